Source: an optimization exercise on an open RTL-to-GDS flow (aim: small area). Production flows keep margins and buffers that such runs may drop. At most, simulation tests tie the RTL to the original design; equivalence was not proved. Runs are listed by start time; runs that overlapped did not see each other's results, and the first one shown may already differ from the original design. Some runs may be left out. An edit can pass the tests and still lose a function that they never use. Function not checked in runs 7 and 8: the RTL went through the layout flow alone. The clock port is modelled as an ideal driver; clocking choices that lean on that would not hold on a real chip. Power is estimated from default activity; no workload was simulated.

==> flow/config.mk <==
export PLATFORM = sky130hd
export DESIGN_NAME = xbar_bank
export DESIGN_NICKNAME = xbar_bank
export VERILOG_FILES = /design/flow/design.v
export SDC_FILE = /design/flow/constraint.sdc
export NUM_CORES = 4
export LEC_CHECK = 0
export CAP_MARGIN = 20
export CORE_MARGIN = 2
export CORE_UTILIZATION = 40
export SLEW_MARGIN = 20
==> flow/constraint.sdc <==
create_clock -name core_clock -period 5.0 [get_ports {sclk}]
set_input_delay 1.0000 -clock core_clock [delete_from_list [all_inputs] [get_ports {sclk}]]
set_output_delay 1.0000 -clock core_clock [all_outputs]
set_load 0.01 [all_outputs]
==> flow/design.v <==
package xbar_pkg;
  localparam int ADDR_BITS = 19;        
  localparam int POS_BITS  = 11;        
  localparam int WORD_BITS = 16;        
  localparam int PATTERN_WORDS  = 32;   
  localparam int INDEX_BITS     = 5;    
  localparam int BIT_COUNT_BITS = 9;    
  localparam logic [2:0] REGION_COMMAND = 3'd1;
  localparam logic [7:0] REG_ID     = 8'h09;
  localparam logic [7:0] REG_STATUS = 8'h0A;
  localparam logic [WORD_BITS-1:0] ID_VALUE = 16'h7ba2;
  typedef union packed {
    struct packed {
      logic [2:0]            region;   
      logic [INDEX_BITS-1:0] index;    
    } word;
    logic [7:0] offset;                
  } xbar_offset_t;
endpackage
import xbar_pkg::*;
module xbar_regs
#(
  parameter int POSITION = 0   
) (
  input  logic                  sclk,
  input  logic                  reset,
  input  logic                  enable,        
  input  logic                  re,            
  input  logic                  wr,            
  input  logic [ADDR_BITS-1:0]  addr,
  input  logic [WORD_BITS-1:0]  data,
  input  logic                  busy,          
  input  logic [INDEX_BITS-1:0] word_index,    
  output logic [WORD_BITS-1:0]  data_out,      
  output logic                  start,         
  output logic [WORD_BITS-1:0]  pattern_word   
);
  logic                 cs;
  xbar_pkg::xbar_offset_t offs;
  logic [WORD_BITS-1:0] command;
  logic [WORD_BITS-1:0] status_word;
  logic [WORD_BITS-1:0] pattern_mem [PATTERN_WORDS];
  assign cs = enable && (addr[ADDR_BITS-1 -: POS_BITS] == POS_BITS'(POSITION));
  assign offs = addr[7:0];   
  assign start = (command != '0);
  assign status_word = {{(WORD_BITS - 2){1'b0}}, start, busy};
  assign pattern_word = pattern_mem[word_index];
  always_ff @(posedge sclk) begin
    if (reset) begin
      for (int w = 0; w < PATTERN_WORDS; w++) begin
        pattern_mem[w] <= '0;   
      end
    end else if (cs && wr && (offs.word.region != REGION_COMMAND)) begin
      pattern_mem[offs.word.index] <= data;   
    end
  end
  always_ff @(posedge sclk) begin
    if (reset) begin
      command <= '0;
    end else begin
      if (cs && wr && (offs.word.region == REGION_COMMAND)) begin
        command <= data;
      end
      if (busy) begin
        command <= '0;
      end
    end
  end
  always_ff @(posedge sclk) begin
    if (reset) begin
      data_out <= '0;
    end else if (cs && re) begin
      case (offs.offset)
        REG_STATUS: data_out <= status_word;
        REG_ID:     data_out <= ID_VALUE;
        default:    data_out <= data_out;   
      endcase
    end else begin
      data_out <= '0;   
    end
  end
endmodule
import xbar_pkg::*;
module xbar_shifter
(
  input  logic                  sclk,
  input  logic                  reset,
  input  logic                  start,          
  input  logic [WORD_BITS-1:0]  pattern_word,   
  output logic                  busy,
  output logic [INDEX_BITS-1:0] word_index,
  output logic                  xbar_clock,     
  output logic                  pclk,           
  output logic                  sin             
);
  localparam logic [4:0] IDLE           = 5'b00001;
  localparam logic [4:0] LOAD           = 5'b00010;
  localparam logic [4:0] PULSE_PCLK     = 5'b00100;
  localparam logic [4:0] PULSE_XBAR_CLK = 5'b01000;
  localparam logic [4:0] LOAD_SHIFT     = 5'b10000;
  localparam int LOW_BITS = $clog2(WORD_BITS);
  localparam logic [BIT_COUNT_BITS-1:0] LAST_BIT =
    BIT_COUNT_BITS'(PATTERN_WORDS * WORD_BITS - 1);
  logic [4:0]                state;
  logic [4:0]                next_state;
  logic [BIT_COUNT_BITS-1:0] bit_count;
  logic [WORD_BITS-1:0]      shift_reg;
  logic                      word_done;    
  logic                      last_bit;     
  assign word_done = &bit_count[LOW_BITS-1:0];
  assign last_bit  = (bit_count == LAST_BIT);
  assign word_index = bit_count[BIT_COUNT_BITS-1 -: INDEX_BITS];
  assign sin = shift_reg[WORD_BITS-1];   
  always_comb begin
    next_state = state;
    case (state)
      IDLE: begin
        if (start) begin
          next_state = LOAD_SHIFT;
        end
      end
      LOAD_SHIFT: begin
        next_state = LOAD;   
      end
      LOAD: begin
        next_state = PULSE_XBAR_CLK;   
      end
      PULSE_XBAR_CLK: begin
        if (last_bit) begin
          next_state = PULSE_PCLK;
        end else if (word_done) begin
          next_state = LOAD_SHIFT;   
        end else begin
          next_state = LOAD;
        end
      end
      PULSE_PCLK: begin
        next_state = IDLE;
      end
      default: begin
        next_state = IDLE;   
      end
    endcase
  end
  always_ff @(posedge sclk) begin
    if (reset) begin
      state <= IDLE;
    end else begin
      state <= next_state;
    end
  end
  always_ff @(posedge sclk) begin
    if (reset) begin
      busy       <= 1'b0;
      xbar_clock <= 1'b0;
      pclk       <= 1'b1;   
    end else begin
      busy       <= (next_state != IDLE);
      xbar_clock <= (next_state == PULSE_XBAR_CLK);
      pclk       <= (next_state != PULSE_PCLK);
    end
  end
  always_ff @(posedge sclk) begin
    if (reset) begin
      bit_count <= '0;
    end else if (state == IDLE) begin
      bit_count <= '0;   
    end else if (state == PULSE_XBAR_CLK) begin
      bit_count <= bit_count + 1'b1;   
    end
  end
  always_ff @(posedge sclk) begin
    if (reset) begin
      shift_reg <= '0;   
    end else if (state == LOAD_SHIFT) begin
      shift_reg <= pattern_word;
    end else if (state == PULSE_XBAR_CLK) begin
      shift_reg <= {shift_reg[WORD_BITS-2:0], 1'b0};
    end
  end
endmodule
import xbar_pkg::*;
module xbar_bank
#(
  parameter int NUM_CHANNELS   = 2,   
  parameter int FIRST_POSITION = 0    
) (
  input  logic                    sclk,
  input  logic                    reset,
  input  logic                    enable,
  input  logic                    re,
  input  logic                    wr,
  input  logic [ADDR_BITS-1:0]    addr,
  input  logic [WORD_BITS-1:0]    data,
  output logic [WORD_BITS-1:0]    data_out,
  output logic [NUM_CHANNELS-1:0] xbar_clock,
  output logic [NUM_CHANNELS-1:0] pclk,
  output logic [NUM_CHANNELS-1:0] sin
);
  logic [WORD_BITS-1:0]  chan_data    [NUM_CHANNELS];   
  logic [WORD_BITS-1:0]  pattern_word [NUM_CHANNELS];
  logic [INDEX_BITS-1:0] word_index   [NUM_CHANNELS];
  logic [NUM_CHANNELS-1:0] start;
  logic [NUM_CHANNELS-1:0] busy;
  for (genvar g = 0; g < NUM_CHANNELS; g++) begin : g_chan
    xbar_regs #(
      .POSITION(FIRST_POSITION + g)   
    ) u_regs (
      .sclk        (sclk),
      .reset       (reset),
      .enable      (enable),
      .re          (re),
      .wr          (wr),
      .addr        (addr),
      .data        (data),
      .busy        (busy[g]),
      .word_index  (word_index[g]),
      .data_out    (chan_data[g]),
      .start       (start[g]),
      .pattern_word(pattern_word[g])
    );
    xbar_shifter u_shifter (
      .sclk        (sclk),
      .reset       (reset),
      .start       (start[g]),
      .pattern_word(pattern_word[g]),
      .busy        (busy[g]),
      .word_index  (word_index[g]),
      .xbar_clock  (xbar_clock[g]),
      .pclk        (pclk[g]),
      .sin         (sin[g])
    );
  end
  always_comb begin
    data_out = '0;
    for (int c = 0; c < NUM_CHANNELS; c++) begin
      data_out = data_out | chan_data[c];
    end
  end
endmodule
==> flow/run.sh <==
#!/bin/bash
# synth_recipe.tcl (not shown) runs the flow's synth.tcl, then flattens the netlist and writes it again
# the make line also repeats each setting of config.mk as NAME=value (left out here)
make -C /OpenROAD-flow-scripts/flow DESIGN_CONFIG=/design/flow/config.mk WORK_HOME=/design/flow/orfs CLKGATE_MAP_FILE= SYNTH_SCRIPT=/design/flow/synth_recipe.tcl finish
==> impl_metrics.env, run 1 <==
export IMPL_numClockSinks=1138
export IMPL_root_buffer="sky130_fd_sc_hd__clkbuf_16"
export IMPL_number_of_placement_rows=129
export IMPL_layout_cells_non_filler=5516
export IMPL_final_nets=3827
export IMPL_hold_viol=0
export IMPL_postCtsSetupRepairBufs=0
export IMPL_gpl_final_weighted_congestion=0.856
export IMPL_synth_edf_count=1024
export IMPL_total_power_after_layout_uw=20400
export IMPL_synth_warnings=7
export IMPL_core_area_mm2=0.123
export IMPL_synth_top_cell_area_share_pct=62.0
export IMPL_power_per_cell_area_mw_per_mm2=364
export IMPL_final_setup_worst_slack_ns=1.60
export IMPL_pin_count=62
export IMPL_globalRoute_totalOverflow=0
export IMPL_synth_area_mm2=0.0496
export IMPL_critPathCaptureType="register"
export IMPL_yosysSeqAreaShare_pct=66.6
export IMPL_synth_main_ff_cell="sky130_fd_sc_hd__edfxtp_1"
export IMPL_initial_core_util_pct=40.2
export IMPL_post_synth_cell_area_avg_um2=13.1
export IMPL_unrepaired_setup_endpoints_after_global_routing="no"
export IMPL_result_of_the_run="finished clean"
export IMPL_timing_critical_path_arrival_ns=4.05
export IMPL_layout_min_cycle_time_ns=3.40
export IMPL_syn_inst=3780
export IMPL_drcViolationCount=0
export IMPL_async_reset_ff_share_pct=0
export IMPL_die_width_um=356
export IMPL_design_die_area_mm2=0.127
export IMPL_synth_common_cells="1024 x sky130_fd_sc_hd__edfxtp_1, 1010 x sky130_fd_sc_hd__nor2_1, 287 x sky130_fd_sc_hd__mux2i_1"
export IMPL_cap_viol_max_count=0
export IMPL_grt_max_degree=95
export IMPL_cts_resized=0
export IMPL_dp_hpwl_mm=98.2
export IMPL_worst_clock_skew_ns=0.0231
export IMPL_final_max_slew_viols=0
export IMPL_fmax_mhz=294
export IMPL_dp_cells=5301
export IMPL_first_pass_iters=6
export IMPL_largest_reg_flops=1024
export IMPL_worst_slew_pin_slew_ns=1.19
export IMPL_viasPerCell=5.72
export IMPL_path_class="register to register"
export IMPL_dieHeight_um=356
export IMPL_first_iter_violations=3882
export IMPL_setup_violations=0
export IMPL_setup_total_negative_slack_ns=0
export IMPL_antenna_found_initial=4
export IMPL_synth_area_top_cells="sky130_fd_sc_hd__edfxtp_1 62%, sky130_fd_sc_hd__nor2_1 7.6%, sky130_fd_sc_hd__mux4_2 6.6%"
export IMPL_avgRoutedWirePerCell_um=27.3
export IMPL_yosysMostFrequentCell="sky130_fd_sc_hd__edfxtp_1"
export IMPL_placed_area_mm2=0.0521
export IMPL_worst_skew_pair_late_latency_ns=0.73
export IMPL_post_route_cells_drive_above_1_share_pct=13.0
export IMPL_placement_setup_worst_slack_ns=0.965
export IMPL_number_of_clock_buffers_inserted_by_tritoncts=117
export IMPL_synth_seq_cells=1138
export IMPL_clkSlewWorstSetupHoldPaths_ns=0.06
export IMPL_gr_usage_all_layers_pct=23.7
export IMPL_drt_total_wl_mm=151
export IMPL_worstPathRequired_ns=5.65
export IMPL_final_antenna_net_count=0
export IMPL_via_count_of_the_first_global_routing_pass=30800
export IMPL_holdCritPathClass="register to register"
export IMPL_power_static_leakage_uw=0.0169
export IMPL_via_count=31500
export IMPL_tritoncts="built"
export IMPL_cts_htree_levels=3
export IMPL_netlist_cell_type_count=61
export IMPL_startpoint_type="register"
export IMPL_portBuffers=55
export IMPL_grt_pass1_wl_mm=217
export IMPL_worst_slew_margin_rel_pct=20.4
export IMPL_cts_max_path_buffers=3
export IMPL_area_growth_syn_to_layout_pct=12.7
export IMPL_ctsHoldBuffers=0
export IMPL_yosys_area_top_type="sky130_fd_sc_hd__edfxtp_1"
export IMPL_peak_fanout_along_the_critical_path=18
export IMPL_n_fill_cell=11000
export IMPL_vdd_ir_drop_worst_uv=321
export IMPL_finish_instance_area_mm2=0.0558
export IMPL_final_min_period_over_clock_period_pct=68.1
export IMPL_timing_reg2reg_setup_slack_ns=1.60
-- critical path, stage by stage, from the launching register on --
cell and delay (ns):
sky130_fd_sc_hd__dfxtp_1 0.37, sky130_fd_sc_hd__or4b_4 0.59, sky130_fd_sc_hd__nor3_4 0.58, sky130_fd_sc_hd__nand3b_1 0.80, sky130_fd_sc_hd__o22ai_1 0.79, sky130_fd_sc_hd__a311o_1 0.19
-- metrics by stage --
step / hold WS [ns] / utilization (%)
floorplan: 0.432 / -
global placement: 0.438 / 42.3
detailed placement: 0.445 / 42.3
CTS: 0.452 / 45.3
global route: 0.469 / 45.3
finish: 0.451 / 45.3
-- layer usage --
metal	up-vias	track usage, %	part of all wire, %
li1	13700	-	-
met2	1345	38.5	48
met4	0	7.77	3.5
met5	-	0	0
met3	250	4.06	7.5
met1	16200	32.3	41
-- area by class of cell --
type	instances	area [µm²]	area share, %
Sequential cell	1138	33000	59.2
Multi-Input combinational cell	2329	15200	27.3
Clock buffer	144	3070	5.50
Tap cell	1637	2050	3.67
Timing Repair Buffer	191	1800	3.22
Clock inverter	70	633	1.13
Inverter	6	22.5	0.0403
Antenna cell	1	2.50	0.00448
-- cells by family after synthesis --
| logic type | count (synthesis) | share of synthesized area [%] |
|---|---|---|
| simple gates | 1489 | 12.4 |
| flops | 1138 | 66.6 |
| mux | 432 | 12.4 |
| compound gates | 384 | 5.34 |
| buf+inv | 318 | 2.86 |
| xor+xnor | 14 | 0.247 |
| fa+ha+maj | 4 | 0.101 |
| other cells | 1 | 0.00757 |
-- power by group --
part           leakage, µW  internal (µW)  total, µW  switching [µW]
clock network      0.00181           4940       8660            3720
logic              0.00445            241        839             598
registers           0.0106          10700      10900             109
-- placed cells by master, fill, tap and decap left out, drive strengths merged, types with 6 or more instances in the layout --
cell type         n
o21a             16
mux2i           287
nand2b           11
xor2              6
a21oi           119
a22oi           123
nor2b             6
or2              18
xnor2             8
clkbuf          144
a311o            15
nor4             28
clkdlybuf4s50    52
dfxtp           114
edfxtp         1024
a21o             60
bufinv           12
nand2           282
inv               8
and3              9
a31oi            21
buf             139
nor3             12
mux4            145
o22ai            16
and2             66
nand3            14
conb              6
clkinv           51
nor2           1010
-- final timing paths --
check	depth (start not counted)	endpoint	start
worst max-delay path	5	g_chan[1].u_shifter.shift_reg[14]	g_chan[1].u_shifter.state[0]
worst min-delay path	2	g_chan[0].u_regs.command[0]	g_chan[0].u_regs.command[0]
worst max register to register	5	g_chan[1].u_shifter.shift_reg[14]	g_chan[1].u_shifter.state[0]
worst min register to register	2	g_chan[0].u_regs.command[0]	g_chan[0].u_regs.command[0]
==> inputs of run 2 (changes only) <==
==> flow/design.v (replaced) <==
package xbar_pkg;
  localparam int ADDR_BITS = 19;        
  localparam int POS_BITS  = 11;        
  localparam int WORD_BITS = 16;        
  localparam int PATTERN_WORDS  = 32;   
  localparam int INDEX_BITS     = 5;    
  localparam int BIT_COUNT_BITS = 9;    
  localparam int PATTERN_BITS   = PATTERN_WORDS * WORD_BITS;
  localparam logic [2:0] REGION_COMMAND = 3'd1;
  localparam logic [7:0] REG_ID     = 8'h09;
  localparam logic [7:0] REG_STATUS = 8'h0A;
  localparam logic [WORD_BITS-1:0] ID_VALUE = 16'h7ba2;
endpackage
import xbar_pkg::*;
module xbar_regs
(
  input  logic                      sclk,
  input  logic                      reset,
  input  logic                      wsel,        
  input  logic                      csel,        
  input  logic [INDEX_BITS-1:0]     windex,      
  input  logic [WORD_BITS-1:0]      data,
  input  logic                      busy,        
  input  logic [BIT_COUNT_BITS-1:0] bit_index,   
  output logic                      start,       
  output logic                      bit_out      
);
  logic [PATTERN_BITS-1:0] mem;   
  for (genvar w = 0; w < PATTERN_WORDS; w++) begin : g_word
    logic wen, hold;
    assign wen  = wsel && (windex == INDEX_BITS'(w)) && !reset;
    assign hold = !(wsel && (windex == INDEX_BITS'(w))) && !reset;
    always_ff @(posedge sclk) begin
      mem[w*WORD_BITS +: WORD_BITS] <= ({WORD_BITS{wen}} & data) |
                                       ({WORD_BITS{hold}} & mem[w*WORD_BITS +: WORD_BITS]);
    end
  end
  logic [PATTERN_WORDS-1:0] word_sel;
  logic [WORD_BITS-1:0]     word;
  always_comb begin
    word = '0;
    for (int w = 0; w < PATTERN_WORDS; w++) begin
      word_sel[w] = (bit_index[BIT_COUNT_BITS-1 -: INDEX_BITS] == INDEX_BITS'(w));
      word = word | ({WORD_BITS{word_sel[w]}} & mem[w*WORD_BITS +: WORD_BITS]);
    end
  end
  assign bit_out = word[~bit_index[3:0]];
  always_ff @(posedge sclk) begin
    if (reset) begin
      start <= 1'b0;
    end else begin
      if (csel) begin
        start <= (data != '0);
      end
      if (busy) begin
        start <= 1'b0;   
      end
    end
  end
endmodule
import xbar_pkg::*;
module xbar_shifter
(
  input  logic                      sclk,
  input  logic                      reset,
  input  logic                      start,       
  input  logic                      bit_in,      
  output logic                      busy,
  output logic [BIT_COUNT_BITS-1:0] bit_count,
  output logic                      xbar_clock,
  output logic                      pclk,
  output logic                      sin
);
  logic fetch;
  logic word_done;
  logic last_bit;
  assign word_done = &bit_count[3:0];
  assign last_bit  = &bit_count;
  always_ff @(posedge sclk) begin
    if (reset) begin
      busy       <= 1'b0;
      fetch      <= 1'b0;
      xbar_clock <= 1'b0;
      pclk       <= 1'b1;
    end else begin
      busy       <= busy ? pclk : start;
      fetch      <= (!busy && start) || (xbar_clock && word_done && !last_bit);
      xbar_clock <= busy && pclk && !fetch && !xbar_clock;
      pclk       <= !(xbar_clock && last_bit);
    end
  end
  always_ff @(posedge sclk) begin
    if (reset) begin
      bit_count <= '0;
    end else if (xbar_clock) begin
      bit_count <= bit_count + 1'b1;   
    end
  end
  assign sin = busy && pclk && !fetch && bit_in;
endmodule
import xbar_pkg::*;
module xbar_bank
#(
  parameter int NUM_CHANNELS   = 2,   
  parameter int FIRST_POSITION = 0    
) (
  input  logic                    sclk,
  input  logic                    reset,
  input  logic                    enable,
  input  logic                    re,
  input  logic                    wr,
  input  logic [ADDR_BITS-1:0]    addr,
  input  logic [WORD_BITS-1:0]    data,
  output logic [WORD_BITS-1:0]    data_out,
  output logic [NUM_CHANNELS-1:0] xbar_clock,
  output logic [NUM_CHANNELS-1:0] pclk,
  output logic [NUM_CHANNELS-1:0] sin
);
  logic [NUM_CHANNELS-1:0] cs;
  logic [NUM_CHANNELS-1:0] start;
  logic [NUM_CHANNELS-1:0] busy;
  logic [NUM_CHANNELS-1:0] bit_val;
  logic [BIT_COUNT_BITS-1:0] bit_count [NUM_CHANNELS];
  logic is_cmd;
  assign is_cmd = (addr[7:5] == REGION_COMMAND);
  for (genvar g = 0; g < NUM_CHANNELS; g++) begin : g_chan
    assign cs[g] = enable && (addr[ADDR_BITS-1 -: POS_BITS] == POS_BITS'(FIRST_POSITION + g));
    xbar_regs u_regs (
      .sclk     (sclk),
      .reset    (reset),
      .wsel     (cs[g] && wr && !is_cmd),
      .csel     (cs[g] && wr && is_cmd),
      .windex   (addr[INDEX_BITS-1:0]),
      .data     (data),
      .busy     (busy[g]),
      .bit_index(bit_count[g]),
      .start    (start[g]),
      .bit_out  (bit_val[g])
    );
    xbar_shifter u_shifter (
      .sclk      (sclk),
      .reset     (reset),
      .start     (start[g]),
      .bit_in    (bit_val[g]),
      .busy      (busy[g]),
      .bit_count (bit_count[g]),
      .xbar_clock(xbar_clock[g]),
      .pclk      (pclk[g]),
      .sin       (sin[g])
    );
  end
  logic       rd_id;
  logic [1:0] rd_status;
  logic       rd_owner;
  logic       rd_hit;
  logic       rd_chan;
  assign rd_hit  = re && (|cs);
  assign rd_chan = cs[1];
  always_ff @(posedge sclk) begin
    if (reset || !rd_hit) begin
      rd_id     <= 1'b0;
      rd_status <= '0;
    end else if (addr[7:0] == REG_STATUS) begin
      rd_id     <= 1'b0;
      rd_status <= {start[rd_chan], busy[rd_chan]};
    end else if (addr[7:0] == REG_ID) begin
      rd_id     <= 1'b1;
      rd_status <= '0;
    end else if (rd_owner != rd_chan) begin
      rd_id     <= 1'b0;
      rd_status <= '0;
    end
  end
  always_ff @(posedge sclk) begin
    rd_owner <= rd_chan;
  end
  assign data_out = ({WORD_BITS{rd_id}} & ID_VALUE) | {{(WORD_BITS - 2){1'b0}}, rd_status};
endmodule
==> run 2 against run 1 <==
- still clean on timing, DRC and antenna
- clock-buffer cell count grew 8
- sequential power shrank 23%
- register-to-register slack gained 1.2 ns
- synthesized area shrank 18%
- clock power shrank 0.7%
- largest cell class unchanged
- highest routed layer is now met5
==> impl_metrics.env, run 2 <==
export IMPL_result_of_the_run="finished clean"
export IMPL_path_class="register to output port"
export IMPL_area_growth_syn_to_layout_pct=18.6
export IMPL_root_buffer="sky130_fd_sc_hd__clkbuf_16"
export IMPL_clkSlewWorstSetupHoldPaths_ns=0.06
export IMPL_async_reset_ff_share_pct=0
export IMPL_grt_pass1_wl_mm=280
export IMPL_cts_htree_levels=3
export IMPL_via_count=37200
export IMPL_synth_area_top_cells="sky130_fd_sc_hd__dfxtp_1 52%, sky130_fd_sc_hd__a22o_1 23%, sky130_fd_sc_hd__a22oi_1 5.5%"
export IMPL_gr_usage_all_layers_pct=38.1
export IMPL_avgRoutedWirePerCell_um=38.6
export IMPL_synth_area_mm2=0.0405
export IMPL_number_of_clock_buffers_inserted_by_tritoncts=108
export IMPL_synth_warnings=4
export IMPL_viasPerCell=7.03
export IMPL_worst_skew_pair_late_latency_ns=0.70
export IMPL_core_area_mm2=0.100
export IMPL_yosys_area_top_type="sky130_fd_sc_hd__dfxtp_1"
export IMPL_antenna_found_initial=6
export IMPL_design_die_area_mm2=0.104
export IMPL_final_max_slew_viols=0
export IMPL_critPathCaptureType="output port"
export IMPL_final_antenna_net_count=0
export IMPL_grt_max_degree=66
export IMPL_worst_path_largest_cell_delay_ns=0.48
export IMPL_yosysSeqAreaShare_pct=52.2
export IMPL_peak_fanout_along_the_critical_path=12
export IMPL_portBuffers=55
export IMPL_post_route_cells_drive_above_1_share_pct=18.2
export IMPL_timing_critical_path_cells="or3_1 > nor2_2 > buf_4 > buf_4 > a22oi_1 > nand4_1 > nor4_1 > a211oi_1 > a32o_1 > dlygate4sd2_1"
export IMPL_worst_clock_skew_ns=0.0136
export IMPL_final_layout_worst_hold_slack_ns=0.454
export IMPL_worstPathRequired_ns=4.00
export IMPL_layout_min_cycle_time_ns=4.92
export IMPL_cp_top_family="simple AND/OR/NAND/NOR gates"
export IMPL_max_flop_register="g_chan.u_regs.mem"
export IMPL_tritoncts="built"
export IMPL_largest_reg_flops=1024
export IMPL_drt_total_wl_mm=204
export IMPL_die_width_um=322
export IMPL_worstPathBufferInverterCount=3
export IMPL_ctsHoldBuffers=0
export IMPL_cap_viol_max_count=0
export IMPL_synth_common_cells="1056 x sky130_fd_sc_hd__dfxtp_1, 1044 x sky130_fd_sc_hd__a22o_1, 294 x sky130_fd_sc_hd__a22oi_1"
export IMPL_hold_viol=0
export IMPL_dieHeight_um=322
export IMPL_layout_commonest_cell="sky130_fd_sc_hd__dfxtp_1"
export IMPL_initial_core_util_pct=40.4
export IMPL_syn_inst=3791
export IMPL_drcViolationCount=0
export IMPL_fmax_mhz=203
export IMPL_gpl_final_weighted_congestion=1.10
export IMPL_pin_count=62
export IMPL_worst_slew_margin_rel_pct=16.9
export IMPL_cell_with_the_largest_stage_delay_on_the_worst_path="sky130_fd_sc_hd__nor4_1"
export IMPL_worst_slew_pin_slew_ns=1.25
export IMPL_first_pass_iters=7
export IMPL_yosysMostFrequentCell="sky130_fd_sc_hd__dfxtp_1"
export IMPL_unrepaired_setup_endpoints_after_global_routing="no"
export IMPL_synth_top_cell_area_share_pct=52.2
export IMPL_synth_seq_cells=1056
export IMPL_startpoint_type="register"
export IMPL_final_min_period_over_clock_period_pct=98.4
export IMPL_netlist_cell_type_count=75
export IMPL_post_synth_cell_area_avg_um2=10.7
export IMPL_timing_critical_path_arrival_ns=3.92
export IMPL_dp_hpwl_mm=134
export IMPL_placement_setup_worst_slack_ns=0.141
export IMPL_holdCritPathClass="register to register"
export IMPL_final_core_utilization_pct=47.9
export IMPL_crit_path_frequent_cell="sky130_fd_sc_hd__buf_4"
export IMPL_number_of_placement_rows=116
export IMPL_first_iter_violations=5589
export IMPL_numClockSinks=1056
export IMPL_final_nets=3946
export IMPL_layout_cells_most_common_list="1046 x sky130_fd_sc_hd__dfxtp_1, 1044 x sky130_fd_sc_hd__a22o_1, 348 x sky130_fd_sc_hd__buf_4"
export IMPL_synth_edf_count=0
export IMPL_finish_instance_area_mm2=0.0480
export IMPL_vdd_ir_drop_worst_uv=318
export IMPL_synth_main_ff_cell="sky130_fd_sc_hd__dfxtp_1"
export IMPL_power_per_cell_area_mw_per_mm2=368
export IMPL_setup_violations=0
export IMPL_cts_max_path_buffers=3
export IMPL_placed_area_mm2=0.0439
export IMPL_final_setup_worst_slack_ns=0.0798
export IMPL_globalRoute_totalOverflow=0
export IMPL_via_count_of_the_first_global_routing_pass=34500
export IMPL_power_static_leakage_uw=0.0183
## run 2: changes by cell type in the layout (fill, tap and decap cells not counted), sizes merged, moves of 183 or more
cell / before / now
dfxtp: 114 / 1056
mux2i: 287 / 31
edfxtp: 1024 / 0
buf: 139 / 370
nor2: 1010 / 157
nand2: 282 / 99
a22o: 0 / 1044
## run 2: metrics by stage
stage	total power [µW]	setup TNS, ns	instances
5_1_grt	17900	0	5291
3_5_place_dp	9210	0	5084
4_1_cts	17600	0	5291
2_1_floorplan	8860	0	3796
6_report	17600	0	5292
3_3_place_gp	9210	-0.0973	5084
## run 2: area by class of cell
class / instances / area [µm²]
diodes: 1 / 2.50
clock buffers: 152 / 3190
clock inverters: 49 / 571
fillers: 9275 / 52100
inverters: 10 / 37.5
multi-input cells: 2317 / 18000
flip-flops and latches: 1056 / 21200
well taps: 1298 / 1620
repair buffers: 409 / 3420
## run 2: worst register-to-register path, delay by kind of cell (launching register included)
family | cells | cell delay [ns]
buf+inv | 1 | 0.30
fa+ha+maj | 1 | 0.23
compound gates | 1 | 0.17
simple gates | 2 | 0.86
flops | 1 | 0.54
## run 2: power breakdown
group	total [µW]	internal (µW)	switching (µW)
clock network	8600	5010	3580
logic	643	78.2	565
registers	8410	8410	0.0256
total	17600	13500	4150
## run 2: final timing paths
check | to | from | slack (ns) | cells after the start
max reg2reg | g_chan[0].u_shifter.bit_count[6] | g_chan[0].u_shifter.bit_count[0] | 2.82 | 5
min reg2reg | g_chan[1].u_shifter.xbar_clock | g_chan[1].u_shifter.fetch | 0.45 | 1
min | g_chan[1].u_shifter.xbar_clock | g_chan[1].u_shifter.fetch | 0.45 | 1
max | sin[1] | g_chan[1].u_shifter.bit_count[5] | 0.08 | 10
## run 2: repair_timing
action                                 CTS  global route
setup endpoints to repair                2             2
pin swaps                                8             0
setup buffers                            5             0
gates resized for setup                 86             2
endpoints found under the hold margin    0             0
cloned                                   1             0
## run 2: cells by family (layout without fill, tap and decap cells)
kind of cell / after synthesis / after routing / share of synthesized area [%]
adder cells (fa/ha/maj): 4 / 4 / 0.124
buffers and inverters: 423 / 620 / 4.67
other: 1 / 7 / 0.00927
XOR/XNOR: 12 / 12 / 0.260
AO/OA/AOI/OAI: 1594 / 1594 / 32.7
flip-flops: 1056 / 1056 / 52.2
multiplexers: 45 / 45 / 1.21
AND/OR/NAND/NOR: 656 / 656 / 8.77
## run 2: routing by layer
layer	global-route usage (%)	vias up	routed length, µm
met5	0.0473	-	56
met4	31.5	8	20800
met3	8.27	826	21900
met2	56.8	2908	85600
met1	47.2	18300	75800
li1	-	15100	-
==> inputs of run 3 (changes only) <==
--- a/flow/design.v
+++ b/flow/design.v
@@ -16,35 +16,42 @@
 (
   input  logic                      sclk,
   input  logic                      reset,
-  input  logic                      wsel,        
-  input  logic                      csel,        
-  input  logic [INDEX_BITS-1:0]     windex,      
+  input  logic [INDEX_BITS-1:0]     phase,        
+  input  logic                      parity,       
+  input  logic [PATTERN_WORDS-1:0]  slot_hit,     
+  input  logic [WORD_BITS-1:0]      ring_data,    
+  input  logic                      wsel,         
+  input  logic                      csel,         
+  input  logic [INDEX_BITS-1:0]     windex,       
   input  logic [WORD_BITS-1:0]      data,
-  input  logic                      busy,        
-  input  logic [BIT_COUNT_BITS-1:0] bit_index,   
-  output logic                      start,       
-  output logic                      bit_out      
+  input  logic                      busy,         
+  input  logic [INDEX_BITS-1:0]     target,       
+  output logic                      start,        
+  output logic [WORD_BITS-1:0]      next_word     
 );
-  logic [PATTERN_BITS-1:0] mem;   
-  for (genvar w = 0; w < PATTERN_WORDS; w++) begin : g_word
-    logic wen, hold;
-    assign wen  = wsel && (windex == INDEX_BITS'(w)) && !reset;
-    assign hold = !(wsel && (windex == INDEX_BITS'(w))) && !reset;
+  logic [WORD_BITS-1:0] ring [PATTERN_WORDS];
+  for (genvar s = 0; s < PATTERN_WORDS; s++) begin : g_slot
+    logic we, keep;
+    assign we   = reset || (wsel && slot_hit[s]);
+    assign keep = reset || !(wsel && slot_hit[s]);
     always_ff @(posedge sclk) begin
-      mem[w*WORD_BITS +: WORD_BITS] <= ({WORD_BITS{wen}} & data) |
-                                       ({WORD_BITS{hold}} & mem[w*WORD_BITS +: WORD_BITS]);
-    end
-  end
-  logic [PATTERN_WORDS-1:0] word_sel;
-  logic [WORD_BITS-1:0]     word;
-  always_comb begin
-    word = '0;
-    for (int w = 0; w < PATTERN_WORDS; w++) begin
-      word_sel[w] = (bit_index[BIT_COUNT_BITS-1 -: INDEX_BITS] == INDEX_BITS'(w));
-      word = word | ({WORD_BITS{word_sel[w]}} & mem[w*WORD_BITS +: WORD_BITS]);
-    end
-  end
-  assign bit_out = word[~bit_index[3:0]];
+      ring[s] <= ~((ring_data | {WORD_BITS{keep}}) &
+                   (ring[(s + PATTERN_WORDS - 1) % PATTERN_WORDS] | {WORD_BITS{we}}));
+    end
+  end
+  logic at_port;    
+  logic snoop;      
+  assign at_port = ((target + phase) == '0);
+  assign snoop   = wsel && (windex == target);
+  always_ff @(posedge sclk) begin
+    if (reset) begin
+      next_word <= '0;
+    end else if (snoop) begin
+      next_word <= data;
+    end else if (at_port) begin
+      next_word <= ring[0] ^ {WORD_BITS{parity}};
+    end
+  end
   always_ff @(posedge sclk) begin
     if (reset) begin
       start <= 1'b0;
@@ -61,21 +68,24 @@
 import xbar_pkg::*;
 module xbar_shifter
 (
-  input  logic                      sclk,
-  input  logic                      reset,
-  input  logic                      start,       
-  input  logic                      bit_in,      
-  output logic                      busy,
-  output logic [BIT_COUNT_BITS-1:0] bit_count,
-  output logic                      xbar_clock,
-  output logic                      pclk,
-  output logic                      sin
+  input  logic                  sclk,
+  input  logic                  reset,
+  input  logic                  start,       
+  input  logic [WORD_BITS-1:0]  next_word,   
+  output logic                  busy,
+  output logic [INDEX_BITS-1:0] target,      
+  output logic                  xbar_clock,
+  output logic                  pclk,
+  output logic                  sin
 );
-  logic fetch;
-  logic word_done;
-  logic last_bit;
+  logic                      fetch;
+  logic [BIT_COUNT_BITS-1:0] bit_count;
+  logic [WORD_BITS-1:0]      shift_reg;
+  logic                      word_done;
+  logic                      last_bit;
   assign word_done = &bit_count[3:0];
   assign last_bit  = &bit_count;
+  assign target = (busy && pclk) ? bit_count[BIT_COUNT_BITS-1 -: INDEX_BITS] + 1'b1 : '0;
   always_ff @(posedge sclk) begin
     if (reset) begin
       busy       <= 1'b0;
@@ -96,7 +106,16 @@
       bit_count <= bit_count + 1'b1;   
     end
   end
-  assign sin = busy && pclk && !fetch && bit_in;
+  always_ff @(posedge sclk) begin
+    if (reset) begin
+      shift_reg <= '0;   
+    end else if (fetch) begin
+      shift_reg <= next_word;
+    end else if (xbar_clock) begin
+      shift_reg <= {shift_reg[WORD_BITS-2:0], 1'b0};
+    end
+  end
+  assign sin = shift_reg[WORD_BITS-1];   
 endmodule
 import xbar_pkg::*;
 module xbar_bank
@@ -119,31 +138,53 @@
   logic [NUM_CHANNELS-1:0] cs;
   logic [NUM_CHANNELS-1:0] start;
   logic [NUM_CHANNELS-1:0] busy;
-  logic [NUM_CHANNELS-1:0] bit_val;
-  logic [BIT_COUNT_BITS-1:0] bit_count [NUM_CHANNELS];
+  logic [WORD_BITS-1:0]    next_word [NUM_CHANNELS];
+  logic [INDEX_BITS-1:0]   target    [NUM_CHANNELS];
   logic is_cmd;
   assign is_cmd = (addr[7:5] == REGION_COMMAND);
+  logic [INDEX_BITS-1:0]    phase;
+  logic [INDEX_BITS-1:0]    wslot;
+  logic [PATTERN_WORDS-1:0] slot_hit;
+  logic [WORD_BITS-1:0]     ring_data;
+  always_ff @(posedge sclk) begin
+    if (reset) begin
+      phase <= '0;
+    end else begin
+      phase <= phase + 1'b1;
+    end
+  end
+  assign wslot = addr[INDEX_BITS-1:0] + phase + 1'b1;
+  always_comb begin
+    for (int s = 0; s < PATTERN_WORDS; s++) begin
+      slot_hit[s] = (wslot == INDEX_BITS'(s));
+    end
+  end
+  assign ring_data = data ^ {WORD_BITS{phase[0]}};
   for (genvar g = 0; g < NUM_CHANNELS; g++) begin : g_chan
     assign cs[g] = enable && (addr[ADDR_BITS-1 -: POS_BITS] == POS_BITS'(FIRST_POSITION + g));
     xbar_regs u_regs (
       .sclk     (sclk),
       .reset    (reset),
+      .phase    (phase),
+      .parity   (phase[0]),
+      .slot_hit (slot_hit),
+      .ring_data(ring_data),
       .wsel     (cs[g] && wr && !is_cmd),
       .csel     (cs[g] && wr && is_cmd),
       .windex   (addr[INDEX_BITS-1:0]),
       .data     (data),
       .busy     (busy[g]),
-      .bit_index(bit_count[g]),
+      .target   (target[g]),
       .start    (start[g]),
-      .bit_out  (bit_val[g])
+      .next_word(next_word[g])
     );
     xbar_shifter u_shifter (
       .sclk      (sclk),
       .reset     (reset),
       .start     (start[g]),
-      .bit_in    (bit_val[g]),
+      .next_word (next_word[g]),
       .busy      (busy[g]),
-      .bit_count (bit_count[g]),
+      .target    (target[g]),
       .xbar_clock(xbar_clock[g]),
       .pclk      (pclk[g]),
       .sin       (sin[g])
==> run 3 against run 2 <==
- global-route usage decreased by 18 points
- critical path depth up 2
- still clean
- power up 11%
- first-iteration DRC count down 68%
- largest power group is now sequential cells
==> impl_metrics.env, run 3 <==
export IMPL_synth_edf_count=0
export IMPL_timing_critical_path_arrival_ns=4.69
export IMPL_worst_skew_pair_late_latency_ns=0.66
export IMPL_worst_slew_margin_rel_pct=18.8
export IMPL_grt_busiest_layer="met2"
export IMPL_result_of_the_run="finished clean"
export IMPL_layout_min_cycle_time_ns=4.16
export IMPL_hold_viol=0
export IMPL_postCtsSetupRepairBufs=0
export IMPL_first_pass_iters=5
export IMPL_grt_pass1_wl_mm=146
export IMPL_final_setup_worst_slack_ns=0.838
export IMPL_initial_core_util_pct=40.3
export IMPL_synth_seq_cells=1125
export IMPL_post_synth_cell_area_avg_um2=11.4
export IMPL_synth_area_mm2=0.0356
export IMPL_grt_max_degree=67
export IMPL_final_nets=3147
export IMPL_power_per_cell_area_mw_per_mm2=482
export IMPL_synth_area_top_cells="sky130_fd_sc_hd__dfxtp_1 63%, sky130_fd_sc_hd__o22ai_1 18%, sky130_fd_sc_hd__mux2i_1 2.0%"
export IMPL_final_min_period_over_clock_period_pct=83.2
export IMPL_cts_htree_levels=3
export IMPL_finish_instance_area_mm2=0.0406
export IMPL_yosys_area_top_type="sky130_fd_sc_hd__dfxtp_1"
export IMPL_use_met2_pct=30.8
export IMPL_number_of_clock_buffers_inserted_by_tritoncts=104
export IMPL_die_width_um=302
export IMPL_netlist_cell_type_count=65
export IMPL_first_iter_violations=1793
export IMPL_syn_inst=3136
export IMPL_viasPerCell=5.67
export IMPL_number_of_placement_rows=109
export IMPL_final_antenna_net_count=0
export IMPL_worstPathRequired_ns=5.53
export IMPL_core_area_mm2=0.0882
export IMPL_avgRoutedWirePerCell_um=21.7
export IMPL_tritoncts="built"
export IMPL_power_static_leakage_uw=0.0151
export IMPL_drt_total_wl_mm=94.0
export IMPL_post_route_cells_drive_above_1_share_pct=12.4
export IMPL_grt_use_met3_pct=2.97
export IMPL_fmax_mhz=240
export IMPL_antenna_found_initial=0
export IMPL_antennaDiodeCount=0
export IMPL_final_max_slew_viols=0
export IMPL_largest_reg_flops=1024
export IMPL_yosysSeqAreaShare_pct=63.3
export IMPL_gpl_final_weighted_congestion=0.854
export IMPL_grt_util_met1_pct=29.5
export IMPL_layout_commonest_cell="sky130_fd_sc_hd__dfxtp_1"
export IMPL_critPathCaptureType="register"
export IMPL_gr_usage_all_layers_pct=20.3
export IMPL_dieHeight_um=302
export IMPL_worst_slew_pin_slew_ns=1.21
export IMPL_startpoint_type="input pin"
export IMPL_root_buffer="sky130_fd_sc_hd__clkbuf_16"
export IMPL_area_growth_syn_to_layout_pct=14.1
export IMPL_globalRoute_totalOverflow=0
export IMPL_synth_common_cells="1125 x sky130_fd_sc_hd__dfxtp_1, 1024 x sky130_fd_sc_hd__o22ai_1, 174 x sky130_fd_sc_hd__clkbuf_1"
export IMPL_drcViolationCount=0
export IMPL_worst_clock_skew_ns=0.0251
export IMPL_via_count=24600
export IMPL_design_die_area_mm2=0.0914
export IMPL_layout_cells_most_common_list="1123 x sky130_fd_sc_hd__dfxtp_1, 1024 x sky130_fd_sc_hd__o22ai_1, 106 x sky130_fd_sc_hd__clkbuf_16"
export IMPL_portBuffers=55
export IMPL_placement_setup_worst_slack_ns=-0.0484
export IMPL_synth_top_cell_area_share_pct=63.3
export IMPL_holdCritPathClass="register to register"
export IMPL_vdd_ir_drop_worst_uv=262
export IMPL_cts_resized=0
export IMPL_path_class="input pin to register"
export IMPL_clkSlewWorstSetupHoldPaths_ns=0.06
export IMPL_final_core_utilization_pct=46.0
export IMPL_ctsHoldBuffers=0
export IMPL_async_reset_ff_share_pct=0
export IMPL_yosysMostFrequentCell="sky130_fd_sc_hd__dfxtp_1"
export IMPL_synth_warnings=6
export IMPL_pin_count=62
export IMPL_dp_hpwl_mm=59.8
export IMPL_setup_violations=0
export IMPL_peak_fanout_along_the_critical_path=16
export IMPL_unrepaired_setup_endpoints_after_global_routing="no"
export IMPL_numClockSinks=1125
export IMPL_placed_area_mm2=0.0369
export IMPL_via_count_of_the_first_global_routing_pass=23700
export IMPL_synth_main_ff_cell="sky130_fd_sc_hd__dfxtp_1"
export IMPL_cts_max_path_buffers=3
export IMPL_cap_viol_max_count=0
[run 3: kinds of logic (layout without fill, tap and decap cells)]
| logic type | Yosys count | count (layout) | synth area share, % |
|---|---|---|---|
| buffers and inverters | 338 | 366 | 4.85 |
| DFF | 1125 | 1125 | 63.3 |
| adders and majority gates | 22 | 22 | 0.837 |
| muxes | 72 | 72 | 2.03 |
| xor gates and xnor gates | 83 | 83 | 2.04 |
| AOI/OAI and AO/OA | 1214 | 1214 | 22.6 |
| and+or+nand+nor | 281 | 281 | 4.37 |
| other | 1 | 6 | 0.0105 |
[run 3: power by group]
group          switching, µW  total [µW]  internal (µW)
Sequential               224        9810           9590
Clock                   3410        8410           5000
Combinational            866        1350            479
Total                   4500       19600          15100
[run 3: final timing paths]
kind	from	end	slack [ns]	cells after the start
setup / recovery	addr[0]	g_chan[1].u_regs.ring[15][7]	0.84	12
hold / removal	g_chan[1].u_regs.ring[13][7]	g_chan[1].u_regs.ring[14][7]	0.39	1
setup reg to reg	phase[1]	g_chan[1].u_regs.ring[15][7]	1.55	10
hold reg to reg	g_chan[1].u_regs.ring[13][7]	g_chan[1].u_regs.ring[14][7]	0.39	1
[run 3: through the flow]
stage	setup TNS, ns	hold WS (ns)	instances	total power, µW
6_report	0	0.390	4334	19600
5_1_grt	0	0.406	4334	20200
4_1_cts	0	0.398	4333	19600
3_5_place_dp	-0.482	0.394	4143	11300
3_3_place_gp	0	0.389	4143	11300
2_1_floorplan	0	0.388	3141	10800
[run 3: layer usage]
metal	vias to the layer above	part of all wire [%]
li1	11700	-
met1	11900	48
met2	773	44
met3	155	5.7
met4	0	2.5
met5	-	0
[run 3: layout make-up]
cell class | count | area (µm²)
fill | 7933 | 47600
sequential | 1125 | 22500
timing repair buffer | 164 | 1480
clock inverter | 47 | 649
tap | 1165 | 1460
multi-input combinational | 1678 | 11400
inverter | 12 | 45.0
clock buffer | 143 | 3020
[run 3: critical path, stage by stage]
cell and delay, ns:
sky130_fd_sc_hd__clkdlybuf4s50_1 0.63, sky130_fd_sc_hd__inv_1 0.20, sky130_fd_sc_hd__ha_1 0.27, sky130_fd_sc_hd__fa_1 0.49
sky130_fd_sc_hd__nor2b_1 0.19, sky130_fd_sc_hd__o21a_1 0.17, sky130_fd_sc_hd__nor3_2 0.11, sky130_fd_sc_hd__nor3_4 0.67
sky130_fd_sc_hd__buf_4 0.31, sky130_fd_sc_hd__nand2_1 0.07, sky130_fd_sc_hd__buf_4 0.25, sky130_fd_sc_hd__o22ai_1 0.32
==> inputs of run 4 (changes only) <==
--- a/flow/config.mk
+++ b/flow/config.mk
@@ -8,4 +8,5 @@
 export CAP_MARGIN = 20
 export CORE_MARGIN = 2
 export CORE_UTILIZATION = 40
+export GPL_TIMING_DRIVEN = 0
 export SLEW_MARGIN = 20
==> run 4 against run 3 <==
- critical endpoint is now g_chan[1].u_regs.ring[9][15]
- synthesized area unchanged
- clock-buffer cell count increased by 16
- worst hold slack got worse by 0.0087 ns
- clock skew decreased by 0.0018 ns
- routed wire length increased by 10%
- highest routed layer unchanged
- register-to-register slack got worse by 1.4 ns
- die area unchanged
- sequential power about the same
- power increased by 1.2%
- core utilization increased by 1.0 points
- clock power increased by 1%
- critical path depth unchanged
==> impl_metrics.env, run 4 <==
export IMPL_post_synth_cell_area_avg_um2=11.4
export IMPL_area_growth_syn_to_layout_pct=16.6
export IMPL_tritoncts="built"
export IMPL_via_count_of_the_first_global_routing_pass=24500
export IMPL_gr_usage_all_layers_pct=22.2
export IMPL_layout_min_cycle_time_ns=4.86
export IMPL_final_nets=3369
export IMPL_final_layout_worst_hold_slack_ns=0.381
export IMPL_gpl_final_weighted_congestion=0.905
export IMPL_dieHeight_um=302
export IMPL_synth_top_cell_area_share_pct=63.3
export IMPL_portBuffers=53
export IMPL_avgRoutedWirePerCell_um=22.8
export IMPL_min_delay_path_depth=1
export IMPL_synth_area_mm2=0.0356
export IMPL_grt_max_degree=16
export IMPL_postCtsSetupRepairBufs=0
export IMPL_layout_cells_most_common_list="1125 x sky130_fd_sc_hd__dfxtp_1, 1023 x sky130_fd_sc_hd__o22ai_1, 184 x sky130_fd_sc_hd__clkbuf_1"
export IMPL_power_switching_fraction_pct=23.5
export IMPL_fmax_mhz=206
export IMPL_timing_critical_path_arrival_ns=5.37
export IMPL_timing_critical_path_cells="clkbuf_2 > clkbuf_2 > buf_2 > inv_1 > ha_1 > fa_1 > xor2_2 > clkbuf_1 > nand4_1 > clkbuf_1 > clkbuf_1 > o22ai_1"
export IMPL_cp_top_family="buffers and inverters"
export IMPL_timing_rr_end="g_chan[1].u_regs.ring[9][15]"
export IMPL_worst_slew_pin_slew_ns=1.29
export IMPL_worst_slew_margin_rel_pct=13.2
export IMPL_numClockSinks=1125
export IMPL_yosysMostFrequentCell="sky130_fd_sc_hd__dfxtp_1"
export IMPL_synth_comb_area_leader="compound AO/OA/AOI/OAI gates"
export IMPL_synth_area_top_cells="sky130_fd_sc_hd__dfxtp_1 63%, sky130_fd_sc_hd__o22ai_1 18%, sky130_fd_sc_hd__mux2i_1 2.0%"
export IMPL_number_of_placement_rows=109
export IMPL_root_buffer="sky130_fd_sc_hd__clkbuf_16"
export IMPL_post_synth_fa_ha_maj_area_fraction_pct=0.837
export IMPL_peak_fanout_along_the_critical_path=10
export IMPL_synth_xor_area_share_pct=2.04
export IMPL_worstReg2RegStart="phase[0]"
export IMPL_first_iter_violations=2027
export IMPL_layout_cells_non_filler=4559
export IMPL_cell_with_the_largest_stage_delay_on_the_worst_path="sky130_fd_sc_hd__clkbuf_1"
export IMPL_net_switching_power_uw=4650
export IMPL_syn_inst=3136
export IMPL_globalRoute_totalOverflow=0
export IMPL_synth_common_cells="1125 x sky130_fd_sc_hd__dfxtp_1, 1024 x sky130_fd_sc_hd__o22ai_1, 174 x sky130_fd_sc_hd__clkbuf_1"
export IMPL_yosys_area_top_type="sky130_fd_sc_hd__dfxtp_1"
export IMPL_pin_count=62
export IMPL_cts_max_path_buffers=3
export IMPL_finish_instance_area_mm2=0.0415
export IMPL_core_area_mm2=0.0882
export IMPL_clkSlewWorstSetupHoldPaths_ns=0.06
export IMPL_timing_reg2reg_worst_path_depth=12
export IMPL_via_count=25700
export IMPL_post_route_cells_drive_above_1_share_pct=13.0
export IMPL_antennaDiodeCount=0
export IMPL_largest_reg_flops=1024
export IMPL_synth_main_ff_cell="sky130_fd_sc_hd__dfxtp_1"
export IMPL_timing_reg2reg_setup_slack_ns=0.14
export IMPL_holdCritPathClass="register to register"
export IMPL_clock_power_share_pct=42.9
export IMPL_crit_path_frequent_cell="sky130_fd_sc_hd__clkbuf_1"
export IMPL_worst_skew_pair_late_latency_ns=0.67
export IMPL_unrepaired_setup_endpoints_after_global_routing="no"
export IMPL_synth_edf_count=0
export IMPL_path_class="register to register"
export IMPL_yosys_area_share_simple_pct=4.37
export IMPL_vdd_ir_drop_worst_uv=258
export IMPL_power_static_leakage_uw=0.0155
export IMPL_p_int_uw=15100
export IMPL_result_of_the_run="finished clean"
export IMPL_cap_viol_max_count=0
export IMPL_async_reset_ff_share_pct=0
export IMPL_first_pass_iters=6
export IMPL_layout_commonest_cell="sky130_fd_sc_hd__dfxtp_1"
export IMPL_netlist_cell_type_count=65
export IMPL_final_max_slew_viols=0
export IMPL_grt_pass1_wl_mm=155
export IMPL_worstPathRequired_ns=5.50
export IMPL_initial_core_util_pct=40.3
export IMPL_synth_compound_area_share_pct=22.6
export IMPL_worst_clock_skew_ns=0.0233
export IMPL_viasPerCell=5.63
export IMPL_worst_hold_startpoint="g_chan[0].u_regs.ring[6][7]"
export IMPL_synth_warnings=6
export IMPL_worstPathBufferInverterCount=7
export IMPL_yosysSeqAreaShare_pct=63.3
export IMPL_design_die_area_mm2=0.0914
export IMPL_synth_seq_cells=1125
export IMPL_dp_cells=4363
export IMPL_drcViolationCount=0
export IMPL_final_min_period_over_clock_period_pct=97.3
export IMPL_placed_area_mm2=0.0377
export IMPL_number_of_clock_buffers_inserted_by_tritoncts=107
export IMPL_antenna_found_initial=2
export IMPL_drt_total_wl_mm=104
export IMPL_setup_violations=0
export IMPL_critPathCaptureType="register"
export IMPL_combinationalPowerShare_pct=7.5
export IMPL_power_per_cell_area_mw_per_mm2=477
export IMPL_final_antenna_net_count=0
export IMPL_die_width_um=302
export IMPL_cts_htree_levels=3
export IMPL_total_power_after_layout_uw=19800
export IMPL_muxShareOfSynthArea_pct=2.03
export IMPL_hold_viol=0
export IMPL_startpoint_type="register"
export IMPL_min_to="g_chan[0].u_regs.ring[7][7]"
export IMPL_share_seq_of_total_power_pct=49.6
export IMPL_worst_path_largest_cell_delay_ns=0.71
export IMPL_dp_hpwl_mm=74.2
[run 4: cell count changes in the layout (fill, tap and decap cells not counted), sizes merged]
cell	before	now
buf	110	156
bufinv	15	12
clkbuf	143	333
clkdlybuf4s50	54	53
clkinv	24	18
clkinvlp	4	2
inv	16	17
[run 4: area by class of cell]
cell class	instances	area (µm²)
clock buffer	159	3220
multi-input combinational	1678	11500
inverter	12	45.0
timing repair buffer	57	579
clock inverter	37	527
buffer	326	1700
sequential	1125	22500
fill	8016	46700
tap	1165	1460
[run 4: worst max-delay path by stage]
| stage | from | to | slack (ns) | cells after the start |
|---|---|---|---|---|
| CTS | phase[0] | g_chan[1].u_regs.ring[5][6] | 0.01 | 12 |
| global placement | addr[1] | g_chan[0].u_regs.ring[16][4] | -0.44 | 9 |
| floorplan | phase[0] | g_chan[0].u_regs.ring[26][10] | 1.02 | 14 |
| finish | phase[0] | g_chan[1].u_regs.ring[9][15] | 0.14 | 12 |
| global route | phase[0] | g_chan[1].u_regs.ring[19][14] | 0.02 | 12 |
| detailed placement | phase[0] | g_chan[1].u_regs.ring[23][14] | -0.64 | 12 |
[run 4: logic make-up after synthesis]
kind of cell             Yosys count
multiplexers                      72
flip-flops                      1125
AND/OR/NAND/NOR                  281
adder cells (fa/ha/maj)           22
other                              1
XOR/XNOR                          83
AO/OA/AOI/OAI                   1214
buffers and inverters            338
[run 4: power by group through the flow]
stage               logic, µW  registers (µW)  clock network (µW)
floorplan                 925            9910                   0
global placement         1400           10000                   0
detailed placement       1440           10000                   0
CTS                      1450            9810                8580
global route             1570            9860                8970
finish                   1480            9820                8500
[run 4: worst register-to-register path: cells and delay by family, from the launching register on]
family / cells / cell delay, ns
XOR/XNOR: 1 / 0.27
buffers and inverters: 7 / 2.78
AO/OA/AOI/OAI: 1 / 0.19
adder cells (fa/ha/maj): 2 / 0.70
AND/OR/NAND/NOR: 1 / 0.32
flip-flops: 1 / 0.45
[run 4: layer usage]
layer | wire [µm] | global-route usage, % | vias to the layer above
met3 | 6940 | 4.19 | 218
li1 | - | - | 12200
met1 | 46100 | 29.9 | 12500
met4 | 4360 | 9.63 | 0
met2 | 46400 | 34.9 | 779
met5 | 0 | 0 | -
[run 4: repair_timing]
action,CTS,global route
hold buffers,0,0
setup endpoints to repair,972,368
pin swaps,0,0
resized for setup,9,10
[run 4: stage by stage]
stage | util (%) | TNS [ns] | worst slack, ns
floorplan | - | 0 | 1.02
global placement | 42.6 | -94.38 | -0.442
detailed placement | 42.8 | -261.58 | -0.635
CTS | 47.0 | 0 | 0.00956
global route | 47.1 | 0 | 0.0155
finish | 47.1 | 0 | 0.137
==> inputs of run 5 (changes only) <==
--- a/flow/config.mk
+++ b/flow/config.mk
@@ -8,5 +8,6 @@
 export CAP_MARGIN = 20
 export CORE_MARGIN = 2
 export CORE_UTILIZATION = 40
-export GPL_TIMING_DRIVEN = 0
+export CTS_CLUSTER_DIAMETER = 80
+export CTS_CLUSTER_SIZE = 20
 export SLEW_MARGIN = 20
==> run 5 against run 4 <==
- clock power is 37% lower
- final cell count fell by 7.5%
- routed wire length fell by 10%
- clock skew fell by 0.00098 ns
- largest power group unchanged
- core utilization is 3.2 points lower
- sequential share of layout area increased by 4.0 points
- final area decreased by 6.8%
==> impl_metrics.env, run 5 <==
export IMPL_root_buffer="sky130_fd_sc_hd__clkbuf_16"
export IMPL_final_min_period_over_clock_period_pct=83.3
export IMPL_post_route_cells_drive_above_1_share_pct=9.44
export IMPL_fmax_mhz=240
export IMPL_first_pass_iters=5
export IMPL_number_of_placement_rows=109
export IMPL_gpl_final_weighted_congestion=0.854
export IMPL_final_max_slew_viols=0
export IMPL_dieHeight_um=302
export IMPL_gr_usage_all_layers_pct=20.1
export IMPL_antennaDiodeCount=0
export IMPL_first_iter_violations=1886
export IMPL_design_die_area_mm2=0.0914
export IMPL_tritoncts="built"
export IMPL_clkSlewWorstSetupHoldPaths_ns=0.08
export IMPL_holdCritPathClass="register to register"
export IMPL_dp_hpwl_mm=59.8
export IMPL_grt_pass1_wl_mm=145
export IMPL_yosysSeqAreaShare_pct=63.3
export IMPL_viasPerCell=5.71
export IMPL_synth_main_ff_cell="sky130_fd_sc_hd__dfxtp_1"
export IMPL_worstPathRequired_ns=5.54
export IMPL_worstPathBufferInverterCount=3
export IMPL_cell_with_the_largest_stage_delay_on_the_worst_path="sky130_fd_sc_hd__nor3_4"
export IMPL_finish_instance_area_mm2=0.0387
export IMPL_synth_common_cells="1125 x sky130_fd_sc_hd__dfxtp_1, 1024 x sky130_fd_sc_hd__o22ai_1, 174 x sky130_fd_sc_hd__clkbuf_1"
export IMPL_placed_area_mm2=0.0369
export IMPL_timing_reg2reg_setup_slack_ns=1.56
export IMPL_portBuffers=55
export IMPL_syn_inst=3136
export IMPL_synth_area_mm2=0.0356
export IMPL_critPathCaptureType="register"
export IMPL_power_per_cell_area_mw_per_mm2=425
export IMPL_async_reset_ff_share_pct=0
export IMPL_worst_slew_margin_rel_pct=17.6
export IMPL_cp_top_family="simple AND/OR/NAND/NOR gates"
export IMPL_cts_resized=0
export IMPL_min_to="g_chan[1].u_regs.ring[13][7]"
export IMPL_number_of_clock_buffers_inserted_by_tritoncts=66
export IMPL_area_growth_syn_to_layout_pct=8.71
export IMPL_netlist_cell_type_count=65
export IMPL_layout_cells_most_common_list="1123 x sky130_fd_sc_hd__dfxtp_1, 1024 x sky130_fd_sc_hd__o22ai_1, 100 x sky130_fd_sc_hd__buf_4"
export IMPL_yosysMostFrequentCell="sky130_fd_sc_hd__dfxtp_1"
export IMPL_timing_rr_end="g_chan[1].u_regs.ring[19][13]"
export IMPL_timing_reg2reg_worst_path_depth=7
export IMPL_cts_htree_levels=3
export IMPL_unrepaired_setup_endpoints_after_global_routing="no"
export IMPL_result_of_the_run="finished clean"
export IMPL_timing_critical_path_cells="clkdlybuf4s50_1 > inv_1 > ha_1 > fa_1 > nor2b_1 > o21a_1 > nor3_2 > nor3_4 > buf_4 > nand2_1 > o22ai_1"
export IMPL_pin_count=62
export IMPL_timing_critical_path_arrival_ns=4.70
export IMPL_via_count=24100
export IMPL_synth_seq_cells=1125
export IMPL_core_area_mm2=0.0882
export IMPL_worstReg2RegStart="phase[1]"
export IMPL_drcViolationCount=0
export IMPL_power_static_leakage_uw=0.0142
export IMPL_peak_fanout_along_the_critical_path=16
export IMPL_numClockSinks=1125
export IMPL_worst_clock_skew_ns=0.0224
export IMPL_final_layout_worst_hold_slack_ns=0.392
export IMPL_worst_hold_startpoint="g_chan[1].u_regs.ring[12][7]"
export IMPL_die_width_um=302
export IMPL_worst_slew_pin_slew_ns=1.23
export IMPL_synth_warnings=6
export IMPL_synth_top_cell_area_share_pct=63.3
export IMPL_path_class="input pin to register"
export IMPL_worst_skew_pair_late_latency_ns=0.63
export IMPL_grt_max_degree=67
export IMPL_postCtsSetupRepairBufs=0
export IMPL_startpoint_type="input pin"
export IMPL_globalRoute_totalOverflow=0
export IMPL_hold_viol=0
export IMPL_largest_reg_flops=1024
export IMPL_setup_violations=0
export IMPL_cts_max_path_buffers=3
export IMPL_final_antenna_net_count=0
export IMPL_final_nets=3108
export IMPL_cap_viol_max_count=0
export IMPL_via_count_of_the_first_global_routing_pass=23300
export IMPL_synth_area_top_cells="sky130_fd_sc_hd__dfxtp_1 63%, sky130_fd_sc_hd__o22ai_1 18%, sky130_fd_sc_hd__mux2i_1 2.0%"
export IMPL_post_synth_cell_area_avg_um2=11.4
export IMPL_min_delay_path_depth=1
export IMPL_avgRoutedWirePerCell_um=22.0
export IMPL_layout_min_cycle_time_ns=4.16
export IMPL_initial_core_util_pct=40.3
export IMPL_ctsHoldBuffers=0
export IMPL_vdd_ir_drop_worst_uv=220
export IMPL_worst_path_largest_cell_delay_ns=0.66
export IMPL_synth_edf_count=0
export IMPL_antenna_found_initial=0
export IMPL_drt_total_wl_mm=92.9
export IMPL_yosys_area_top_type="sky130_fd_sc_hd__dfxtp_1"
export IMPL_layout_commonest_cell="sky130_fd_sc_hd__dfxtp_1"
-- run 5: changes by cell type in the layout (fill, tap and decap cells not counted), moves of 24 or more --
cell                        change
sky130_fd_sc_hd__clkbuf_8      -30
sky130_fd_sc_hd__buf_2         -63
sky130_fd_sc_hd__clkbuf_1     -183
sky130_fd_sc_hd__buf_6         -24
sky130_fd_sc_hd__clkbuf_16     -40
sky130_fd_sc_hd__buf_4         +45
-- run 5: worst register-to-register path: cells and delay by family (launching register included) --
family	cells	cell delay (ns)
adder cells (fa/ha/maj)	1	0.31
flip-flops	1	0.58
AO/OA/AOI/OAI	4	1.69
AND/OR/NAND/NOR	2	0.70
-- run 5: routing by layer --
| layer | up-vias | share of wire [%] | track usage, % | wire length [µm] |
|---|---|---|---|---|
| li1 | 11600 | - | - | - |
| met1 | 11700 | 49 | 29.5 | 45400 |
| met2 | 654 | 43 | 30.4 | 40300 |
| met3 | 151 | 5.0 | 2.78 | 4630 |
| met4 | 0 | 2.9 | 6.51 | 2650 |
| met5 | - | 0 | 0 | 0 |
-- run 5: worst max path at each step --
stage,start,to,slack [ns],cells past startpoint
after floorplan,phase[0],g_chan[0].u_regs.ring[26][10],1.02,14
after global placement,addr[0],g_chan[0].u_regs.ring[27][5],0.07,9
after detailed placement,addr[0],g_chan[0].u_regs.ring[27][13],-0.05,9
after CTS,addr[0],g_chan[0].u_regs.ring[27][11],0.62,9
after global routing,addr[0],g_chan[0].u_regs.ring[27][8],0.63,9
final,addr[0],g_chan[1].u_regs.ring[15][5],0.84,11
-- run 5: kinds of logic after synthesis --
logic type | after synthesis | synth area share, %
AND/OR/NAND/NOR | 281 | 4.37
other | 1 | 0.0105
XOR/XNOR | 83 | 2.04
adder cells (fa/ha/maj) | 22 | 0.837
AO/OA/AOI/OAI | 1214 | 22.6
multiplexers | 72 | 2.03
buffers and inverters | 338 | 4.85
flip-flops | 1125 | 63.3
-- run 5: stage by stage --
stage / TNS (ns) / setup slack [ns] / cells / utilization [%] / power, µW
finish: 0 / 0.836 / 4217 / 43.9 / 16500
global route: 0 / 0.626 / 4217 / 43.9 / 17100
CTS: 0 / 0.619 / 4217 / 43.8 / 16500
detailed placement: -0.482 / -0.0484 / 4143 / 41.8 / 11300
global placement: 0 / 0.0730 / 4143 / 41.8 / 11300
floorplan: 0 / 1.02 / 3141 / - / 10800
-- run 5: report_power, final --
| part | internal [µW] | total (µW) | switching, µW |
|---|---|---|---|
| logic | 478 | 1340 | 862 |
| registers | 9570 | 9800 | 225 |
| clock network | 2480 | 5330 | 2850 |
| total | 12500 | 16500 | 3940 |
-- run 5: cell type report --
class / instances / area (µm²)
multi-input cells: 1678 / 11400
clock buffers: 70 / 1730
flip-flops and latches: 1125 / 22500
fillers: 8113 / 49500
clock inverters: 4 / 36.3
repair buffers: 163 / 1470
well taps: 1165 / 1460
inverters: 12 / 45.0
==> inputs of run 6 (changes only) <==
--- a/flow/config.mk
+++ b/flow/config.mk
@@ -8,6 +8,6 @@
 export CAP_MARGIN = 20
 export CORE_MARGIN = 2
 export CORE_UTILIZATION = 40
-export CTS_CLUSTER_DIAMETER = 80
-export CTS_CLUSTER_SIZE = 20
+export CTS_CLUSTER_DIAMETER = 100
+export CTS_CLUSTER_SIZE = 25
 export SLEW_MARGIN = 20
==> run 6 against run 5 <==
- first-iteration DRC count is 3.5% lower
- final cell count down 0.52%
- worst setup slack worse by 0.063 ns
- critical endpoint unchanged
- clock skew grew 0.0029 ns
- final area down 1.2%
==> impl_metrics.env, run 6 <==
export IMPL_via_count=23900
export IMPL_tritoncts="built"
export IMPL_multi_input_comb_area_mm2=0.0114
export IMPL_final_max_slew_viols=0
export IMPL_cell_with_the_largest_stage_delay_on_the_worst_path="sky130_fd_sc_hd__clkdlybuf4s50_1"
export IMPL_holdCritPathClass="register to register"
export IMPL_timing_rr_end="g_chan[1].u_regs.ring[15][5]"
export IMPL_grt_max_degree=67
export IMPL_path_class="input pin to register"
export IMPL_design_die_area_mm2=0.0914
export IMPL_result_of_the_run="finished clean"
export IMPL_final_seq_area_mm2=0.0225
export IMPL_timing_critical_path_cells="clkdlybuf4s50_1 > inv_1 > ha_1 > fa_1 > nor2b_1 > o21a_1 > nor3_2 > nor3_4 > buf_4 > nand2_1 > o22ai_1"
export IMPL_cap_viol_max_count=0
export IMPL_synth_top_cell_area_share_pct=63.3
export IMPL_peak_fanout_along_the_critical_path=16
export IMPL_unrepaired_setup_endpoints_after_global_routing="no"
export IMPL_numClockSinks=1125
export IMPL_post_route_cells_drive_above_1_share_pct=8.84
export IMPL_synth_main_ff_cell="sky130_fd_sc_hd__dfxtp_1"
export IMPL_area_growth_syn_to_layout_pct=7.38
export IMPL_synth_warnings=6
export IMPL_gpl_final_weighted_congestion=0.854
export IMPL_post_synth_cell_area_avg_um2=11.4
export IMPL_worstPathRequired_ns=5.54
export IMPL_portBuffers=55
export IMPL_number_of_placement_rows=109
export IMPL_fmax_mhz=237
export IMPL_globalRoute_totalOverflow=0
export IMPL_critPathCaptureType="register"
export IMPL_antennaDiodeCount=0
export IMPL_yosysMostFrequentCell="sky130_fd_sc_hd__dfxtp_1"
export IMPL_layout_commonest_cell="sky130_fd_sc_hd__dfxtp_1"
export IMPL_initial_core_util_pct=40.3
export IMPL_layout_min_cycle_time_ns=4.23
export IMPL_startpoint_type="input pin"
export IMPL_viasPerCell=5.71
export IMPL_timing_reg2reg_setup_slack_ns=1.54
export IMPL_antenna_found_initial=0
export IMPL_placement_setup_worst_slack_ns=-0.0484
export IMPL_yosysSeqAreaShare_pct=63.3
export IMPL_worstReg2RegStart="phase[1]"
export IMPL_final_antenna_net_count=0
export IMPL_layout_cells_most_common_list="1123 x sky130_fd_sc_hd__dfxtp_1, 1024 x sky130_fd_sc_hd__o22ai_1, 100 x sky130_fd_sc_hd__buf_4"
export IMPL_power_per_cell_area_mw_per_mm2=410
export IMPL_min_delay_path_depth=1
export IMPL_cts_max_path_buffers=3
export IMPL_cts_resized=0
export IMPL_first_pass_iters=6
export IMPL_avgRoutedWirePerCell_um=22.0
export IMPL_die_width_um=302
export IMPL_number_of_clock_buffers_inserted_by_tritoncts=50
export IMPL_hold_viol=0
export IMPL_synth_common_cells="1125 x sky130_fd_sc_hd__dfxtp_1, 1024 x sky130_fd_sc_hd__o22ai_1, 174 x sky130_fd_sc_hd__clkbuf_1"
export IMPL_final_core_utilization_pct=43.3
export IMPL_synth_area_top_cells="sky130_fd_sc_hd__dfxtp_1 63%, sky130_fd_sc_hd__o22ai_1 18%, sky130_fd_sc_hd__mux2i_1 2.0%"
export IMPL_synth_area_mm2=0.0356
export IMPL_final_nets=3092
export IMPL_final_setup_worst_slack_ns=0.772
export IMPL_clkSlewWorstSetupHoldPaths_ns=0.10
export IMPL_synth_seq_cells=1125
export IMPL_setup_violations=0
export IMPL_drt_total_wl_mm=92.4
export IMPL_drcViolationCount=0
export IMPL_power_static_leakage_uw=0.0139
export IMPL_cp_top_family="simple AND/OR/NAND/NOR gates"
export IMPL_root_buffer="sky130_fd_sc_hd__clkbuf_16"
export IMPL_worst_path_largest_cell_delay_ns=0.66
export IMPL_min_to="g_chan[0].u_regs.ring[2][9]"
export IMPL_ctsHoldBuffers=0
export IMPL_dp_hpwl_mm=59.8
export IMPL_yosys_area_top_type="sky130_fd_sc_hd__dfxtp_1"
export IMPL_largest_reg_flops=1024
export IMPL_worst_slew_pin_slew_ns=1.19
export IMPL_finish_instance_area_mm2=0.0382
export IMPL_worstPathBufferInverterCount=3
export IMPL_vdd_ir_drop_worst_uv=305
export IMPL_n_fill_cell=8163
export IMPL_gr_usage_all_layers_pct=19.9
export IMPL_core_area_mm2=0.0882
export IMPL_final_min_period_over_clock_period_pct=84.6
export IMPL_netlist_cell_type_count=65
export IMPL_dieHeight_um=302
export IMPL_synth_edf_count=0
export IMPL_worst_clock_skew_ns=0.0252
export IMPL_via_count_of_the_first_global_routing_pass=23100
export IMPL_worst_skew_pair_late_latency_ns=0.64
export IMPL_timing_critical_path_arrival_ns=4.77
export IMPL_cts_htree_levels=2
export IMPL_first_iter_violations=1820
export IMPL_async_reset_ff_share_pct=0
export IMPL_timing_reg2reg_worst_path_depth=9
export IMPL_placed_area_mm2=0.0369
export IMPL_worst_hold_startpoint="g_chan[0].u_regs.ring[1][9]"
export IMPL_pin_count=62
export IMPL_worst_slew_margin_rel_pct=19.9
export IMPL_grt_pass1_wl_mm=144
export IMPL_syn_inst=3136
export IMPL_postCtsSetupRepairBufs=0
-- run 6: how the worst max path moves through the flow --
stage	startpoint	endpoint	slack, ns	cells past startpoint
after floorplan	phase[0]	g_chan[0].u_regs.ring[26][10]	1.02	14
after global placement	addr[0]	g_chan[0].u_regs.ring[27][5]	0.07	9
after detailed placement	addr[0]	g_chan[0].u_regs.ring[27][13]	-0.05	9
after CTS	addr[0]	g_chan[0].u_regs.ring[27][13]	0.63	9
after global routing	addr[0]	g_chan[1].u_regs.ring[15][5]	0.60	11
final	addr[0]	g_chan[1].u_regs.ring[15][5]	0.77	11
-- run 6: cells by family (layout without fill, tap and decap cells) --
kind of cell	Yosys count	after routing	synth area share (%)
buffers and inverters	338	227	4.85
AOI/OAI and AO/OA	1214	1214	22.6
adders and majority gates	22	22	0.837
other	1	6	0.0105
xor gates and xnor gates	83	83	2.04
muxes	72	72	2.03
and+or+nand+nor	281	281	4.37
DFF	1125	1125	63.3
-- run 6: through the flow --
stage          total power, µW  std cells  setup TNS [ns]  hold WS (ns)
2_1_floorplan            10800       3141               0         0.388
3_3_place_gp             11300       4143               0         0.389
3_5_place_dp             11300       4143          -0.482         0.394
4_1_cts                  15700       4195               0         0.394
5_1_grt                  16200       4195               0         0.411
6_report                 15700       4195               0         0.397
-- run 6: cell type report --
type | count | share of cell area, %
multi-input cells | 1678 | 29.9
flip-flops and latches | 1125 | 58.9
clock buffers | 51 | 3.34
well taps | 1165 | 3.81
clock inverters | 1 | 0.0229
repair buffers | 163 | 3.85
inverters | 12 | 0.118
-- run 6: metal layers --
| layer | wire length, µm | up-vias | global-route usage [%] |
|---|---|---|---|
| met3 | 4980 | 132 | 2.71 |
| met1 | 45100 | 11600 | 29.5 |
| met5 | 0 | - | 0 |
| met2 | 40100 | 645 | 30.3 |
| met4 | 2340 | 0 | 5.26 |
| li1 | - | 11500 | - |
-- run 6: power by group --
part	internal [µW]	switching (µW)	total, µW
registers	9580	224	9800
logic	479	863	1340
clock network	1830	2680	4510
==> inputs of run 7 (changes only) <==
--- a/flow/design.v
+++ b/flow/design.v
@@ -16,7 +16,7 @@
 (
   input  logic                      sclk,
   input  logic                      reset,
-  input  logic [INDEX_BITS-1:0]     phase,        
+  input  logic [INDEX_BITS-1:0]     wphase,       
   input  logic                      parity,       
   input  logic [PATTERN_WORDS-1:0]  slot_hit,     
   input  logic [WORD_BITS-1:0]      ring_data,    
@@ -27,7 +27,8 @@
   input  logic                      busy,         
   input  logic [INDEX_BITS-1:0]     target,       
   output logic                      start,        
-  output logic [WORD_BITS-1:0]      next_word     
+  output logic [WORD_BITS-1:0]      next_word,    
+  output logic                      next_inv      
 );
   logic [WORD_BITS-1:0] ring [PATTERN_WORDS];
   for (genvar s = 0; s < PATTERN_WORDS; s++) begin : g_slot
@@ -41,15 +42,18 @@
   end
   logic at_port;    
   logic snoop;      
-  assign at_port = ((target + phase) == '0);
+  assign at_port = ((target + wphase) == INDEX_BITS'(1));
   assign snoop   = wsel && (windex == target);
   always_ff @(posedge sclk) begin
     if (reset) begin
       next_word <= '0;
+      next_inv  <= 1'b0;
     end else if (snoop) begin
       next_word <= data;
+      next_inv  <= 1'b0;
     end else if (at_port) begin
-      next_word <= ring[0] ^ {WORD_BITS{parity}};
+      next_word <= ring[0];
+      next_inv  <= parity;
     end
   end
   always_ff @(posedge sclk) begin
@@ -72,6 +76,7 @@
   input  logic                  reset,
   input  logic                  start,       
   input  logic [WORD_BITS-1:0]  next_word,   
+  input  logic                  next_inv,    
   output logic                  busy,
   output logic [INDEX_BITS-1:0] target,      
   output logic                  xbar_clock,
@@ -81,6 +86,7 @@
   logic                      fetch;
   logic [BIT_COUNT_BITS-1:0] bit_count;
   logic [WORD_BITS-1:0]      shift_reg;
+  logic                      shift_inv;    
   logic                      word_done;
   logic                      last_bit;
   assign word_done = &bit_count[3:0];
@@ -108,14 +114,16 @@
   end
   always_ff @(posedge sclk) begin
     if (reset) begin
-      shift_reg <= '0;   
+      shift_reg <= '0;
+      shift_inv <= 1'b0;
     end else if (fetch) begin
       shift_reg <= next_word;
+      shift_inv <= next_inv;
     end else if (xbar_clock) begin
       shift_reg <= {shift_reg[WORD_BITS-2:0], 1'b0};
     end
   end
-  assign sin = shift_reg[WORD_BITS-1];   
+  assign sin = busy && pclk && !fetch && (shift_reg[WORD_BITS-1] ^ shift_inv);
 endmodule
 import xbar_pkg::*;
 module xbar_bank
@@ -139,34 +147,37 @@
   logic [NUM_CHANNELS-1:0] start;
   logic [NUM_CHANNELS-1:0] busy;
   logic [WORD_BITS-1:0]    next_word [NUM_CHANNELS];
+  logic [NUM_CHANNELS-1:0] next_inv;
   logic [INDEX_BITS-1:0]   target    [NUM_CHANNELS];
   logic is_cmd;
   assign is_cmd = (addr[7:5] == REGION_COMMAND);
-  logic [INDEX_BITS-1:0]    phase;
+  logic [INDEX_BITS-1:0]    wphase;    
+  logic                     parity;    
   logic [INDEX_BITS-1:0]    wslot;
   logic [PATTERN_WORDS-1:0] slot_hit;
   logic [WORD_BITS-1:0]     ring_data;
   always_ff @(posedge sclk) begin
     if (reset) begin
-      phase <= '0;
+      wphase <= INDEX_BITS'(1);
     end else begin
-      phase <= phase + 1'b1;
-    end
-  end
-  assign wslot = addr[INDEX_BITS-1:0] + phase + 1'b1;
+      wphase <= wphase + 1'b1;
+    end
+  end
+  assign wslot  = addr[INDEX_BITS-1:0] + wphase;
+  assign parity = !wphase[0];
   always_comb begin
     for (int s = 0; s < PATTERN_WORDS; s++) begin
       slot_hit[s] = (wslot == INDEX_BITS'(s));
     end
   end
-  assign ring_data = data ^ {WORD_BITS{phase[0]}};
+  assign ring_data = data ^ {WORD_BITS{parity}};
   for (genvar g = 0; g < NUM_CHANNELS; g++) begin : g_chan
     assign cs[g] = enable && (addr[ADDR_BITS-1 -: POS_BITS] == POS_BITS'(FIRST_POSITION + g));
     xbar_regs u_regs (
       .sclk     (sclk),
       .reset    (reset),
-      .phase    (phase),
-      .parity   (phase[0]),
+      .wphase   (wphase),
+      .parity   (parity),
       .slot_hit (slot_hit),
       .ring_data(ring_data),
       .wsel     (cs[g] && wr && !is_cmd),
@@ -176,13 +187,15 @@
       .busy     (busy[g]),
       .target   (target[g]),
       .start    (start[g]),
-      .next_word(next_word[g])
+      .next_word(next_word[g]),
+      .next_inv (next_inv[g])
     );
     xbar_shifter u_shifter (
       .sclk      (sclk),
       .reset     (reset),
       .start     (start[g]),
       .next_word (next_word[g]),
+      .next_inv  (next_inv[g]),
       .busy      (busy[g]),
       .target    (target[g]),
       .xbar_clock(xbar_clock[g]),
--- a/flow/config.mk
+++ b/flow/config.mk
@@ -5,9 +5,9 @@
 export SDC_FILE = /design/flow/constraint.sdc
 export NUM_CORES = 4
 export LEC_CHECK = 0
-export CAP_MARGIN = 20
+export CAP_MARGIN = 0
 export CORE_MARGIN = 2
 export CORE_UTILIZATION = 40
 export CTS_CLUSTER_DIAMETER = 100
 export CTS_CLUSTER_SIZE = 25
-export SLEW_MARGIN = 20
+export SLEW_MARGIN = 0
==> run 7 against run 6 <==
- combinational power up 16%
- synthesized cell count increased by 1.9%
- non-clock buffer count increased by 30
- worst setup slack got worse by 0.034 ns
- critical path depth shrank 2
- final area grew 0.44%
- critical path type unchanged
==> impl_metrics.env, run 7 <==
export IMPL_pin_count=62
export IMPL_grt_pass1_wl_mm=156
export IMPL_post_synth_fa_ha_maj_area_fraction_pct=0.846
export IMPL_muxShareOfSynthArea_pct=1.65
export IMPL_drcViolationCount=0
export IMPL_synth_compound_area_share_pct=22.5
export IMPL_yosys_area_share_simple_pct=4.67
export IMPL_die_width_um=301
export IMPL_synth_top_cell_area_share_pct=64.2
export IMPL_root_buffer="sky130_fd_sc_hd__clkbuf_16"
export IMPL_placed_area_mm2=0.0370
export IMPL_result_of_the_run="finished clean"
export IMPL_antennaDiodeCount=0
export IMPL_final_core_utilization_pct=44.1
export IMPL_worst_clock_skew_ns=0.0190
export IMPL_layout_min_cycle_time_ns=4.26
export IMPL_worstPathRequired_ns=5.49
export IMPL_globalRoute_totalOverflow=0
export IMPL_worst_slew_margin_rel_pct=22.0
export IMPL_via_count=25000
export IMPL_post_route_cells_drive_above_1_share_pct=9.11
export IMPL_cts_resized=0
export IMPL_cts_max_path_buffers=3
export IMPL_total_power_after_layout_uw=16000
export IMPL_worstReg2RegStart="wphase[1]"
export IMPL_worst_hold_startpoint="g_chan[1].u_regs.ring[19][10]"
export IMPL_placement_setup_worst_slack_ns=0.0949
export IMPL_wl_met2_mm=47.2
export IMPL_drt_total_wl_mm=105
export IMPL_routed_top_layer="met4"
export IMPL_worst_skew_pair_late_latency_ns=0.64
export IMPL_initial_core_util_pct=40.4
export IMPL_timing_reg2reg_worst_path_depth=7
export IMPL_portBuffers=55
export IMPL_first_iter_violations=2226
export IMPL_m1WireLength_mm=47.7
export IMPL_syn_inst=3197
export IMPL_final_nets=3174
export IMPL_synth_area_mm2=0.0352
export IMPL_layout_commonest_cell="sky130_fd_sc_hd__dfxtp_1"
export IMPL_synth_warnings=6
export IMPL_number_of_placement_rows=108
export IMPL_via_count_of_the_first_global_routing_pass=24100
export IMPL_hold_viol=0
export IMPL_cap_viol_max_count=0
export IMPL_timing_rr_end="g_chan[0].u_regs.ring[19][6]"
export IMPL_synth_edf_count=0
export IMPL_postCtsSetupRepairBufs=0
export IMPL_cts_htree_levels=2
export IMPL_largest_reg_flops=1024
export IMPL_final_antenna_net_count=0
export IMPL_numClockSinks=1129
export IMPL_synth_area_top_cells="sky130_fd_sc_hd__dfxtp_1 64%, sky130_fd_sc_hd__o22ai_1 18%, sky130_fd_sc_hd__clkbuf_1 2.4%"
export IMPL_min_to="g_chan[1].u_regs.ring[20][10]"
export IMPL_yosysMostFrequentCell="sky130_fd_sc_hd__dfxtp_1"
export IMPL_number_of_clock_buffers_inserted_by_tritoncts=51
export IMPL_clkSlewWorstSetupHoldPaths_ns=0.09
export IMPL_area_growth_syn_to_layout_pct=9.13
export IMPL_design_die_area_mm2=0.0903
export IMPL_netlist_cell_type_count=56
export IMPL_first_pass_iters=5
export IMPL_synth_seq_cells=1129
export IMPL_startpoint_type="input pin"
export IMPL_grt_max_degree=69
export IMPL_finish_instance_area_mm2=0.0384
export IMPL_dp_hpwl_mm=65.9
export IMPL_final_max_slew_viols=0
export IMPL_dr_wl_met3_mm=6.53
export IMPL_setup_total_negative_slack_ns=0
export IMPL_gr_usage_all_layers_pct=22.5
export IMPL_gpl_final_weighted_congestion=0.888
export IMPL_min_delay_path_depth=1
export IMPL_antenna_found_initial=0
export IMPL_yosys_area_top_type="sky130_fd_sc_hd__dfxtp_1"
export IMPL_async_reset_ff_share_pct=0
export IMPL_setup_violations=0
export IMPL_post_synth_cell_area_avg_um2=11.0
export IMPL_peak_fanout_along_the_critical_path=16
export IMPL_worst_slew_pin_slew_ns=1.16
export IMPL_yosysSeqAreaShare_pct=64.2
export IMPL_dieHeight_um=301
export IMPL_synth_comb_area_leader="compound AO/OA/AOI/OAI gates"
export IMPL_power_per_cell_area_mw_per_mm2=418
export IMPL_critPathCaptureType="register"
export IMPL_unrepaired_setup_endpoints_after_global_routing="no"
export IMPL_viasPerCell=5.86
export IMPL_timing_critical_path_arrival_ns=4.75
export IMPL_ctsHoldBuffers=0
export IMPL_power_static_leakage_uw=0.0139
export IMPL_tritoncts="built"
export IMPL_holdCritPathClass="register to register"
export IMPL_vdd_ir_drop_worst_uv=247
export IMPL_layout_cells_most_common_list="1128 x sky130_fd_sc_hd__dfxtp_1, 1024 x sky130_fd_sc_hd__o22ai_1, 132 x sky130_fd_sc_hd__buf_4"
export IMPL_path_class="input pin to register"
export IMPL_core_area_mm2=0.0870
export IMPL_final_setup_worst_slack_ns=0.738
export IMPL_synth_common_cells="1129 x sky130_fd_sc_hd__dfxtp_1, 1024 x sky130_fd_sc_hd__o22ai_1, 223 x sky130_fd_sc_hd__clkbuf_1"
export IMPL_final_min_period_over_clock_period_pct=85.2
export IMPL_fmax_mhz=235
export IMPL_synth_xor_area_share_pct=1.86
export IMPL_timing_reg2reg_setup_slack_ns=1.28
export IMPL_avgRoutedWirePerCell_um=24.6
export IMPL_synth_main_ff_cell="sky130_fd_sc_hd__dfxtp_1"
==> run 7: cell type report <==
cell class	count	area, µm²
Sequential cell	1129	22600
Fill cell	8252	48600
Inverter	10	37.5
Clock buffer	53	1310
Tap cell	1155	1450
Clock inverter	4	50.0
Timing Repair Buffer	193	1660
Multi-Input combinational cell	1727	11300
==> run 7: power breakdown <==
part / leakage (µW) / switching (µW) / internal (µW)
Sequential: 0.00944 / 254 / 9600
Combinational: 0.00376 / 1040 / 514
Clock: 0.000665 / 2740 / 1890
Total: 0.0139 / 4030 / 12000
==> run 7: cell families (layout without fill, tap and decap cells) <==
kind of cell               after synthesis  after routing
DFF                                   1129           1129
buffers and inverters                  346            260
adders and majority gates               22             22
other                                    1              6
AOI/OAI and AO/OA                     1205           1205
and+or+nand+nor                        363            363
xor gates and xnor gates                73             73
muxes                                   58             58
==> run 7: stage by stage <==
stage | instances | hold slack [ns]
6_report | 4271 | 0.399
5_1_grt | 4271 | 0.398
4_1_cts | 4271 | 0.396
3_5_place_dp | 4214 | 0.394
3_3_place_gp | 4214 | 0.390
2_1_floorplan | 3202 | 0.388
==> run 7: layer usage <==
metal / vias up / global-route usage (%)
li1: 11700 / -
met1: 12300 / 31.7
met2: 862 / 35.5
met3: 158 / 3.27
met4: 0 / 7.43
met5: - / 0
==> run 7: worst max-delay path, stage by stage <==
cell and delay (ns):
sky130_fd_sc_hd__clkdlybuf4s50_1 0.58, sky130_fd_sc_hd__ha_1 0.32, sky130_fd_sc_hd__fa_1 0.44, sky130_fd_sc_hd__a21o_1 0.20
sky130_fd_sc_hd__a21oi_2 0.18, sky130_fd_sc_hd__xor2_1 0.65, sky130_fd_sc_hd__nand2_2 0.49, sky130_fd_sc_hd__o21bai_2 0.68
sky130_fd_sc_hd__o22ai_1 0.19
==> run 7: how the worst max path moves through the flow <==
stage                       start                             to  slack (ns)  cells past startpoint
after floorplan           addr[0]  g_chan[0].u_regs.ring[24][10]        1.57                     10
final                     addr[0]   g_chan[1].u_regs.ring[22][4]        0.74                      9
after global placement    addr[0]   g_chan[1].u_regs.ring[19][1]        0.14                      9
after detailed placement  addr[0]  g_chan[1].u_regs.ring[23][11]        0.09                      9
after CTS                 addr[0]   g_chan[1].u_regs.ring[31][9]        0.79                      9
after global routing      addr[0]  g_chan[1].u_regs.ring[19][10]        0.46                      9
==> inputs of run 8 (changes only) <==
--- a/flow/config.mk
+++ b/flow/config.mk
@@ -5,9 +5,9 @@
 export SDC_FILE = /design/flow/constraint.sdc
 export NUM_CORES = 4
 export LEC_CHECK = 0
-export CAP_MARGIN = 0
+export CAP_MARGIN = 20
 export CORE_MARGIN = 2
 export CORE_UTILIZATION = 40
 export CTS_CLUSTER_DIAMETER = 100
 export CTS_CLUSTER_SIZE = 25
-export SLEW_MARGIN = 0
+export SLEW_MARGIN = 20
==> run 8 against run 7 <==
- core utilization about the same
- via count down 0.16%
- routed wire length about the same
- clock power about the same
- clock skew up 0.0027 ns
- combinational power about the same
- sequential power about the same
- non-clock buffer count unchanged
- synthesized area unchanged
- power about the same
- clock-buffer cell count unchanged
==> impl_metrics.env, run 8 <==
export IMPL_result_of_the_run="finished clean"
export IMPL_post_route_cells_drive_above_1_share_pct=9.11
export IMPL_p_int_uw=12000
export IMPL_area_growth_syn_to_layout_pct=9.19
export IMPL_syn_inst=3197
export IMPL_synth_seq_cells=1129
export IMPL_dieHeight_um=301
export IMPL_design_die_area_mm2=0.0903
export IMPL_cts_max_path_buffers=3
export IMPL_peak_fanout_along_the_critical_path=16
export IMPL_cts_htree_levels=2
export IMPL_clkSlewWorstSetupHoldPaths_ns=0.09
export IMPL_net_switching_power_uw=4030
export IMPL_cts_resized=0
export IMPL_placed_area_mm2=0.0370
export IMPL_via_count=25000
export IMPL_synth_area_mm2=0.0352
export IMPL_viasPerCell=5.86
export IMPL_numClockSinks=1129
export IMPL_dp_cells=4214
export IMPL_core_area_mm2=0.0870
export IMPL_timing_critical_path_cells="clkdlybuf4s50_1 > ha_1 > fa_1 > a21o_1 > a21oi_2 > xor2_1 > nand2_2 > o21bai_2 > o22ai_1"
export IMPL_yosysSeqAreaShare_pct=64.2
export IMPL_final_min_period_over_clock_period_pct=86.4
export IMPL_number_of_clock_buffers_inserted_by_tritoncts=51
export IMPL_layout_cells_most_common_list="1128 x sky130_fd_sc_hd__dfxtp_1, 1024 x sky130_fd_sc_hd__o22ai_1, 132 x sky130_fd_sc_hd__buf_4"
export IMPL_timing_critical_path_depth=9
export IMPL_worst_slew_pin_slew_ns=1.17
export IMPL_avgRoutedWirePerCell_um=24.6
export IMPL_power_per_cell_area_mw_per_mm2=417
export IMPL_dp_hpwl_mm=65.9
export IMPL_clock_power_share_pct=28.8
export IMPL_root_buffer="sky130_fd_sc_hd__clkbuf_16"
export IMPL_async_reset_ff_share_pct=0
export IMPL_path_class="input pin to register"
export IMPL_holdCritPathClass="register to register"
export IMPL_drt_total_wl_mm=105
export IMPL_synth_common_cells="1129 x sky130_fd_sc_hd__dfxtp_1, 1024 x sky130_fd_sc_hd__o22ai_1, 223 x sky130_fd_sc_hd__clkbuf_1"
export IMPL_first_iter_violations=2292
export IMPL_setup_total_negative_slack_ns=0
export IMPL_timing_rr_end="g_chan[0].u_regs.ring[19][3]"
export IMPL_cap_viol_max_count=0
export IMPL_combinationalPowerShare_pct=9.7
export IMPL_synth_edf_count=0
export IMPL_timing_critical_path_arrival_ns=4.81
export IMPL_via_count_of_the_first_global_routing_pass=24100
export IMPL_yosys_area_top_type="sky130_fd_sc_hd__dfxtp_1"
export IMPL_worst_clock_skew_ns=0.0218
export IMPL_worstPathBufferInverterCount=1
export IMPL_worstReg2RegStart="wphase[1]"
export IMPL_layout_cells_non_filler=4271
export IMPL_final_antenna_net_count=0
export IMPL_portBuffers=55
export IMPL_setup_violations=0
export IMPL_yosysMostFrequentCell="sky130_fd_sc_hd__dfxtp_1"
export IMPL_post_synth_cell_area_avg_um2=11.0
export IMPL_tritoncts="built"
export IMPL_antennaDiodeCount=0
export IMPL_critPathLaunch="addr[0]"
export IMPL_synth_main_ff_cell="sky130_fd_sc_hd__dfxtp_1"
export IMPL_power_switching_fraction_pct=25.1
export IMPL_initial_core_util_pct=40.4
export IMPL_startpoint_type="input pin"
export IMPL_share_seq_of_total_power_pct=61.5
export IMPL_die_width_um=301
export IMPL_worstPathRequired_ns=5.49
export IMPL_critical_path_endpoint="g_chan[1].u_regs.ring[22][10]"
export IMPL_globalRoute_totalOverflow=0
export IMPL_multi_input_comb_area_mm2=0.0113
export IMPL_layout_commonest_cell="sky130_fd_sc_hd__dfxtp_1"
export IMPL_gpl_final_weighted_congestion=0.888
export IMPL_finish_instance_area_mm2=0.0384
export IMPL_final_nets=3174
export IMPL_drcViolationCount=0
export IMPL_pin_count=62
export IMPL_ctsHoldBuffers=0
export IMPL_timing_reg2reg_setup_slack_ns=1.27
export IMPL_number_of_placement_rows=108
export IMPL_postCtsSetupRepairBufs=0
export IMPL_critPathCaptureType="register"
export IMPL_grt_max_degree=69
export IMPL_fmax_mhz=232
export IMPL_cell_with_the_largest_stage_delay_on_the_worst_path="sky130_fd_sc_hd__o21bai_2"
export IMPL_cp_top_family="compound AO/OA/AOI/OAI gates"
export IMPL_grt_pass1_wl_mm=156
export IMPL_gr_usage_all_layers_pct=22.5
export IMPL_vdd_ir_drop_worst_uv=246
export IMPL_largest_reg_flops=1024
export IMPL_synth_area_top_cells="sky130_fd_sc_hd__dfxtp_1 64%, sky130_fd_sc_hd__o22ai_1 18%, sky130_fd_sc_hd__clkbuf_1 2.4%"
export IMPL_worst_slew_margin_rel_pct=21.4
export IMPL_layout_min_cycle_time_ns=4.32
export IMPL_worst_skew_pair_late_latency_ns=0.64
export IMPL_hold_viol=0
export IMPL_n_fill_cell=8250
export IMPL_netlist_cell_type_count=56
export IMPL_final_seq_area_mm2=0.0226
export IMPL_timing_reg2reg_worst_path_depth=7
export IMPL_power_static_leakage_uw=0.0139
export IMPL_final_max_slew_viols=0
export IMPL_synth_warnings=6
export IMPL_synth_top_cell_area_share_pct=64.2
export IMPL_unrepaired_setup_endpoints_after_global_routing="no"
export IMPL_worst_path_largest_cell_delay_ns=0.70
export IMPL_first_pass_iters=6
export IMPL_antenna_found_initial=0
[run 8: cell counts after synthesis]
Identical to the previous run, type by type.
[run 8: cells by family after synthesis]
kind of cell,share of synthesized area [%]
compound gates,22.5
mux,1.65
xor+xnor,1.86
buf+inv,4.25
fa+ha+maj,0.847
simple gates,4.67
flops,64.2
other cells,0.0107
[run 8: per-stage QoR]
step           worst slack (ns)  total power (µW)  hold WS [ns]  utilization (%)
2_1_floorplan              1.57             10900         0.388                -
3_3_place_gp              0.137             11600         0.390             42.6
3_5_place_dp             0.0949             11600         0.394             42.6
4_1_cts                   0.786             16100         0.396             44.1
5_1_grt                   0.456             16500         0.398             44.1
6_report                  0.681             16000         0.396             44.1
[run 8: final cells by class]
type	count	area share [%]
clock buffers	53	3.40
clock inverters	4	0.130
inverters	10	0.0977
multi-input cells	1727	29.4
flip-flops and latches	1129	58.8
well taps	1155	3.76
repair buffers	193	4.33
[run 8: how the worst min path moves through the flow]
stage	end	slack, ns	depth (start not counted)	startpoint
global placement	g_chan[0].u_regs.ring[2][12]	0.39	1	g_chan[0].u_regs.ring[1][12]
global route	g_chan[1].u_regs.ring[21][8]	0.40	1	g_chan[1].u_regs.ring[20][8]
CTS	g_chan[1].u_regs.ring[20][10]	0.40	1	g_chan[1].u_regs.ring[19][10]
detailed placement	g_chan[0].u_regs.ring[22][13]	0.39	1	g_chan[0].u_regs.ring[21][13]
floorplan	g_chan[0].u_regs.ring[10][0]	0.39	1	g_chan[0].u_regs.ring[9][0]
finish	g_chan[1].u_regs.ring[20][10]	0.40	1	g_chan[1].u_regs.ring[19][10]
[run 8: metal layers]
metal	part of all wire (%)	track usage, %
met1	46	31.7
met5	0	0
met2	45	35.5
met3	6.2	3.27
met4	3.3	7.43
[run 8: power by group through the flow]
stage / clock network, µW / registers, µW / logic (µW)
5_1_grt: 5000 / 9900 / 1650
3_3_place_gp: 0 / 10100 / 1490
6_report: 4630 / 9860 / 1550
3_5_place_dp: 0 / 10000 / 1510
4_1_cts: 4690 / 9850 / 1520
2_1_floorplan: 0 / 9930 / 939
==> inputs of run 9 (changes only) <==
--- a/flow/design.v
+++ b/flow/design.v
@@ -25,10 +25,10 @@
   input  logic [INDEX_BITS-1:0]     windex,       
   input  logic [WORD_BITS-1:0]      data,
   input  logic                      busy,         
-  input  logic [INDEX_BITS-1:0]     target,       
+  input  logic [INDEX_BITS-1:0]     word_index,   
+  input  logic [WORD_BITS-1:0]      sent,         
   output logic                      start,        
-  output logic [WORD_BITS-1:0]      next_word,    
-  output logic                      next_inv      
+  output logic [WORD_BITS-1:0]      cur_word      
 );
   logic [WORD_BITS-1:0] ring [PATTERN_WORDS];
   for (genvar s = 0; s < PATTERN_WORDS; s++) begin : g_slot
@@ -40,20 +40,26 @@
                    (ring[(s + PATTERN_WORDS - 1) % PATTERN_WORDS] | {WORD_BITS{we}}));
     end
   end
-  logic at_port;    
-  logic snoop;      
-  assign at_port = ((target + wphase) == INDEX_BITS'(1));
-  assign snoop   = wsel && (windex == target);
-  always_ff @(posedge sclk) begin
-    if (reset) begin
-      next_word <= '0;
-      next_inv  <= 1'b0;
-    end else if (snoop) begin
-      next_word <= data;
-      next_inv  <= 1'b0;
-    end else if (at_port) begin
-      next_word <= ring[0];
-      next_inv  <= parity;
+  logic [INDEX_BITS-1:0] port_pos;   
+  logic                  at_this;    
+  logic                  at_next;    
+  logic                  snoop;      
+  logic [WORD_BITS-1:0]  port_word;
+  assign port_pos  = word_index + wphase;
+  assign at_this   = (port_pos == INDEX_BITS'(1));
+  assign at_next   = (port_pos == INDEX_BITS'(0));
+  assign snoop     = wsel && (windex == word_index);
+  assign port_word = ring[0] ^ {WORD_BITS{parity}};
+  for (genvar b = 0; b < WORD_BITS; b++) begin : g_bit
+    localparam int C = WORD_BITS - 1 - b;
+    always_ff @(posedge sclk) begin
+      if (reset) begin
+        cur_word[C] <= 1'b0;
+      end else if (snoop) begin
+        cur_word[C] <= data[C];
+      end else if (sent[b] ? at_next : at_this) begin
+        cur_word[C] <= port_word[C];
+      end
     end
   end
   always_ff @(posedge sclk) begin
@@ -74,24 +80,31 @@
 (
   input  logic                  sclk,
   input  logic                  reset,
-  input  logic                  start,       
-  input  logic [WORD_BITS-1:0]  next_word,   
-  input  logic                  next_inv,    
+  input  logic                  start,        
+  input  logic [WORD_BITS-1:0]  cur_word,     
   output logic                  busy,
-  output logic [INDEX_BITS-1:0] target,      
+  output logic [INDEX_BITS-1:0] word_index,   
+  output logic [WORD_BITS-1:0]  sent,         
   output logic                  xbar_clock,
   output logic                  pclk,
   output logic                  sin
 );
   logic                      fetch;
   logic [BIT_COUNT_BITS-1:0] bit_count;
-  logic [WORD_BITS-1:0]      shift_reg;
-  logic                      shift_inv;    
+  logic [3:0]                bit_pos;
   logic                      word_done;
   logic                      last_bit;
-  assign word_done = &bit_count[3:0];
-  assign last_bit  = &bit_count;
-  assign target = (busy && pclk) ? bit_count[BIT_COUNT_BITS-1 -: INDEX_BITS] + 1'b1 : '0;
+  logic                      presenting;   
+  assign bit_pos    = bit_count[3:0];
+  assign word_index = bit_count[BIT_COUNT_BITS-1 -: INDEX_BITS];
+  assign word_done  = &bit_pos;
+  assign last_bit   = &bit_count;
+  assign presenting = busy && pclk && !fetch;
+  always_comb begin
+    for (int b = 0; b < WORD_BITS; b++) begin
+      sent[b] = presenting && ((4'(b) < bit_pos) || ((4'(b) == bit_pos) && xbar_clock));
+    end
+  end
   always_ff @(posedge sclk) begin
     if (reset) begin
       busy       <= 1'b0;
@@ -112,18 +125,7 @@
       bit_count <= bit_count + 1'b1;   
     end
   end
-  always_ff @(posedge sclk) begin
-    if (reset) begin
-      shift_reg <= '0;
-      shift_inv <= 1'b0;
-    end else if (fetch) begin
-      shift_reg <= next_word;
-      shift_inv <= next_inv;
-    end else if (xbar_clock) begin
-      shift_reg <= {shift_reg[WORD_BITS-2:0], 1'b0};
-    end
-  end
-  assign sin = busy && pclk && !fetch && (shift_reg[WORD_BITS-1] ^ shift_inv);
+  assign sin = presenting && cur_word[~bit_pos];
 endmodule
 import xbar_pkg::*;
 module xbar_bank
@@ -146,9 +148,9 @@
   logic [NUM_CHANNELS-1:0] cs;
   logic [NUM_CHANNELS-1:0] start;
   logic [NUM_CHANNELS-1:0] busy;
-  logic [WORD_BITS-1:0]    next_word [NUM_CHANNELS];
-  logic [NUM_CHANNELS-1:0] next_inv;
-  logic [INDEX_BITS-1:0]   target    [NUM_CHANNELS];
+  logic [WORD_BITS-1:0]    cur_word   [NUM_CHANNELS];
+  logic [WORD_BITS-1:0]    sent       [NUM_CHANNELS];
+  logic [INDEX_BITS-1:0]   word_index [NUM_CHANNELS];
   logic is_cmd;
   assign is_cmd = (addr[7:5] == REGION_COMMAND);
   logic [INDEX_BITS-1:0]    wphase;    
@@ -185,19 +187,19 @@
       .windex   (addr[INDEX_BITS-1:0]),
       .data     (data),
       .busy     (busy[g]),
-      .target   (target[g]),
+      .word_index(word_index[g]),
+      .sent     (sent[g]),
       .start    (start[g]),
-      .next_word(next_word[g]),
-      .next_inv (next_inv[g])
+      .cur_word (cur_word[g])
     );
     xbar_shifter u_shifter (
       .sclk      (sclk),
       .reset     (reset),
       .start     (start[g]),
-      .next_word (next_word[g]),
-      .next_inv  (next_inv[g]),
+      .cur_word  (cur_word[g]),
       .busy      (busy[g]),
-      .target    (target[g]),
+      .word_index(word_index[g]),
+      .sent      (sent[g]),
       .xbar_clock(xbar_clock[g]),
       .pclk      (pclk[g]),
       .sin       (sin[g])
==> run 9 against run 8 <==
- critical path depth fell by 5
- clock skew rose by 0.00096 ns
- worst setup slack improved by 0.23 ns
- fmax rose by 5.6%
- clock power fell by 2%
- worst hold slack got worse by 0.0021 ns
- routed wire length fell by 0.97%
- power fell by 1.6%
- sequential share of layout area fell by 0.94 points
- sequential cell count fell by 36
- final cell count fell by 1.8%
- critical path type is now register to output port
- largest power group unchanged
==> impl_metrics.env, run 9 <==
export IMPL_unrepaired_setup_endpoints_after_global_routing="no"
export IMPL_initial_core_util_pct=40.2
export IMPL_worst_clock_skew_ns=0.0227
export IMPL_die_width_um=299
export IMPL_final_min_period_over_clock_period_pct=81.8
export IMPL_area_growth_syn_to_layout_pct=8.69
export IMPL_final_nets=3096
export IMPL_synth_area_mm2=0.0348
export IMPL_drcViolationCount=0
export IMPL_final_max_slew_viols=0
export IMPL_worst_skew_pair_late_latency_ns=0.64
export IMPL_layout_commonest_cell="sky130_fd_sc_hd__dfxtp_1"
export IMPL_cell_with_the_largest_stage_delay_on_the_worst_path="sky130_fd_sc_hd__dfxtp_1"
export IMPL_async_reset_ff_share_pct=0
export IMPL_number_of_placement_rows=108
export IMPL_number_of_clock_buffers_inserted_by_tritoncts=49
export IMPL_layout_cells_non_filler=4192
export IMPL_design_die_area_mm2=0.0893
export IMPL_placed_area_mm2=0.0365
export IMPL_worstPathRequired_ns=4.00
export IMPL_layout_min_cycle_time_ns=4.09
export IMPL_final_antenna_net_count=0
export IMPL_dp_cells=4136
export IMPL_timing_critical_path_cells="mux4_2 > mux4_2 > nor2b_1 > clkdlybuf4s50_1"
export IMPL_peak_fanout_along_the_critical_path=11
export IMPL_hold_viol=0
export IMPL_grt_pass1_wl_mm=155
export IMPL_post_route_cells_drive_above_1_share_pct=9.45
export IMPL_power_per_cell_area_mw_per_mm2=418
export IMPL_synth_top_cell_area_share_pct=62.9
export IMPL_dp_hpwl_mm=65.2
export IMPL_drt_total_wl_mm=104
export IMPL_yosysMostFrequentCell="sky130_fd_sc_hd__dfxtp_1"
export IMPL_setup_violations=0
export IMPL_layout_cells_most_common_list="1092 x sky130_fd_sc_hd__dfxtp_1, 1024 x sky130_fd_sc_hd__o22ai_1, 128 x sky130_fd_sc_hd__buf_4"
export IMPL_tritoncts="built"
export IMPL_gr_usage_all_layers_pct=22.5
export IMPL_antenna_found_initial=0
export IMPL_synth_area_top_cells="sky130_fd_sc_hd__dfxtp_1 63%, sky130_fd_sc_hd__o22ai_1 18%, sky130_fd_sc_hd__clkbuf_1 2.4%"
export IMPL_postCtsSetupRepairBufs=0
export IMPL_finish_instance_area_mm2=0.0378
export IMPL_cts_resized=0
export IMPL_via_count=24700
export IMPL_holdCritPathClass="register to register"
export IMPL_worst_slew_pin_slew_ns=1.17
export IMPL_netlist_cell_type_count=56
export IMPL_numClockSinks=1093
export IMPL_worst_path_largest_cell_delay_ns=0.72
export IMPL_synth_warnings=7
export IMPL_post_synth_cell_area_avg_um2=11.1
export IMPL_yosysSeqAreaShare_pct=62.9
export IMPL_max_flop_register="g_chan.u_regs.ring"
export IMPL_ctsHoldBuffers=0
export IMPL_via_count_of_the_first_global_routing_pass=23600
export IMPL_yosys_area_top_type="sky130_fd_sc_hd__dfxtp_1"
export IMPL_portBuffers=55
export IMPL_fmax_mhz=244
export IMPL_cts_max_path_buffers=3
export IMPL_root_buffer="sky130_fd_sc_hd__clkbuf_16"
export IMPL_path_class="register to output port"
export IMPL_avgRoutedWirePerCell_um=24.8
export IMPL_first_iter_violations=2458
export IMPL_worst_slew_margin_rel_pct=21.7
export IMPL_crit_path_frequent_cell="sky130_fd_sc_hd__mux4_2"
export IMPL_cap_viol_max_count=0
export IMPL_globalRoute_totalOverflow=0
export IMPL_dieHeight_um=299
export IMPL_cp_top_family="multiplexers"
export IMPL_power_static_leakage_uw=0.0136
export IMPL_synth_edf_count=0
export IMPL_synth_seq_cells=1093
export IMPL_clkSlewWorstSetupHoldPaths_ns=0.11
export IMPL_syn_inst=3122
export IMPL_setup_total_negative_slack_ns=0
export IMPL_total_power_after_layout_uw=15800
export IMPL_gpl_final_weighted_congestion=0.868
export IMPL_vdd_ir_drop_worst_uv=250
export IMPL_cts_htree_levels=2
export IMPL_first_pass_iters=6
export IMPL_worstPathBufferInverterCount=1
export IMPL_synth_main_ff_cell="sky130_fd_sc_hd__dfxtp_1"
export IMPL_pin_count=62
export IMPL_final_setup_worst_slack_ns=0.908
export IMPL_viasPerCell=5.90
export IMPL_timing_critical_path_arrival_ns=3.09
export IMPL_placement_setup_worst_slack_ns=0.382
export IMPL_result_of_the_run="finished clean"
export IMPL_core_area_mm2=0.0865
export IMPL_startpoint_type="register"
export IMPL_grt_max_degree=68
export IMPL_critPathCaptureType="output port"
export IMPL_largest_reg_flops=1024
export IMPL_synth_common_cells="1093 x sky130_fd_sc_hd__dfxtp_1, 1024 x sky130_fd_sc_hd__o22ai_1, 220 x sky130_fd_sc_hd__clkbuf_1"
[run 9: worst paths after layout]
kind / start / end / slack, ns / cells after the start
worst max-delay path: g_chan[1].u_shifter.bit_count[0] / sin[1] / 0.91 / 4
worst min-delay path: g_chan[0].u_regs.ring[13][5] / g_chan[0].u_regs.ring[14][5] / 0.39 / 1
worst max register to register: wphase[0] / g_chan[1].u_regs.ring[19][12] / 1.30 / 4
worst min register to register: g_chan[0].u_regs.ring[13][5] / g_chan[0].u_regs.ring[14][5] / 0.39 / 1
[run 9: report_power, final]
group | internal, µW | total, µW | switching (µW)
combinational | 591 | 1690 | 1100
clock | 1890 | 4530 | 2640
sequential | 9320 | 9570 | 247
[run 9: cell families after synthesis]
| logic type | synth area share, % |
|---|---|
| compound gates | 23.1 |
| flops | 62.9 |
| buf+inv | 4.46 |
| simple gates | 4.07 |
| xor+xnor | 3.22 |
| mux | 1.31 |
| fa+ha+maj | 0.928 |
| other cells | 0.0108 |
[run 9: final cells by class]
cell class | instances | area (µm²)
antenna | 1 | 2.50
inverter | 7 | 26.3
tap | 1155 | 1450
clock buffer | 52 | 1280
multi-input combinational | 1696 | 11600
fill | 8135 | 48700
sequential | 1093 | 21900
timing repair buffer | 185 | 1560
clock inverter | 3 | 43.8
[run 9: stage by stage]
stage	utilization (%)	hold WS, ns
3_5_place_dp	42.2	0.394
5_1_grt	43.7	0.410
3_3_place_gp	42.2	0.389
6_report	43.7	0.394
2_1_floorplan	-	0.388
4_1_cts	43.7	0.399
[run 9: per-layer routing]
metal	up-vias	part of all wire, %	global-route usage [%]
met3	167	6.9	3.48
met1	12200	45	32.1
li1	11500	-	-
met5	-	0	0
met4	0	3.2	7.29
met2	905	45	34.8
==> inputs of run 10 (changes only) <==
--- a/flow/config.mk
+++ b/flow/config.mk
@@ -7,7 +7,7 @@
 export LEC_CHECK = 0
 export CAP_MARGIN = 20
 export CORE_MARGIN = 2
-export CORE_UTILIZATION = 40
+export CORE_UTILIZATION = 55
 export CTS_CLUSTER_DIAMETER = 100
 export CTS_CLUSTER_SIZE = 25
 export SLEW_MARGIN = 20
==> run 10 against run 9 <==
- sequential power is essentially flat
- routed wire length grew 0.31%
- final cell count shrank 6.8%
- register-to-register slack lost 0.08 ns
- non-clock buffer count grew 24
- via count grew 1.7%
- clock-buffer cell count shrank 2
- synthesized cell count is the same
- critical path depth is the same
- final area shrank 0.59%
- sequential share of layout area grew 0.35 points
- critical path type unchanged
- highest routed layer is now met5
==> impl_metrics.env, run 10 <==
export IMPL_cts_max_path_buffers=3
export IMPL_die_width_um=255
export IMPL_cts_resized=0
export IMPL_p_int_uw=11800
export IMPL_number_of_clock_buffers_inserted_by_tritoncts=49
export IMPL_layout_cells_most_common_list="1092 x sky130_fd_sc_hd__dfxtp_1, 1024 x sky130_fd_sc_hd__o22ai_1, 153 x sky130_fd_sc_hd__buf_4"
export IMPL_initial_core_util_pct=55.4
export IMPL_result_of_the_run="finished clean"
export IMPL_largest_reg_flops=1024
export IMPL_post_route_cells_drive_above_1_share_pct=10.2
export IMPL_worst_slew_pin_slew_ns=1.23
export IMPL_grt_max_degree=69
export IMPL_path_class="register to output port"
export IMPL_area_growth_syn_to_layout_pct=8.04
export IMPL_dp_hpwl_mm=67.2
export IMPL_synth_seq_cells=1093
export IMPL_placed_area_mm2=0.0362
export IMPL_netlist_cell_type_count=56
export IMPL_share_seq_of_total_power_pct=60.8
export IMPL_n_fill_cell=5229
export IMPL_setup_total_negative_slack_ns=0
export IMPL_cap_viol_max_count=0
export IMPL_synth_main_ff_cell="sky130_fd_sc_hd__dfxtp_1"
export IMPL_clock_power_share_pct=28.5
export IMPL_core_area_mm2=0.0627
export IMPL_final_min_period_over_clock_period_pct=81.4
export IMPL_synth_top_cell_area_share_pct=62.9
export IMPL_antenna_found_initial=1
export IMPL_grt_pass1_wl_mm=154
export IMPL_hold_viol=0
export IMPL_postCtsSetupRepairBufs=0
export IMPL_number_of_placement_rows=92
export IMPL_holdCritPathClass="register to register"
export IMPL_via_count_of_the_first_global_routing_pass=24100
export IMPL_clkSlewWorstSetupHoldPaths_ns=0.11
export IMPL_first_pass_iters=5
export IMPL_root_buffer="sky130_fd_sc_hd__clkbuf_16"
export IMPL_layout_commonest_cell="sky130_fd_sc_hd__dfxtp_1"
export IMPL_synth_area_top_cells="sky130_fd_sc_hd__dfxtp_1 63%, sky130_fd_sc_hd__o22ai_1 18%, sky130_fd_sc_hd__clkbuf_1 2.4%"
export IMPL_total_power_after_layout_uw=15800
export IMPL_synth_common_cells="1093 x sky130_fd_sc_hd__dfxtp_1, 1024 x sky130_fd_sc_hd__o22ai_1, 220 x sky130_fd_sc_hd__clkbuf_1"
export IMPL_portBuffers=55
export IMPL_cts_htree_levels=2
export IMPL_worst_clock_skew_ns=0.0264
export IMPL_final_antenna_net_count=0
export IMPL_worst_slew_margin_rel_pct=17.6
export IMPL_power_switching_fraction_pct=25.4
export IMPL_worstPathRequired_ns=4.00
export IMPL_fmax_mhz=246
export IMPL_synth_warnings=7
export IMPL_final_layout_worst_hold_slack_ns=0.393
export IMPL_cell_with_the_largest_stage_delay_on_the_worst_path="sky130_fd_sc_hd__dfxtp_1"
export IMPL_power_per_cell_area_mw_per_mm2=419
export IMPL_design_die_area_mm2=0.0653
export IMPL_globalRoute_totalOverflow=0
export IMPL_yosys_area_top_type="sky130_fd_sc_hd__dfxtp_1"
export IMPL_layout_min_cycle_time_ns=4.07
export IMPL_unrepaired_setup_endpoints_after_global_routing="no"
export IMPL_setup_violations=0
export IMPL_avgRoutedWirePerCell_um=26.7
export IMPL_max_flop_register="g_chan.u_regs.ring"
export IMPL_antennaDiodeCount=0
export IMPL_pin_count=62
export IMPL_worst_skew_pair_late_latency_ns=0.65
export IMPL_final_max_slew_viols=0
export IMPL_first_iter_violations=2553
export IMPL_gr_usage_all_layers_pct=30.8
export IMPL_timing_critical_path_cells="mux4_2 > mux4_2 > nor2b_1 > clkdlybuf4s50_1"
export IMPL_crit_path_frequent_cell="sky130_fd_sc_hd__mux4_2"
export IMPL_startpoint_type="register"
export IMPL_post_synth_cell_area_avg_um2=11.1
export IMPL_yosysMostFrequentCell="sky130_fd_sc_hd__dfxtp_1"
export IMPL_finish_instance_area_mm2=0.0376
export IMPL_timing_critical_path_arrival_ns=3.07
export IMPL_critPathCaptureType="output port"
export IMPL_synth_area_mm2=0.0348
export IMPL_via_count=25200
export IMPL_tritoncts="built"
export IMPL_dieHeight_um=255
export IMPL_gpl_final_weighted_congestion=0.907
export IMPL_worst_path_largest_cell_delay_ns=0.71
export IMPL_yosysSeqAreaShare_pct=62.9
export IMPL_vdd_ir_drop_worst_uv=345
export IMPL_net_switching_power_uw=4010
export IMPL_viasPerCell=6.44
export IMPL_peak_fanout_along_the_critical_path=11
export IMPL_combinationalPowerShare_pct=10.8
export IMPL_async_reset_ff_share_pct=0
export IMPL_power_static_leakage_uw=0.0136
export IMPL_numClockSinks=1093
export IMPL_drcViolationCount=0
export IMPL_ctsHoldBuffers=0
export IMPL_syn_inst=3122
export IMPL_synth_edf_count=0
export IMPL_drt_total_wl_mm=104
export IMPL_final_nets=3120
run 10: cell counts after synthesis:
Identical to the previous run, type by type.
run 10: area by class of cell:
cell class	instances	area [µm²]	area share, %
Sequential cell	1093	21900	58.2
Multi-Input combinational cell	1696	11600	30.8
Timing Repair Buffer	209	1730	4.60
Clock buffer	50	1230	3.27
Tap cell	846	1060	2.82
Clock inverter	5	72.6	0.193
Inverter	7	26.3	0.0699
run 10: layer usage:
layer	part of all wire [%]	track usage, %	routed length, µm	up-vias
li1	-	-	-	11500
met2	45	47.3	46400	986
met5	0.088	0.877	92	-
met1	44	43.4	46100	12500
met3	7.7	6.30	8060	191
met4	3.4	10.3	3560	4
run 10: kinds of logic after synthesis:
logic type	count (synthesis)	synth area share, %
AOI/OAI and AO/OA	1204	23.1
DFF	1093	62.9
buffers and inverters	338	4.46
and+or+nand+nor	301	4.07
xor gates and xnor gates	128	3.22
muxes	33	1.31
adders and majority gates	24	0.928
other	1	0.0108
run 10: worst paths after layout:
check / cells after the start / endpoint / slack (ns) / start
worst max-delay path: 4 / sin[1] / 0.93 / g_chan[1].u_shifter.bit_count[0]
worst min-delay path: 1 / g_chan[1].u_regs.ring[6][5] / 0.39 / g_chan[1].u_regs.ring[5][5]
worst max register to register: 4 / g_chan[1].u_regs.ring[17][9] / 1.22 / wphase[0]
worst min register to register: 1 / g_chan[1].u_regs.ring[6][5] / 0.39 / g_chan[1].u_regs.ring[5][5]
run 10: stage by stage:
stage               utilization (%)  worst slack (ns)  std cells
global placement               57.8             0.491       3851
finish                         59.9             0.931       3906
detailed placement             57.8             0.463       3851
floorplan                         -              1.54       3127
global route                   59.9             0.821       3906
CTS                            59.8             0.884       3906
run 10: worst max-delay path, delay by kind of cell, from the launching register on:
| family | cells | cell delay [ns] |
|---|---|---|
| buf+inv | 1 | 0.50 |
| flops | 1 | 0.71 |
| mux | 2 | 1.06 |
| simple gates | 1 | 0.14 |
run 10: power groups by stage:
stage | sequential, µW | combinational (µW) | clock (µW)
2_1_floorplan | 9650 | 1050 | 0
3_3_place_gp | 9760 | 1610 | 0
3_5_place_dp | 9760 | 1640 | 0
4_1_cts | 9570 | 1650 | 4530
5_1_grt | 9620 | 1780 | 4840
6_report | 9580 | 1700 | 4490
==> inputs of run 11 (changes only) <==
--- a/flow/design.v
+++ b/flow/design.v
@@ -17,9 +17,14 @@
   input  logic                      sclk,
   input  logic                      reset,
   input  logic [INDEX_BITS-1:0]     wphase,       
-  input  logic                      parity,       
-  input  logic [PATTERN_WORDS-1:0]  slot_hit,     
-  input  logic [WORD_BITS-1:0]      ring_data,    
+  input  logic                      clear,        
+  input  logic                      port_inv,     
+  input  logic [PATTERN_WORDS/2-1:0] direct_hit,  
+  input  logic [PATTERN_WORDS/2-1:0] late_hit,    
+  input  logic [WORD_BITS-1:0]      direct_data,  
+  input  logic [WORD_BITS-1:0]      late_data,    
+  input  logic                      direct_we,    
+  input  logic                      late_we,      
   input  logic                      wsel,         
   input  logic                      csel,         
   input  logic [INDEX_BITS-1:0]     windex,       
@@ -30,16 +35,20 @@
   output logic                      start,        
   output logic [WORD_BITS-1:0]      cur_word      
 );
-  logic [WORD_BITS-1:0] ring [PATTERN_WORDS];
-  for (genvar s = 0; s < PATTERN_WORDS; s++) begin : g_slot
-    logic we, keep;
-    assign we   = reset || (wsel && slot_hit[s]);
-    assign keep = reset || !(wsel && slot_hit[s]);
-    always_ff @(posedge sclk) begin
-      ring[s] <= ~((ring_data | {WORD_BITS{keep}}) &
-                   (ring[(s + PATTERN_WORDS - 1) % PATTERN_WORDS] | {WORD_BITS{we}}));
-    end
-  end
+  logic [PATTERN_WORDS/2-1:0] we1, we2, shift;
+  logic [WORD_BITS-1:0]       port_raw;
+  assign we1   = {(PATTERN_WORDS/2){direct_we}} & direct_hit;
+  assign we2   = {(PATTERN_WORDS/2){late_we}} & late_hit;
+  assign shift = {(PATTERN_WORDS/2){!clear}} & ~we1 & ~we2;
+  xbar_ring u_ring (
+    .sclk       (sclk),
+    .we1        (we1),
+    .we2        (we2),
+    .shift      (shift),
+    .direct_data(direct_data),
+    .late_data  (late_data),
+    .port       (port_raw)
+  );
   logic [INDEX_BITS-1:0] port_pos;   
   logic                  at_this;    
   logic                  at_next;    
@@ -49,7 +58,7 @@
   assign at_this   = (port_pos == INDEX_BITS'(1));
   assign at_next   = (port_pos == INDEX_BITS'(0));
   assign snoop     = wsel && (windex == word_index);
-  assign port_word = ring[0] ^ {WORD_BITS{parity}};
+  assign port_word = port_raw ^ {WORD_BITS{port_inv}};
   for (genvar b = 0; b < WORD_BITS; b++) begin : g_bit
     localparam int C = WORD_BITS - 1 - b;
     always_ff @(posedge sclk) begin
@@ -74,6 +83,28 @@
       end
     end
   end
+endmodule
+import xbar_pkg::*;
+module xbar_ring
+(
+  input  logic                       sclk,
+  input  logic [PATTERN_WORDS/2-1:0] we1,           
+  input  logic [PATTERN_WORDS/2-1:0] we2,           
+  input  logic [PATTERN_WORDS/2-1:0] shift,         
+  input  logic [WORD_BITS-1:0]       direct_data,
+  input  logic [WORD_BITS-1:0]       late_data,
+  output logic [WORD_BITS-1:0]       port           
+);
+  logic [WORD_BITS-1:0] ring [PATTERN_WORDS];
+  for (genvar s = 0; s < PATTERN_WORDS; s += 2) begin : g_slot
+    always_ff @(posedge sclk) begin
+      ring[s]     <= ~(({WORD_BITS{we1[s / 2]}} & direct_data) |
+                       ({WORD_BITS{we2[s / 2]}} & late_data) |
+                       ({WORD_BITS{shift[s / 2]}} & ring[(s + PATTERN_WORDS - 1) % PATTERN_WORDS]));
+      ring[s + 1] <= ring[s];
+    end
+  end
+  assign port = ring[0];
 endmodule
 import xbar_pkg::*;
 module xbar_shifter
@@ -153,36 +184,59 @@
   logic [INDEX_BITS-1:0]   word_index [NUM_CHANNELS];
   logic is_cmd;
   assign is_cmd = (addr[7:5] == REGION_COMMAND);
-  logic [INDEX_BITS-1:0]    wphase;    
-  logic                     parity;    
-  logic [INDEX_BITS-1:0]    wslot;
-  logic [PATTERN_WORDS-1:0] slot_hit;
-  logic [WORD_BITS-1:0]     ring_data;
-  always_ff @(posedge sclk) begin
-    if (reset) begin
-      wphase <= INDEX_BITS'(1);
+  logic [INDEX_BITS-1:0]      wphase;       
+  logic                       reset_q;      
+  logic                       clear;
+  logic                       port_inv;
+  logic [INDEX_BITS-1:0]      wslot;        
+  logic [PATTERN_WORDS/2-1:0] direct_hit;
+  logic [PATTERN_WORDS/2-1:0] late_hit;
+  logic [WORD_BITS-1:0]       direct_data;
+  logic [WORD_BITS-1:0]       late_data;    
+  logic [INDEX_BITS-2:0]      late_slot;    
+  logic [NUM_CHANNELS-1:0]    late_chan;    
+  logic [NUM_CHANNELS-1:0]    wsel;
+  logic                       late_kill;    
+  always_ff @(posedge sclk) begin
+    if (reset) begin
+      wphase <= '0;
     end else begin
       wphase <= wphase + 1'b1;
     end
-  end
-  assign wslot  = addr[INDEX_BITS-1:0] + wphase;
-  assign parity = !wphase[0];
+    reset_q <= reset;
+  end
+  assign clear    = reset || reset_q;
+  assign port_inv = !wphase[1];
+  assign wslot = addr[INDEX_BITS-1:0] + wphase;
   always_comb begin
-    for (int s = 0; s < PATTERN_WORDS; s++) begin
-      slot_hit[s] = (wslot == INDEX_BITS'(s));
-    end
-  end
-  assign ring_data = data ^ {WORD_BITS{parity}};
+    for (int j = 0; j < PATTERN_WORDS / 2; j++) begin
+      direct_hit[j] = (wslot == INDEX_BITS'(2 * j));
+      late_hit[j]   = (late_slot == (INDEX_BITS - 1)'(j));
+    end
+  end
+  assign direct_data = data ^ {WORD_BITS{wphase[1] ^ wphase[0]}};
+  always_ff @(posedge sclk) begin
+    late_data <= data ^ {WORD_BITS{!wphase[1]}};
+    late_slot <= wslot[INDEX_BITS-1:1] + 1'b1;
+    late_chan <= wsel & {NUM_CHANNELS{!reset && wslot[0]}};
+  end
+  assign late_kill = |(late_chan & wsel) && !wslot[0] && (wslot[INDEX_BITS-1:1] == late_slot);
   for (genvar g = 0; g < NUM_CHANNELS; g++) begin : g_chan
-    assign cs[g] = enable && (addr[ADDR_BITS-1 -: POS_BITS] == POS_BITS'(FIRST_POSITION + g));
+    assign cs[g]   = enable && (addr[ADDR_BITS-1 -: POS_BITS] == POS_BITS'(FIRST_POSITION + g));
+    assign wsel[g] = cs[g] && wr && !is_cmd;
     xbar_regs u_regs (
       .sclk     (sclk),
       .reset    (reset),
       .wphase   (wphase),
-      .parity   (parity),
-      .slot_hit (slot_hit),
-      .ring_data(ring_data),
-      .wsel     (cs[g] && wr && !is_cmd),
+      .clear      (clear),
+      .port_inv   (port_inv),
+      .direct_hit (direct_hit),
+      .late_hit   (late_hit),
+      .direct_data(direct_data),
+      .late_data  (late_data),
+      .direct_we  (wsel[g] && !reset && !wslot[0]),
+      .late_we    (late_chan[g] && !reset && !late_kill),
+      .wsel     (wsel[g]),
       .csel     (cs[g] && wr && is_cmd),
       .windex   (addr[INDEX_BITS-1:0]),
       .data     (data),
--- a/flow/config.mk
+++ b/flow/config.mk
@@ -11,3 +11,4 @@
 export CTS_CLUSTER_DIAMETER = 100
 export CTS_CLUSTER_SIZE = 25
 export SLEW_MARGIN = 20
+export SYNTH_HIERARCHICAL = 1
==> run 11 against run 10 <==
- non-clock buffer count is 18 lower
- global-route usage is 1.3 points lower
- via count is 11% lower
- synthesized area is 2.2% lower
- die area is 2.1% lower
- clock-buffer cell count is 2 higher
- critical path depth is 9 higher
- sequential cell count is 23 higher
- sequential share of layout area is 2.7 points higher
- first-iteration DRC count is 77% higher
- worst setup slack worse by 0.53 ns
- fmax is 11% lower
- critical endpoint is now g_chan[1].u_regs.u_ring.ring[14][5]
- largest power group unchanged
==> impl_metrics.env, run 11 <==
export IMPL_result_of_the_run="finished clean"
export IMPL_viasPerCell=6.69
export IMPL_synth_seq_cells=1116
export IMPL_final_seq_area_mm2=0.0224
export IMPL_min_to="g_chan[1].u_regs.u_ring.ring[3][8]"
export IMPL_critPathLaunch="addr[0]"
export IMPL_clkSlewWorstSetupHoldPaths_ns=0.10
export IMPL_antennaDiodeCount=0
export IMPL_n_fill_cell=4849
export IMPL_worst_skew_pair_late_latency_ns=0.64
export IMPL_worstPathBufferInverterCount=4
export IMPL_synth_area_top_cells="sky130_fd_sc_hd__dfxtp_1 66%, sky130_fd_sc_hd__a222oi_1 15%, sky130_fd_sc_hd__xnor2_1 1.9%"
export IMPL_vdd_ir_drop_worst_uv=289
export IMPL_share_seq_of_total_power_pct=61.1
export IMPL_number_of_clock_buffers_inserted_by_tritoncts=50
export IMPL_combinationalPowerShare_pct=11.2
export IMPL_setup_violations=0
export IMPL_synth_edf_count=0
export IMPL_power_static_leakage_uw=0.0135
export IMPL_grt_pass1_wl_mm=141
export IMPL_startpoint_type="input pin"
export IMPL_cp_top_family="simple AND/OR/NAND/NOR gates"
export IMPL_antenna_found_initial=1
export IMPL_ctsHoldBuffers=0
export IMPL_clock_power_share_pct=27.7
export IMPL_globalRoute_totalOverflow=0
export IMPL_worstPathRequired_ns=5.47
export IMPL_synth_top_cell_area_share_pct=65.7
export IMPL_worst_slew_margin_rel_pct=17.7
export IMPL_grt_max_degree=62
export IMPL_final_layout_worst_hold_slack_ns=0.322
export IMPL_cts_max_path_buffers=3
export IMPL_tritoncts="built"
export IMPL_worst_path_largest_cell_delay_ns=0.89
export IMPL_first_pass_iters=15
export IMPL_initial_core_util_pct=55.3
export IMPL_finish_instance_area_mm2=0.0367
export IMPL_core_area_mm2=0.0615
export IMPL_drt_total_wl_mm=96.2
export IMPL_synth_warnings=14
export IMPL_drcViolationCount=0
export IMPL_worst_hold_startpoint="g_chan[1].u_regs.u_ring.ring[2][8]"
export IMPL_fmax_mhz=218
export IMPL_netlist_cell_type_count=59
export IMPL_timing_critical_path_cells="clkdlybuf4s50_1 > ha_1 > inv_1 > fa_1 > nand2b_1 > a21oi_1 > buf_4 > xnor2_1 > nor4_1 > and2_1 > nor3_1 > buf_4 > a222oi_1"
export IMPL_yosys_area_top_type="sky130_fd_sc_hd__dfxtp_1"
export IMPL_synth_area_mm2=0.0340
export IMPL_final_antenna_net_count=0
export IMPL_gpl_final_weighted_congestion=0.954
export IMPL_post_synth_fa_ha_maj_area_fraction_pct=0.986
export IMPL_multi_input_comb_area_mm2=0.0103
export IMPL_layout_commonest_cell="sky130_fd_sc_hd__dfxtp_1"
export IMPL_placement_setup_worst_slack_ns=-0.0283
export IMPL_synth_comb_area_leader="compound AO/OA/AOI/OAI gates"
export IMPL_muxShareOfSynthArea_pct=0.883
export IMPL_cts_htree_levels=2
export IMPL_critPathCaptureType="register"
export IMPL_yosysSeqAreaShare_pct=65.7
export IMPL_timing_critical_path_arrival_ns=5.06
export IMPL_dp_hpwl_mm=56.9
export IMPL_via_count=22400
export IMPL_path_class="input pin to register"
export IMPL_layout_min_cycle_time_ns=4.60
export IMPL_net_switching_power_uw=4270
export IMPL_avgRoutedWirePerCell_um=28.7
export IMPL_dp_cells=3292
export IMPL_worst_clock_skew_ns=0.0260
export IMPL_final_nets=2622
export IMPL_cap_viol_max_count=0
export IMPL_post_synth_cell_area_avg_um2=13.3
export IMPL_layout_cells_most_common_list="1100 x sky130_fd_sc_hd__dfxtp_1, 512 x sky130_fd_sc_hd__a222oi_1, 133 x sky130_fd_sc_hd__buf_4"
export IMPL_power_switching_fraction_pct=26.6
export IMPL_final_max_slew_viols=0
export IMPL_unrepaired_setup_endpoints_after_global_routing="no"
export IMPL_peak_fanout_along_the_critical_path=16
export IMPL_timing_reg2reg_worst_path_depth=12
export IMPL_cts_resized=0
export IMPL_timing_rr_end="g_chan[1].u_regs.u_ring.ring[14][5]"
export IMPL_yosysMostFrequentCell="sky130_fd_sc_hd__dfxtp_1"
export IMPL_power_per_cell_area_mw_per_mm2=437
export IMPL_dieHeight_um=253
export IMPL_portBuffers=55
export IMPL_timing_critical_path_depth=13
export IMPL_synth_main_ff_cell="sky130_fd_sc_hd__dfxtp_1"
export IMPL_cell_with_the_largest_stage_delay_on_the_worst_path="sky130_fd_sc_hd__nor4_1"
export IMPL_final_setup_worst_slack_ns=0.405
export IMPL_p_int_uw=11800
export IMPL_synth_xor_area_share_pct=3.57
export IMPL_postCtsSetupRepairBufs=0
export IMPL_gr_usage_all_layers_pct=29.5
export IMPL_crit_path_frequent_cell="sky130_fd_sc_hd__buf_4"
export IMPL_hold_viol=0
export IMPL_die_width_um=253
export IMPL_number_of_placement_rows=91
export IMPL_first_iter_violations=4517
export IMPL_pin_count=62
export IMPL_design_die_area_mm2=0.0639
export IMPL_post_route_cells_drive_above_1_share_pct=10.3
export IMPL_min_delay_path_depth=0
export IMPL_via_count_of_the_first_global_routing_pass=21300
export IMPL_final_min_period_over_clock_period_pct=91.9
export IMPL_holdCritPathClass="register to register"
export IMPL_synth_compound_area_share_pct=16.9
export IMPL_yosys_area_share_simple_pct=6.98
export IMPL_async_reset_ff_share_pct=0
export IMPL_layout_cells_non_filler=3351
export IMPL_area_growth_syn_to_layout_pct=7.78
export IMPL_placed_area_mm2=0.0353
export IMPL_max_flop_register="g_chan.u_regs.u_ring.ring"
export IMPL_worst_slew_pin_slew_ns=1.24
export IMPL_numClockSinks=1116
export IMPL_root_buffer="sky130_fd_sc_hd__clkbuf_16"
export IMPL_largest_reg_flops=1024
export IMPL_timing_reg2reg_setup_slack_ns=0.72
export IMPL_worstReg2RegStart="wphase[0]"
export IMPL_syn_inst=2552
export IMPL_synth_common_cells="1116 x sky130_fd_sc_hd__dfxtp_1, 512 x sky130_fd_sc_hd__a222oi_1, 113 x sky130_fd_sc_hd__buf_2"
==> run 11: cell count changes in the layout (fill, tap and decap cells not counted), moves of 17 or more <==
cell	change
sky130_fd_sc_hd__xor2_1	-20
sky130_fd_sc_hd__buf_4	-20
sky130_fd_sc_hd__o21bai_4	-20
sky130_fd_sc_hd__a222oi_1	+512
sky130_fd_sc_hd__nor4_1	+33
sky130_fd_sc_hd__nand2_1	-93
sky130_fd_sc_hd__and4_1	+30
sky130_fd_sc_hd__nor4_2	+17
sky130_fd_sc_hd__o22ai_1	-1022
sky130_fd_sc_hd__o21bai_2	-32
sky130_fd_sc_hd__a211oi_1	+27
sky130_fd_sc_hd__and2_1	+62
sky130_fd_sc_hd__xnor2_1	+22
==> run 11: area by class of cell <==
class	count	area share, %
clock buffers	52	3.49
clock inverters	4	0.123
inverters	18	0.184
multi-input cells	1180	28.2
flip-flops and latches	1116	61.0
well taps	790	2.70
repair buffers	191	4.37
==> run 11: power groups by stage <==
stage	clock network (µW)	registers, µW	logic (µW)
2_1_floorplan	0	9760	988
3_3_place_gp	0	10000	1640
3_5_place_dp	0	10000	1660
4_1_cts	4540	9830	1670
5_1_grt	4860	9840	1850
6_report	4440	9800	1800
==> run 11: layer usage <==
| layer | routed length (µm) | GRT usage, % | part of all wire, % | vias to the layer above |
|---|---|---|---|---|
| li1 | - | - | - | 10000 |
| met1 | 40600 | 43.1 | 42 | 10800 |
| met2 | 40500 | 43.0 | 42 | 1365 |
| met3 | 11500 | 6.35 | 12 | 200 |
| met4 | 3510 | 11.0 | 3.6 | 2 |
| met5 | 10 | 0 | 0.010 | - |
==> run 11: kinds of logic (layout without fill, tap and decap cells) <==
logic type,after synthesis,in the layout
AO/OA/AOI/OAI,610,610
XOR/XNOR,133,133
adder cells (fa/ha/maj),25,25
buffers and inverters,261,265
flip-flops,1116,1116
multiplexers,17,17
other,1,6
AND/OR/NAND/NOR,389,389
==> run 11: modules after synthesis, one instance, submodules excluded <==
module	cells	cell area, µm²	flip-flops and latches	times used
xbar_bank	228	2010	32	1
xbar_shifter	102	890	13	2
xbar_ring	848	13400	512	2
xbar_regs	212	1760	17	2
==> run 11: how the worst max path moves through the flow <==
stage | slack (ns) | endpoint
final | 0.40 | g_chan[1].u_regs.u_ring.ring[14][5]
after global routing | 0.42 | g_chan[1].u_regs.u_ring.ring[18][14]
after global placement | 0.05 | g_chan[1].u_regs.u_ring.ring[14][5]
after detailed placement | -0.03 | g_chan[1].u_regs.u_ring.ring[14][5]
after CTS | 0.64 | g_chan[1].u_regs.u_ring.ring[14][5]
after floorplan | 0.85 | g_chan[0].u_regs.u_ring.ring[10][10]
==> run 11: through the flow <==
stage                     TNS (ns)  utilization [%]  power (µW)
final                            0             59.6       16000
after global placement           0             57.4       11700
after detailed placement   -0.0283             57.4       11700
after global routing             0             59.6       16500
after CTS                        0             59.5       16000
after floorplan                  0                -       10800
==> run 11: worst register-to-register path, delay by kind of cell (launching register included) <==
family / cells / cell delay (ns)
xor gates and xnor gates: 1 / 0.20
adders and majority gates: 2 / 0.66
and+or+nand+nor: 4 / 1.38
DFF: 1 / 0.54
buffers and inverters: 3 / 0.50
AOI/OAI and AO/OA: 2 / 0.84
==> inputs of run 12 (changes only) <==
--- a/flow/config.mk
+++ b/flow/config.mk
@@ -7,8 +7,9 @@
 export LEC_CHECK = 0
 export CAP_MARGIN = 20
 export CORE_MARGIN = 2
-export CORE_UTILIZATION = 55
+export CORE_UTILIZATION = 40
 export CTS_CLUSTER_DIAMETER = 100
 export CTS_CLUSTER_SIZE = 25
 export SLEW_MARGIN = 20
 export SYNTH_HIERARCHICAL = 1
+export SYNTH_MINIMUM_KEEP_SIZE = 1000
==> run 12 against run 11 <==
- highest routed layer is now met4
- register-to-register slack improved by 0.21 ns
- routed wire length rose by 2.4%
- critical path type unchanged
- via count rose by 1.7%
- still clean
- clock power rose by 4%
- die area rose by 36%
- final cell count rose by 9.0%
- fmax rose by 1.8%
- sequential share of layout area fell by 0.73 points
==> impl_metrics.env, run 12 <==
export IMPL_result_of_the_run="finished clean"
export IMPL_pin_count=62
export IMPL_initial_core_util_pct=40.4
export IMPL_timing_critical_path_arrival_ns=4.97
export IMPL_gpl_final_weighted_congestion=0.866
export IMPL_worst_skew_pair_late_latency_ns=0.64
export IMPL_path_class="input pin to register"
export IMPL_grt_busiest_layer="met2"
export IMPL_layout_min_cycle_time_ns=4.51
export IMPL_placement_setup_worst_slack_ns=-0.0780
export IMPL_holdCritPathClass="register to register"
export IMPL_layout_commonest_cell="sky130_fd_sc_hd__dfxtp_1"
export IMPL_final_max_slew_viols=0
export IMPL_first_iter_violations=4343
export IMPL_synth_warnings=14
export IMPL_synth_area_mm2=0.0337
export IMPL_worst_slew_pin_slew_ns=1.23
export IMPL_worstPathRequired_ns=5.46
export IMPL_syn_inst=2553
export IMPL_final_setup_worst_slack_ns=0.486
export IMPL_worst_clock_skew_ns=0.0258
export IMPL_via_count=22800
export IMPL_cts_resized=0
export IMPL_net_switching_power_uw=4320
export IMPL_synth_seq_cells=1116
export IMPL_globalRoute_totalOverflow=0
export IMPL_netlist_cell_type_count=57
export IMPL_combinationalPowerShare_pct=10.7
export IMPL_async_reset_ff_share_pct=0
export IMPL_grt_util_met1_pct=29.3
export IMPL_cell_with_the_largest_stage_delay_on_the_worst_path="sky130_fd_sc_hd__a211oi_2"
export IMPL_portBuffers=55
export IMPL_post_route_cells_drive_above_1_share_pct=11.5
export IMPL_numClockSinks=1116
export IMPL_synth_top_cell_area_share_pct=66.3
export IMPL_worstPathBufferInverterCount=2
export IMPL_die_width_um=294
export IMPL_p_int_uw=11800
export IMPL_first_pass_iters=15
export IMPL_grt_pass1_wl_mm=146
export IMPL_antennaDiodeCount=0
export IMPL_clkSlewWorstSetupHoldPaths_ns=0.09
export IMPL_final_antenna_net_count=0
export IMPL_final_min_period_over_clock_period_pct=90.3
export IMPL_grt_max_degree=34
export IMPL_synth_common_cells="1116 x sky130_fd_sc_hd__dfxtp_1, 512 x sky130_fd_sc_hd__a222oi_1, 102 x sky130_fd_sc_hd__buf_2"
export IMPL_viasPerCell=6.24
export IMPL_yosysSeqAreaShare_pct=66.3
export IMPL_core_area_mm2=0.0836
export IMPL_drt_total_wl_mm=98.5
export IMPL_yosysMostFrequentCell="sky130_fd_sc_hd__dfxtp_1"
export IMPL_cts_htree_levels=2
export IMPL_grt_use_met3_pct=3.74
export IMPL_n_fill_cell=7591
export IMPL_clock_power_share_pct=28.6
export IMPL_timing_critical_path_cells="clkdlybuf4s50_1 > ha_1 > fa_1 > a21o_1 > a21oi_4 > xnor3_2 > nor4_4 > buf_4 > nor3_2 > a211oi_2 > a222oi_1"
export IMPL_worst_path_largest_cell_delay_ns=0.86
export IMPL_post_synth_cell_area_avg_um2=13.2
export IMPL_max_flop_register="g_chan.u_regs.u_ring.ring"
export IMPL_power_switching_fraction_pct=26.7
export IMPL_hold_viol=0
export IMPL_drcViolationCount=0
export IMPL_worst_slew_margin_rel_pct=18.0
export IMPL_synth_area_top_cells="sky130_fd_sc_hd__dfxtp_1 66%, sky130_fd_sc_hd__a222oi_1 15%, sky130_fd_sc_hd__xnor2_1 2.6%"
export IMPL_peak_fanout_along_the_critical_path=16
export IMPL_number_of_clock_buffers_inserted_by_tritoncts=51
export IMPL_min_delay_path_depth=0
export IMPL_largest_reg_flops=1024
export IMPL_dp_cells=3593
export IMPL_antenna_found_initial=0
export IMPL_power_static_leakage_uw=0.0133
export IMPL_cts_max_path_buffers=3
export IMPL_root_buffer="sky130_fd_sc_hd__clkbuf_16"
export IMPL_power_per_cell_area_mw_per_mm2=436
export IMPL_critPathCaptureType="register"
export IMPL_startpoint_type="input pin"
export IMPL_postCtsSetupRepairBufs=0
export IMPL_final_nets=2633
export IMPL_fmax_mhz=222
export IMPL_layout_cells_non_filler=3653
export IMPL_synth_main_ff_cell="sky130_fd_sc_hd__dfxtp_1"
export IMPL_unrepaired_setup_endpoints_after_global_routing="no"
export IMPL_avgRoutedWirePerCell_um=27.0
export IMPL_tritoncts="built"
export IMPL_setup_violations=0
export IMPL_design_die_area_mm2=0.0866
export IMPL_area_growth_syn_to_layout_pct=10.1
export IMPL_yosys_area_top_type="sky130_fd_sc_hd__dfxtp_1"
export IMPL_timing_critical_path_depth=11
export IMPL_ctsHoldBuffers=0
export IMPL_dieHeight_um=294
export IMPL_timing_reg2reg_worst_path_depth=10
export IMPL_cp_top_family="compound AO/OA/AOI/OAI gates"
export IMPL_vdd_ir_drop_worst_uv=298
export IMPL_gr_usage_all_layers_pct=22.1
export IMPL_layout_cells_most_common_list="1099 x sky130_fd_sc_hd__dfxtp_1, 512 x sky130_fd_sc_hd__a222oi_1, 135 x sky130_fd_sc_hd__buf_4"
export IMPL_via_count_of_the_first_global_routing_pass=22900
export IMPL_number_of_placement_rows=106
export IMPL_dp_hpwl_mm=59.5
export IMPL_cap_viol_max_count=0
export IMPL_synth_edf_count=0
export IMPL_use_met2_pct=36.0
export IMPL_share_seq_of_total_power_pct=60.7
[run 12: cell count changes in the layout (fill, tap and decap cells not counted), moves of 14 or more]
cell / previous run / this run
sky130_fd_sc_hd__nand2_1: 17 / 60
sky130_fd_sc_hd__and2_1: 65 / 8
sky130_fd_sc_hd__nor4_2: 18 / 4
sky130_fd_sc_hd__o21ai_0: 12 / 33
sky130_fd_sc_hd__nor3_2: 0 / 25
sky130_fd_sc_hd__xnor2_1: 74 / 97
sky130_fd_sc_hd__mux2i_1: 9 / 36
sky130_fd_sc_hd__and4_1: 31 / 2
sky130_fd_sc_hd__xor2_1: 39 / 18
sky130_fd_sc_hd__a211oi_1: 32 / 10
[run 12: layer usage]
layer,up-vias,share of wire [%]
li1,10000,-
met1,11400,41
met2,1185,46
met3,217,8.7
met4,0,3.7
met5,-,0
[run 12: per-stage QoR]
step                      setup TNS [ns]  total power (µW)  util, %  hold WS (ns)  instance area, µm²
after floorplan                        0             10700        -         0.310               33700
after global placement           -0.0288             11700     42.6         0.311               35600
after detailed placement          -0.911             11700     42.7         0.312               35700
after CTS                              0             16200     44.3         0.318               37000
after global routing                   0             16600     44.4         0.330               37100
final                                  0             16200     44.4         0.316               37100
[run 12: kinds of logic after synthesis]
kind of cell,Yosys count,share of synthesized area (%)
other,1,0.0111
xor gates and xnor gates,138,3.69
AOI/OAI and AO/OA,608,16.9
adders and majority gates,26,1.03
DFF,1116,66.3
muxes,48,1.80
buffers and inverters,253,4.55
and+or+nand+nor,363,5.76
[run 12: cell type report]
cell class | count | area, µm² | share of cell area (%)
multi-input cells | 1189 | 10300 | 27.8
inverters | 17 | 63.8 | 0.172
clock buffers | 52 | 1300 | 3.51
clock inverters | 7 | 97.6 | 0.263
well taps | 1080 | 1350 | 3.64
repair buffers | 192 | 1610 | 4.33
flip-flops and latches | 1116 | 22400 | 60.3
[run 12: final timing paths]
check                                     start                                  end  slack (ns)
max reg2reg                           wphase[0]  g_chan[1].u_regs.u_ring.ring[20][9]        0.93
min reg2reg  g_chan[1].u_regs.u_ring.ring[8][2]   g_chan[1].u_regs.u_ring.ring[9][2]        0.32
min          g_chan[1].u_regs.u_ring.ring[8][2]   g_chan[1].u_regs.u_ring.ring[9][2]        0.32
max                                     addr[0]  g_chan[1].u_regs.u_ring.ring[20][9]        0.49
[run 12: per-module statistics from Yosys (local to each module, per instance)]
module	cell area [µm²]	cells inside	copies in the design	flops+latches
xbar_ring	13400	848	2	512
xbar_bank	7010	857	1	92
[run 12: power groups by stage]
stage	sequential [µW]	combinational [µW]	clock [µW]
global route	9860	1780	5010
global placement	10000	1650	0
finish	9820	1730	4620
CTS	9810	1680	4700
detailed placement	10000	1680	0
floorplan	9760	950	0
==> inputs of run 13 (changes only) <==
==> flow/flow/run.sh (new file) <==
#!/bin/bash
# Layout flow: the standard ORFS flow (standard.sh), with the port
# buffers made of the smallest buffer cell instead of ORFS's default choice.
# Every input and output port still gets its own buffer.
set -euo pipefail
export BUFFER_PORTS_ARGS="-buffer_cell sky130_fd_sc_hd__buf_1"
bash standard.sh > standard.log 2>&1
==> flow/standard.sh (new file) <==
#!/bin/bash
# synth_recipe.tcl (not shown) runs the flow's synth.tcl, then flattens the netlist and writes it again
# the make line also repeats each setting of config.mk as NAME=value (left out here)
make -C /OpenROAD-flow-scripts/flow DESIGN_CONFIG=/design/flow/config.mk WORK_HOME=/design/flow/orfs CLKGATE_MAP_FILE= SYNTH_SCRIPT=/design/flow/synth_recipe.tcl "${@:-finish}"
--- a/flow/config.mk
+++ b/flow/config.mk
@@ -5,11 +5,13 @@
 export SDC_FILE = /design/flow/constraint.sdc
 export NUM_CORES = 4
 export LEC_CHECK = 0
-export CAP_MARGIN = 20
+export CAP_MARGIN = 0
+export CELL_PAD_IN_SITES_DETAIL_PLACEMENT = 1
+export CELL_PAD_IN_SITES_GLOBAL_PLACEMENT = 1
 export CORE_MARGIN = 2
 export CORE_UTILIZATION = 40
 export CTS_CLUSTER_DIAMETER = 100
 export CTS_CLUSTER_SIZE = 25
-export SLEW_MARGIN = 20
+export SLEW_MARGIN = 0
 export SYNTH_HIERARCHICAL = 1
 export SYNTH_MINIMUM_KEEP_SIZE = 1000
removed: flow/run.sh
==> run 13 against run 12 <==
- non-clock buffer count fell by 10
- still clean
- synthesized cell count did not move
- register-to-register slack got worse by 0.12 ns
- clock-buffer cell count rose by 4
- power rose by 1.1%
- clock power rose by 3%
- first-iteration DRC count fell by 11%
- core utilization fell by 0.52 points
- sequential share of layout area rose by 0.71 points
- sequential cell count did not move
- worst hold slack got worse by 0.0052 ns
==> impl_metrics.env, run 13 <==
export IMPL_timing_reg2reg_worst_path_depth=10
export IMPL_avgRoutedWirePerCell_um=29.8
export IMPL_die_width_um=294
export IMPL_final_min_period_over_clock_period_pct=83.7
export IMPL_postCtsSetupRepairBufs=0
export IMPL_m1WireLength_mm=45.3
export IMPL_yosysSeqAreaShare_pct=66.3
export IMPL_path_class="register to register"
export IMPL_total_power_after_layout_uw=16300
export IMPL_worstPathRequired_ns=5.46
export IMPL_dp_hpwl_mm=65.3
export IMPL_unrepaired_setup_endpoints_after_global_routing="no"
export IMPL_layout_cells_most_common_list="1099 x sky130_fd_sc_hd__dfxtp_1, 512 x sky130_fd_sc_hd__a222oi_1, 126 x sky130_fd_sc_hd__buf_4"
export IMPL_via_count_of_the_first_global_routing_pass=23800
export IMPL_peak_fanout_along_the_critical_path=17
export IMPL_antennaDiodeCount=0
export IMPL_synth_seq_cells=1116
export IMPL_layout_min_cycle_time_ns=4.19
export IMPL_final_setup_worst_slack_ns=0.814
export IMPL_critPathLaunch="wphase[0]"
export IMPL_post_synth_cell_area_avg_um2=13.2
export IMPL_pin_count=62
export IMPL_viasPerCell=6.31
export IMPL_timing_rr_end="g_chan[1].u_regs.u_ring.ring[20][13]"
export IMPL_worstPathBufferInverterCount=1
export IMPL_yosysMostFrequentCell="sky130_fd_sc_hd__dfxtp_1"
export IMPL_drt_total_wl_mm=109
export IMPL_async_reset_ff_share_pct=0
export IMPL_cts_resized=0
export IMPL_final_core_utilization_pct=43.9
export IMPL_largest_reg_flops=1024
export IMPL_result_of_the_run="finished clean"
export IMPL_cp_top_family="compound AO/OA/AOI/OAI gates"
export IMPL_timing_reg2reg_setup_slack_ns=0.81
export IMPL_synth_common_cells="1116 x sky130_fd_sc_hd__dfxtp_1, 512 x sky130_fd_sc_hd__a222oi_1, 102 x sky130_fd_sc_hd__buf_2"
export IMPL_placement_setup_worst_slack_ns=0.208
export IMPL_worst_path_largest_cell_delay_ns=0.92
export IMPL_synth_area_top_cells="sky130_fd_sc_hd__dfxtp_1 66%, sky130_fd_sc_hd__a222oi_1 15%, sky130_fd_sc_hd__xnor2_1 2.6%"
export IMPL_synth_comb_area_leader="compound AO/OA/AOI/OAI gates"
export IMPL_root_buffer="sky130_fd_sc_hd__clkbuf_16"
export IMPL_synth_xor_area_share_pct=3.69
export IMPL_globalRoute_totalOverflow=0
export IMPL_n_fill_cell=8491
export IMPL_final_layout_worst_hold_slack_ns=0.311
export IMPL_final_antenna_net_count=0
export IMPL_synth_edf_count=0
export IMPL_gr_usage_all_layers_pct=24.6
export IMPL_area_growth_syn_to_layout_pct=8.80
export IMPL_synth_top_cell_area_share_pct=66.3
export IMPL_synth_compound_area_share_pct=16.9
export IMPL_worst_slew_pin_slew_ns=1.31
export IMPL_synth_area_mm2=0.0337
export IMPL_yosys_area_top_type="sky130_fd_sc_hd__dfxtp_1"
export IMPL_cts_max_path_buffers=3
export IMPL_power_per_cell_area_mw_per_mm2=445
export IMPL_cts_htree_levels=2
export IMPL_cap_viol_max_count=0
export IMPL_worst_slew_margin_rel_pct=11.9
export IMPL_timing_critical_path_arrival_ns=4.64
export IMPL_muxShareOfSynthArea_pct=1.80
export IMPL_design_die_area_mm2=0.0866
export IMPL_routed_top_layer="met5"
export IMPL_setup_total_negative_slack_ns=0
export IMPL_multi_input_comb_area_mm2=0.0103
export IMPL_power_static_leakage_uw=0.0131
export IMPL_ctsHoldBuffers=0
export IMPL_first_iter_violations=3853
export IMPL_syn_inst=2553
export IMPL_yosys_area_share_simple_pct=5.76
export IMPL_post_route_cells_drive_above_1_share_pct=11.1
export IMPL_setup_violations=0
export IMPL_core_area_mm2=0.0836
export IMPL_final_seq_area_mm2=0.0224
export IMPL_worst_skew_pair_late_latency_ns=0.66
export IMPL_fmax_mhz=239
export IMPL_final_max_slew_viols=0
export IMPL_via_count=23000
export IMPL_grt_pass1_wl_mm=159
export IMPL_worst_clock_skew_ns=0.0344
export IMPL_portBuffers=55
export IMPL_tritoncts="built"
export IMPL_final_nets=2624
export IMPL_holdCritPathClass="register to register"
export IMPL_synth_warnings=14
export IMPL_critPathCaptureType="register"
export IMPL_layout_commonest_cell="sky130_fd_sc_hd__dfxtp_1"
export IMPL_max_flop_register="g_chan.u_regs.u_ring.ring"
export IMPL_min_to="g_chan[0].u_regs.u_ring.ring[11][10]"
export IMPL_grt_max_degree=37
export IMPL_initial_core_util_pct=40.4
export IMPL_hold_viol=0
export IMPL_dieHeight_um=294
export IMPL_cell_with_the_largest_stage_delay_on_the_worst_path="sky130_fd_sc_hd__a211oi_2"
export IMPL_number_of_placement_rows=106
export IMPL_netlist_cell_type_count=57
export IMPL_startpoint_type="register"
export IMPL_min_delay_path_depth=0
export IMPL_clkSlewWorstSetupHoldPaths_ns=0.10
export IMPL_antenna_found_initial=1
export IMPL_gpl_final_weighted_congestion=0.856
export IMPL_dr_wl_met3_mm=7.99
export IMPL_worstReg2RegStart="wphase[0]"
export IMPL_numClockSinks=1116
export IMPL_worst_hold_startpoint="g_chan[0].u_regs.u_ring.ring[10][10]"
export IMPL_number_of_clock_buffers_inserted_by_tritoncts=52
export IMPL_wl_met2_mm=51.1
export IMPL_first_pass_iters=14
export IMPL_vdd_ir_drop_worst_uv=251
export IMPL_timing_critical_path_cells="ha_1 > fa_1 > a21o_1 > a21oi_4 > xnor3_2 > nor4_4 > buf_12 > nor3_2 > a211oi_2 > a222oi_1"
export IMPL_post_synth_fa_ha_maj_area_fraction_pct=1.03
export IMPL_drcViolationCount=0
export IMPL_synth_main_ff_cell="sky130_fd_sc_hd__dfxtp_1"
## run 13: stage by stage
step	instance area, µm²	cells
after floorplan	33700	2558
after global placement	35200	3583
after detailed placement	35200	3583
after CTS	36700	3645
after global routing	36700	3646
final	36700	3646
## run 13: modules after synthesis (local to each module, per instance)
module	copies in the design	flip-flops and latches	cells inside	cell area (µm²)
xbar_bank	1	92	857	7010
xbar_ring	2	512	848	13400
## run 13: logic make-up (layout without fill, tap and decap cells)
| logic type | Yosys count | count (layout) |
|---|---|---|
| flops | 1116 | 1116 |
| fa+ha+maj | 26 | 26 |
| mux | 48 | 48 |
| other cells | 1 | 6 |
| xor+xnor | 138 | 138 |
| buf+inv | 253 | 261 |
| simple gates | 363 | 363 |
| compound gates | 608 | 608 |
## run 13: routing by layer
| layer | GRT usage [%] | vias up |
|---|---|---|
| met2 | 40.3 | 972 |
| met4 | 9.33 | 2 |
| met5 | 0 | - |
| met3 | 4.14 | 216 |
| met1 | 32.5 | 11800 |
| li1 | - | 9994 |
## run 13: how the worst max path moves through the flow
stage                                                end  slack (ns)  depth (start not counted)
floorplan           g_chan[1].u_regs.u_ring.ring[28][10]        0.92                         11
global placement     g_chan[0].u_regs.u_ring.ring[18][5]        0.34                         11
detailed placement   g_chan[1].u_regs.u_ring.ring[20][7]        0.21                         11
CTS                 g_chan[1].u_regs.u_ring.ring[20][13]        0.84                         10
global route         g_chan[1].u_regs.u_ring.ring[20][7]        0.61                         10
finish              g_chan[1].u_regs.u_ring.ring[20][13]        0.81                         10
## run 13: area by class of cell
class | instances | share of cell area, %
clock inverter | 6 | 0.222
timing repair buffer | 182 | 3.20
clock buffer | 56 | 3.70
multi-input combinational | 1189 | 28.1
tap | 1080 | 3.68
inverter | 17 | 0.174
sequential | 1116 | 61.0
## run 13: report_power, final
part           leakage (µW)  internal [µW]  switching (µW)
sequential          0.00928           9410             324
combinational       0.00310            459            1390
clock              0.000706           1970            2780
==> inputs of run 14 (changes only) <==
--- a/flow/design.v
+++ b/flow/design.v
@@ -18,7 +18,6 @@
   input  logic                      reset,
   input  logic [INDEX_BITS-1:0]     wphase,       
   input  logic                      clear,        
-  input  logic                      port_inv,     
   input  logic [PATTERN_WORDS/2-1:0] direct_hit,  
   input  logic [PATTERN_WORDS/2-1:0] late_hit,    
   input  logic [WORD_BITS-1:0]      direct_data,  
@@ -53,21 +52,19 @@
   logic                  at_this;    
   logic                  at_next;    
   logic                  snoop;      
-  logic [WORD_BITS-1:0]  port_word;
   assign port_pos  = word_index + wphase;
   assign at_this   = (port_pos == INDEX_BITS'(1));
   assign at_next   = (port_pos == INDEX_BITS'(0));
   assign snoop     = wsel && (windex == word_index);
-  assign port_word = port_raw ^ {WORD_BITS{port_inv}};
   for (genvar b = 0; b < WORD_BITS; b++) begin : g_bit
     localparam int C = WORD_BITS - 1 - b;
     always_ff @(posedge sclk) begin
       if (reset) begin
-        cur_word[C] <= 1'b0;
+        cur_word[C] <= 1'b1;
       end else if (snoop) begin
-        cur_word[C] <= data[C];
+        cur_word[C] <= !data[C];
       end else if (sent[b] ? at_next : at_this) begin
-        cur_word[C] <= port_word[C];
+        cur_word[C] <= port_raw[C];
       end
     end
   end
@@ -156,7 +153,7 @@
       bit_count <= bit_count + 1'b1;   
     end
   end
-  assign sin = presenting && cur_word[~bit_pos];
+  assign sin = presenting && (cur_word[~bit_pos] ^ !word_index[1]);
 endmodule
 import xbar_pkg::*;
 module xbar_bank
@@ -187,7 +184,6 @@
   logic [INDEX_BITS-1:0]      wphase;       
   logic                       reset_q;      
   logic                       clear;
-  logic                       port_inv;
   logic [INDEX_BITS-1:0]      wslot;        
   logic [PATTERN_WORDS/2-1:0] direct_hit;
   logic [PATTERN_WORDS/2-1:0] late_hit;
@@ -206,7 +202,6 @@
     reset_q <= reset;
   end
   assign clear    = reset || reset_q;
-  assign port_inv = !wphase[1];
   assign wslot = addr[INDEX_BITS-1:0] + wphase;
   always_comb begin
     for (int j = 0; j < PATTERN_WORDS / 2; j++) begin
@@ -229,7 +224,6 @@
       .reset    (reset),
       .wphase   (wphase),
       .clear      (clear),
-      .port_inv   (port_inv),
       .direct_hit (direct_hit),
       .late_hit   (late_hit),
       .direct_data(direct_data),
==> flow/config.mk (replaced) <==
export PLATFORM = sky130hd
export DESIGN_NAME = xbar_bank
export DESIGN_NICKNAME = xbar_bank
export VERILOG_FILES = /design/flow/design.v
export SDC_FILE = /design/flow/constraint.sdc
export NUM_CORES = 4
export LEC_CHECK = 0
export CAP_MARGIN = 20
export CORE_MARGIN = 2
export CORE_UTILIZATION = 40
export CTS_CLUSTER_DIAMETER = 100
export CTS_CLUSTER_SIZE = 25
export SLEW_MARGIN = 20
export SYNTH_HIERARCHICAL = 1
export SYNTH_MINIMUM_KEEP_SIZE = 1000
==> run 14 against run 13 <==
- clock-buffer cell count fell by 3
- non-clock buffer count is 3 higher
- critical endpoint is now g_chan[0].u_regs.u_ring.ring[30][12]
- clock skew decreased by 0.019 ns
- worst setup slack better by 0.20 ns
- final cell count is 2.3% lower
- still clean on timing, DRC and antenna
==> impl_metrics.env, run 14 <==
export IMPL_result_of_the_run="finished clean"
export IMPL_final_min_period_over_clock_period_pct=79.8
export IMPL_final_nets=2555
export IMPL_design_die_area_mm2=0.0853
export IMPL_first_pass_iters=14
export IMPL_worst_clock_skew_ns=0.0155
export IMPL_grt_util_met1_pct=30.1
export IMPL_timing_critical_path_arrival_ns=4.43
export IMPL_use_met2_pct=35.2
export IMPL_worst_skew_pair_late_latency_ns=0.63
export IMPL_via_count=22500
export IMPL_area_growth_syn_to_layout_pct=8.90
export IMPL_dp_hpwl_mm=58.4
export IMPL_finish_instance_area_mm2=0.0362
export IMPL_synth_common_cells="1116 x sky130_fd_sc_hd__dfxtp_1, 512 x sky130_fd_sc_hd__a222oi_1, 101 x sky130_fd_sc_hd__buf_2"
export IMPL_path_class="input pin to register"
export IMPL_startpoint_type="input pin"
export IMPL_hold_viol=0
export IMPL_critPathCaptureType="register"
export IMPL_syn_inst=2471
export IMPL_gpl_final_weighted_congestion=0.856
export IMPL_layout_cells_most_common_list="1100 x sky130_fd_sc_hd__dfxtp_1, 512 x sky130_fd_sc_hd__a222oi_1, 128 x sky130_fd_sc_hd__buf_4"
export IMPL_netlist_cell_type_count=59
export IMPL_die_width_um=292
export IMPL_grt_max_degree=34
export IMPL_core_area_mm2=0.0821
export IMPL_post_route_cells_drive_above_1_share_pct=10.8
export IMPL_power_static_leakage_uw=0.0131
export IMPL_portBuffers=55
export IMPL_yosysMostFrequentCell="sky130_fd_sc_hd__dfxtp_1"
export IMPL_pin_count=62
export IMPL_via_count_of_the_first_global_routing_pass=22200
export IMPL_grt_use_met3_pct=3.87
export IMPL_drt_total_wl_mm=98.0
export IMPL_synth_main_ff_cell="sky130_fd_sc_hd__dfxtp_1"
export IMPL_root_buffer="sky130_fd_sc_hd__clkbuf_16"
export IMPL_postCtsSetupRepairBufs=0
export IMPL_placement_setup_worst_slack_ns=0.329
export IMPL_antennaDiodeCount=0
export IMPL_cts_htree_levels=2
export IMPL_clkSlewWorstSetupHoldPaths_ns=0.10
export IMPL_unrepaired_setup_endpoints_after_global_routing="no"
export IMPL_final_antenna_net_count=0
export IMPL_fmax_mhz=251
export IMPL_synth_area_mm2=0.0332
export IMPL_async_reset_ff_share_pct=0
export IMPL_final_setup_worst_slack_ns=1.01
export IMPL_peak_fanout_along_the_critical_path=16
export IMPL_synth_seq_cells=1116
export IMPL_first_iter_violations=4443
export IMPL_post_synth_cell_area_avg_um2=13.4
export IMPL_antenna_found_initial=0
export IMPL_initial_core_util_pct=40.4
export IMPL_cts_resized=0
export IMPL_final_layout_worst_hold_slack_ns=0.327
export IMPL_numClockSinks=1116
export IMPL_yosysSeqAreaShare_pct=67.3
export IMPL_layout_min_cycle_time_ns=3.99
export IMPL_holdCritPathClass="register to register"
export IMPL_drcViolationCount=0
export IMPL_worst_slew_margin_rel_pct=18.2
export IMPL_viasPerCell=6.31
export IMPL_setup_total_negative_slack_ns=0
export IMPL_vdd_ir_drop_worst_uv=318
export IMPL_layout_commonest_cell="sky130_fd_sc_hd__dfxtp_1"
export IMPL_cap_viol_max_count=0
export IMPL_number_of_clock_buffers_inserted_by_tritoncts=50
export IMPL_largest_reg_flops=1024
export IMPL_worstPathRequired_ns=5.44
export IMPL_dieHeight_um=292
export IMPL_synth_warnings=14
export IMPL_grt_pass1_wl_mm=144
export IMPL_avgRoutedWirePerCell_um=27.5
export IMPL_final_max_slew_viols=0
export IMPL_globalRoute_totalOverflow=0
export IMPL_worst_slew_pin_slew_ns=1.22
export IMPL_number_of_placement_rows=105
export IMPL_placed_area_mm2=0.0348
export IMPL_gr_usage_all_layers_pct=22.1
export IMPL_setup_violations=0
export IMPL_synth_edf_count=0
export IMPL_power_per_cell_area_mw_per_mm2=440
export IMPL_ctsHoldBuffers=0
export IMPL_grt_busiest_layer="met2"
export IMPL_synth_area_top_cells="sky130_fd_sc_hd__dfxtp_1 67%, sky130_fd_sc_hd__a222oi_1 15%, sky130_fd_sc_hd__xnor2_1 1.6%"
export IMPL_yosys_area_top_type="sky130_fd_sc_hd__dfxtp_1"
export IMPL_tritoncts="built"
export IMPL_max_flop_register="g_chan.u_regs.u_ring.ring"
export IMPL_synth_top_cell_area_share_pct=67.3
export IMPL_cts_max_path_buffers=3
==> run 14: kinds of logic (layout without fill, tap and decap cells) <==
| logic type | after synthesis | in the layout | synth area share, % |
|---|---|---|---|
| other | 1 | 6 | 0.0113 |
| adder cells (fa/ha/maj) | 26 | 26 | 1.05 |
| AO/OA/AOI/OAI | 644 | 644 | 18.1 |
| AND/OR/NAND/NOR | 295 | 295 | 4.65 |
| XOR/XNOR | 111 | 111 | 3.03 |
| multiplexers | 31 | 31 | 1.31 |
| flip-flops | 1116 | 1116 | 67.3 |
| buffers and inverters | 247 | 263 | 4.54 |
==> run 14: metrics by stage <==
stage          std cells  util [%]  power, µW
3_5_place_dp        3506      42.4      11600
3_3_place_gp        3506      42.4      11500
6_report            3562      44.0      15900
2_1_floorplan       2476         -      10600
5_1_grt             3562      44.0      16400
4_1_cts             3561      44.0      15900
==> run 14: worst max-delay path: stages <==
cell and delay [ns]:
sky130_fd_sc_hd__buf_1 0.13, sky130_fd_sc_hd__ha_1 0.23, sky130_fd_sc_hd__fa_1 0.44, sky130_fd_sc_hd__a21o_2 0.22
sky130_fd_sc_hd__a21oi_2 0.27, sky130_fd_sc_hd__xor2_1 0.57, sky130_fd_sc_hd__nand3_1 0.39, sky130_fd_sc_hd__nor2_1 0.88
sky130_fd_sc_hd__a222oi_1 0.28
==> run 14: cell type report <==
class                      count  area (µm²)
fill                        7408       45900
sequential                  1116       22400
multi-input combinational   1113        9850
tap                         1070        1340
clock buffer                  53        1290
timing repair buffer         185        1220
inverter                      23        86.3
clock inverter                 2        17.5
==> run 14: per-layer routing <==
layer,part of all wire (%),up-vias
li1,-,9787
met1,41,11300
met2,46,1205
met3,9.4,207
met4,3.4,0
met5,0,-
==> run 14: final timing paths <==
check | start | endpoint | slack, ns | depth (start not counted)
setup / recovery | addr[0] | g_chan[0].u_regs.u_ring.ring[30][12] | 1.01 | 9
setup reg to reg | wphase[0] | g_chan[0].u_regs.u_ring.ring[30][12] | 1.06 | 8
hold reg to reg | g_chan[0].u_regs.u_ring.ring[22][2] | g_chan[0].u_regs.u_ring.ring[23][2] | 0.33 | 0
hold / removal | g_chan[0].u_regs.u_ring.ring[22][2] | g_chan[0].u_regs.u_ring.ring[23][2] | 0.33 | 0
==> run 14: per-module statistics from Yosys, one instance, submodules excluded <==
module | times used | flip-flops and latches
xbar_ring | 2 | 512
xbar_bank | 1 | 92
==> run 14: power by group <==
part	switching (µW)	internal, µW
clock	2610	1850
sequential	395	9410
combinational	1220	418
total	4230	11700
==> inputs of run 15 (changes only) <==
--- a/flow/design.v
+++ b/flow/design.v
@@ -55,7 +55,7 @@
   assign port_pos  = word_index + wphase;
   assign at_this   = (port_pos == INDEX_BITS'(1));
   assign at_next   = (port_pos == INDEX_BITS'(0));
-  assign snoop     = wsel && (windex == word_index);
+  assign snoop     = wsel && (windex == '0);
   for (genvar b = 0; b < WORD_BITS; b++) begin : g_bit
     localparam int C = WORD_BITS - 1 - b;
     always_ff @(posedge sclk) begin
@@ -93,12 +93,12 @@
   output logic [WORD_BITS-1:0]       port           
 );
   logic [WORD_BITS-1:0] ring [PATTERN_WORDS];
-  for (genvar s = 0; s < PATTERN_WORDS; s += 2) begin : g_slot
+  for (genvar j = 0; j < PATTERN_WORDS / 2; j++) begin : g_slot
     always_ff @(posedge sclk) begin
-      ring[s]     <= ~(({WORD_BITS{we1[s / 2]}} & direct_data) |
-                       ({WORD_BITS{we2[s / 2]}} & late_data) |
-                       ({WORD_BITS{shift[s / 2]}} & ring[(s + PATTERN_WORDS - 1) % PATTERN_WORDS]));
-      ring[s + 1] <= ring[s];
+      ring[2 * j]     <= ~(({WORD_BITS{we1[j]}} & direct_data) |
+                           ({WORD_BITS{we2[j]}} & late_data) |
+                           ({WORD_BITS{shift[j]}} & ring[(2 * j + PATTERN_WORDS - 1) % PATTERN_WORDS]));
+      ring[2 * j + 1] <= ring[2 * j];
     end
   end
   assign port = ring[0];
==> flow/flow/run.sh (replaced) <==
#!/bin/bash
# Layout flow: the standard ORFS flow (standard.sh) with two changes.
#  - The port buffers use the smallest buffer cell instead of ORFS's default
#    choice. Every input and output port still gets its own buffer.
#  - After clock tree synthesis, cells that synthesis and repair made larger
#    than timing needs are sized down again (OpenROAD's power recovery, which
#    keeps setup, slew and capacitance limits), then placement is legalized.
# Each step writes its full output to its own log in this folder.
set -euo pipefail
export BUFFER_PORTS_ARGS="-buffer_cell sky130_fd_sc_hd__buf_1"
bash standard.sh cts > standard_cts.log 2>&1
openroad -no_init -exit flow/recover.tcl > recover.log 2>&1
bash standard.sh > standard_finish.log 2>&1
==> flow/flow/recover.tcl (new file) <==
# Size cells down where timing allows, on the layout after clock tree synthesis.
set results orfs/results/$::env(FLOW_PLATFORM)/xbar_bank/base
read_liberty $::env(FLOW_HOME)/platforms/sky130hd/lib/sky130_fd_sc_hd__tt_025C_1v80.lib
read_db $results/4_cts.odb
read_sdc $results/4_cts.sdc
source $::env(FLOW_HOME)/platforms/sky130hd/setRC.tcl
set_dont_use {sky130_fd_sc_hd__probe_p_8 sky130_fd_sc_hd__probec_p_8 sky130_fd_sc_hd__lpflow_*}
estimate_parasitics -placement
report_design_area
report_worst_slack -max
repair_timing -recover_power 100 -setup_margin 0.15 -verbose
report_design_area
detailed_placement
check_placement -verbose
estimate_parasitics -placement
report_worst_slack -max
report_worst_slack -min
report_check_types -max_slew -max_capacitance -violators
write_db $results/4_cts.odb
==> run 15 against run 14 <==
- first-iteration DRC count rose by 14%
- routed wire length fell by 1.7%
- die area fell by 0.39%
- final area fell by 0.92%
- fmax fell by 14%
- clock skew rose by 0.026 ns
- critical path type unchanged
- critical endpoint is now g_chan[1].u_regs.u_ring.ring[24][8]
- largest cell class unchanged
- largest power group unchanged
==> impl_metrics.env, run 15 <==
export IMPL_die_width_um=292
export IMPL_post_synth_cell_area_avg_um2=13.4
export IMPL_synth_top_cell_area_share_pct=67.5
export IMPL_max_flop_register="g_chan.u_regs.u_ring.ring"
export IMPL_synth_common_cells="1116 x sky130_fd_sc_hd__dfxtp_1, 512 x sky130_fd_sc_hd__a222oi_1, 125 x sky130_fd_sc_hd__nor2_1"
export IMPL_numClockSinks=1116
export IMPL_netlist_cell_type_count=56
export IMPL_power_per_cell_area_mw_per_mm2=444
export IMPL_startpoint_type="input pin"
export IMPL_layout_min_cycle_time_ns=4.62
export IMPL_avgRoutedWirePerCell_um=27.1
export IMPL_grt_util_met1_pct=29.3
export IMPL_grt_max_degree=37
export IMPL_viasPerCell=6.25
export IMPL_path_class="input pin to register"
export IMPL_area_growth_syn_to_layout_pct=8.33
export IMPL_via_count=22300
export IMPL_synth_area_mm2=0.0331
export IMPL_number_of_clock_buffers_inserted_by_tritoncts=50
export IMPL_antenna_found_initial=1
export IMPL_setup_violations=0
export IMPL_cts_htree_levels=2
export IMPL_portBuffers=55
export IMPL_yosys_area_top_type="sky130_fd_sc_hd__dfxtp_1"
export IMPL_final_max_slew_viols=0
export IMPL_pin_count=62
export IMPL_holdCritPathClass="register to register"
export IMPL_setup_total_negative_slack_ns=0
export IMPL_timing_critical_path_arrival_ns=5.06
export IMPL_finish_instance_area_mm2=0.0358
export IMPL_total_power_after_layout_uw=15900
export IMPL_final_min_period_over_clock_period_pct=92.4
export IMPL_synth_main_ff_cell="sky130_fd_sc_hd__dfxtp_1"
export IMPL_final_antenna_net_count=0
export IMPL_synth_edf_count=0
export IMPL_muxShareOfSynthArea_pct=1.37
export IMPL_synth_compound_area_share_pct=18.2
export IMPL_grt_busiest_layer="met2"
export IMPL_postCtsSetupRepairBufs=0
export IMPL_vdd_ir_drop_worst_uv=282
export IMPL_post_route_cells_drive_above_1_share_pct=8.71
export IMPL_yosys_area_share_simple_pct=4.57
export IMPL_globalRoute_totalOverflow=0
export IMPL_dp_hpwl_mm=57.7
export IMPL_cap_viol_max_count=0
export IMPL_critPathCaptureType="register"
export IMPL_gr_usage_all_layers_pct=21.8
export IMPL_initial_core_util_pct=40.3
export IMPL_cts_resized=0
export IMPL_cts_max_path_buffers=3
export IMPL_peak_fanout_along_the_critical_path=16
export IMPL_antennaDiodeCount=0
export IMPL_ctsHoldBuffers=0
export IMPL_synth_xor_area_share_pct=2.67
export IMPL_first_iter_violations=5056
export IMPL_synth_comb_area_leader="compound AO/OA/AOI/OAI gates"
export IMPL_final_nets=2555
export IMPL_layout_commonest_cell="sky130_fd_sc_hd__dfxtp_1"
export IMPL_largest_reg_flops=1024
export IMPL_root_buffer="sky130_fd_sc_hd__clkbuf_16"
export IMPL_syn_inst=2472
export IMPL_core_area_mm2=0.0820
export IMPL_number_of_placement_rows=105
export IMPL_design_die_area_mm2=0.0850
export IMPL_n_fill_cell=7434
export IMPL_fmax_mhz=216
export IMPL_drcViolationCount=0
export IMPL_yosysMostFrequentCell="sky130_fd_sc_hd__dfxtp_1"
export IMPL_worst_path_largest_cell_delay_ns=0.68
export IMPL_synth_warnings=14
export IMPL_via_count_of_the_first_global_routing_pass=22300
export IMPL_clkSlewWorstSetupHoldPaths_ns=0.09
export IMPL_synth_seq_cells=1116
export IMPL_use_met2_pct=34.5
export IMPL_worst_clock_skew_ns=0.0413
export IMPL_worstPathRequired_ns=5.44
export IMPL_post_synth_fa_ha_maj_area_fraction_pct=1.05
export IMPL_worst_skew_pair_late_latency_ns=0.64
export IMPL_placed_area_mm2=0.0345
export IMPL_crit_path_frequent_cell="sky130_fd_sc_hd__xnor2_1"
export IMPL_timing_critical_path_cells="buf_1 > ha_1 > fa_1 > xnor2_1 > xnor2_1 > or4_1 > o311ai_4 > nor2_1 > buf_4 > nor3_1 > clkbuf_1 > a222oi_1"
export IMPL_unrepaired_setup_endpoints_after_global_routing="no"
export IMPL_first_pass_iters=14
export IMPL_hold_viol=0
export IMPL_tritoncts="built"
export IMPL_grt_use_met3_pct=4.12
export IMPL_grt_pass1_wl_mm=142
export IMPL_synth_area_top_cells="sky130_fd_sc_hd__dfxtp_1 68%, sky130_fd_sc_hd__a222oi_1 15%, sky130_fd_sc_hd__xnor2_1 1.7%"
export IMPL_yosysSeqAreaShare_pct=67.5
export IMPL_cell_with_the_largest_stage_delay_on_the_worst_path="sky130_fd_sc_hd__or4_1"
export IMPL_dieHeight_um=292
export IMPL_power_static_leakage_uw=0.0129
export IMPL_final_layout_worst_hold_slack_ns=0.311
export IMPL_result_of_the_run="finished clean"
export IMPL_async_reset_ff_share_pct=0
export IMPL_layout_cells_most_common_list="1100 x sky130_fd_sc_hd__dfxtp_1, 512 x sky130_fd_sc_hd__a222oi_1, 123 x sky130_fd_sc_hd__nor2_1"
export IMPL_worst_slew_margin_rel_pct=15.5
export IMPL_gpl_final_weighted_congestion=0.867
export IMPL_timing_reg2reg_setup_slack_ns=0.44
export IMPL_drt_total_wl_mm=96.3
export IMPL_worst_slew_pin_slew_ns=1.27
[run 15: changes by cell type in the layout (fill, tap and decap cells not counted), sizes merged, moves of 7 or more]
cell,delta
a211oi,-10
buf,-41
clkbuf,+44
nand2,+7
nand3,-8
nor2,+33
nor3,-8
nor4,-14
xor2,-15
[run 15: where the power goes]
| group | switching [µW] | internal (µW) |
|---|---|---|
| sequential | 417 | 9410 |
| clock | 2620 | 1890 |
| combinational | 1170 | 401 |
[run 15: final cells by class]
cell class	instances	area, µm²	area share, %
Sequential cell	1116	22400	62.4
Multi-Input combinational cell	1110	9570	26.7
Tap cell	1070	1340	3.74
Clock buffer	53	1330	3.70
Timing Repair Buffer	188	1130	3.17
Inverter	23	86.3	0.241
Clock inverter	1	11.3	0.0314
[run 15: per-stage QoR]
stage	util [%]	cells	worst slack, ns
3_3_place_gp	42.1	3503	0.307
5_1_grt	43.7	3561	0.156
6_report	43.7	3561	0.381
3_5_place_dp	42.1	3503	0.281
2_1_floorplan	-	2477	0.950
4_1_cts	43.8	3557	0.947
[run 15: critical path: cells and delay by family]
kind	cells	cell delay, ns
buf+inv	3	0.95
xor+xnor	2	0.56
simple gates	3	1.07
fa+ha+maj	2	0.70
compound gates	2	0.77
[run 15: modules after synthesis (local to each module, per instance)]
module,copies in the design,cell area [µm²],cells
xbar_ring,2,13400,848
xbar_bank,1,6370,776
[run 15: cells by family (layout without fill, tap and decap cells)]
family / count (synthesis) / count (layout)
flops: 1116 / 1116
compound gates: 638 / 638
simple gates: 304 / 304
buf+inv: 251 / 265
xor+xnor: 100 / 100
mux: 36 / 36
fa+ha+maj: 26 / 26
other cells: 1 / 6
[run 15: worst paths after layout]
path / depth (start not counted) / start / end
worst min register to register: 0 / g_chan[1].u_regs.u_ring.ring[24][10] / g_chan[1].u_regs.u_ring.ring[25][10]
worst max register to register: 11 / wphase[0] / g_chan[1].u_regs.u_ring.ring[24][8]
worst min-delay path: 0 / g_chan[1].u_regs.u_ring.ring[24][10] / g_chan[1].u_regs.u_ring.ring[25][10]
worst max-delay path: 12 / addr[0] / g_chan[1].u_regs.u_ring.ring[24][8]
[run 15: metal layers]
metal | up-vias | share of wire, %
met5 | - | 0
met4 | 0 | 3.6
met3 | 214 | 10
met2 | 1224 | 46
met1 | 11100 | 40
li1 | 9713 | -
==> inputs of run 16 (changes only) <==
--- a/flow/config.mk
+++ b/flow/config.mk
@@ -8,8 +8,8 @@
 export CAP_MARGIN = 20
 export CORE_MARGIN = 2
 export CORE_UTILIZATION = 40
-export CTS_CLUSTER_DIAMETER = 100
-export CTS_CLUSTER_SIZE = 25
+export CTS_CLUSTER_DIAMETER = 110
+export CTS_CLUSTER_SIZE = 28
 export SLEW_MARGIN = 20
 export SYNTH_HIERARCHICAL = 1
 export SYNTH_MINIMUM_KEEP_SIZE = 1000
==> run 16 against run 15 <==
- sequential cell count did not move
- non-clock buffer count fell by 1
- largest cell class unchanged
- register-to-register slack barely moved
- die area did not move
- critical path depth fell by 1
- fmax barely moved
- sequential power barely moved
- combinational power barely moved
- global-route usage barely moved
==> impl_metrics.env, run 16 <==
export IMPL_result_of_the_run="finished clean"
export IMPL_netlist_cell_type_count=56
export IMPL_grt_util_met1_pct=29.3
export IMPL_layout_cells_most_common_list="1100 x sky130_fd_sc_hd__dfxtp_1, 512 x sky130_fd_sc_hd__a222oi_1, 123 x sky130_fd_sc_hd__nor2_1"
export IMPL_synth_warnings=14
export IMPL_yosys_area_top_type="sky130_fd_sc_hd__dfxtp_1"
export IMPL_clkSlewWorstSetupHoldPaths_ns=0.12
export IMPL_cts_htree_levels=2
export IMPL_gr_usage_all_layers_pct=21.8
export IMPL_dp_cells=3503
export IMPL_use_met2_pct=34.7
export IMPL_portBuffers=55
export IMPL_post_synth_cell_area_avg_um2=13.4
export IMPL_startpoint_type="input pin"
export IMPL_clock_power_share_pct=27.5
export IMPL_cap_viol_max_count=0
export IMPL_area_growth_syn_to_layout_pct=7.88
export IMPL_hold_viol=0
export IMPL_yosysMostFrequentCell="sky130_fd_sc_hd__dfxtp_1"
export IMPL_final_antenna_net_count=0
export IMPL_share_seq_of_total_power_pct=62.6
export IMPL_ctsHoldBuffers=0
export IMPL_p_int_uw=11500
export IMPL_cts_max_path_buffers=3
export IMPL_synth_top_cell_area_share_pct=67.5
export IMPL_final_max_slew_viols=0
export IMPL_largest_reg_flops=1024
export IMPL_vdd_ir_drop_worst_uv=248
export IMPL_synth_area_mm2=0.0331
export IMPL_root_buffer="sky130_fd_sc_hd__clkbuf_16"
export IMPL_min_delay_path_depth=0
export IMPL_timing_critical_path_depth=11
export IMPL_grt_use_met3_pct=3.97
export IMPL_synth_seq_cells=1116
export IMPL_timing_reg2reg_worst_path_depth=10
export IMPL_worstPathBufferInverterCount=2
export IMPL_avgRoutedWirePerCell_um=27.0
export IMPL_drt_total_wl_mm=96.0
export IMPL_final_layout_worst_hold_slack_ns=0.325
export IMPL_pin_count=62
export IMPL_timing_critical_path_arrival_ns=5.03
export IMPL_max_flop_register="g_chan.u_regs.u_ring.ring"
export IMPL_setup_total_negative_slack_ns=0
export IMPL_fmax_mhz=217
export IMPL_cts_resized=0
export IMPL_cell_with_the_largest_stage_delay_on_the_worst_path="sky130_fd_sc_hd__or4_1"
export IMPL_setup_violations=0
export IMPL_peak_fanout_along_the_critical_path=17
export IMPL_grt_busiest_layer="met2"
export IMPL_placed_area_mm2=0.0345
export IMPL_worstReg2RegStart="wphase[0]"
export IMPL_path_class="input pin to register"
export IMPL_combinationalPowerShare_pct=9.9
export IMPL_power_switching_fraction_pct=26.7
export IMPL_grt_pass1_wl_mm=142
export IMPL_via_count_of_the_first_global_routing_pass=22200
export IMPL_layout_min_cycle_time_ns=4.62
export IMPL_core_area_mm2=0.0820
export IMPL_first_iter_violations=5061
export IMPL_worst_skew_pair_late_latency_ns=0.63
export IMPL_viasPerCell=6.28
export IMPL_critPathLaunch="addr[0]"
export IMPL_antennaDiodeCount=0
export IMPL_worst_slew_margin_rel_pct=16.2
export IMPL_synth_edf_count=0
export IMPL_worst_slew_pin_slew_ns=1.25
export IMPL_finish_instance_area_mm2=0.0357
export IMPL_dp_hpwl_mm=57.7
export IMPL_critPathCaptureType="register"
export IMPL_synth_common_cells="1116 x sky130_fd_sc_hd__dfxtp_1, 512 x sky130_fd_sc_hd__a222oi_1, 125 x sky130_fd_sc_hd__nor2_1"
export IMPL_final_min_period_over_clock_period_pct=92.3
export IMPL_grt_max_degree=37
export IMPL_final_nets=2549
export IMPL_timing_critical_path_cells="buf_1 > ha_1 > fa_1 > xnor2_1 > xnor2_1 > or4_1 > o311ai_4 > nor2_1 > nor3_1 > clkbuf_1 > a222oi_1"
export IMPL_drcViolationCount=0
export IMPL_numClockSinks=1116
export IMPL_net_switching_power_uw=4190
export IMPL_antenna_found_initial=0
export IMPL_worst_hold_startpoint="g_chan[1].u_regs.u_ring.ring[30][0]"
export IMPL_number_of_clock_buffers_inserted_by_tritoncts=45
export IMPL_tritoncts="built"
export IMPL_unrepaired_setup_endpoints_after_global_routing="no"
export IMPL_design_die_area_mm2=0.0850
export IMPL_cp_top_family="simple AND/OR/NAND/NOR gates"
export IMPL_worstPathRequired_ns=5.42
export IMPL_postCtsSetupRepairBufs=0
export IMPL_layout_commonest_cell="sky130_fd_sc_hd__dfxtp_1"
export IMPL_gpl_final_weighted_congestion=0.867
export IMPL_synth_area_top_cells="sky130_fd_sc_hd__dfxtp_1 68%, sky130_fd_sc_hd__a222oi_1 15%, sky130_fd_sc_hd__xnor2_1 1.7%"
export IMPL_yosysSeqAreaShare_pct=67.5
export IMPL_synth_main_ff_cell="sky130_fd_sc_hd__dfxtp_1"
export IMPL_via_count=22300
export IMPL_worst_path_largest_cell_delay_ns=0.68
export IMPL_dieHeight_um=292
export IMPL_power_static_leakage_uw=0.0128
export IMPL_number_of_placement_rows=105
export IMPL_async_reset_ff_share_pct=0
export IMPL_crit_path_frequent_cell="sky130_fd_sc_hd__xnor2_1"
export IMPL_holdCritPathClass="register to register"
export IMPL_power_per_cell_area_mw_per_mm2=441
export IMPL_layout_cells_non_filler=3555
export IMPL_syn_inst=2472
export IMPL_worst_clock_skew_ns=0.0301
export IMPL_initial_core_util_pct=40.3
export IMPL_first_pass_iters=16
export IMPL_globalRoute_totalOverflow=0
export IMPL_n_fill_cell=7455
export IMPL_post_route_cells_drive_above_1_share_pct=8.49
export IMPL_die_width_um=292
[run 16: cell counts after synthesis]
No cell type changed its count.
[run 16: cell families (layout without fill, tap and decap cells)]
kind of cell,Yosys count,after routing,synth area share [%]
DFF,1116,1116,67.5
AOI/OAI and AO/OA,638,638,18.2
and+or+nand+nor,304,304,4.57
buffers and inverters,251,259,4.55
xor gates and xnor gates,100,100,2.67
muxes,36,36,1.37
adders and majority gates,26,26,1.05
other,1,6,0.0113
[run 16: final timing paths]
path,to,slack (ns)
min reg2reg,g_chan[1].u_regs.u_ring.ring[31][0],0.32
max,g_chan[1].u_regs.u_ring.ring[26][12],0.38
max reg2reg,g_chan[1].u_regs.u_ring.ring[26][12],0.45
min,g_chan[1].u_regs.u_ring.ring[31][0],0.32
[run 16: power groups by stage]
stage	Combinational, µW	Sequential (µW)	Clock, µW
6_report	1560	9840	4330
5_1_grt	1590	9880	4730
3_3_place_gp	1490	10000	0
2_1_floorplan	878	9760	0
4_1_cts	1520	9830	4410
3_5_place_dp	1510	10000	0
[run 16: stage by stage]
step | utilization (%) | power, µW | setup WS (ns)
after detailed placement | 42.1 | 11500 | 0.281
after floorplan | - | 10600 | 0.950
after global placement | 42.1 | 11500 | 0.307
final | 43.5 | 15700 | 0.383
after global routing | 43.5 | 16200 | 0.164
after CTS | 43.6 | 15800 | 0.958
[run 16: per-layer routing]
metal,share of wire (%),vias to the layer above
met5,0,-
met4,3.8,0
met3,10,233
met2,46,1258
met1,40,11100
li1,-,9705
[run 16: modules after synthesis, one instance, submodules excluded]
module,copies in the design,cell area [µm²],flops+latches,cells
xbar_ring,2,13400,512,848
xbar_bank,1,6370,92,776
[run 16: cell type report]
type / instances / area, µm² / share of cell area, %
Clock buffer: 46 / 1150 / 3.23
Inverter: 23 / 86.3 / 0.242
Tap cell: 1070 / 1340 / 3.75
Sequential cell: 1116 / 22400 / 62.7
Multi-Input combinational cell: 1110 / 9570 / 26.8
Clock inverter: 3 / 66.3 / 0.186
Timing Repair Buffer: 187 / 1110 / 3.10
==> inputs of run 17 (changes only) <==
--- a/flow/config.mk
+++ b/flow/config.mk
@@ -7,9 +7,9 @@
 export LEC_CHECK = 0
 export CAP_MARGIN = 20
 export CORE_MARGIN = 2
-export CORE_UTILIZATION = 40
-export CTS_CLUSTER_DIAMETER = 110
-export CTS_CLUSTER_SIZE = 28
+export CORE_UTILIZATION = 55
+export CTS_CLUSTER_DIAMETER = 100
+export CTS_CLUSTER_SIZE = 25
 export SLEW_MARGIN = 20
 export SYNTH_HIERARCHICAL = 1
 export SYNTH_MINIMUM_KEEP_SIZE = 1000
==> run 17 against run 16 <==
- synthesized area unchanged
- still clean
- register-to-register slack got worse by 0.14 ns
- critical path type unchanged
- largest power group unchanged
- routed wire length increased by 1.1%
- clock power increased by 3%
==> impl_metrics.env, run 17 <==
export IMPL_tritoncts="built"
export IMPL_synth_area_top_cells="sky130_fd_sc_hd__dfxtp_1 68%, sky130_fd_sc_hd__a222oi_1 15%, sky130_fd_sc_hd__xnor2_1 1.7%"
export IMPL_avgRoutedWirePerCell_um=29.7
export IMPL_final_max_slew_viols=0
export IMPL_post_synth_cell_area_avg_um2=13.4
export IMPL_worst_skew_pair_late_latency_ns=0.65
export IMPL_hold_viol=0
export IMPL_async_reset_ff_share_pct=0
export IMPL_holdCritPathClass="register to register"
export IMPL_cts_max_path_buffers=3
export IMPL_yosys_area_top_type="sky130_fd_sc_hd__dfxtp_1"
export IMPL_startpoint_type="input pin"
export IMPL_design_die_area_mm2=0.0621
export IMPL_cts_htree_levels=2
export IMPL_timing_critical_path_arrival_ns=5.16
export IMPL_placement_setup_worst_slack_ns=0.266
export IMPL_path_class="input pin to register"
export IMPL_final_nets=2557
export IMPL_clkSlewWorstSetupHoldPaths_ns=0.09
export IMPL_cell_with_the_largest_stage_delay_on_the_worst_path="sky130_fd_sc_hd__or4_1"
export IMPL_synth_edf_count=0
export IMPL_drt_total_wl_mm=97.0
export IMPL_gpl_final_weighted_congestion=0.903
export IMPL_numClockSinks=1116
export IMPL_post_route_cells_drive_above_1_share_pct=9.02
export IMPL_netlist_cell_type_count=56
export IMPL_globalRoute_totalOverflow=0
export IMPL_yosysMostFrequentCell="sky130_fd_sc_hd__dfxtp_1"
export IMPL_synth_main_ff_cell="sky130_fd_sc_hd__dfxtp_1"
export IMPL_via_count=22400
export IMPL_critPathLaunch="addr[0]"
export IMPL_via_count_of_the_first_global_routing_pass=22000
export IMPL_worstPathRequired_ns=5.43
export IMPL_layout_min_cycle_time_ns=4.73
export IMPL_area_growth_syn_to_layout_pct=7.05
export IMPL_postCtsSetupRepairBufs=0
export IMPL_result_of_the_run="finished clean"
export IMPL_synth_area_mm2=0.0331
export IMPL_layout_commonest_cell="sky130_fd_sc_hd__dfxtp_1"
export IMPL_worst_hold_startpoint="g_chan[1].u_regs.u_ring.ring[26][1]"
export IMPL_antenna_found_initial=0
export IMPL_peak_fanout_along_the_critical_path=17
export IMPL_layout_cells_non_filler=3267
export IMPL_final_setup_worst_slack_ns=0.275
export IMPL_grt_pass1_wl_mm=143
export IMPL_cap_viol_max_count=0
export IMPL_ctsHoldBuffers=0
export IMPL_worst_slew_margin_rel_pct=21.2
export IMPL_worst_clock_skew_ns=0.0320
export IMPL_worst_slew_pin_slew_ns=1.18
export IMPL_vdd_ir_drop_worst_uv=295
export IMPL_syn_inst=2472
export IMPL_layout_cells_most_common_list="1100 x sky130_fd_sc_hd__dfxtp_1, 512 x sky130_fd_sc_hd__a222oi_1, 122 x sky130_fd_sc_hd__nor2_1"
export IMPL_worst_path_largest_cell_delay_ns=0.67
export IMPL_dieHeight_um=249
export IMPL_worstReg2RegStart="wphase[0]"
export IMPL_number_of_clock_buffers_inserted_by_tritoncts=50
export IMPL_first_iter_violations=4667
export IMPL_portBuffers=55
export IMPL_gr_usage_all_layers_pct=30.3
export IMPL_synth_top_cell_area_share_pct=67.5
export IMPL_fmax_mhz=212
export IMPL_dp_cells=3209
export IMPL_worstPathBufferInverterCount=2
export IMPL_first_pass_iters=14
export IMPL_final_antenna_net_count=0
export IMPL_initial_core_util_pct=55.8
export IMPL_grt_max_degree=33
export IMPL_timing_critical_path_cells="buf_1 > ha_1 > fa_1 > xnor2_1 > xnor2_1 > or4_1 > o311ai_4 > nor2_1 > nor3_1 > clkbuf_1 > a222oi_1"
export IMPL_root_buffer="sky130_fd_sc_hd__clkbuf_16"
export IMPL_drcViolationCount=0
export IMPL_setup_violations=0
export IMPL_final_min_period_over_clock_period_pct=94.5
export IMPL_critPathCaptureType="register"
export IMPL_synth_warnings=14
export IMPL_largest_reg_flops=1024
export IMPL_max_flop_register="g_chan.u_regs.u_ring.ring"
export IMPL_synth_common_cells="1116 x sky130_fd_sc_hd__dfxtp_1, 512 x sky130_fd_sc_hd__a222oi_1, 125 x sky130_fd_sc_hd__nor2_1"
export IMPL_synth_seq_cells=1116
export IMPL_n_fill_cell=4730
export IMPL_die_width_um=249
export IMPL_core_area_mm2=0.0592
export IMPL_number_of_placement_rows=89
export IMPL_crit_path_frequent_cell="sky130_fd_sc_hd__xnor2_1"
export IMPL_power_static_leakage_uw=0.0129
export IMPL_cp_top_family="simple AND/OR/NAND/NOR gates"
export IMPL_yosysSeqAreaShare_pct=67.5
export IMPL_pin_count=62
export IMPL_cts_resized=0
export IMPL_final_layout_worst_hold_slack_ns=0.315
export IMPL_antennaDiodeCount=0
export IMPL_unrepaired_setup_endpoints_after_global_routing="no"
export IMPL_power_per_cell_area_mw_per_mm2=449
export IMPL_viasPerCell=6.85
export IMPL_dp_hpwl_mm=58.0
[run 17: cell counts after synthesis]
No cell type changed its count.
[run 17: where the power goes]
| part | switching [µW] | internal [µW] |
|---|---|---|
| Sequential | 418 | 9410 |
| Combinational | 1190 | 406 |
| Clock | 2660 | 1820 |
| Total | 4270 | 11600 |
[run 17: metrics by stage]
| stage | utilization (%) | cell area [µm²] | setup TNS, ns | total power (µW) |
|---|---|---|---|---|
| after floorplan | - | 33100 | 0 | 10600 |
| after global placement | 57.7 | 34200 | -0.294 | 11600 |
| after detailed placement | 57.7 | 34200 | 0 | 11600 |
| after CTS | 60.0 | 35500 | 0 | 15900 |
| after global routing | 59.8 | 35400 | 0 | 16400 |
| final | 59.8 | 35400 | 0 | 15900 |
[run 17: worst register-to-register path: cells and delay by family (launching register included)]
family	cells	cell delay, ns
XOR/XNOR	2	0.53
AO/OA/AOI/OAI	2	0.86
adder cells (fa/ha/maj)	2	0.72
buffers and inverters	1	0.58
AND/OR/NAND/NOR	3	1.37
flip-flops	1	0.45
[run 17: per-layer routing]
| metal | up-vias | share of wire (%) | track usage, % | wire [µm] |
|---|---|---|---|---|
| met5 | - | 0 | 0 | 0 |
| met4 | 0 | 3.2 | 9.38 | 3070 |
| met3 | 201 | 10 | 6.03 | 10200 |
| met2 | 1321 | 46 | 48.3 | 44200 |
| met1 | 11100 | 41 | 41.8 | 39600 |
| li1 | 9715 | - | - | - |
[run 17: layout make-up]
type | instances | area [µm²] | area share [%]
flip-flops and latches | 1116 | 22400 | 63.2
multi-input cells | 1110 | 9540 | 26.9
clock buffers | 51 | 1250 | 3.54
well taps | 773 | 967 | 2.73
inverters | 23 | 86.3 | 0.244
clock inverters | 4 | 63.8 | 0.180
repair buffers | 190 | 1130 | 3.19
[run 17: logic make-up after synthesis]
| group | share of synthesized area, % |
|---|---|
| flops | 67.5 |
| compound gates | 18.2 |
| simple gates | 4.57 |
| buf+inv | 4.55 |
| xor+xnor | 2.67 |
| mux | 1.37 |
| fa+ha+maj | 1.05 |
| other cells | 0.0113 |
[run 17: Yosys stat by module (local to each module, per instance)]
module | cells inside | copies in the design
xbar_ring | 848 | 2
xbar_bank | 776 | 1
[run 17: final timing paths]
check                                                            to  cells after the start  slack, ns
worst min-delay path            g_chan[1].u_regs.u_ring.ring[27][1]                      0       0.31
worst max register to register  g_chan[0].u_regs.u_ring.ring[2][13]                     10       0.31
worst max-delay path            g_chan[0].u_regs.u_ring.ring[2][13]                     11       0.27
worst min register to register  g_chan[1].u_regs.u_ring.ring[27][1]                      0       0.31
==> inputs of run 18 (changes only) <==
--- a/flow/config.mk
+++ b/flow/config.mk
@@ -8,8 +8,8 @@
 export CAP_MARGIN = 20
 export CORE_MARGIN = 2
 export CORE_UTILIZATION = 55
-export CTS_CLUSTER_DIAMETER = 100
-export CTS_CLUSTER_SIZE = 25
+export CTS_CLUSTER_DIAMETER = 110
+export CTS_CLUSTER_SIZE = 28
 export SLEW_MARGIN = 20
 export SYNTH_HIERARCHICAL = 1
 export SYNTH_MINIMUM_KEEP_SIZE = 1000
==> run 18 against run 17 <==
- sequential power is essentially flat
- worst hold slack better by 0.014 ns
- sequential share of layout area up 0.17 points
- sequential cell count unchanged
- largest cell class unchanged
==> impl_metrics.env, run 18 <==
export IMPL_result_of_the_run="finished clean"
export IMPL_peak_fanout_along_the_critical_path=17
export IMPL_die_width_um=249
export IMPL_initial_core_util_pct=55.8
export IMPL_p_int_uw=11500
export IMPL_gr_usage_all_layers_pct=30.3
export IMPL_final_antenna_net_count=0
export IMPL_post_synth_fa_ha_maj_area_fraction_pct=1.05
export IMPL_gpl_final_weighted_congestion=0.903
export IMPL_avgRoutedWirePerCell_um=29.7
export IMPL_setup_violations=0
export IMPL_design_die_area_mm2=0.0621
export IMPL_final_layout_worst_hold_slack_ns=0.329
export IMPL_yosysMostFrequentCell="sky130_fd_sc_hd__dfxtp_1"
export IMPL_grt_max_degree=33
export IMPL_dieHeight_um=249
export IMPL_cap_viol_max_count=0
export IMPL_post_synth_cell_area_avg_um2=13.4
export IMPL_antenna_found_initial=0
export IMPL_synth_xor_area_share_pct=2.67
export IMPL_critPathCaptureType="register"
export IMPL_total_power_after_layout_uw=15800
export IMPL_combinationalPowerShare_pct=10.2
export IMPL_synth_edf_count=0
export IMPL_power_switching_fraction_pct=26.8
export IMPL_synth_top_cell_area_share_pct=67.5
export IMPL_synth_main_ff_cell="sky130_fd_sc_hd__dfxtp_1"
export IMPL_synth_common_cells="1116 x sky130_fd_sc_hd__dfxtp_1, 512 x sky130_fd_sc_hd__a222oi_1, 125 x sky130_fd_sc_hd__nor2_1"
export IMPL_cts_htree_levels=2
export IMPL_via_count_of_the_first_global_routing_pass=21900
export IMPL_clock_power_share_pct=27.5
export IMPL_core_area_mm2=0.0592
export IMPL_grt_use_met3_pct=5.58
export IMPL_globalRoute_totalOverflow=0
export IMPL_synth_area_top_cells="sky130_fd_sc_hd__dfxtp_1 68%, sky130_fd_sc_hd__a222oi_1 15%, sky130_fd_sc_hd__xnor2_1 1.7%"
export IMPL_startpoint_type="input pin"
export IMPL_layout_min_cycle_time_ns=4.68
export IMPL_power_static_leakage_uw=0.0128
export IMPL_power_per_cell_area_mw_per_mm2=447
export IMPL_worst_hold_startpoint="g_chan[0].u_regs.u_ring.ring[6][2]"
export IMPL_share_seq_of_total_power_pct=62.3
export IMPL_holdCritPathClass="register to register"
export IMPL_unrepaired_setup_endpoints_after_global_routing="no"
export IMPL_number_of_clock_buffers_inserted_by_tritoncts=45
export IMPL_layout_cells_most_common_list="1100 x sky130_fd_sc_hd__dfxtp_1, 512 x sky130_fd_sc_hd__a222oi_1, 123 x sky130_fd_sc_hd__nor2_1"
export IMPL_viasPerCell=6.83
export IMPL_grt_util_met1_pct=42.0
export IMPL_yosys_area_top_type="sky130_fd_sc_hd__dfxtp_1"
export IMPL_use_met2_pct=48.4
export IMPL_final_nets=2552
export IMPL_worst_slew_pin_slew_ns=1.22
export IMPL_tritoncts="built"
export IMPL_critPathLaunch="addr[0]"
export IMPL_synth_comb_area_leader="compound AO/OA/AOI/OAI gates"
export IMPL_antennaDiodeCount=0
export IMPL_synth_area_mm2=0.0331
export IMPL_final_max_slew_viols=0
export IMPL_drt_total_wl_mm=97.0
export IMPL_postCtsSetupRepairBufs=0
export IMPL_timing_critical_path_arrival_ns=5.12
export IMPL_clkSlewWorstSetupHoldPaths_ns=0.11
export IMPL_async_reset_ff_share_pct=0
export IMPL_yosysSeqAreaShare_pct=67.5
export IMPL_pin_count=62
export IMPL_fmax_mhz=214
export IMPL_max_flop_register="g_chan.u_regs.u_ring.ring"
export IMPL_yosys_area_share_simple_pct=4.57
export IMPL_first_iter_violations=4624
export IMPL_area_growth_syn_to_layout_pct=6.75
export IMPL_netlist_cell_type_count=56
export IMPL_dp_hpwl_mm=58.0
export IMPL_final_core_utilization_pct=59.6
export IMPL_worstPathRequired_ns=5.44
export IMPL_root_buffer="sky130_fd_sc_hd__clkbuf_16"
export IMPL_first_pass_iters=12
export IMPL_final_min_period_over_clock_period_pct=93.6
export IMPL_layout_cells_non_filler=3261
export IMPL_portBuffers=55
export IMPL_worstReg2RegStart="wphase[0]"
export IMPL_dp_cells=3209
export IMPL_worst_slew_margin_rel_pct=18.8
export IMPL_syn_inst=2472
export IMPL_cts_max_path_buffers=3
export IMPL_cts_resized=0
export IMPL_hold_viol=0
export IMPL_worst_skew_pair_late_latency_ns=0.65
export IMPL_post_route_cells_drive_above_1_share_pct=8.76
export IMPL_numClockSinks=1116
export IMPL_largest_reg_flops=1024
export IMPL_worst_clock_skew_ns=0.0403
export IMPL_drcViolationCount=0
export IMPL_net_switching_power_uw=4230
export IMPL_grt_busiest_layer="met2"
export IMPL_vdd_ir_drop_worst_uv=266
export IMPL_number_of_placement_rows=89
export IMPL_synth_compound_area_share_pct=18.2
export IMPL_grt_pass1_wl_mm=143
export IMPL_synth_seq_cells=1116
export IMPL_synth_warnings=14
export IMPL_via_count=22300
export IMPL_ctsHoldBuffers=0
export IMPL_path_class="input pin to register"
export IMPL_muxShareOfSynthArea_pct=1.37
export IMPL_layout_commonest_cell="sky130_fd_sc_hd__dfxtp_1"
==> run 18: per-stage QoR <==
stage	worst slack [ns]	setup TNS, ns	area (µm²)
floorplan	0.950	0	33100
global placement	-0.0340	-0.294	34200
detailed placement	0.266	0	34200
CTS	0.920	0	35400
global route	0.113	0	35300
finish	0.322	0	35300
==> run 18: per-layer routing <==
metal | share of wire [%] | up-vias | wire [µm]
met3 | 10 | 192 | 9970
met2 | 46 | 1315 | 44300
li1 | - | 9713 | -
met4 | 3.0 | 0 | 2890
met1 | 41 | 11000 | 39800
met5 | 0 | - | 0
==> run 18: worst paths after layout <==
kind	end	slack [ns]	depth (start not counted)
worst max-delay path	g_chan[0].u_regs.u_ring.ring[2][13]	0.32	11
worst min register to register	g_chan[0].u_regs.u_ring.ring[7][2]	0.33	0
worst max register to register	g_chan[0].u_regs.u_ring.ring[2][13]	0.33	10
worst min-delay path	g_chan[0].u_regs.u_ring.ring[7][2]	0.33	0
==> run 18: power by group through the flow <==
stage               Clock, µW  Combinational, µW  Sequential, µW
floorplan                   0                878            9760
CTS                      4410               1570            9820
global placement            0               1530           10000
finish                   4340               1610            9830
detailed placement          0               1570           10000
global route             4720               1630            9860
==> run 18: critical path, stage by stage <==
cell,delay (ns)
sky130_fd_sc_hd__buf_1,0.15
sky130_fd_sc_hd__ha_1,0.25
sky130_fd_sc_hd__fa_1,0.41
sky130_fd_sc_hd__xnor2_1,0.41
sky130_fd_sc_hd__xnor2_1,0.14
sky130_fd_sc_hd__or4_1,0.68
sky130_fd_sc_hd__o311ai_4,0.60
sky130_fd_sc_hd__nor2_1,0.42
sky130_fd_sc_hd__nor3_1,0.27
sky130_fd_sc_hd__clkbuf_1,0.56
sky130_fd_sc_hd__a222oi_1,0.24
==> run 18: area by class of cell <==
type / count / area (µm²)
timing repair buffer: 190 / 1130
multi-input combinational: 1110 / 9550
tap: 773 / 967
fill: 4739 / 23900
sequential: 1116 / 22400
clock inverter: 3 / 66.3
clock buffer: 46 / 1150
inverter: 23 / 86.3
==> run 18: kinds of logic after synthesis <==
| group | Yosys count |
|---|---|
| XOR/XNOR | 100 |
| buffers and inverters | 251 |
| flip-flops | 1116 |
| multiplexers | 36 |
| adder cells (fa/ha/maj) | 26 |
| AO/OA/AOI/OAI | 638 |
| AND/OR/NAND/NOR | 304 |
| other | 1 |
==> run 18: per-module statistics from Yosys (local to each module, per instance) <==
module	flip-flops and latches	cell area (µm²)	cells
xbar_bank	92	6370	776
xbar_ring	512	13400	848

[port drivers added, routing unchanged]
How much do the figures lean on ideal ports? The routed layouts below were timed once more, with nothing changed but the port constraints. Step 1 assumes that a clkbuf_16 drives the clock port and a buf_2 every other input. Step 2 moves the port delays by t, midway between the first and last clock arrival at a register: inputs arrive t later, outputs are due t later. That takes back most of the time a late clock gives input paths. a / b / c = ideal / step 1 / step 2; a / b = the first two.
| run | t (ns) | setup slack, ns | worst hold slack (ns) |
|---|---|---|---|
| run 1 | 0.790 | 1.596 / 1.596 / 0.908 | 0.451 / 0.451 / 0.451 |
| run 2 | 0.762 | 0.080 / 0.011 / 0.725 | 0.454 / 0.454 / 0.454 |
| run 3 | 0.723 | 0.838 / 0.884 / 0.161 | 0.390 / 0.390 / 0.390 |
| run 4 | 0.719 | 0.137 / 0.137 / -0.409 | 0.381 / 0.381 / 0.381 |
| run 5 | 0.678 | 0.836 / 0.877 / 0.198 | 0.392 / 0.392 / 0.392 |
| run 6 | 0.691 | 0.772 / 0.812 / 0.121 | 0.397 / 0.397 / 0.397 |
| run 7 | 0.698 | 0.738 / 0.777 / 0.079 | 0.399 / 0.399 / 0.399 |
| run 8 | 0.698 | 0.681 / 0.721 / 0.023 | 0.396 / 0.396 / 0.396 |
| run 9 | 0.705 | 0.908 / 0.838 / 0.295 | 0.394 / 0.394 / 0.394 |
| run 10 | 0.702 | 0.931 / 0.866 / 0.372 | 0.393 / 0.393 / 0.393 |
| run 11 | 0.682 | 0.405 / 0.424 / -0.258 | 0.322 / 0.322 / 0.322 |
| run 12 | 0.686 | 0.486 / 0.520 / -0.167 | 0.316 / 0.316 / 0.316 |
| run 13 | 0.708 | 0.814 / 0.814 / 0.173 | 0.311 / 0.311 / 0.311 |
| run 14 | 0.686 | 1.012 / 1.056 / 0.370 | 0.327 / 0.327 / 0.327 |
| run 15 | 0.685 | 0.381 / 0.419 / -0.267 | 0.311 / 0.311 / 0.311 |
| run 16 | 0.685 | 0.383 / 0.426 / -0.259 | 0.325 / 0.325 / 0.325 |
| run 17 | 0.701 | 0.275 / 0.306 / -0.385 | 0.315 / 0.315 / 0.315 |
| run 18 | 0.694 | 0.322 / 0.325 / -0.330 | 0.329 / 0.329 / 0.329 |
Met with ideal ports but missed after step 2: setup timing in 7 of these runs. For run 1, which loses most, drivers alone change the setup slack by 0.000 ns; drivers and shift together by -0.688 ns.
